Source: an optimization exercise on an open RTL-to-GDS flow (aim: small area and a short achievable clock period). Production flows keep margins and buffers that such runs may drop.
At most, simulation tests tie the RTL to the original design; equivalence was not proved.
The runs stand in the order in which they began. Some may have run side by side, so a run need not build on the results above it, and the first need not be the original design.
Not every run is shown, and edits may drop behaviour that the tests do not exercise.
The RTL of runs 1 to 3 was laid out without a check of its function.
No activity file was given, so power comes from the tool's default toggle rates.

==> flow/design.v <==
`timescale 1ns / 1ps
package plic_pkg;
   localparam int DEF_NUM_HARTS   = 4;
   localparam int DEF_NUM_SOURCES = 32;
   localparam int CMD_W    = 2;
   localparam int OFFSET_W = 26;
   localparam int DATA_W   = 32;
   localparam int SRC_W    = 5;
   localparam int PRIO_W   = 3;
   localparam int HARTS_W  = 3;
   localparam int LINE_W   = 4;
   localparam int WORD_W   = 10;
   localparam logic [CMD_W-1:0] CMD_READ  = 2'd0;
   localparam logic [CMD_W-1:0] CMD_WRITE = 2'd1;
   localparam logic [CMD_W-1:0] CMD_LEVEL = 2'd2;
   localparam logic [OFFSET_W-1:0] PEND_BASE = 26'h000_1000;
   localparam logic [OFFSET_W-1:0] EN_BASE   = 26'h000_2000;
   localparam logic [OFFSET_W-1:0] CTX_BASE  = 26'h020_0000;
   localparam int EN_STRIDE  = 'h80;
   localparam int CTX_STRIDE = 'h1000;
   localparam int EN_CTX_LSB = 7;
   localparam logic [WORD_W-1:0] CTX_WORD_THRESHOLD = 10'd0;
   localparam logic [WORD_W-1:0] CTX_WORD_CLAIM     = 10'd1;
   localparam logic [HARTS_W-1:0] ACTIVE_HARTS_RESET = 3'd1;
endpackage
`timescale 1ns / 1ps
import plic_pkg::*;
module platform_interrupt_controller #(
   parameter int NUM_HARTS   = plic_pkg::DEF_NUM_HARTS,
   parameter int NUM_SOURCES = plic_pkg::DEF_NUM_SOURCES
) (
   input  logic                             clock,
   input  logic                             reset,
   input  logic                             start,
   output logic                             busy,
   input  logic [plic_pkg::CMD_W-1:0]       req_command,
   input  logic [plic_pkg::OFFSET_W-1:0]    req_offset,
   input  logic [plic_pkg::DATA_W-1:0]      req_write_data,
   input  logic [plic_pkg::SRC_W-1:0]       req_irq_source,
   input  logic                             req_irq_level,
   output logic                             rsp_strobe,
   output logic [plic_pkg::DATA_W-1:0]      rsp_read_data,
   output logic                             rsp_access_error,
   output logic [plic_pkg::LINE_W-1:0]      rsp_supervisor_lines,
   output logic [plic_pkg::LINE_W-1:0]      rsp_machine_lines,
   input  logic                             csr_write_enable,
   input  logic [plic_pkg::HARTS_W-1:0]     csr_write_data
);
   localparam int NUM_CTX   = 2 * NUM_HARTS;
   localparam int SRC_IDX_W = $clog2(NUM_SOURCES);
   localparam int CTX_W     = $clog2(NUM_CTX);
   localparam logic [OFFSET_W-1:0] PRIO_END = OFFSET_W'(4 * NUM_SOURCES);
   localparam logic [OFFSET_W-1:0] PEND_END = PEND_BASE + OFFSET_W'(NUM_SOURCES / 8);
   localparam logic [OFFSET_W-1:0] EN_END   = EN_BASE + OFFSET_W'(EN_STRIDE * NUM_CTX);
   localparam logic [OFFSET_W-1:0] CTX_END  = CTX_BASE + OFFSET_W'(CTX_STRIDE * NUM_CTX);
   logic                   req_valid_ff;
   logic [CMD_W-1:0]       req_command_ff;
   logic [OFFSET_W-1:0]    req_offset_ff;
   logic [DATA_W-1:0]      req_write_data_ff;
   logic [SRC_W-1:0]       req_irq_source_ff;
   logic                   req_irq_level_ff;
   logic [HARTS_W-1:0]     active_harts_ff;
   logic [HARTS_W-1:0]     harts_present;
   logic [NUM_SOURCES-1:0] pending_ff, pending_in;
   logic [NUM_SOURCES-1:0] claimed_ff, claimed_in;
   logic [NUM_SOURCES-1:0][PRIO_W-1:0] prio_ff, prio_in;
   logic [NUM_CTX-1:0][DATA_W-1:0]     enable_ff, enable_in;
   logic                   rsp_strobe_ff;
   logic [DATA_W-1:0]      rsp_read_data_ff, rsp_read_data_in;
   logic                   rsp_access_error_ff, rsp_access_error_in;
   logic [LINE_W-1:0]      rsp_sup_ff, rsp_sup_in;
   logic [LINE_W-1:0]      rsp_mach_ff, rsp_mach_in;
   logic                   is_write;
   logic [SRC_IDX_W-1:0]   prio_idx;
   logic [CTX_W-1:0]       en_ctx;
   logic [HARTS_W-1:0]     en_hart;
   logic [WORD_W-1:0]      ctx_word;
   logic [NUM_SOURCES-1:0] eligible;
   logic [NUM_SOURCES-1:0] eligible_in;
   logic [SRC_IDX_W-1:0]   claim_idx;
   assign busy = 1'b0;
   assign harts_present = (active_harts_ff > HARTS_W'(NUM_HARTS)) ?
                          HARTS_W'(NUM_HARTS) : active_harts_ff;
   always_ff @(posedge clock) begin
      if (reset) begin
         req_valid_ff    <= 1'b0;
         active_harts_ff <= ACTIVE_HARTS_RESET;
      end else begin
         req_valid_ff <= start & ~busy;
         if (csr_write_enable) begin
            active_harts_ff <= csr_write_data;
         end
      end
      if (start && !busy) begin
         req_command_ff    <= req_command;
         req_offset_ff     <= req_offset;
         req_write_data_ff <= req_write_data;
         req_irq_source_ff <= req_irq_source;
         req_irq_level_ff  <= req_irq_level;
      end
   end
   always_comb begin
      is_write  = (req_command_ff == CMD_WRITE);
      prio_idx  = req_offset_ff[2 +: SRC_IDX_W];
      en_ctx    = req_offset_ff[EN_CTX_LSB +: CTX_W];
      en_hart   = HARTS_W'(en_ctx) >> 1;
      ctx_word  = req_offset_ff[2 +: WORD_W];
      eligible  = pending_ff & ~claimed_ff;
      claim_idx = '0;
      for (int i = NUM_SOURCES - 1; i >= 0; i--) begin
         if (eligible[i]) begin
            claim_idx = SRC_IDX_W'(i);
         end
      end
      pending_in          = pending_ff;
      claimed_in          = claimed_ff;
      prio_in             = prio_ff;
      enable_in           = enable_ff;
      rsp_read_data_in    = '0;
      rsp_access_error_in = 1'b0;
      if (req_valid_ff) begin
         case (req_command_ff)
            CMD_LEVEL: begin
               for (int i = 1; i < NUM_SOURCES; i++) begin
                  if (req_irq_source_ff == SRC_W'(i)) begin
                     pending_in[i] = req_irq_level_ff;
                  end
               end
            end
            CMD_READ, CMD_WRITE: begin
               if (req_offset_ff < PRIO_END) begin
                  if (is_write) begin
                     prio_in[prio_idx] = req_write_data_ff[PRIO_W-1:0];
                  end else begin
                     rsp_read_data_in = DATA_W'(prio_ff[prio_idx]);
                  end
               end else if (req_offset_ff >= PEND_BASE && req_offset_ff < PEND_END) begin
                  if (is_write) begin
                     rsp_access_error_in = 1'b1;
                  end else if (req_offset_ff == PEND_BASE) begin
                     rsp_read_data_in = DATA_W'(pending_ff);
                  end
               end else if (req_offset_ff >= EN_BASE && req_offset_ff < EN_END) begin
                  if (en_hart < harts_present) begin
                     if (is_write) begin
                        enable_in[en_ctx] = req_write_data_ff;
                     end else begin
                        rsp_read_data_in = enable_ff[en_ctx];
                     end
                  end
               end else if (req_offset_ff >= CTX_BASE && req_offset_ff < CTX_END) begin
                  if (ctx_word == CTX_WORD_THRESHOLD) begin
                     if (is_write) begin
                        prio_in[0] = req_write_data_ff[PRIO_W-1:0];
                     end
                  end else if (ctx_word == CTX_WORD_CLAIM) begin
                     if (is_write) begin
                        for (int i = 0; i < NUM_SOURCES; i++) begin
                           if (req_write_data_ff[SRC_W-1:0] == SRC_W'(i)) begin
                              claimed_in[i] = 1'b0;
                           end
                        end
                     end else if (|eligible) begin
                        claimed_in[claim_idx] = 1'b1;
                        pending_in[claim_idx] = 1'b0;
                        rsp_read_data_in      = DATA_W'(claim_idx);
                     end
                  end else if (is_write) begin
                     rsp_access_error_in = 1'b1;
                  end
               end else begin
                  rsp_access_error_in = 1'b1;
               end
            end
            default: begin
            end
         endcase
      end
      eligible_in = pending_in & ~claimed_in;
      rsp_sup_in  = '0;
      rsp_mach_in = '0;
      for (int h = 0; h < NUM_HARTS; h++) begin
         if (HARTS_W'(h) < harts_present) begin
            rsp_sup_in[h]  = |(eligible_in & enable_in[2*h][NUM_SOURCES-1:0]);
            rsp_mach_in[h] = |(eligible_in & enable_in[2*h+1][NUM_SOURCES-1:0]);
         end
      end
   end
   always_ff @(posedge clock) begin
      if (reset) begin
         rsp_strobe_ff <= 1'b0;
         pending_ff    <= '0;
         claimed_ff    <= '0;
         for (int i = 0; i < NUM_SOURCES; i++) begin
            prio_ff[i] <= '0;
         end
         for (int c = 0; c < NUM_CTX; c++) begin
            enable_ff[c] <= '0;
         end
      end else begin
         rsp_strobe_ff <= req_valid_ff;
         pending_ff    <= pending_in;
         claimed_ff    <= claimed_in;
         prio_ff       <= prio_in;
         enable_ff     <= enable_in;
      end
      rsp_read_data_ff    <= rsp_read_data_in;
      rsp_access_error_ff <= rsp_access_error_in;
      rsp_sup_ff          <= rsp_sup_in;
      rsp_mach_ff         <= rsp_mach_in;
   end
   assign rsp_strobe           = rsp_strobe_ff;
   assign rsp_read_data        = rsp_read_data_ff;
   assign rsp_access_error     = rsp_access_error_ff;
   assign rsp_supervisor_lines = rsp_sup_ff;
   assign rsp_machine_lines    = rsp_mach_ff;
endmodule
==> flow/run.sh <==
#!/bin/bash
# synth_recipe.tcl (not shown) runs the flow's synth.tcl, then flattens the netlist and writes it again
# the make line also repeats each setting of config.mk as NAME=value (left out here)
make -C /OpenROAD-flow-scripts/flow DESIGN_CONFIG=/design/flow/config.mk WORK_HOME=/design/flow/orfs CLKGATE_MAP_FILE= SYNTH_SCRIPT=/design/flow/synth_recipe.tcl finish
==> flow/config.mk <==
export PLATFORM = sky130hd
export DESIGN_NAME = platform_interrupt_controller
export DESIGN_NICKNAME = platform_interrupt_controller
export VERILOG_FILES = /design/flow/design.v
export SDC_FILE = /design/flow/constraint.sdc
export NUM_CORES = 4
export LEC_CHECK = 0
export CAP_MARGIN = 20
export CORE_MARGIN = 2
export CORE_UTILIZATION = 40
export SLEW_MARGIN = 20
==> flow/constraint.sdc <==
create_clock -name core_clock -period 5.5 [get_ports {clock}]
set_input_delay 1.1000 -clock core_clock [delete_from_list [all_inputs] [get_ports {clock}]]
set_output_delay 1.1000 -clock core_clock [all_outputs]
set_load 0.01 [all_outputs]
==> impl_results.md, run 1 <==
- Final Hold Vio Count: 0
- Die width: roughly 260 um
- Synth-to-Final Area Change: 16.5%
- Share of cells above drive strength 1: roughly 12%
- Number of global-route vias before repair: approximately 24000
- Clock Skews: roughly 0.05 ns
- Worst r2r src: req_offset_ff[9]
- Status: no timing/DRC/antenna violations
- Fmax: ~190 MHz
- Total gr overflow: 0
- Initial cell density of the core: slightly above 40%
- CTS tree: built
- Yosys reg bits: between 500 and 600
- Fin nets: between 3000 and 4000
- First-pass GRT wire length: 173000 um
- Startpoint types: flip-flop
- Post-route minimum period: 5.25 ns
- Detail Route Antenna Nets: 0
- Syn_area_per_cell: about 9 um^2
- H-tree depth: 2
- Max Cap Violations: 0
- Vias: between 20000 and 30000
- Critical path peak fanout: 32
- Row count: between 90 and 100
- R2R depth: 14
- Initial antenna violation count: 12
- Static Leakage: 0.0106 uW
- CP Capture Type: flip-flop
- Cells after Synth: approximately 3000
- RSZ-0062 raised after global routing: no
- Die height: ~260 um
- Routed WL: ~120000 um
- Drt drc: 0
- DP HPWL: between 80000 and 90000 um
- Final design utilization: a little under half
- Warnings from Yosys: 1
- Hold Path Stages: 2
- WL met2: slightly above 50000 um
- Rel. slew slack: around 16%
- Slew of the pin with the lowest slew margin: 1.26 ns
- All-Layer GR Usage: around a third
- Later-pin clock latency in the skew report: 0.68 ns
- Max-slew violation count: 0
- Reg2Reg Setup Slack: ~0.25 ns
- Crit path from: req_offset_ff[9]
- Max layer used: met5
- M1 WL: roughly 48000 um
- CTS clock-pin slew for the worst setup and hold paths: ~0.07 ns
- Post-DR wirelength/cell: 30.8 um
- Iteration-0 DRC Markers: 3686
- FFs w/ async S/R, synth: 0%
- Final hold slack: 0.459 ns
- CTS Sinks: approximately 530
- Longest Clk Path Bufs: 3
- CTS root buffer: clkbuf_16
- Via/cell ratio: approximately 6.5
- Worst endpoint data arrival time: around 5.8 ns
- Sequential element share of the synthesized area: 42.7%
- Distinct cells, synth: ~110
- P per Cell Area: approximately 300 nW/um^2
- Ys flop type: dfxtp_1
- Port bufs: roughly 110
- Placed insts: between 3000 and 4000
- Setup TNS: 0 ns
- Number of fillers in the final layout: ~6300
- Post-CTS setup buffer count: 0
- Worst hold path type: reg2reg
- I/O Pins: roughly 120
- Placer congestion estimate: 1.08
- Hold Path Origin: prio_ff[49]
- Metal3 WL: 14300 um
- Setup violations, final: 0
- Num CTS Buffers: 60
- Worst EP required: 6.01 ns
- Finished Layout Cells: 3942
- Setup CP Type: reg2reg
- Die Area: roughly 68000 um^2
- Largest net degree at the start of global routing: 146
- 1st-pass router iterations: 6
- IR drop worst, VDD: approximately 0.00025 V
- Cell area after synthesis: 26300 um^2
- Number of synthesized flops with an enable pin: 66
- Core Footprint: around 65000 um^2
- Tcrit/Tclk final: between 90% and 100%
## timing repair
item | 4_1_cts | 5_1_grt
setup endpoints to repair | 0 | 3
gates resized for setup | 0 | 6
hold buffers | 0 | 0
## per-layer routing
layer  track usage (%)  up-vias
li1                  -    10900
met1              47.3    12400
met2              51.6     1877
met3              8.72      380
met4              18.8       12
met5                 0        -
## worst max-delay path, cell delays in order, from the launching register on
cell	delay, ns
edfxtp_1	0.43
buf_4	0.27
ha_1	0.26
nor3b_1	0.50
o2111ai_1	0.40
nor4_2	0.61
and2_1	0.40
nand3_2	0.10
buf_4	0.32
a21oi_1	0.31
nor2_1	0.17
a22oi_1	0.36
o211ai_1	0.24
nor4_1	0.48
a41oi_1	0.20
## final timing paths
kind	endpoint
max	rsp_sup_ff[2]
min	prio_ff[49]
max reg2reg	rsp_sup_ff[2]
min reg2reg	prio_ff[49]
## layout make-up
type,instances,area (um^2),area share [%]
Multi-Input combinational cell,2197,14200,46.3
Sequential cell,528,11200,36.7
Timing Repair Buffer,204,1860,6.06
Clock buffer,85,1770,5.78
Tap cell,864,1080,3.53
Clock inverter,27,373,1.22
Inverter,32,125,0.408
Antenna cell,5,12.5,0.0408
## kinds of logic after synthesis
family / count (synthesis) / synth area share, %
adder cells (fa/ha/maj): 15 / 0.714
AO/OA/AOI/OAI: 736 / 19.0
multiplexers: 167 / 10.9
buffers and inverters: 233 / 3.55
other: 1 / 0.0143
AND/OR/NAND/NOR: 1271 / 22.9
flip-flops: 528 / 42.7
XOR/XNOR: 7 / 0.262
## registers in the layout (all words and copies together) (netlist names), 2 cells and up
signal and flops:
rsp_read_data_ff 32, req_irq_source_ff 5, req_offset_ff 26, req_command_ff 2, active_harts_ff 3, req_write_data_ff 32
pending_ff 32, prio_ff 96, rsp_mach_ff 4, enable_ff 256, claimed_ff 32, rsp_sup_ff 4
## stage by stage
stage | area [um^2] | power [uW] | setup slack, ns
2_1_floorplan | 26300 | 4430 | 1.67
3_3_place_gp | 28400 | 4720 | 0.179
3_5_place_dp | 28500 | 4720 | 0.273
4_1_cts | 30600 | 9030 | 0.222
5_1_grt | 30600 | 9230 | 0.143
6_report | 30600 | 9020 | 0.247
## cell usage after synthesis (6+ instances only)
cell type	instances	area (um^2)
a211oi_1	12	90.1
a21oi_1	211	1060
a22o_1	21	184
a22oi_1	169	1270
a2bb2oi_1	6	52.6
a31oi_1	13	81.3
a41oi_1	9	78.8
and2_1	11	68.8
and3_1	20	125
and4_1	6	52.6
buf_1	17	63.8
buf_2	17	85.1
clkbuf_1	161	604
dfxtp_1	462	9250
edfxtp_1	66	1980
ha_1	15	188
inv_1	29	109
mux2_2	9	101
mux2i_1	64	641
mux4_2	94	2120
nand2_1	364	1370
nand2b_1	100	626
nand3_1	39	195
nand4_1	31	194
nor2_1	456	1710
nor2b_1	94	588
nor3_1	61	305
nor3b_1	8	60.1
nor4_1	20	125
o2111ai_1	12	105
o211ai_1	21	158
o21ai_0	114	571
o21ai_1	9	45.0
o22ai_1	39	244
o31ai_1	6	45.0
or3_1	7	43.8
## power breakdown
group / switching (uW) / internal [uW] / total (uW) / leakage [uW]
sequential: 58.7 / 3950 / 4010 / 0.00437
clock: 1780 / 2580 / 4360 / 0.00103
combinational: 466 / 184 / 651 / 0.00518
## cells in the final DEF, fill, tap and decap left out, types with 8 or more instances in the layout
cell / netlist / routed
a22o_1: 21 / 21
mux4_2: 94 / 94
mux2_2: 9 / 9
dfxtp_1: 462 / 462
nor3_1: 61 / 60
o211ai_1: 21 / 21
nor2b_1: 94 / 94
clkbuf_16: 0 / 64
o22ai_1: 39 / 39
nand4_1: 31 / 31
a22oi_1: 169 / 169
and3_1: 20 / 20
nor3b_1: 8 / 8
nand2b_1: 100 / 100
o21ai_1: 9 / 9
a31oi_1: 13 / 13
inv_1: 29 / 29
nand2_1: 364 / 362
buf_4: 3 / 88
a211oi_1: 12 / 12
nor4_1: 20 / 19
nor2_1: 456 / 454
nand3_1: 39 / 39
clkbuf_1: 161 / 12
ha_1: 15 / 14
edfxtp_1: 66 / 66
mux2i_1: 64 / 64
clkdlybuf4s50_1: 0 / 112
and2_1: 11 / 10
clkbuf_8: 0 / 9
a41oi_1: 9 / 9
o2111ai_1: 12 / 12
o21ai_0: 114 / 114
a21oi_1: 211 / 211
==> run 2: changes to the inputs <==
==> flow/design.v (replaced) <==
`timescale 1ns / 1ps
package plic_pkg;
   localparam int DEF_NUM_HARTS   = 4;
   localparam int DEF_NUM_SOURCES = 32;
   localparam int CMD_W    = 2;
   localparam int OFFSET_W = 26;
   localparam int DATA_W   = 32;
   localparam int SRC_W    = 5;
   localparam int PRIO_W   = 3;
   localparam int HARTS_W  = 3;
   localparam int LINE_W   = 4;
   localparam int WORD_W   = 10;
   localparam logic [CMD_W-1:0] CMD_READ  = 2'd0;
   localparam logic [CMD_W-1:0] CMD_WRITE = 2'd1;
   localparam logic [CMD_W-1:0] CMD_LEVEL = 2'd2;
   localparam logic [OFFSET_W-1:0] PEND_BASE = 26'h000_1000;
   localparam logic [OFFSET_W-1:0] EN_BASE   = 26'h000_2000;
   localparam logic [OFFSET_W-1:0] CTX_BASE  = 26'h020_0000;
   localparam int EN_STRIDE  = 'h80;
   localparam int CTX_STRIDE = 'h1000;
   localparam int EN_CTX_LSB = 7;
   localparam logic [WORD_W-1:0] CTX_WORD_THRESHOLD = 10'd0;
   localparam logic [WORD_W-1:0] CTX_WORD_CLAIM     = 10'd1;
   localparam logic [HARTS_W-1:0] ACTIVE_HARTS_RESET = 3'd1;
endpackage
`timescale 1ns / 1ps
import plic_pkg::*;
module platform_interrupt_controller #(
   parameter int NUM_HARTS   = plic_pkg::DEF_NUM_HARTS,
   parameter int NUM_SOURCES = plic_pkg::DEF_NUM_SOURCES
) (
   input  logic                             clock,
   input  logic                             reset,
   input  logic                             start,
   output logic                             busy,
   input  logic [plic_pkg::CMD_W-1:0]       req_command,
   input  logic [plic_pkg::OFFSET_W-1:0]    req_offset,
   input  logic [plic_pkg::DATA_W-1:0]      req_write_data,
   input  logic [plic_pkg::SRC_W-1:0]       req_irq_source,
   input  logic                             req_irq_level,
   output logic                             rsp_strobe,
   output logic [plic_pkg::DATA_W-1:0]      rsp_read_data,
   output logic                             rsp_access_error,
   output logic [plic_pkg::LINE_W-1:0]      rsp_supervisor_lines,
   output logic [plic_pkg::LINE_W-1:0]      rsp_machine_lines,
   input  logic                             csr_write_enable,
   input  logic [plic_pkg::HARTS_W-1:0]     csr_write_data
);
   localparam int NUM_CTX = 2 * NUM_HARTS;
   logic [NUM_SOURCES-1:1]             pending_ff;
   logic [NUM_SOURCES-1:1]             claimed_ff;
   logic [NUM_SOURCES-1:0][PRIO_W-1:0] prio_ff;
   logic [NUM_CTX-1:0][DATA_W-1:0]     enable_ff;
   logic [NUM_HARTS-1:0]               hart_on_ff;    
   logic                   s1_valid;
   logic                   s1_prio_rd;
   logic                   s1_pend_rd;
   logic                   s1_en_rd;
   logic                   s1_err;
   logic [7:0]             s1_off;        
   logic [SRC_W-1:0]       s1_claim_id;   
   logic                   rsp_strobe_ff;
   logic [DATA_W-1:0]      rsp_read_data_ff;
   logic                   rsp_access_error_ff;
   logic [LINE_W-1:0]      rsp_sup_ff;
   logic [LINE_W-1:0]      rsp_mach_ff;
   assign busy = 1'b0;
   logic       acc, is_rd, is_wr, is_lvl;
   logic       r_prio, r_pend, r_en, r_ctx;
   logic       w_thr, w_claim, w_other;
   logic [NUM_HARTS-1:0] hart_on_next;
   logic       en_ok;
   always_comb begin
      acc     = start & ~reset;
      is_rd   = acc & (req_command == CMD_READ);
      is_wr   = acc & (req_command == CMD_WRITE);
      is_lvl  = acc & (req_command == CMD_LEVEL);
      r_prio  = (req_offset[25:7] == 19'd0);
      r_pend  = (req_offset[25:2] == 24'h000400);
      r_en    = (req_offset[25:10] == 16'h0008);
      r_ctx   = (req_offset[25:15] == 11'h040);
      w_thr   = (req_offset[11:2] == 10'd0);
      w_claim = (req_offset[11:2] == 10'd1);
      w_other = ~w_thr & ~w_claim;
      for (int h = 0; h < NUM_HARTS; h++) begin
         hart_on_next[h] = csr_write_enable ? (csr_write_data > HARTS_W'(h)) : hart_on_ff[h];
      end
      en_ok = hart_on_next[req_offset[9:8]];
   end
   logic [NUM_SOURCES-1:0] elig;
   logic [NUM_SOURCES-1:0] first;     
   logic [SRC_W-1:0]       first_id;
   logic [NUM_SOURCES-1:0] seen;
   always_comb begin
      elig = {pending_ff & ~claimed_ff, 1'b0};
      seen[0] = 1'b0;
      for (int i = 1; i < NUM_SOURCES; i++) seen[i] = seen[i-1] | elig[i-1];
      first = elig & ~seen;
      first_id = '0;
      for (int i = 0; i < NUM_SOURCES; i++)
         if (first[i]) first_id = first_id | SRC_W'(i);
   end
   logic do_claim, do_compl;
   assign do_claim = is_rd & r_ctx & w_claim;
   assign do_compl = is_wr & r_ctx & w_claim;
   logic [DATA_W-1:0]      wdata_m;
   logic [NUM_SOURCES-1:0] prio_we;
   logic [NUM_CTX-1:0]     en_we;
   always_comb begin
      wdata_m = req_write_data & {DATA_W{~reset}};
      for (int i = 0; i < NUM_SOURCES; i++)
         prio_we[i] = reset | (is_wr & ((r_prio & (req_offset[6:2] == SRC_W'(i))) |
                                        ((i == 0) & r_ctx & w_thr)));
      for (int c = 0; c < NUM_CTX; c++)
         en_we[c] = reset | (is_wr & r_en & en_ok & (req_offset[9:7] == 3'(c)));
   end
   always_ff @(posedge clock) begin
      for (int i = 1; i < NUM_SOURCES; i++) begin
         if (reset) begin
            pending_ff[i] <= 1'b0;
            claimed_ff[i] <= 1'b0;
         end else begin
            if (is_lvl && req_irq_source == SRC_W'(i))
               pending_ff[i] <= req_irq_level;
            else if (do_claim && first[i])
               pending_ff[i] <= 1'b0;
            if (do_compl && req_write_data[SRC_W-1:0] == SRC_W'(i))
               claimed_ff[i] <= 1'b0;
            else if (do_claim && first[i])
               claimed_ff[i] <= 1'b1;
         end
      end
      for (int i = 0; i < NUM_SOURCES; i++)
         if (prio_we[i]) prio_ff[i] <= wdata_m[PRIO_W-1:0];
      for (int c = 0; c < NUM_CTX; c++)
         if (en_we[c]) enable_ff[c] <= wdata_m;
      if (reset)
         hart_on_ff <= NUM_HARTS'(1);
      else
         hart_on_ff <= hart_on_next;
   end
   always_ff @(posedge clock) begin
      s1_valid    <= acc;
      s1_prio_rd  <= is_rd & r_prio;
      s1_pend_rd  <= is_rd & r_pend & (req_offset[1:0] == 2'd0);
      s1_en_rd    <= is_rd & r_en & en_ok;
      s1_err      <= (is_wr & r_pend) | (is_wr & r_ctx & w_other) |
                     ((is_rd | is_wr) & ~r_prio & ~r_pend & ~r_en & ~r_ctx);
      s1_off      <= req_offset[9:2];
      s1_claim_id <= do_claim ? first_id : '0;
   end
   logic [DATA_W-1:0]      rd_data;
   logic [NUM_SOURCES-1:0] elig_now;
   logic [LINE_W-1:0]      sup, mach;
   always_comb begin
      rd_data = DATA_W'(s1_claim_id);
      if (s1_prio_rd) rd_data = rd_data | DATA_W'(prio_ff[s1_off[4:0]]);
      if (s1_pend_rd) rd_data = rd_data | {pending_ff, 1'b0};
      if (s1_en_rd)   rd_data = rd_data | enable_ff[s1_off[7:5]];
      elig_now = {pending_ff & ~claimed_ff, 1'b0};
      for (int h = 0; h < NUM_HARTS; h++) begin
         sup[h]  = hart_on_ff[h] & |(elig_now & enable_ff[2*h]);
         mach[h] = hart_on_ff[h] & |(elig_now & enable_ff[2*h+1]);
      end
   end
   always_ff @(posedge clock) begin
      rsp_strobe_ff       <= s1_valid;
      rsp_read_data_ff    <= rd_data;
      rsp_access_error_ff <= s1_err;
      rsp_sup_ff          <= sup;
      rsp_mach_ff         <= mach;
   end
   assign rsp_strobe           = rsp_strobe_ff;
   assign rsp_read_data        = rsp_read_data_ff;
   assign rsp_access_error     = rsp_access_error_ff;
   assign rsp_supervisor_lines = rsp_sup_ff;
   assign rsp_machine_lines    = rsp_mach_ff;
endmodule
==> run 2 against run 1 <==
Utilization grew 1.2 points. Via count shrank 43%. Non-clock buffer count shrank 35. Wire length shrank 42%. Synthesized area shrank 21%. Flip-flop and latch count shrank 50. Register-to-register slack gained 2.4 ns. Hold slack lost 0.13 ns. Synthesized cell count shrank 52%. Die area shrank 21%. Clock power shrank 17%. Critical path type is now in2reg. Largest power group is now sequential cells.
==> impl_results.md, run 2 <==
- Drt drc: 0 (unchanged)
- Warnings from Yosys: 1 (unchanged)
- Post-DR wirelength/cell: 31.1 um (+0.72%)
- Slowest cell on crit path: a31o_2
- Critical path depth: 7 (-7)
- Most common cell after layout, fill and taps aside: edfxtp_1
- Placer congestion estimate: 0.993 (-7.7%)
- 1st-pass router iterations: 5 (-1)
- Number of synthesized flops with an enable pin: 352 (+430%)
- Max-slew violation count: 0 (unchanged)
- Rel. slew slack: 31.8% (+16 points)
- IR drop worst, VDD: 0.000226 V (-9.5%)
- Worst path bufs/invs: 2 (unchanged)
- Longest Clk Path Bufs: 3 (unchanged)
- Sequential Area: 13100 um^2 (+17%)
- Synth-to-Final Area Change: 19.1%
- Max Cap Violations: 0 (unchanged)
- Final Hold Vio Count: 0 (unchanged)
- CTS root buffer: clkbuf_16
- Vias: 14700 (-43%)
- CTS Sinks: 478 (-9.5%)
- Num CTS Buffers: 50 (-17%)
- P per Cell Area: 344 nW/um^2 (+17%)
- Status: no timing/DRC/antenna violations
- Initial antenna violation count: 2 (-10)
- Post-CTS sizing: 0 (unchanged)
- Hold Path Stages: 0 (-2)
- Area share of the largest cell type after synthesis: 51.1% (+16 points)
- Routed WL: 71000 um (-42%)
- Die Area: 53500 um^2 (-21%)
- Post-CTS setup buffer count: 0 (unchanged)
- Worst EP required: 5.79 ns (-0.22 ns)
- Worst endpoint data arrival time: 4.18 ns (-1.58 ns)
- Fin nets: 1636 (-47%)
- R2R depth: 5 (-9)
- Critical Path Most Common Cell: nor4_1
- Largest stage delay on the critical path: 0.65 ns (+0.04 ns)
- Tcrit/Tclk final: 70.8% (-25 points)
- Ys flop type: edfxtp_1
- Later-pin clock latency in the skew report: 0.63 ns (-0.05 ns)
- First-pass GRT wire length: 103000 um (-41%)
- Number of fillers in the final layout: 4460 (-29%)
- Setup TNS: 0 ns (unchanged)
- Commonest non-fill, non-tap cells in the layout: edfxtp_1 (352), dfxtp_1 (122), clkdlybuf4s50_1 (113)
- CTS tree: built
- Worst hold path type: reg2reg
- RSZ-0062 raised after global routing: no
- Via/cell ratio: 6.42 (-1.1%)
- Top flop regs: enable_ff (256), prio_ff (96), rsp_read_data_ff (32)
- Top Family by Delay on Critical Path: simple AND/OR/NAND/NOR gates
- Sequential element share of the synthesized area: 63.3% (+21 points)
- Number of flip-flops in the largest register: 256 (unchanged)
- Final design utilization: 48.1% (+1.2 points)
- Syn_area_per_cell: 14.4 um^2 (+62%)
- Number of global-route vias before repair: 14300 (-41%)
- Share of cells above drive strength 1: 18.4% (+6.0 points)
- Cts hold-fix bufs: 0 (unchanged)
- Cell breakdown of the critical path: clkdlybuf4s50_1 -> nor4_1 -> and3_1 -> nand3_1 -> nor4_1 -> a31o_2 -> buf_4
- CTS clock-pin slew for the worst setup and hold paths: 0.06 ns (about the same)
- Core Footprint: 51200 um^2 (-22%)
- Startpoint types: primary input
- Most numerous cell in the Yosys netlist: edfxtp_1
- Slew of the pin with the lowest slew margin: 1.02 ns (-0.244 ns)
- Detail Route Antenna Nets: 0 (unchanged)
- Setup violations, final: 0 (unchanged)
- Largest net degree at the start of global routing: 49 (-66%)
- All-Layer GR Usage: 26.6% (-8.5 points)
- Clock Skews: 0.0487 ns (-0.00173 ns)
- Largest Register: enable_ff
- Synth area leaders: edfxtp_1 (51%), dfxtp_1 (12%), mux4_2 (9.8%)
- Synth area leader: edfxtp_1
- Diode count: 0 (-5)
- Die height: 231 um (-11%)
- Yosys reg bits: 478 (-9.5%)
- Port bufs: 114 (unchanged)
- Critical path peak fanout: 16 (-50%)
- Slack of the critical path: 1.60 ns (+1.36 ns)
- Distinct cells, synth: 67 (-41%)
- I/O Pins: 116 (unchanged)
- Setup CP Type: in2reg
- CP Capture Type: flip-flop
- Row count: 83 (-12%)
- H-tree depth: 2 (unchanged)
- Post-route minimum period: 3.90 ns (-1.36 ns)
- Static Leakage: 0.00820 uW (-23%)
- Commonest cells in the netlist: edfxtp_1 (352), dfxtp_1 (126), mux4_2 (90), a22o_1 (78), nor2b_1 (77)
- Initial cell density of the core: 40.4% (+0.16 points)
- Cells after Synth: 1431 (-52%)
- Iteration-0 DRC Markers: 1990 (-46%)
- Cell area after synthesis: 20700 um^2 (-21%)
- Fmax: 257 MHz (+35%)
- Die width: 231 um (-11%)
- DP HPWL: 51600 um (-42%)
- Total gr overflow: 0 (unchanged)
- Post-Place Worst Slack: 1.07 ns (+0.793 ns)
- Area of the multi-input gates: 7270 um^2 (-49%)
- FFs w/ async S/R, synth: 0% (unchanged)
run 2: changes by cell type in the layout (fill, tap and decap cells not counted), sizes merged, moves of 26 or more:
cell	before	now
nor2	459	57
dfxtp	462	126
nand2	365	70
edfxtp	66	352
a21oi	216	29
a22oi	170	10
o21ai	127	36
nand2b	100	19
a221oi	2	60
a22o	21	78
mux2i	64	10
buf	92	56
nor3	65	34
mux2	9	35
run 2: path summary, 6_finish.rpt:
| kind | startpoint | end | slack, ns |
|---|---|---|---|
| worst max-delay path | req_offset[22] | enable_ff[46] | 1.60 |
| worst max register to register | hart_on_ff[1] | enable_ff[46] | 2.62 |
| worst min-delay path | s1_valid | rsp_strobe_ff | 0.33 |
| worst min register to register | s1_valid | rsp_strobe_ff | 0.33 |
run 2: worst register-to-register path, cell delays in order, from the launching register on:
cell     delay [ns]
dfxtp_1        0.56
mux4_2         0.32
o22ai_1        0.11
nor4_1         0.62
a31o_2         0.65
buf_4          0.30
run 2: cell families after synthesis:
kind of cell    share of synthesized area, %
flops                                   63.3
simple gates                            10.2
compound gates                          12.3
mux                                     12.2
buf+inv                                 1.86
fa+ha+maj                             0.0484
other cells                           0.0181
run 2: through the flow:
step	instance area, um^2	hold slack, ns	total power, uW	cells
floorplan	20700	0.310	4590	1431
global placement	22800	0.311	4900	2191
detailed placement	22800	0.312	4910	2191
CTS	24600	0.327	8480	2285
global route	24600	0.330	8680	2285
finish	24600	0.326	8460	2285
run 2: metal layers:
metal	vias to the layer above	part of all wire, %	track usage [%]
met5	-	0.035	0
met4	4	4.3	9.96
met3	180	11	6.42
met2	985	45	41.0
met1	7390	39	36.5
li1	6100	-	-
run 2: power by group:
| group | leakage (uW) | switching, uW | internal, uW |
|---|---|---|---|
| Combinational | 0.00293 | 299 | 253 |
| Sequential | 0.00441 | 180 | 4120 |
| Clock | 0.000855 | 1480 | 2140 |
run 2: layout make-up:
type,count,share of cell area (%)
Timing Repair Buffer,169,6.30
Inverter,11,0.168
Clock buffer,65,5.96
Tap cell,680,3.46
Multi-Input combinational cell,853,29.5
Clock inverter,29,1.35
Sequential cell,478,53.2
==> run 3: changes to the inputs <==
--- a/flow/design.v
+++ b/flow/design.v
@@ -51,13 +51,18 @@
    logic [NUM_SOURCES-1:1]             claimed_ff;
    logic [NUM_SOURCES-1:0][PRIO_W-1:0] prio_ff;
    logic [NUM_CTX-1:0][DATA_W-1:0]     enable_ff;
+   logic [NUM_CTX-1:0]                 en_valid_ff;   
    logic [NUM_HARTS-1:0]               hart_on_ff;    
+   logic                               rst_q;         
    logic                   s1_valid;
    logic                   s1_prio_rd;
    logic                   s1_pend_rd;
    logic                   s1_en_rd;
    logic                   s1_err;
-   logic [7:0]             s1_off;        
+   logic                   s1_prio_wr;    
+   logic [SRC_W-1:0]       s1_idx;        
+   logic [2:0]             s1_ctx;        
+   logic [PRIO_W-1:0]      s1_prio_data;
    logic [SRC_W-1:0]       s1_claim_id;   
    logic                   rsp_strobe_ff;
    logic [DATA_W-1:0]      rsp_read_data_ff;
@@ -71,7 +76,7 @@
    logic [NUM_HARTS-1:0] hart_on_next;
    logic       en_ok;
    always_comb begin
-      acc     = start & ~reset;
+      acc     = start;
       is_rd   = acc & (req_command == CMD_READ);
       is_wr   = acc & (req_command == CMD_WRITE);
       is_lvl  = acc & (req_command == CMD_LEVEL);
@@ -101,66 +106,64 @@
          if (first[i]) first_id = first_id | SRC_W'(i);
    end
    logic do_claim, do_compl;
+   logic [NUM_CTX-1:0] en_we;
    assign do_claim = is_rd & r_ctx & w_claim;
    assign do_compl = is_wr & r_ctx & w_claim;
-   logic [DATA_W-1:0]      wdata_m;
-   logic [NUM_SOURCES-1:0] prio_we;
-   logic [NUM_CTX-1:0]     en_we;
-   always_comb begin
-      wdata_m = req_write_data & {DATA_W{~reset}};
-      for (int i = 0; i < NUM_SOURCES; i++)
-         prio_we[i] = reset | (is_wr & ((r_prio & (req_offset[6:2] == SRC_W'(i))) |
-                                        ((i == 0) & r_ctx & w_thr)));
+   always_comb
       for (int c = 0; c < NUM_CTX; c++)
-         en_we[c] = reset | (is_wr & r_en & en_ok & (req_offset[9:7] == 3'(c)));
-   end
+         en_we[c] = is_wr & r_en & en_ok & (req_offset[9:7] == 3'(c));
    always_ff @(posedge clock) begin
+      rst_q <= reset;
       for (int i = 1; i < NUM_SOURCES; i++) begin
-         if (reset) begin
+         if (is_lvl && req_irq_source == SRC_W'(i))
+            pending_ff[i] <= req_irq_level;
+         else if (rst_q || (do_claim && first[i]))
             pending_ff[i] <= 1'b0;
+         if (rst_q || (do_compl && req_write_data[SRC_W-1:0] == SRC_W'(i)))
             claimed_ff[i] <= 1'b0;
-         end else begin
-            if (is_lvl && req_irq_source == SRC_W'(i))
-               pending_ff[i] <= req_irq_level;
-            else if (do_claim && first[i])
-               pending_ff[i] <= 1'b0;
-            if (do_compl && req_write_data[SRC_W-1:0] == SRC_W'(i))
-               claimed_ff[i] <= 1'b0;
-            else if (do_claim && first[i])
-               claimed_ff[i] <= 1'b1;
-         end
+         else if (do_claim && first[i])
+            claimed_ff[i] <= 1'b1;
       end
       for (int i = 0; i < NUM_SOURCES; i++)
-         if (prio_we[i]) prio_ff[i] <= wdata_m[PRIO_W-1:0];
-      for (int c = 0; c < NUM_CTX; c++)
-         if (en_we[c]) enable_ff[c] <= wdata_m;
+         if (rst_q || (s1_prio_wr && s1_idx == SRC_W'(i)))
+            prio_ff[i] <= s1_prio_data & {PRIO_W{~rst_q}};
+      for (int c = 0; c < NUM_CTX; c++) begin
+         if (en_we[c]) enable_ff[c] <= req_write_data;
+         if (en_we[c]) en_valid_ff[c] <= 1'b1;
+         else if (rst_q) en_valid_ff[c] <= 1'b0;
+      end
       if (reset)
          hart_on_ff <= NUM_HARTS'(1);
       else
          hart_on_ff <= hart_on_next;
    end
    always_ff @(posedge clock) begin
-      s1_valid    <= acc;
-      s1_prio_rd  <= is_rd & r_prio;
-      s1_pend_rd  <= is_rd & r_pend & (req_offset[1:0] == 2'd0);
-      s1_en_rd    <= is_rd & r_en & en_ok;
-      s1_err      <= (is_wr & r_pend) | (is_wr & r_ctx & w_other) |
-                     ((is_rd | is_wr) & ~r_prio & ~r_pend & ~r_en & ~r_ctx);
-      s1_off      <= req_offset[9:2];
-      s1_claim_id <= do_claim ? first_id : '0;
+      s1_valid     <= start & ~reset;
+      s1_prio_rd   <= is_rd & r_prio;
+      s1_pend_rd   <= is_rd & r_pend & (req_offset[1:0] == 2'd0);
+      s1_en_rd     <= is_rd & r_en & en_ok;
+      s1_err       <= (is_wr & r_pend) | (is_wr & r_ctx & w_other) |
+                      ((is_rd | is_wr) & ~r_prio & ~r_pend & ~r_en & ~r_ctx);
+      s1_prio_wr   <= is_wr & (r_prio | (r_ctx & w_thr));
+      s1_idx       <= r_prio ? req_offset[6:2] : '0;
+      s1_ctx       <= req_offset[9:7];
+      s1_prio_data <= req_write_data[PRIO_W-1:0];
+      s1_claim_id  <= (do_claim && !rst_q) ? first_id : '0;
    end
    logic [DATA_W-1:0]      rd_data;
    logic [NUM_SOURCES-1:0] elig_now;
    logic [LINE_W-1:0]      sup, mach;
    always_comb begin
       rd_data = DATA_W'(s1_claim_id);
-      if (s1_prio_rd) rd_data = rd_data | DATA_W'(prio_ff[s1_off[4:0]]);
+      if (s1_prio_rd) rd_data = rd_data | DATA_W'(prio_ff[s1_idx]);
       if (s1_pend_rd) rd_data = rd_data | {pending_ff, 1'b0};
-      if (s1_en_rd)   rd_data = rd_data | enable_ff[s1_off[7:5]];
+      if (s1_en_rd && en_valid_ff[s1_ctx]) rd_data = rd_data | enable_ff[s1_ctx];
       elig_now = {pending_ff & ~claimed_ff, 1'b0};
       for (int h = 0; h < NUM_HARTS; h++) begin
-         sup[h]  = hart_on_ff[h] & |(elig_now & enable_ff[2*h]);
-         mach[h] = hart_on_ff[h] & |(elig_now & enable_ff[2*h+1]);
+         sup[h]  = ~rst_q & hart_on_ff[h] & en_valid_ff[2*h] &
+                   |(elig_now & enable_ff[2*h]);
+         mach[h] = ~rst_q & hart_on_ff[h] & en_valid_ff[2*h+1] &
+                   |(elig_now & enable_ff[2*h+1]);
       end
    end
    always_ff @(posedge clock) begin
--- a/flow/config.mk
+++ b/flow/config.mk
@@ -8,4 +8,5 @@
 export CAP_MARGIN = 20
 export CORE_MARGIN = 2
 export CORE_UTILIZATION = 40
+export SETUP_SLACK_MARGIN = 3.3
 export SLEW_MARGIN = 20
==> run 3 against run 2 <==
Register-to-register slack gained 0.14 ns. Via count grew 5.7%. Worst setup slack gained 0.74 ns. Count of clock-buffer cells in the layout grew 5. Die area grew 2.0%. Global-route usage grew 0.85 points. Critical endpoint is now enable_ff[192]. Highest routed layer unchanged.
==> impl_results.md, run 3 <==
- Status: no timing/DRC/antenna violations
- Reg2Reg Setup Slack: 2.76 ns (+0.14 ns)
- Num CTS Buffers: 52 (+4.0%)
- Row count: 84 (+1.2%)
- Static Leakage: 0.00959 uW (+17%)
- Drt drc: 0 (unchanged)
- Total chip power: 8000 uW (-5.5%)
- Distinct cells, synth: 58 (-13%)
- CTS tree: built
- Slew of the pin with the lowest slew margin: 1.06 ns (+0.0453 ns)
- Post-route minimum period: 3.15 ns (-0.745 ns)
- Total gr overflow: 0 (unchanged)
- First-pass GRT wire length: 106000 um (+3.7%)
- Longest Clk Path Bufs: 3 (unchanged)
- Number of synthesized flops with an enable pin: 383 (+8.8%)
- Cells after Synth: 1485 (+3.8%)
- Synth area leader: edfxtp_1
- CTS clock-pin slew for the worst setup and hold paths: 0.06 ns (about the same)
- DP HPWL: 49200 um (-4.5%)
- I/O Pins: 116 (unchanged)
- Initial antenna violation count: 2 (unchanged)
- Ys flop type: edfxtp_1
- 1st-pass router iterations: 6 (+1)
- Largest net degree at the start of global routing: 65 (+33%)
- Warnings from Yosys: 1 (unchanged)
- Number of flip-flops in the largest register: 256 (unchanged)
- CTS root buffer: clkbuf_16
- Worst endpoint data arrival time: 3.46 ns (-0.72 ns)
- Port bufs: 114 (unchanged)
- Tcrit/Tclk final: 57.3% (-14 points)
- Most numerous cell in the Yosys netlist: edfxtp_1
- Later-pin clock latency in the skew report: 0.62 ns (about the same)
- Max-slew violation count: 0 (unchanged)
- Die height: 234 um (+1.0%)
- Worst EP required: 5.81 ns (+0.02 ns)
- Cts hold-fix bufs: 0 (unchanged)
- RSZ-0062 raised after global routing: yes
- Syn_area_per_cell: 14.2 um^2 (-1.6%)
- Synth-to-Final Area Change: 29.7%
- Final hold slack: 0.329 ns (+0.00276 ns)
- Routed WL: 76100 um (+7.2%)
- Cell area after synthesis: 21100 um^2 (+2.1%)
- Core Footprint: 52300 um^2 (+2.2%)
- Max Cap Violations: 0 (unchanged)
- Setup violations, final: 0 (unchanged)
- CTS Sinks: 491 (+2.7%)
- H-tree depth: 2 (unchanged)
- Setup CP Type: in2reg
- Commonest cells in the netlist: edfxtp_1 (383), nand2_1 (127), dfxtp_1 (108), mux4_2 (92), nor2_1 (83)
- Clock Skews: 0.0333 ns (-0.0154 ns)
- Post-DR wirelength/cell: 31.0 um (-0.23%)
- Die Area: 54600 um^2 (+2.0%)
- Most common cell after layout, fill and taps aside: edfxtp_1
- Detail Route Antenna Nets: 0 (unchanged)
- Worst hold path type: reg2reg
- Die width: 234 um (+1.0%)
- Placer congestion estimate: 0.973 (-1.9%)
- Vias: 15500 (+5.7%)
- Number of global-route vias before repair: 15100 (+5.3%)
- Yosys reg bits: 491 (+2.7%)
- Number of fillers in the final layout: 4257 (-4.6%)
- All-Layer GR Usage: 27.4% (+0.85 points)
- Share of cells above drive strength 1: 28.4% (+10 points)
- Final Hold Vio Count: 0 (unchanged)
- Area share of the largest cell type after synthesis: 54.5% (+3.4 points)
- CP Capture Type: flip-flop
- Rel. slew slack: 29.0% (-2.8 points)
- Largest Register: enable_ff
- Fmax: 317 MHz (+24%)
- Top flop regs: enable_ff (256), prio_ff (96), rsp_read_data_ff (32)
- Initial cell density of the core: 40.3% (-0.061 points)
- P per Cell Area: 292 nW/um^2 (-15%)
- FFs w/ async S/R, synth: 0% (unchanged)
- Setup TNS: 0 ns (unchanged)
- Startpoint types: primary input
- Fin nets: 1798 (+9.9%)
- Sequential element share of the synthesized area: 64.7% (+1.4 points)
- Iteration-0 DRC Markers: 2253 (+13%)
- Commonest non-fill, non-tap cells in the layout: edfxtp_1 (383), nand2_1 (122), dfxtp_1 (98)
- Via/cell ratio: 6.31 (-1.7%)
- IR drop worst, VDD: 0.000221 V (-2.2%)
- Critical path peak fanout: 4 (-12)
- Synth area leaders: edfxtp_1 (54%), dfxtp_1 (10%), mux4_2 (9.8%)
[run 3: cell types whose count changed in the layout (fill, tap and decap cells not counted), sizes merged, moves of 27 or more]
cell           change
buf              +156
clkdlybuf4s50     -63
nand2             +57
mux2              -34
mux2i             +33
a21oi             +32
edfxtp            +31
nor2              +27
[run 3: kinds of logic after synthesis]
logic type | Yosys count | synth area share (%)
multiplexers | 136 | 11.9
buffers and inverters | 105 | 1.99
other | 1 | 0.0178
flip-flops | 491 | 64.7
AND/OR/NAND/NOR | 435 | 10.7
AO/OA/AOI/OAI | 317 | 10.6
[run 3: routing by layer]
metal | global-route usage (%) | up-vias | part of all wire [%]
met4 | 16.1 | 4 | 7.0
met1 | 35.1 | 7798 | 37
met3 | 5.03 | 277 | 9.3
met5 | 0 | - | 0.030
met2 | 43.7 | 1004 | 47
li1 | - | 6408 | -
[run 3: path summary, 6_finish.rpt]
kind	start	to	cells past startpoint
worst min-delay path	s1_valid	rsp_strobe_ff	0
worst max-delay path	req_offset[17]	enable_ff[192]	10
worst max register to register	pending_ff[20]	pending_ff[27]	8
worst min register to register	s1_valid	rsp_strobe_ff	0
[run 3: cell type report]
cell class | instances | area (um^2) | area share [%]
clock buffers | 70 | 1410 | 5.16
diodes | 1 | 2.50 | 0.00914
clock inverters | 26 | 295 | 1.08
well taps | 688 | 861 | 3.14
flip-flops and latches | 491 | 13700 | 50.0
multi-input cells | 890 | 7660 | 28.0
repair buffers | 284 | 3430 | 12.5
inverters | 6 | 22.5 | 0.0823
[run 3: through the flow]
step / std cells / util (%) / setup WS [ns] / cell area (um^2)
2_1_floorplan: 1485 / - / 1.22 / 21200
5_1_grt: 2455 / 52.3 / 2.33 / 27400
3_3_place_gp: 2235 / 44.3 / 0.985 / 23200
3_5_place_dp: 2235 / 44.3 / 0.970 / 23200
6_report: 2456 / 52.3 / 2.35 / 27400
4_1_cts: 2428 / 51.2 / 2.30 / 26800
[run 3: report_power, final]
group / leakage [uW] / switching, uW / internal [uW] / total (uW)
logic: 0.00428 / 225 / 151 / 376
registers: 0.00447 / 27.2 / 4060 / 4090
clock network: 0.000830 / 1490 / 2040 / 3530
[run 3: what timing repair did]
| item | CTS | global route |
|---|---|---|
| gates resized for setup | 348 | 81 |
| cloned | 31 | 5 |
| endpoints found under the setup margin | 463 | 380 |
| pin swaps | 20 | 20 |
| setup buffers | 66 | 22 |
[run 3: critical path, stage by stage]
cell    delay (ns)
buf_2         0.10
or4_4         0.53
or4b_4        0.57
or3_4         0.36
buf_4         0.15
nor4_4        0.15
buf_6         0.13
buf_4         0.11
buf_12        0.13
buf_16        0.14
==> run 4: changes to the inputs <==
==> flow/design.v (replaced) <==
`timescale 1ns / 1ps
package plic_pkg;
   localparam int DEF_NUM_HARTS   = 4;
   localparam int DEF_NUM_SOURCES = 32;
   localparam int CMD_W    = 2;
   localparam int OFFSET_W = 26;
   localparam int DATA_W   = 32;
   localparam int SRC_W    = 5;
   localparam int PRIO_W   = 3;
   localparam int HARTS_W  = 3;
   localparam int LINE_W   = 4;
   localparam int WORD_W   = 10;
   localparam logic [CMD_W-1:0] CMD_READ  = 2'd0;
   localparam logic [CMD_W-1:0] CMD_WRITE = 2'd1;
   localparam logic [CMD_W-1:0] CMD_LEVEL = 2'd2;
   localparam logic [OFFSET_W-1:0] PEND_BASE = 26'h000_1000;
   localparam logic [OFFSET_W-1:0] EN_BASE   = 26'h000_2000;
   localparam logic [OFFSET_W-1:0] CTX_BASE  = 26'h020_0000;
   localparam int EN_STRIDE  = 'h80;
   localparam int CTX_STRIDE = 'h1000;
   localparam int EN_CTX_LSB = 7;
   localparam logic [WORD_W-1:0] CTX_WORD_THRESHOLD = 10'd0;
   localparam logic [WORD_W-1:0] CTX_WORD_CLAIM     = 10'd1;
   localparam logic [HARTS_W-1:0] ACTIVE_HARTS_RESET = 3'd1;
endpackage
`timescale 1ns / 1ps
import plic_pkg::*;
module platform_interrupt_controller #(
   parameter int NUM_HARTS   = plic_pkg::DEF_NUM_HARTS,
   parameter int NUM_SOURCES = plic_pkg::DEF_NUM_SOURCES
) (
   input  logic                             clock,
   input  logic                             reset,
   input  logic                             start,
   output logic                             busy,
   input  logic [plic_pkg::CMD_W-1:0]       req_command,
   input  logic [plic_pkg::OFFSET_W-1:0]    req_offset,
   input  logic [plic_pkg::DATA_W-1:0]      req_write_data,
   input  logic [plic_pkg::SRC_W-1:0]       req_irq_source,
   input  logic                             req_irq_level,
   output logic                             rsp_strobe,
   output logic [plic_pkg::DATA_W-1:0]      rsp_read_data,
   output logic                             rsp_access_error,
   output logic [plic_pkg::LINE_W-1:0]      rsp_supervisor_lines,
   output logic [plic_pkg::LINE_W-1:0]      rsp_machine_lines,
   input  logic                             csr_write_enable,
   input  logic [plic_pkg::HARTS_W-1:0]     csr_write_data
);
   localparam int NUM_CTX = 2 * NUM_HARTS;
   logic [NUM_SOURCES-1:1]             pending_ff;
   logic [NUM_SOURCES-1:1]             claimed_ff;
   logic [NUM_SOURCES-1:0][PRIO_W-1:0] prio_ff;
   logic [NUM_CTX-1:0][DATA_W-1:0]     enable_ff;
   logic [NUM_CTX-1:0]                 en_valid_ff;   
   logic [NUM_HARTS-1:0]               hart_on_ff;    
   logic                               rst_q;         
   logic [NUM_SOURCES-1:1]             next_ff;       
   logic                   q_valid;
   logic                   q_claim;       
   logic                   q_prio_wr;     
   logic                   q_en_wr;       
   logic                   q_prio_rd;
   logic                   q_pend_rd;
   logic                   q_en_rd;       
   logic                   q_err;
   logic [SRC_W-1:0]       q_idx;         
   logic [2:0]             q_ctx;         
   logic [DATA_W-1:0]      q_wdata;
   logic                   rsp_strobe_ff;
   logic [DATA_W-1:0]      rsp_read_data_ff;
   logic                   rsp_access_error_ff;
   logic [LINE_W-1:0]      rsp_sup_ff;
   logic [LINE_W-1:0]      rsp_mach_ff;
   assign busy = 1'b0;
   logic is_rd, is_wr, is_lvl;
   logic r_prio, r_pend, r_en, r_ctx, w_thr, w_claim;
   logic do_compl;
   always_comb begin
      is_rd   = start & (req_command == CMD_READ);
      is_wr   = start & (req_command == CMD_WRITE);
      is_lvl  = start & (req_command == CMD_LEVEL);
      r_prio  = (req_offset[25:7] == 19'd0);
      r_pend  = (req_offset[25:2] == 24'h000400);
      r_en    = (req_offset[25:10] == 16'h0008);
      r_ctx   = (req_offset[25:15] == 11'h040);
      w_thr   = (req_offset[11:2] == 10'd0);
      w_claim = (req_offset[11:2] == 10'd1);
      do_compl = is_wr & r_ctx & w_claim;
   end
   always_ff @(posedge clock) begin
      rst_q     <= reset;
      q_valid   <= start & ~reset;
      q_claim   <= is_rd & r_ctx & w_claim & ~rst_q;
      q_prio_wr <= is_wr & (r_prio | (r_ctx & w_thr));
      q_en_wr   <= is_wr & r_en;
      q_prio_rd <= is_rd & r_prio;
      q_pend_rd <= is_rd & r_pend & (req_offset[1:0] == 2'd0);
      q_en_rd   <= is_rd & r_en;
      q_err     <= (is_wr & r_pend) | (is_wr & r_ctx & ~w_thr & ~w_claim) |
                   ((is_rd | is_wr) & ~r_prio & ~r_pend & ~r_en & ~r_ctx);
      q_idx     <= r_prio ? req_offset[6:2] : '0;
      q_ctx     <= req_offset[9:7];
      q_wdata   <= req_write_data;
   end
   logic                   hart_ok;
   logic [NUM_CTX-1:0]     en_we;
   logic [NUM_SOURCES-1:1] take;          
   logic [NUM_SOURCES-1:1] elig;          
   logic [NUM_SOURCES-1:1] seen;          
   logic [SRC_W-1:0]       take_id;
   logic [5:0][NUM_SOURCES-1:0] pfx;
   always_comb begin
      hart_ok = hart_on_ff[q_ctx[2:1]];
      for (int c = 0; c < NUM_CTX; c++)
         en_we[c] = q_en_wr & hart_ok & (q_ctx == 3'(c));
      take = next_ff & {(NUM_SOURCES-1){q_claim}};
      elig = pending_ff & ~claimed_ff & ~take;
      pfx[0] = {elig, 1'b0};
      for (int l = 0; l < 5; l++)
         for (int i = 0; i < NUM_SOURCES; i++)
            pfx[l+1][i] = (i >= (1 << l)) ? (pfx[l][i] | pfx[l][i - (1 << l)]) : pfx[l][i];
      for (int i = 1; i < NUM_SOURCES; i++) seen[i] = pfx[5][i-1];
      take_id = '0;
      for (int i = 1; i < NUM_SOURCES; i++)
         if (take[i]) take_id = take_id | SRC_W'(i);
   end
   always_ff @(posedge clock) begin
      next_ff <= elig & ~seen;
      for (int i = 1; i < NUM_SOURCES; i++) begin
         if (is_lvl && req_irq_source == SRC_W'(i))
            pending_ff[i] <= req_irq_level;
         else if (rst_q || take[i])
            pending_ff[i] <= 1'b0;
         if (rst_q || (do_compl && req_write_data[SRC_W-1:0] == SRC_W'(i)))
            claimed_ff[i] <= 1'b0;
         else if (take[i])
            claimed_ff[i] <= 1'b1;
      end
      for (int i = 0; i < NUM_SOURCES; i++)
         if (rst_q || (q_prio_wr && q_idx == SRC_W'(i)))
            prio_ff[i] <= q_wdata[PRIO_W-1:0] & {PRIO_W{~rst_q}};
      for (int c = 0; c < NUM_CTX; c++) begin
         if (en_we[c]) enable_ff[c] <= q_wdata;
         if (rst_q) en_valid_ff[c] <= 1'b0;
         else if (en_we[c]) en_valid_ff[c] <= 1'b1;
      end
      if (reset)
         hart_on_ff <= NUM_HARTS'(1);
      else if (csr_write_enable)
         for (int h = 0; h < NUM_HARTS; h++)
            hart_on_ff[h] <= (csr_write_data > HARTS_W'(h));
   end
   logic [DATA_W-1:0]      rd_data;
   logic                   wdata_line;
   logic [NUM_CTX-1:0]     ctx_line;
   logic [LINE_W-1:0]      sup, mach;
   always_comb begin
      rd_data = DATA_W'(take_id);
      if (q_prio_rd) rd_data = rd_data | DATA_W'(prio_ff[q_idx]);
      if (q_pend_rd) rd_data = rd_data | {pending_ff, 1'b0};
      if (q_en_rd && hart_ok && en_valid_ff[q_ctx]) rd_data = rd_data | enable_ff[q_ctx];
      wdata_line = |(elig & q_wdata[NUM_SOURCES-1:1]);
      for (int c = 0; c < NUM_CTX; c++)
         ctx_line[c] = en_we[c] ? wdata_line
                                : (en_valid_ff[c] & |(elig & enable_ff[c][NUM_SOURCES-1:1]));
      for (int h = 0; h < NUM_HARTS; h++) begin
         sup[h]  = ~rst_q & hart_on_ff[h] & ctx_line[2*h];
         mach[h] = ~rst_q & hart_on_ff[h] & ctx_line[2*h+1];
      end
   end
   always_ff @(posedge clock) begin
      rsp_strobe_ff       <= q_valid;
      rsp_read_data_ff    <= rd_data;
      rsp_access_error_ff <= q_err;
      rsp_sup_ff          <= sup;
      rsp_mach_ff         <= mach;
   end
   assign rsp_strobe           = rsp_strobe_ff;
   assign rsp_read_data        = rsp_read_data_ff;
   assign rsp_access_error     = rsp_access_error_ff;
   assign rsp_supervisor_lines = rsp_sup_ff;
   assign rsp_machine_lines    = rsp_mach_ff;
endmodule
--- a/flow/config.mk
+++ b/flow/config.mk
@@ -8,5 +8,4 @@
 export CAP_MARGIN = 20
 export CORE_MARGIN = 2
 export CORE_UTILIZATION = 40
-export SETUP_SLACK_MARGIN = 3.3
 export SLEW_MARGIN = 20
==> run 4 against run 3 <==
Critical path type is now reg2reg. Maximum frequency down 18%. Combinational power hardly changed. Clock skew is 0.0019 ns higher. Highest routed layer unchanged.
==> impl_results.md, run 4 <==
- Tcrit/Tclk final: 70.1% (+13 points)
- Most numerous cell in the Yosys netlist: edfxtp_1
- Top flop regs: enable_ff (256), prio_ff (96)
- Worst EP required: 5.97 ns (+0.16 ns)
- Final design utilization: 47.3% (-5.0 points)
- CTS root buffer: clkbuf_16
- Number of global-route vias before repair: 15400 (+2.3%)
- Share of cells above drive strength 1: 13.7% (-15 points)
- Synth area leader: edfxtp_1
- RSZ-0062 raised after global routing: no
- Later-pin clock latency in the skew report: 0.64 ns (+0.02 ns)
- R2R depth: 6 (-2)
- Post-route minimum period: 3.85 ns (+0.704 ns)
- Die height: 242 um (+3.6%)
- Cells after Synth: 1673 (+13%)
- Static Leakage: 0.00872 uW (-9.0%)
- 1st-pass router iterations: 8 (+2)
- Cell area after synthesis: 22700 um^2 (+7.4%)
- Number of synthesized flops with an enable pin: 383 (unchanged)
- Num CTS Buffers: 57 (+9.6%)
- Area share of the largest cell type after synthesis: 50.8% (-3.7 points)
- Max-slew violation count: 0 (unchanged)
- P per Cell Area: 339 nW/um^2 (+16%)
- Reg-to-Reg End: rsp_sup_ff[0]
- H-tree depth: 2 (unchanged)
- Largest net degree at the start of global routing: 63 (-3.1%)
- CP Capture Type: flip-flop
- Max Cap Violations: 0 (unchanged)
- Iteration-0 DRC Markers: 2429 (+7.8%)
- Rel. slew slack: 22.7% (-6.3 points)
- Clock Skews: 0.0352 ns (+0.00191 ns)
- Via/cell ratio: 6.30 (-0.13%)
- Status: no timing/DRC/antenna violations
- Worst r2r src: q_claim
- Post-CTS sizing: 0 (-100%)
- Initial antenna violation count: 5 (+3)
- Initial cell density of the core: 40.3% (about the same)
- Setup TNS: 0 ns (unchanged)
- Placer congestion estimate: 1.02 (+4.7%)
- Total gr overflow: 0 (unchanged)
- DP HPWL: 54900 um (+12%)
- Worst endpoint data arrival time: 4.32 ns (+0.86 ns)
- Routed WL: 77700 um (+2.1%)
- CTS clock-pin slew for the worst setup and hold paths: 0.06 ns (about the same)
- Fin nets: 1836 (+2.1%)
- Setup CP Type: reg2reg
- Number of flip-flops in the largest register: 256 (unchanged)
- Total chip power: 9010 uW (+13%)
- Worst hold path type: reg2reg
- Commonest cells in the netlist: edfxtp_1 (383), nand3_1 (168), dfxtp_1 (165), nand2_1 (95), nor2_1 (95)
- Longest Clk Path Bufs: 3 (unchanged)
- Final hold slack: 0.329 ns (-0.000393 ns)
- CTS tree: built
- Row count: 87 (+3.6%)
- Reg2Reg Setup Slack: 1.65 ns (-1.11 ns)
- Post-CTS setup buffer count: 0 (-100%)
- Worst-case hold path end point: rsp_access_error_ff
- Ys flop type: edfxtp_1
- Synth area leaders: edfxtp_1 (51%), dfxtp_1 (15%), mux4_2 (8.4%)
- Synth-to-Final Area Change: 17.3%
- Core Footprint: 56200 um^2 (+7.3%)
- Warnings from Yosys: 1 (unchanged)
- Sequential element share of the synthesized area: 65.3% (+0.59 points)
- Drt drc: 0 (unchanged)
- CTS Sinks: 548 (+12%)
- Startpoint types: flip-flop
- Final Hold Vio Count: 0 (unchanged)
- First-pass GRT wire length: 110000 um (+3.7%)
- IR drop worst, VDD: 0.000200 V (-9.8%)
- Largest Register: enable_ff
- All-Layer GR Usage: 26.0% (-1.5 points)
- Detail Route Antenna Nets: 0 (unchanged)
- Vias: 16200 (+4.5%)
- FFs w/ async S/R, synth: 0% (unchanged)
- I/O Pins: 116 (unchanged)
- Most common cell after layout, fill and taps aside: edfxtp_1
- Die width: 242 um (+3.6%)
- Yosys reg bits: 548 (+12%)
- Die Area: 58600 um^2 (+7.2%)
- Hold Path Origin: q_err
- Distinct cells, synth: 63 (+8.6%)
- Slew of the pin with the lowest slew margin: 1.16 ns (+0.0988 ns)
- Commonest non-fill, non-tap cells in the layout: edfxtp_1 (383), nand3_1 (168), dfxtp_1 (159)
- Hold Path Stages: 0 (unchanged)
- Fmax: 259 MHz (-18%)
- Critical path peak fanout: 30 (+26)
- Setup violations, final: 0 (unchanged)
- Port bufs: 114 (unchanged)
- Syn_area_per_cell: 13.5 um^2 (-4.7%)
- Cts hold-fix bufs: 0 (unchanged)
- Post-DR wirelength/cell: 30.2 um (-2.4%)
==> run 4: cell count changes after synthesis, sizes merged, moves of 11 or more <==
cell | previous run | this run
a221oi | 50 | 0
a22o | 53 | 0
a32oi | 0 | 37
and3 | 4 | 31
buf | 21 | 32
dfxtp | 108 | 165
nand2 | 127 | 95
nand2b | 25 | 10
nand3 | 22 | 168
nand4 | 21 | 51
nor2 | 84 | 95
nor2b | 51 | 18
nor3 | 37 | 25
o21bai | 0 | 16
==> run 4: per-layer routing <==
| layer | wire length, um | share of wire (%) | global-route usage, % | vias up |
|---|---|---|---|---|
| met5 | 43 | 0.055 | 0 | - |
| met4 | 4450 | 5.7 | 13.3 | 6 |
| met3 | 7950 | 10 | 5.95 | 241 |
| met2 | 35000 | 45 | 39.8 | 1104 |
| met1 | 30200 | 39 | 34.7 | 8035 |
| li1 | - | - | - | 6803 |
==> run 4: report_power, final <==
part           total [uW]  leakage, uW  internal, uW  switching [uW]
combinational         378      0.00290           173             205
clock                3990     0.000952          2330            1660
sequential           4640      0.00487          4500             137
total                9010      0.00872          7000            2000
==> run 4: final cells by class <==
cell class	instances	area, um^2
diodes	2	5.00
clock buffers	87	1740
clock inverters	21	220
fillers	4934	29600
inverters	7	26.3
multi-input cells	1002	7440
flip-flops and latches	548	14800
well taps	756	946
repair buffers	147	1390
==> run 4: stage by stage <==
step | area (um^2) | setup slack, ns | cells
final | 26600 | 1.65 | 2570
after global routing | 26600 | 1.43 | 2568
after CTS | 26600 | 1.84 | 2568
after detailed placement | 24600 | 1.78 | 2460
after global placement | 24600 | 1.76 | 2460
after floorplan | 22700 | 0.269 | 1673
==> run 4: worst max path at each step <==
stage          depth (start not counted)  slack [ns]        endpoint           from
5_1_grt                                6        1.43  rsp_mach_ff[2]        q_claim
3_3_place_gp                           8        1.76  claimed_ff[14]  req_offset[7]
2_1_floorplan                          4        0.27   enable_ff[32]       q_ctx[0]
3_5_place_dp                           8        1.78  claimed_ff[14]  req_offset[7]
6_report                               6        1.65   rsp_sup_ff[0]        q_claim
4_1_cts                                6        1.84   rsp_sup_ff[0]        q_claim
==> run 4: logic make-up after synthesis <==
logic type,Yosys count,share of synthesized area [%]
and+or+nand+nor,567,12.9
DFF,548,65.3
AOI/OAI and AO/OA,298,8.90
muxes,136,10.7
buffers and inverters,123,2.14
other,1,0.0165
==> run 4: critical path, stage by stage (launching register included) <==
cell       delay (ns)
dfxtp_2          0.78
a21oi_1          0.33
and2_1           0.41
a2111oi_0        0.82
nand3_1          0.18
nor4_2           0.92
o22ai_1          0.22
==> run 5: changes to the inputs <==
--- a/flow/config.mk
+++ b/flow/config.mk
@@ -8,4 +8,5 @@
 export CAP_MARGIN = 20
 export CORE_MARGIN = 2
 export CORE_UTILIZATION = 40
+export SETUP_SLACK_MARGIN = 3.3
 export SLEW_MARGIN = 20
==> run 5 against run 4 <==
Sequential power barely moved. First-iteration DRC count grew 7.0%. Global-route usage grew 0.86 points. Maximum frequency increased by 52%. Still clean. Flip-flop and latch count unchanged. Non-clock buffer count rose by 131. Wire length up 4.8%. Critical endpoint is now rsp_mach_ff[2]. Largest power group unchanged. Utilization rose by 4.3 points. Cell count up 5.2%. Clock skew down 0.0038 ns. Clock power fell by 3%.
==> impl_results.md, run 5 <==
- Setup TNS: 0 ns (unchanged)
- Cts hold-fix bufs: 0 (unchanged)
- Syn_area_per_cell: 13.5 um^2 (unchanged)
- Number of global-route vias before repair: 16300 (+5.5%)
- Total gr overflow: 0 (unchanged)
- Commonest non-fill, non-tap cells in the layout: edfxtp_1 (383), nand3_1 (154), dfxtp_1 (138)
- Ys flop type: edfxtp_1
- Worst-case hold path end point: rsp_access_error_ff
- Synth area leader: edfxtp_1
- I/O Pins: 116 (unchanged)
- Max-slew violation count: 0 (unchanged)
- Worst r2r src: q_claim
- Final hold slack: 0.327 ns (-0.00135 ns)
- Yosys reg bits: 548 (unchanged)
- Area of the multi-input gates: 8570 um^2 (+15%)
- Met1 Use GR: 35.0% (+0.38 points)
- Sw Ratio: 23.1% (+0.89 points)
- Slowest cell on crit path: or4_1
- Diode count: 0 (-2)
- Iteration-0 DRC Markers: 2600 (+7.0%)
- Distinct cells, synth: 63 (unchanged)
- CTS Sinks: 548 (unchanged)
- Die width: 242 um (unchanged)
- Post-route minimum period: 2.54 ns (-1.32 ns)
- Longest Clk Path Bufs: 3 (unchanged)
- Detail Route Antenna Nets: 0 (unchanged)
- Reg-to-Reg End: rsp_mach_ff[2]
- Hold Path Stages: 0 (unchanged)
- Fin nets: 1971 (+7.4%)
- Cell area after synthesis: 22700 um^2 (unchanged)
- Final design utilization: 51.7% (+4.3 points)
- Core Footprint: 56200 um^2 (unchanged)
- P per Cell Area: 308 nW/um^2 (-9.1%)
- Initial antenna violation count: 1 (-4)
- Cell breakdown of the critical path: buf_12 -> buf_8 -> buf_12 -> a21oi_1 -> buf_4 -> nand3_1 -> nand4_1 -> or4_1 -> o311ai_2 -> o22ai_2
- Grt met3 use: 5.96% (+0.011 points)
- DP HPWL: 54100 um (-1.5%)
- Share of cells above drive strength 1: 31.7% (+18 points)
- Critical path peak fanout: 9 (-70%)
- Number of synthesized flops with an enable pin: 383 (unchanged)
- Cells after Synth: 1673 (unchanged)
- Largest net degree at the start of global routing: 67 (+6.3%)
- CTS tree: built
- Most numerous cell in the Yosys netlist: edfxtp_1
- Seq pwr share: 51.7% (+0.2 points)
- Vias: 17100 (+5.4%)
- Routed WL: 81400 um (+4.8%)
- Reg2Reg Setup Slack: 2.96 ns (+1.32 ns)
- CP Capture Type: flip-flop
- Top flop regs: enable_ff (256), prio_ff (96)
- CTS root buffer: clkbuf_16
- Hold Path Origin: q_err
- All-Layer GR Usage: 26.8% (+0.86 points)
- Sequential Area: 14900 um^2 (+0.26%)
- Setup CP Type: reg2reg
- IR drop worst, VDD: 0.000244 V (+22%)
- Warnings from Yosys: 1 (unchanged)
- Tcrit/Tclk final: 46.1% (-24 points)
- Sequential element share of the synthesized area: 65.3% (unchanged)
- 1st-pass router iterations: 6 (-2)
- RSZ-0062 raised after global routing: yes
- Startpoint types: flip-flop
- Placer congestion estimate: 1.00 (-1.9%)
- Number of flip-flops in the largest register: 256 (unchanged)
- Via/cell ratio: 6.31 (+0.20%)
- CTS clock-pin slew for the worst setup and hold paths: 0.06 ns (about the same)
- GR Util met2: 41.7% (+1.9 points)
- Post-DR wirelength/cell: 30.1 um (-0.35%)
- Port bufs: 114 (unchanged)
- Static Leakage: 0.00990 uW (+13%)
- Area share of the largest cell type after synthesis: 50.8% (unchanged)
- Comb pwr share: 5.1% (+0.9 points)
- Later-pin clock latency in the skew report: 0.64 ns (about the same)
- Most common cell after layout, fill and taps aside: edfxtp_1
- Crit path from: q_claim
- Switching pwr: 2070 uW (+3.2%)
- Clock Skews: 0.0314 ns (-0.00381 ns)
- Setup violations, final: 0 (unchanged)
- FFs w/ async S/R, synth: 0% (unchanged)
- Final Hold Vio Count: 0 (unchanged)
- Initial cell density of the core: 40.3% (unchanged)
- Rel. slew slack: 48.2% (+26 points)
- H-tree depth: 2 (unchanged)
- Drt drc: 0 (unchanged)
- Max Cap Violations: 0 (unchanged)
- Status: no timing/DRC/antenna violations
- Fmax: 394 MHz (+52%)
- Number of fillers in the final layout: 4699 (-4.8%)
- R2R depth: 10 (+4)
- Worst EP required: 5.97 ns (about the same)
- Slack of the critical path: 2.96 ns (+1.32 ns)
- First-pass GRT wire length: 115000 um (+4.2%)
- Num CTS Buffers: 57 (unchanged)
- Clk pwr share: 43.3% (-1.0 points)
- Critical Path Most Common Cell: buf_12
- Int Pwr: 6870 uW (-1.9%)
- Post-Place Worst Slack: 1.72 ns (-0.0611 ns)
- GR peak layer: met2
- Synth area leaders: edfxtp_1 (51%), dfxtp_1 (15%), mux4_2 (8.4%)
- Worst hold path type: reg2reg
- Largest stage delay on the critical path: 0.59 ns (-0.33 ns)
- Commonest cells in the netlist: edfxtp_1 (383), nand3_1 (168), dfxtp_1 (165), nand2_1 (95), nor2_1 (95)
- Synth-to-Final Area Change: 28.1%
- Worst endpoint data arrival time: 3.01 ns (-1.31 ns)
- Die height: 242 um (unchanged)
- Row count: 87 (unchanged)
- Slew of the pin with the lowest slew margin: 0.767 ns (-0.393 ns)
- Largest Register: enable_ff
- Die Area: 58600 um^2 (unchanged)
[run 5: cell counts after synthesis]
No cell type changed its count.
[run 5: per-stage QoR]
stage | instances | total power [uW] | instance area (um^2)
floorplan | 1673 | 4890 | 23000
global placement | 2456 | 5080 | 24800
detailed placement | 2456 | 5090 | 24800
CTS | 2648 | 8940 | 28000
global route | 2703 | 9170 | 29000
finish | 2703 | 8940 | 29000
[run 5: routing by layer]
layer	vias up	wire [um]
li1	7079	-
met4	2	5860
met2	1252	36400
met1	8450	30300
met5	-	8
met3	277	8860
[run 5: power by group through the flow]
stage / registers (uW) / clock network, uW / logic, uW
after floorplan: 4620 / 0 / 263
after detailed placement: 4720 / 0 / 377
after global placement: 4710 / 0 / 373
final: 4620 / 3870 / 453
after CTS: 4610 / 3910 / 427
after global routing: 4620 / 4070 / 478
[run 5: worst max-delay path by stage]
stage | end | slack [ns] | cells after the start
2_1_floorplan | claimed_ff[30] | 2.92 | 7
3_3_place_gp | claimed_ff[10] | 1.72 | 7
3_5_place_dp | claimed_ff[10] | 1.72 | 7
4_1_cts | rsp_mach_ff[2] | 2.99 | 10
5_1_grt | next_ff[25] | 2.95 | 10
6_report | rsp_mach_ff[2] | 2.96 | 10
[run 5: layout make-up]
class | instances | area share (%)
clock buffer | 78 | 5.46
clock inverter | 30 | 0.961
inverter | 7 | 0.0905
multi-input combinational | 1006 | 29.5
sequential | 548 | 51.2
tap | 756 | 3.26
timing repair buffer | 278 | 9.51
[run 5: logic make-up (layout without fill, tap and decap cells)]
family,Yosys count,in the layout,synth area share (%)
and+or+nand+nor,567,571,12.9
DFF,548,548,65.3
AOI/OAI and AO/OA,298,298,8.90
muxes,136,136,10.7
buffers and inverters,123,393,2.14
other,1,1,0.0165
[run 5: what timing repair did]
action,in CTS,in global routing
gates resized for setup,405,121
setup endpoints to repair,496,299
pin swaps,48,48
cloned,8,5
setup buffers,76,50
[run 5: critical path, delay by kind of cell, from the launching register on]
kind,cells,cell delay [ns]
DFF,1,0.39
buffers and inverters,4,0.60
and+or+nand+nor,3,0.88
AOI/OAI and AO/OA,3,0.52
==> run 6: changes to the inputs <==
--- a/flow/design.v
+++ b/flow/design.v
@@ -106,26 +106,32 @@
    logic [NUM_CTX-1:0]     en_we;
    logic [NUM_SOURCES-1:1] take;          
    logic [NUM_SOURCES-1:1] elig;          
-   logic [NUM_SOURCES-1:1] seen;          
+   logic [NUM_SOURCES-1:1] elig_l;        
+   logic [NUM_SOURCES-1:1] first;         
    logic [SRC_W-1:0]       take_id;
-   logic [5:0][NUM_SOURCES-1:0] pfx;
    always_comb begin
       hart_ok = hart_on_ff[q_ctx[2:1]];
       for (int c = 0; c < NUM_CTX; c++)
          en_we[c] = q_en_wr & hart_ok & (q_ctx == 3'(c));
       take = next_ff & {(NUM_SOURCES-1){q_claim}};
-      elig = pending_ff & ~claimed_ff & ~take;
-      pfx[0] = {elig, 1'b0};
-      for (int l = 0; l < 5; l++)
-         for (int i = 0; i < NUM_SOURCES; i++)
-            pfx[l+1][i] = (i >= (1 << l)) ? (pfx[l][i] | pfx[l][i - (1 << l)]) : pfx[l][i];
-      for (int i = 1; i < NUM_SOURCES; i++) seen[i] = pfx[5][i-1];
       take_id = '0;
       for (int i = 1; i < NUM_SOURCES; i++)
          if (take[i]) take_id = take_id | SRC_W'(i);
    end
+   for (genvar i = 1; i < NUM_SOURCES; i++) begin : g_elig
+      plic_elig u_elig   (.p(pending_ff[i]), .c(claimed_ff[i]), .t(take[i]), .e(elig[i]));
+      plic_elig u_elig_l (.p(pending_ff[i]), .c(claimed_ff[i]), .t(take[i]), .e(elig_l[i]));
+   end
+   plic_first #(.N(NUM_SOURCES-1)) u_first (.e(elig), .f(first));
+   logic [NUM_CTX:0] any_line;    
+   for (genvar c = 0; c <= NUM_CTX; c++) begin : g_line
+      plic_or_and31 u_or (.a(elig_l),
+                          .b(c < NUM_CTX ? enable_ff[c % NUM_CTX][NUM_SOURCES-1:1]
+                                         : q_wdata[NUM_SOURCES-1:1]),
+                          .y(any_line[c]));
+   end
    always_ff @(posedge clock) begin
-      next_ff <= elig & ~seen;
+      next_ff <= first;
       for (int i = 1; i < NUM_SOURCES; i++) begin
          if (is_lvl && req_irq_source == SRC_W'(i))
             pending_ff[i] <= req_irq_level;
@@ -159,10 +165,9 @@
       if (q_prio_rd) rd_data = rd_data | DATA_W'(prio_ff[q_idx]);
       if (q_pend_rd) rd_data = rd_data | {pending_ff, 1'b0};
       if (q_en_rd && hart_ok && en_valid_ff[q_ctx]) rd_data = rd_data | enable_ff[q_ctx];
-      wdata_line = |(elig & q_wdata[NUM_SOURCES-1:1]);
+      wdata_line = any_line[NUM_CTX];
       for (int c = 0; c < NUM_CTX; c++)
-         ctx_line[c] = en_we[c] ? wdata_line
-                                : (en_valid_ff[c] & |(elig & enable_ff[c][NUM_SOURCES-1:1]));
+         ctx_line[c] = en_we[c] ? wdata_line : (en_valid_ff[c] & any_line[c]);
       for (int h = 0; h < NUM_HARTS; h++) begin
          sup[h]  = ~rst_q & hart_on_ff[h] & ctx_line[2*h];
          mach[h] = ~rst_q & hart_on_ff[h] & ctx_line[2*h+1];
@@ -181,3 +186,70 @@
    assign rsp_supervisor_lines = rsp_sup_ff;
    assign rsp_machine_lines    = rsp_mach_ff;
 endmodule
+module plic_elig (input logic p, input logic c, input logic t, output logic e);
+   assign e = p & ~c & ~t;
+endmodule
+module plic_inv (input logic a, output logic y);
+   assign y = ~a;
+endmodule
+module plic_nor2 (input logic a, input logic b, output logic y);
+   assign y = ~(a | b);
+endmodule
+module plic_nand2 (input logic a, input logic b, output logic y);
+   assign y = ~(a & b);
+endmodule
+module plic_and2 (input logic a, input logic b, output logic y);
+   assign y = a & b;
+endmodule
+module plic_nand4 (input logic a, input logic b, input logic c, input logic d,
+                   output logic y);
+   assign y = ~(a & b & c & d);
+endmodule
+module plic_aoi22 (input logic a0, input logic b0, input logic a1, input logic b1,
+                   output logic y);
+   assign y = ~((a0 & b0) | (a1 & b1));
+endmodule
+module plic_first #(parameter int N = 31) (
+   input  logic [N:1] e,
+   output logic [N:1] f
+);
+   localparam int L = $clog2(N);      
+   logic [N:1] x [0:L];
+   assign x[0] = e;
+   for (genvar l = 1; l <= L; l++) begin : g_lvl
+      for (genvar j = 1; j <= N; j++) begin : g_bit
+         if (j - (1 << (l - 1)) >= 1) begin : g_op
+            if (l % 2 == 1) begin : g_nor
+               plic_nor2 u (.a(x[l-1][j]), .b(x[l-1][j - (1 << (l - 1))]), .y(x[l][j]));
+            end else begin : g_nand
+               plic_nand2 u (.a(x[l-1][j]), .b(x[l-1][j - (1 << (l - 1))]), .y(x[l][j]));
+            end
+         end else begin : g_pass
+            plic_inv u (.a(x[l-1][j]), .y(x[l][j]));
+         end
+      end
+   end
+   assign f[1] = e[1];
+   for (genvar j = 2; j <= N; j++) begin : g_f
+      plic_and2 u (.a(e[j]), .b(x[L][j-1]), .y(f[j]));
+   end
+endmodule
+module plic_or_and31 (
+   input  logic [31:1] a,
+   input  logic [31:1] b,
+   output logic        y
+);
+   logic [15:0] l1;
+   logic [3:0]  l2;
+   logic [1:0]  l3;
+   for (genvar k = 0; k < 15; k++) begin : g_l1
+      plic_aoi22 u (.a0(a[2*k+1]), .b0(b[2*k+1]), .a1(a[2*k+2]), .b1(b[2*k+2]), .y(l1[k]));
+   end
+   plic_nand2 u_l1_last (.a(a[31]), .b(b[31]), .y(l1[15]));
+   for (genvar k = 0; k < 4; k++) begin : g_l2
+      plic_nand4 u (.a(l1[4*k]), .b(l1[4*k+1]), .c(l1[4*k+2]), .d(l1[4*k+3]), .y(l2[k]));
+   end
+   plic_nor2 u_l3a (.a(l2[0]), .b(l2[1]), .y(l3[0]));
+   plic_nor2 u_l3b (.a(l2[2]), .b(l2[3]), .y(l3[1]));
+   plic_nand2 u_l4 (.a(l3[0]), .b(l3[1]), .y(y));
+endmodule
--- a/flow/config.mk
+++ b/flow/config.mk
@@ -10,3 +10,4 @@
 export CORE_UTILIZATION = 40
 export SETUP_SLACK_MARGIN = 3.3
 export SLEW_MARGIN = 20
+export SYNTH_HIERARCHICAL = 1
==> run 6 against run 5 <==
First-iteration DRC count shrank 36%. Clock skew shrank 0.0073 ns. Design area grew 1.9%. Critical path type unchanged. Critical endpoint is now rsp_read_data_ff[4].
==> impl_results.md, run 6 <==
- Diode count: 0 (unchanged)
- CTS tree: built
- FFs w/ async S/R, synth: 0% (unchanged)
- Seq pwr share: 49.1% (-2.6 points)
- Area share of the largest cell type after synthesis: 48.1% (-2.6 points)
- Later-pin clock latency in the skew report: 0.63 ns (about the same)
- Number of synthesized flops with an enable pin: 383 (unchanged)
- Initial cell density of the core: 40.5% (+0.15 points)
- H-tree depth: 2 (unchanged)
- Sw Ratio: 21.8% (-1.3 points)
- Distinct cells, synth: 54 (-14%)
- Startpoint types: flip-flop
- Port bufs: 114 (unchanged)
- P per Cell Area: 315 nW/um^2 (+2.2%)
- Clk pwr share: 44.8% (+1.5 points)
- Largest net degree at the start of global routing: 90 (+34%)
- Max Cap Violations: 0 (unchanged)
- Number of global-route vias before repair: 16300 (-0.098%)
- Sequential Area: 14900 um^2 (about the same)
- Setup CP Type: reg2reg
- Most numerous cell in the Yosys netlist: edfxtp_1
- Routed WL: 71000 um (-13%)
- Cell breakdown of the critical path: buf_8 -> mux4_2 -> mux2i_1 -> o2111ai_1
- Sequential element share of the synthesized area: 61.9% (-3.4 points)
- Initial antenna violation count: 1 (unchanged)
- Die height: 248 um (+2.7%)
- Vias: 16000 (-6.1%)
- Hold Path Origin: q_valid
- Largest Register: enable_ff
- Reg2Reg Setup Slack: 3.28 ns (+0.32 ns)
- First-pass GRT wire length: 106000 um (-8.0%)
- I/O Pins: 116 (unchanged)
- Setup TNS: 0 ns (unchanged)
- Worst hold path type: reg2reg
- Synth area leader: edfxtp_1
- RSZ-0062 raised after global routing: yes
- Total gr overflow: 0 (unchanged)
- Worst r2r src: q_ctx[1]
- All-Layer GR Usage: 22.7% (-4.1 points)
- Top flop regs: enable_ff (256), prio_ff (96)
- Detail Route Antenna Nets: 0 (unchanged)
- Finished Layout Cells: 2747 (+1.6%)
- Syn_area_per_cell: 14.0 um^2 (+3.0%)
- Number of flip-flops in the largest register: 256 (unchanged)
- Max-slew violation count: 0 (unchanged)
- Via/cell ratio: 5.83 (-7.6%)
- Post-DR wirelength/cell: 25.8 um (-14%)
- 1st-pass router iterations: 7 (+1)
- Cells after Synth: 1713 (+2.4%)
- Cts hold-fix bufs: 0 (unchanged)
- IR drop worst, VDD: 0.000258 V (+5.7%)
- Placed insts: 2548 (+3.7%)
- Fin nets: 1998 (+1.4%)
- Static Leakage: 0.0103 uW (+3.8%)
- Worst EP required: 5.89 ns (-0.08 ns)
- Iteration-0 DRC Markers: 1656 (-36%)
- Area of the multi-input gates: 9340 um^2 (+9.0%)
- Comb pwr share: 6.0% (+0.9 points)
- Clock Skews: 0.0240 ns (-0.00735 ns)
- Share of cells above drive strength 1: 32.9% (+1.2 points)
- Largest stage delay on the critical path: 0.56 ns (-0.03 ns)
- Reg-to-Reg End: rsp_read_data_ff[4]
- Die Area: 61700 um^2 (+5.4%)
- CTS clock-pin slew for the worst setup and hold paths: 0.06 ns (about the same)
- Int Pwr: 7280 uW (+5.9%)
- Cell area after synthesis: 23900 um^2 (+5.5%)
- Placer congestion estimate: 0.904 (-9.6%)
- Yosys reg bits: 548 (unchanged)
- Drt drc: 0 (unchanged)
- Slew of the pin with the lowest slew margin: 0.927 ns (+0.161 ns)
- Number of fillers in the final layout: 5054 (+7.6%)
- CP Capture Type: flip-flop
- Rel. slew slack: 38.2% (-10 points)
- Final Hold Vio Count: 0 (unchanged)
- Synth area leaders: edfxtp_1 (48%), dfxtp_1 (14%), mux4_2 (8.2%)
- Final hold slack: 0.303 ns (-0.0249 ns)
- Worst-case hold path end point: rsp_strobe_ff
- Slowest cell on crit path: dfxtp_4
- Row count: 89 (+2.3%)
- Longest Clk Path Bufs: 3 (unchanged)
- Num CTS Buffers: 57 (unchanged)
- Synth-to-Final Area Change: 23.7%
- Worst endpoint data arrival time: 2.61 ns (-0.40 ns)
- R2R depth: 4 (-6)
- Commonest cells in the netlist: edfxtp_1 (383), nor2_1 (212), dfxtp_1 (165), a22oi_2 (135), nand2_1 (128)
- Setup violations, final: 0 (unchanged)
- Hold Path Stages: 0 (unchanged)
- Fmax: 451 MHz (+14%)
- Warnings from Yosys: 10 (+9)
- Core Footprint: 59000 um^2 (+5.1%)
- CTS root buffer: clkbuf_16
- Die width: 248 um (+2.7%)
- Tcrit/Tclk final: 40.3% (-5.8 points)
- DP HPWL: 48300 um (-11%)
- Most common cell after layout, fill and taps aside: edfxtp_1
- Post-route minimum period: 2.22 ns (-0.320 ns)
- CTS Sinks: 548 (unchanged)
- Ys flop type: edfxtp_1
- Commonest non-fill, non-tap cells in the layout: edfxtp_1 (383), nor2_1 (191), dfxtp_1 (142)
- Critical path peak fanout: 42 (+33)
- Switching pwr: 2030 uW (-1.9%)
- Status: no timing/DRC/antenna violations
run 6: worst max path at each step:
stage / slack [ns] / end / startpoint
floorplan: 3.06 / rsp_mach_ff[2] / q_ctx[0]
finish: 3.28 / rsp_read_data_ff[4] / q_ctx[1]
detailed placement: 2.01 / pending_ff[19] / start
CTS: 3.29 / rsp_read_data[6] / rsp_read_data_ff[6]
global placement: 2.05 / pending_ff[19] / start
global route: 3.18 / rsp_sup_ff[0] / q_claim
run 6: modules after synthesis, one instance, submodules excluded, excerpt:
module	copies in the design	flops+latches
plic_elig	62	0
plic_aoi22	135	0
plic_and2	30	0
plic_nand4	36	0
plic_nor2	87	0
plic_inv	31	0
platform_interrupt_controller	1	548
plic_nand2	68	0
run 6: critical path, delay by kind of cell (launching register included):
kind / cells / cell delay (ns)
flops: 1 / 0.56
compound gates: 1 / 0.33
buf+inv: 1 / 0.38
mux: 2 / 0.70
run 6: stage by stage:
stage | instance area [um^2] | utilization [%] | total power (uW) | setup WS, ns
final | 29600 | 50.1 | 9310 | 3.28
after global routing | 29600 | 50.1 | 9580 | 3.18
after global placement | 26000 | 44.0 | 5120 | 2.05
after floorplan | 24100 | - | 4930 | 3.06
after CTS | 29300 | 49.6 | 9340 | 3.29
after detailed placement | 26000 | 44.1 | 5130 | 2.01
run 6: logic make-up after synthesis:
logic type / count (synthesis) / synth area share (%)
simple gates: 614 / 14.2
other cells: 1 / 0.0157
mux: 130 / 10.1
buf+inv: 103 / 1.85
flops: 548 / 61.9
compound gates: 317 / 11.9
run 6: area by class of cell:
| type | instances | area share [%] |
|---|---|---|
| flip-flops and latches | 548 | 50.2 |
| multi-input cells | 1071 | 31.6 |
| repair buffers | 212 | 7.43 |
| clock buffers | 76 | 5.73 |
| well taps | 773 | 3.27 |
| clock inverters | 32 | 1.28 |
| inverters | 35 | 0.470 |
run 6: per-layer routing:
metal  share of wire (%)  vias to the layer above  global-route usage (%)
li1                    -                     7035                       -
met1                  43                     8145                    31.6
met2                  48                      698                    36.7
met3                 6.6                      143                    3.00
met4                 3.2                        0                    7.48
met5                   0                        -                       0
run 6: power by group through the flow:
stage	clock network, uW	registers [uW]	logic [uW]
2_1_floorplan	0	4620	309
3_3_place_gp	0	4660	452
3_5_place_dp	0	4670	459
4_1_cts	4230	4570	544
5_1_grt	4410	4580	593
6_report	4170	4570	561
run 6: timing repair:
item / CTS / global route
pin swaps: 50 / 29
resized for setup: 302 / 66
endpoints found under the setup margin: 440 / 88
setup buffers: 72 / 9
endpoints found under the hold margin: 0 / 0
cloned: 9 / 1
==> run 7: changes to the inputs <==
--- a/flow/design.v
+++ b/flow/design.v
@@ -130,6 +130,24 @@
                                          : q_wdata[NUM_SOURCES-1:1]),
                           .y(any_line[c]));
    end
+   for (genvar b = 0; b < DATA_W; b++) begin : g_rd
+      logic [NUM_CTX:0] rd_s, rd_d;
+      for (genvar c = 0; c < NUM_CTX; c++) begin : g_c
+         assign rd_s[c] = en_rd_sel[c];
+         assign rd_d[c] = enable_ff[c][b];
+      end
+      assign rd_s[NUM_CTX] = q_pend_rd;
+      if (b == 0) begin : g_p0
+         assign rd_d[NUM_CTX] = 1'b0;
+      end else begin : g_p
+         assign rd_d[NUM_CTX] = pending_ff[b];
+      end
+      if (b < SRC_W) begin : g_x
+         plic_ao9x u (.s(rd_s), .d(rd_d), .xn(rd_low_n[b]), .y(rd_data[b]));
+      end else begin : g_n
+         plic_ao9 u (.s(rd_s), .d(rd_d), .y(rd_data[b]));
+      end
+   end
    always_ff @(posedge clock) begin
       next_ff <= first;
       for (int i = 1; i < NUM_SOURCES; i++) begin
@@ -157,14 +175,18 @@
             hart_on_ff[h] <= (csr_write_data > HARTS_W'(h));
    end
    logic [DATA_W-1:0]      rd_data;
+   logic [NUM_CTX-1:0]     en_rd_sel;     
+   logic [SRC_W-1:0]       rd_low;        
+   logic [SRC_W-1:0]       rd_low_n;
    logic                   wdata_line;
    logic [NUM_CTX-1:0]     ctx_line;
    logic [LINE_W-1:0]      sup, mach;
    always_comb begin
-      rd_data = DATA_W'(take_id);
-      if (q_prio_rd) rd_data = rd_data | DATA_W'(prio_ff[q_idx]);
-      if (q_pend_rd) rd_data = rd_data | {pending_ff, 1'b0};
-      if (q_en_rd && hart_ok && en_valid_ff[q_ctx]) rd_data = rd_data | enable_ff[q_ctx];
+      for (int c = 0; c < NUM_CTX; c++)
+         en_rd_sel[c] = q_en_rd & hart_ok & en_valid_ff[c] & (q_ctx == 3'(c));
+      rd_low = take_id;
+      if (q_prio_rd) rd_low = rd_low | SRC_W'(prio_ff[q_idx]);
+      rd_low_n = ~rd_low;
       wdata_line = any_line[NUM_CTX];
       for (int c = 0; c < NUM_CTX; c++)
          ctx_line[c] = en_we[c] ? wdata_line : (en_valid_ff[c] & any_line[c]);
@@ -253,3 +275,26 @@
    plic_nor2 u_l3b (.a(l2[2]), .b(l2[3]), .y(l3[1]));
    plic_nand2 u_l4 (.a(l3[0]), .b(l3[1]), .y(y));
 endmodule
+module plic_aoi222 (input logic a0, input logic b0, input logic a1, input logic b1,
+                    input logic a2, input logic b2, output logic y);
+   assign y = ~((a0 & b0) | (a1 & b1) | (a2 & b2));
+endmodule
+module plic_nand3 (input logic a, input logic b, input logic c, output logic y);
+   assign y = ~(a & b & c);
+endmodule
+module plic_ao9 (input logic [8:0] s, input logic [8:0] d, output logic y);
+   logic [2:0] t;
+   for (genvar k = 0; k < 3; k++) begin : g_t
+      plic_aoi222 u (.a0(s[3*k]), .b0(d[3*k]), .a1(s[3*k+1]), .b1(d[3*k+1]),
+                     .a2(s[3*k+2]), .b2(d[3*k+2]), .y(t[k]));
+   end
+   plic_nand3 u_y (.a(t[0]), .b(t[1]), .c(t[2]), .y(y));
+endmodule
+module plic_ao9x (input logic [8:0] s, input logic [8:0] d, input logic xn, output logic y);
+   logic [2:0] t;
+   for (genvar k = 0; k < 3; k++) begin : g_t
+      plic_aoi222 u (.a0(s[3*k]), .b0(d[3*k]), .a1(s[3*k+1]), .b1(d[3*k+1]),
+                     .a2(s[3*k+2]), .b2(d[3*k+2]), .y(t[k]));
+   end
+   plic_nand4 u_y (.a(t[0]), .b(t[1]), .c(t[2]), .d(xn), .y(y));
+endmodule
==> run 7 against run 6 <==
Synthesized area shrank 3.6%. Synthesized cell count down 2.3%. Count of clock-buffer cells in the layout is 4 higher. Clock power shrank 6.5%. Critical path depth rose by 7. Wire length decreased by 3.4%.
==> impl_results.md, run 7 <==
- Later-pin clock latency in the skew report: 0.63 ns (about the same)
- P per Cell Area: 311 nW/um^2 (-1.3%)
- Tcrit/Tclk final: 41.0% (+0.73 points)
- Total gr overflow: 0 (unchanged)
- Distinct cells, synth: 71 (+31%)
- Hold Path Origin: q_valid
- DP HPWL: 46800 um (-3.1%)
- CTS Sinks: 548 (unchanged)
- Fmax: 443 MHz (-1.8%)
- Warnings from Yosys: 10 (unchanged)
- Detail Route Antenna Nets: 0 (unchanged)
- Die height: 244 um (-1.8%)
- Startpoint types: flip-flop
- Core Footprint: 56700 um^2 (-3.9%)
- I/O Pins: 116 (unchanged)
- Sw Ratio: 21.6% (-0.16 points)
- Mux cell area share after synthesis: 2.47% (-7.6 points)
- Crit path to: rsp_mach_ff[3]
- CTS tree: built
- Worst hold path type: reg2reg
- Final design utilization: 50.4% (+0.33 points)
- Yosys reg bits: 548 (unchanged)
- Reg-to-Reg End: rsp_mach_ff[3]
- Num CTS Buffers: 57 (unchanged)
- Cells after Synth: 1674 (-2.3%)
- Setup TNS: 0 ns (unchanged)
- Reg2Reg Setup Slack: 3.24 ns (-0.04 ns)
- Number of fillers in the final layout: 4896 (-3.1%)
- Number of flip-flops in the largest register: 256 (unchanged)
- Row count: 87 (-2.2%)
- Total chip power: 8890 uW (-4.5%)
- Synth area leader: edfxtp_1
- Syn_area_per_cell: 13.8 um^2 (-1.4%)
- Area share of the largest cell type after synthesis: 49.9% (+1.8 points)
- Final Hold Vio Count: 0 (unchanged)
- Via/cell ratio: 5.94 (+1.9%)
- Rel. slew slack: 46.8% (+8.6 points)
- Slew of the pin with the lowest slew margin: 0.798 ns (-0.130 ns)
- Final hold slack: 0.326 ns (+0.0233 ns)
- Fin nets: 1993 (-0.25%)
- Number of synthesized flops with an enable pin: 383 (unchanged)
- Placer congestion estimate: 0.946 (+4.6%)
- Clock Skews: 0.0243 ns (+0.000305 ns)
- Largest family of logic cells by synthesized area: compound AO/OA/AOI/OAI gates
- Switching pwr: 1920 uW (-5.2%)
- Crit path from: q_claim
- Setup CP Type: reg2reg
- Number of global-route vias before repair: 16200 (-0.14%)
- Synth area leaders: edfxtp_1 (50%), dfxtp_1 (14%), a22oi_2 (7.3%)
- Clk pwr share: 43.8% (-1.0 points)
- Slack of the critical path: 3.24 ns (-0.0401 ns)
- Static Leakage: 0.00980 uW (-4.6%)
- Synth-to-Final Area Change: 24.1%
- CP Capture Type: flip-flop
- Setup violations, final: 0 (unchanged)
- Post-Place Worst Slack: 2.04 ns (+0.0236 ns)
- Largest Register: enable_ff
- Seq pwr share: 51.4% (+2.3 points)
- First-pass GRT wire length: 102000 um (-3.8%)
- Worst EP required: 6.00 ns (+0.11 ns)
- Diode count: 0 (unchanged)
- All-Layer GR Usage: 22.7% (about the same)
- Comb pwr share: 4.7% (-1.3 points)
- R2R depth: 11 (+7)
- Drt drc: 0 (unchanged)
- 1st-pass router iterations: 6 (-1)
- Status: no timing/DRC/antenna violations
- Initial antenna violation count: 4 (+3)
- Commonest cells in the netlist: edfxtp_1 (383), nor2_1 (220), dfxtp_1 (165), a22oi_2 (135), nand2_1 (99)
- Max Cap Violations: 0 (unchanged)
- IR drop worst, VDD: 0.000262 V (+1.6%)
- Initial cell density of the core: 40.6% (+0.13 points)
- Most numerous cell in the Yosys netlist: edfxtp_1
- Cell area after synthesis: 23000 um^2 (-3.6%)
- CTS root buffer: clkbuf_16
- Die width: 244 um (-1.8%)
- Compound-Gate Fraction of Synth Area: 15.9% (+4.0 points)
- Critical path peak fanout: 9 (-79%)
- Simple-Gate Fraction of Synth Area: 15.9% (+1.7 points)
- Worst endpoint data arrival time: 2.76 ns (+0.15 ns)
- Vias: 16200 (+1.1%)
- Post-synthesis adder-cell area fraction: 0% (unchanged)
- CTS clock-pin slew for the worst setup and hold paths: 0.06 ns (about the same)
- Post-DR wirelength/cell: 25.2 um (-2.7%)
- Iteration-0 DRC Markers: 1958 (+18%)
- RSZ-0062 raised after global routing: yes
- Largest net degree at the start of global routing: 65 (-28%)
- Sequential element share of the synthesized area: 64.3% (+2.3 points)
- H-tree depth: 2 (unchanged)
- Worst r2r src: q_claim
- Routed WL: 68600 um (-3.4%)
- Ys flop type: edfxtp_1
- Die Area: 59500 um^2 (-3.5%)
- Top flop regs: enable_ff (256), prio_ff (96)
- Post-route minimum period: 2.26 ns (+0.0401 ns)
- Share of cells above drive strength 1: 29.8% (-3.1 points)
- Most common cell after layout, fill and taps aside: edfxtp_1
- Cts hold-fix bufs: 0 (unchanged)
- Longest Clk Path Bufs: 3 (unchanged)
- Port bufs: 114 (unchanged)
- Max-slew violation count: 0 (unchanged)
- Int Pwr: 6960 uW (-4.3%)
- FFs w/ async S/R, synth: 0% (unchanged)
- Commonest non-fill, non-tap cells in the layout: edfxtp_1 (383), nor2_1 (200), dfxtp_1 (138)
- XOR/XNOR share of the synthesized area: 0% (unchanged)
[run 7: how the worst min path moves through the flow]
stage / slack (ns) / cells past startpoint / endpoint
floorplan: 0.31 / 0 / rsp_access_error_ff
global placement: 0.31 / 0 / rsp_strobe_ff
detailed placement: 0.31 / 0 / rsp_strobe_ff
CTS: 0.33 / 0 / rsp_strobe_ff
global route: 0.32 / 0 / rsp_access_error_ff
finish: 0.33 / 0 / rsp_strobe_ff
[run 7: layout make-up]
class                   count  area (um^2)  area share, %
clock inverters            28          324           1.13
multi-input cells        1057         8610           30.1
repair buffers            218         2160           7.55
flip-flops and latches    548        14900           51.9
well taps                 756          946           3.31
inverters                  38          143          0.499
clock buffers              80         1560           5.46
[run 7: worst max-delay path, cell delays in order (launching register included)]
cell and delay [ns]:
dfxtp_4 0.42, buf_12 0.16, and2_4 0.16, nor3b_4 0.05, buf_12 0.14, buf_6 0.11
a22oi_2 0.21, nand4_1 0.24, nor2_2 0.28, nand2_1 0.15, o211ai_1 0.10, a21oi_1 0.10
[run 7: power by group through the flow]
stage / clock, uW / sequential (uW) / combinational (uW)
2_1_floorplan: 0 / 4620 / 220
3_3_place_gp: 0 / 4660 / 356
3_5_place_dp: 0 / 4660 / 361
4_1_cts: 3970 / 4570 / 394
5_1_grt: 4130 / 4580 / 447
6_report: 3900 / 4570 / 419
[run 7: cell families after synthesis]
group	after synthesis
simple gates	637
flops	548
compound gates	373
buf+inv	79
mux	36
other cells	1
[run 7: metrics by stage]
step | cells | instance area, um^2
after floorplan | 1675 | 23100
after global placement | 2528 | 25300
after detailed placement | 2528 | 25300
after CTS | 2692 | 28000
after global routing | 2725 | 28600
final | 2725 | 28600
[run 7: modules after synthesis, one instance, submodules excluded, excerpt]
module	area, um^2	copies in the design	flops+latches	cells
plic_elig	12.5	62	0	1
plic_nand2	3.75	68	0	1
plic_nand3	5.00	27	0	1
plic_inv	3.75	31	0	1
platform_interrupt_controller	18300	1	548	1096
plic_and2	6.26	30	0	1
plic_aoi222	10.0	96	0	1
plic_nor2	3.75	87	0	1
plic_nand4	6.26	41	0	1
plic_aoi22	12.5	135	0	1
[run 7: metal layers]
layer	part of all wire, %	global-route usage (%)	wire length, um
met1	43	31.5	29800
met4	3.3	7.82	2260
met5	0.070	0	48
met3	6.4	3.58	4420
met2	47	36.2	32000
[run 7: repair_timing]
action,in CTS,in global routing
gates resized for setup,309,81
setup buffers,47,29
gates cloned,9,4
setup endpoints to repair,218,174
pin swaps,49,51
==> run 8: changes to the inputs <==
--- a/flow/design.v
+++ b/flow/design.v
@@ -54,9 +54,8 @@
    logic [NUM_CTX-1:0]                 en_valid_ff;   
    logic [NUM_HARTS-1:0]               hart_on_ff;    
    logic                               rst_q;         
-   logic [NUM_SOURCES-1:1]             next_ff;       
    logic                   q_valid;
-   logic                   q_claim;       
+   logic [NUM_SOURCES-1:1] q_take;        
    logic                   q_prio_wr;     
    logic                   q_en_wr;       
    logic                   q_prio_rd;
@@ -64,6 +63,7 @@
    logic                   q_en_rd;       
    logic                   q_err;
    logic [SRC_W-1:0]       q_idx;         
+   logic [SRC_W-1:0]       q_ridx;        
    logic [2:0]             q_ctx;         
    logic [DATA_W-1:0]      q_wdata;
    logic                   rsp_strobe_ff;
@@ -90,7 +90,6 @@
    always_ff @(posedge clock) begin
       rst_q     <= reset;
       q_valid   <= start & ~reset;
-      q_claim   <= is_rd & r_ctx & w_claim & ~rst_q;
       q_prio_wr <= is_wr & (r_prio | (r_ctx & w_thr));
       q_en_wr   <= is_wr & r_en;
       q_prio_rd <= is_rd & r_prio;
@@ -99,33 +98,30 @@
       q_err     <= (is_wr & r_pend) | (is_wr & r_ctx & ~w_thr & ~w_claim) |
                    ((is_rd | is_wr) & ~r_prio & ~r_pend & ~r_en & ~r_ctx);
       q_idx     <= r_prio ? req_offset[6:2] : '0;
+      q_ridx    <= req_offset[6:2];
       q_ctx     <= req_offset[9:7];
       q_wdata   <= req_write_data;
    end
    logic                   hart_ok;
    logic [NUM_CTX-1:0]     en_we;
-   logic [NUM_SOURCES-1:1] take;          
    logic [NUM_SOURCES-1:1] elig;          
-   logic [NUM_SOURCES-1:1] elig_l;        
    logic [NUM_SOURCES-1:1] first;         
    logic [SRC_W-1:0]       take_id;
    always_comb begin
       hart_ok = hart_on_ff[q_ctx[2:1]];
       for (int c = 0; c < NUM_CTX; c++)
          en_we[c] = q_en_wr & hart_ok & (q_ctx == 3'(c));
-      take = next_ff & {(NUM_SOURCES-1){q_claim}};
       take_id = '0;
       for (int i = 1; i < NUM_SOURCES; i++)
-         if (take[i]) take_id = take_id | SRC_W'(i);
+         if (q_take[i]) take_id = take_id | SRC_W'(i);
    end
    for (genvar i = 1; i < NUM_SOURCES; i++) begin : g_elig
-      plic_elig u_elig   (.p(pending_ff[i]), .c(claimed_ff[i]), .t(take[i]), .e(elig[i]));
-      plic_elig u_elig_l (.p(pending_ff[i]), .c(claimed_ff[i]), .t(take[i]), .e(elig_l[i]));
+      plic_elig u_elig   (.p(pending_ff[i]), .c(claimed_ff[i]), .t(q_take[i]), .e(elig[i]));
    end
    plic_first #(.N(NUM_SOURCES-1)) u_first (.e(elig), .f(first));
    logic [NUM_CTX:0] any_line;    
    for (genvar c = 0; c <= NUM_CTX; c++) begin : g_line
-      plic_or_and31 u_or (.a(elig_l),
+      plic_or_and31 u_or (.a(elig),
                           .b(c < NUM_CTX ? enable_ff[c % NUM_CTX][NUM_SOURCES-1:1]
                                          : q_wdata[NUM_SOURCES-1:1]),
                           .y(any_line[c]));
@@ -149,15 +145,15 @@
       end
    end
    always_ff @(posedge clock) begin
-      next_ff <= first;
+      q_take <= first & {(NUM_SOURCES-1){is_rd & r_ctx & w_claim & ~rst_q}};
       for (int i = 1; i < NUM_SOURCES; i++) begin
          if (is_lvl && req_irq_source == SRC_W'(i))
             pending_ff[i] <= req_irq_level;
-         else if (rst_q || take[i])
+         else if (rst_q || q_take[i])
             pending_ff[i] <= 1'b0;
          if (rst_q || (do_compl && req_write_data[SRC_W-1:0] == SRC_W'(i)))
             claimed_ff[i] <= 1'b0;
-         else if (take[i])
+         else if (q_take[i])
             claimed_ff[i] <= 1'b1;
       end
       for (int i = 0; i < NUM_SOURCES; i++)
@@ -185,7 +181,7 @@
       for (int c = 0; c < NUM_CTX; c++)
          en_rd_sel[c] = q_en_rd & hart_ok & en_valid_ff[c] & (q_ctx == 3'(c));
       rd_low = take_id;
-      if (q_prio_rd) rd_low = rd_low | SRC_W'(prio_ff[q_idx]);
+      if (q_prio_rd) rd_low = rd_low | SRC_W'(prio_ff[q_ridx]);
       rd_low_n = ~rd_low;
       wdata_line = any_line[NUM_CTX];
       for (int c = 0; c < NUM_CTX; c++)
==> flow/flow/run.sh (new file) <==
#!/bin/bash
# The standard layout (standard.sh: the standard flow's synthesis, floorplan, placement,
# CTS, routing), with two changes to how it is made:
#  - CTS adds no dummy loads to balance its clusters;
#  - port buffers are buf_2 instead of the delay cells buffer_ports picks.
# ORFS writes each step's full log under orfs/logs/; make's own output goes
# to standard_flow.log here.
set -euo pipefail
WORK="$(cd "$(dirname "${BASH_SOURCE[0]}")/.." && pwd)"
cd "$WORK"
bash standard.sh \
  "CTS_ARGS=-sink_clustering_enable -repair_clock_nets -sink_clustering_size 30 -sink_clustering_max_diameter 60 -dont_use_dummy_load" \
  "BUFFER_PORTS_ARGS=-buffer_cell sky130_fd_sc_hd__buf_2" \
  finish > "$WORK/standard_flow.log" 2>&1
test -f "$WORK/out/final.def"
==> flow/standard.sh (new file) <==
#!/bin/bash
# synth_recipe.tcl (not shown) runs the flow's synth.tcl, then flattens the netlist and writes it again
# the make line also repeats each setting of config.mk as NAME=value (left out here)
make -C /OpenROAD-flow-scripts/flow DESIGN_CONFIG=/design/flow/config.mk WORK_HOME=/design/flow/orfs CLKGATE_MAP_FILE= SYNTH_SCRIPT=/design/flow/synth_recipe.tcl "${@:-finish}"
--- a/flow/config.mk
+++ b/flow/config.mk
@@ -7,7 +7,9 @@
 export LEC_CHECK = 0
 export CAP_MARGIN = 20
 export CORE_MARGIN = 2
-export CORE_UTILIZATION = 40
+export CORE_UTILIZATION = 55
+export CTS_CLUSTER_DIAMETER = 60
+export CTS_CLUSTER_SIZE = 30
 export SETUP_SLACK_MARGIN = 3.3
 export SLEW_MARGIN = 20
 export SYNTH_HIERARCHICAL = 1
removed: flow/run.sh
==> run 8 against run 7 <==
Design area is 7.7% lower. Non-clock buffer count is 5 lower. Worst setup slack worse by 0.049 ns. Die area is 28% lower. Still clean on timing, DRC and antenna. Sequential share of layout area is 4.5 points higher. Hold slack better by 0.0027 ns. Global-route usage is 8.0 points higher. Count of clock-buffer cells in the layout is 42 lower. Critical path depth is 5 lower.
==> impl_results.md, run 8 <==
- Worst EP required: 5.91 ns (-0.09 ns)
- Crit path from: q_ctx[1]
- Worst hold path type: reg2reg
- Commonest non-fill, non-tap cells in the layout: edfxtp_1 (383), nor2_1 (202), dfxtp_1 (162)
- Number of flip-flops in the largest register: 256 (unchanged)
- Max Cap Violations: 0 (unchanged)
- Cell area after synthesis: 22600 um^2 (-1.8%)
- Longest Clk Path Bufs: 3 (unchanged)
- Largest Register: enable_ff
- Cts hold-fix bufs: 0 (unchanged)
- Post-route minimum period: 2.30 ns (+0.0487 ns)
- Placer congestion estimate: 0.967 (+2.3%)
- Final design utilization: 64.8% (+14 points)
- Setup CP Type: reg2reg
- Static Leakage: 0.00914 uW (-6.7%)
- Ys flop type: edfxtp_1
- Slowest cell on crit path: mux4_2
- Tcrit/Tclk final: 41.9% (+0.89 points)
- Startpoint types: flip-flop
- Cell breakdown of the critical path: mux4_2 -> and3_4 -> nor3b_4 -> buf_12 -> a222oi_1 -> nand3_1
- Number of fillers in the final layout: 3116 (-36%)
- Number of synthesized flops with an enable pin: 383 (unchanged)
- Detail Route Antenna Nets: 0 (unchanged)
- Fin nets: 1933 (-3.0%)
- Synth area leader: edfxtp_1
- Commonest cells in the netlist: edfxtp_1 (383), nor2_1 (210), dfxtp_1 (169), a22oi_2 (135), nand2_1 (101)
- All-Layer GR Usage: 30.6% (+8.0 points)
- Initial antenna violation count: 6 (+2)
- Most numerous cell in the Yosys netlist: edfxtp_1
- Later-pin clock latency in the skew report: 0.57 ns (-0.06 ns)
- Synth-to-Final Area Change: 16.6%
- Worst r2r src: q_ctx[1]
- Crit path to: rsp_read_data_ff[29]
- Yosys reg bits: 552 (+0.73%)
- Synth area leaders: edfxtp_1 (51%), dfxtp_1 (15%), a22oi_2 (7.5%)
- Hold Path Origin: q_err
- Via/cell ratio: 6.52 (+9.6%)
- Initial cell density of the core: 55.6% (+15 points)
- Sequential element share of the synthesized area: 65.8% (+1.5 points)
- Reg-to-Reg End: rsp_read_data_ff[29]
- Setup TNS: 0 ns (unchanged)
- Top flop regs: enable_ff (256), prio_ff (96)
- H-tree depth: 2 (unchanged)
- Die width: 207 um (-15%)
- Core Footprint: 40700 um^2 (-28%)
- Final hold slack: 0.329 ns (+0.00272 ns)
- Post-DR wirelength/cell: 27.6 um (+9.7%)
- Drt drc: 0 (unchanged)
- Status: no timing/DRC/antenna violations
- Port bufs: 114 (unchanged)
- Warnings from Yosys: 10 (unchanged)
- R2R depth: 6 (-5)
- RSZ-0062 raised after global routing: yes
- P per Cell Area: 287 nW/um^2 (-7.5%)
- Syn_area_per_cell: 13.8 um^2 (about the same)
- Number of global-route vias before repair: 14800 (-8.9%)
- Reg2Reg Setup Slack: 3.20 ns (-0.05 ns)
- I/O Pins: 116 (unchanged)
- Routed WL: 66000 um (-3.7%)
- Row count: 74 (-15%)
- Largest net degree at the start of global routing: 75 (+15%)
- CP Capture Type: flip-flop
- Cells after Synth: 1646 (-1.7%)
- Final Hold Vio Count: 0 (unchanged)
- Critical path peak fanout: 8 (-1)
- Rel. slew slack: 32.3% (-14 points)
- Max-slew violation count: 0 (unchanged)
- Area of the multi-input gates: 7950 um^2 (-7.6%)
- Vias: 15600 (-3.7%)
- Die Area: 42800 um^2 (-28%)
- CTS clock-pin slew for the worst setup and hold paths: 0.08 ns (+0.02 ns)
- Most common cell after layout, fill and taps aside: edfxtp_1
- Setup violations, final: 0 (unchanged)
- Iteration-0 DRC Markers: 1903 (-2.8%)
- Largest stage delay on the critical path: 0.59 ns (+0.17 ns)
- Area share of the largest cell type after synthesis: 50.8% (+0.89 points)
- 1st-pass router iterations: 9 (+3)
- CTS tree: built
- Num CTS Buffers: 38 (-33%)
- FFs w/ async S/R, synth: 0% (unchanged)
- First-pass GRT wire length: 95100 um (-6.6%)
- Fmax: 434 MHz (-2.1%)
- Worst endpoint data arrival time: 2.71 ns (-0.05 ns)
- Total gr overflow: 0 (unchanged)
- Die height: 207 um (-15%)
- Clock Skews: 0.0494 ns (+0.0250 ns)
- Distinct cells, synth: 51 (-28%)
- DP HPWL: 44900 um (-4.0%)
- Share of cells above drive strength 1: 29.1% (-0.69 points)
- Sequential Area: 14900 um^2 (+0.37%)
- CTS Sinks: 552 (+0.73%)
- CTS root buffer: clkbuf_16
- IR drop worst, VDD: 0.000256 V (-2.3%)
- Slew of the pin with the lowest slew margin: 1.01 ns (+0.210 ns)
==> run 8: cell count changes in the layout (fill, tap and decap cells not counted), moves of 16 or more <==
cell | previous run | this run
buf_2 | 33 | 112
clkdlybuf4s50_1 | 46 | 0
nor3b_2 | 44 | 6
dfxtp_1 | 138 | 162
dfxtp_2 | 22 | 2
a211oi_1 | 33 | 14
a211oi_2 | 1 | 19
clkbuf_1 | 18 | 0
clkbuf_16 | 59 | 43
==> run 8: layout make-up <==
cell class / count / area share (%)
diodes: 3 / 0.0284
inverters: 45 / 0.682
repair inverters: 1 / 0.0284
flip-flops and latches: 552 / 56.5
repair buffers: 213 / 6.55
well taps: 532 / 2.52
multi-input cells: 1009 / 30.1
clock buffers: 38 / 3.60
==> run 8: what timing repair did <==
action,CTS,global route
setup endpoints to repair,306,192
cloned,6,3
resized for setup,66,72
setup buffers,44,24
pin swaps,45,78
==> run 8: critical path, delay by kind of cell, from the launching register on <==
family | cells | cell delay, ns
AND/OR/NAND/NOR | 3 | 0.64
multiplexers | 1 | 0.59
AO/OA/AOI/OAI | 1 | 0.40
flip-flops | 1 | 0.36
buffers and inverters | 1 | 0.17
==> run 8: power breakdown <==
group          switching [uW]  internal (uW)  total (uW)  leakage [uW]
clock network            1310           1230        2540      0.000468
registers                72.6           4520        4600       0.00490
logic                     250            204         454       0.00377
==> run 8: logic make-up (layout without fill, tap and decap cells) <==
kind of cell	after synthesis	count (layout)	synth area share [%]
flip-flops	552	552	65.8
multiplexers	45	45	3.06
AND/OR/NAND/NOR	602	604	14.2
buffers and inverters	88	297	1.60
AO/OA/AOI/OAI	358	358	15.4
other	1	5	0.0166
==> run 8: metal layers <==
layer	track usage, %	part of all wire (%)
met5	0	0.062
met1	44.2	42
met2	47.9	46
met3	5.42	9.2
met4	8.97	2.7
==> run 8: how the worst min path moves through the flow <==
stage	end	slack [ns]	depth (start not counted)
after floorplan	rsp_access_error_ff	0.31	0
after global placement	rsp_access_error_ff	0.31	0
after detailed placement	rsp_strobe_ff	0.32	0
after CTS	rsp_access_error_ff	0.33	0
after global routing	rsp_access_error_ff	0.35	0
final	rsp_access_error_ff	0.33	0
==> run 8: through the flow <==
step / total power (uW) / setup slack (ns) / instance area (um^2) / std cells
floorplan: 4910 / 2.96 / 22800 / 1647
global placement: 5060 / 2.30 / 24100 / 2275
detailed placement: 5070 / 2.24 / 24100 / 2275
CTS: 7590 / 3.23 / 25800 / 2363
global route: 7810 / 3.18 / 26400 / 2391
finish: 7590 / 3.20 / 26400 / 2393
==> run 8: per-module statistics from Yosys, one instance, submodules excluded, excerpt <==
module	cell area (um^2)	flops+latches	copies in the design
plic_nand3	5.00	0	27
plic_nand2	3.75	0	68
plic_nand4	6.26	0	41
plic_aoi22	12.5	0	135
plic_aoi222	10.0	0	96
plic_and2	6.26	0	30
platform_interrupt_controller	18300	552	1
plic_inv	3.75	0	31
plic_nor2	3.75	0	87
plic_elig	12.5	0	31
==> run 9: changes to the inputs <==
==> flow/run.sh (new file) <==
#!/bin/bash
# synth_recipe.tcl (not shown) runs the flow's synth.tcl, then flattens the netlist and writes it again
# the make line also repeats each setting of config.mk as NAME=value (left out here)
make -C /OpenROAD-flow-scripts/flow DESIGN_CONFIG=/design/flow/config.mk WORK_HOME=/design/flow/orfs CLKGATE_MAP_FILE= SYNTH_SCRIPT=/design/flow/synth_recipe.tcl finish
removed: flow/flow/run.sh
removed: flow/standard.sh
==> run 9 against run 8 <==
Still clean on timing, DRC and antenna. Cell count is 1.8% higher. Sequential share of layout area is 2.3 points lower. Worst setup slack better by 0.0074 ns. First-iteration DRC count is 12% higher. Die area stayed put. Non-clock buffer count is 12 higher. Critical endpoint is now rsp_read_data_ff[20]. Largest cell class unchanged. Largest power group unchanged. Highest routed layer unchanged.
==> impl_results.md, run 9 <==
- Status: no timing/DRC/antenna violations
- Post-DR wirelength/cell: 27.5 um (-0.16%)
- Num CTS Buffers: 38 (unchanged)
- Placer congestion estimate: 0.992 (+2.6%)
- Commonest non-fill, non-tap cells in the layout: edfxtp_1 (383), nor2_1 (197), dfxtp_1 (158)
- Die height: 207 um (unchanged)
- Number of synthesized flops with an enable pin: 383 (unchanged)
- Setup violations, final: 0 (unchanged)
- Setup TNS: 0 ns (unchanged)
- Synth area leader: edfxtp_1
- Total gr overflow: 0 (unchanged)
- CP Capture Type: flip-flop
- Vias: 15900 (+2.1%)
- Largest Register: enable_ff
- Worst hold path type: reg2reg
- First-pass GRT wire length: 97100 um (+2.1%)
- Critical path depth: 7 (+1)
- Max-slew violation count: 0 (unchanged)
- Slew of the pin with the lowest slew margin: 0.920 ns (-0.0877 ns)
- Crit path from: q_ctx[1]
- 1st-pass router iterations: 9 (unchanged)
- All-Layer GR Usage: 31.2% (+0.52 points)
- CTS root buffer: clkbuf_16
- Share of cells above drive strength 1: 29.2% (+0.078 points)
- Rel. slew slack: 38.7% (+6.4 points)
- Core Footprint: 40700 um^2 (unchanged)
- Fin nets: 1945 (+0.62%)
- Worst EP required: 5.93 ns (+0.02 ns)
- Top flop regs: enable_ff (256), prio_ff (96)
- Cts hold-fix bufs: 0 (unchanged)
- Worst path bufs/invs: 2 (+1)
- Final design utilization: 67.6% (+2.7 points)
- IR drop worst, VDD: 0.000287 V (+12%)
- Detail Route Antenna Nets: 0 (unchanged)
- Number of flip-flops in the largest register: 256 (unchanged)
- Tcrit/Tclk final: 41.8% (-0.13 points)
- Top Family by Delay on Critical Path: multiplexers
- Fmax: 435 MHz (+0.32%)
- P per Cell Area: 298 nW/um^2 (+3.6%)
- Cell breakdown of the critical path: mux4_2 -> and3_4 -> nor3b_4 -> buf_12 -> buf_16 -> a222oi_1 -> nand3_1
- Post-route minimum period: 2.30 ns (-0.00740 ns)
- I/O Pins: 116 (unchanged)
- CTS Sinks: 552 (unchanged)
- Warnings from Yosys: 10 (unchanged)
- Critical path peak fanout: 8 (unchanged)
- Via/cell ratio: 6.54 (+0.32%)
- DP HPWL: 44800 um (-0.36%)
- Slowest cell on crit path: mux4_2
- Die Area: 42800 um^2 (unchanged)
- CTS tree: built
- Iteration-0 DRC Markers: 2122 (+12%)
- Number of global-route vias before repair: 15200 (+2.6%)
- Reg2Reg Setup Slack: 3.20 ns (about the same)
- Synth area leaders: edfxtp_1 (51%), dfxtp_1 (15%), a22oi_2 (7.5%)
- Setup CP Type: reg2reg
- Row count: 74 (unchanged)
- Port bufs: 114 (unchanged)
- Initial antenna violation count: 7 (+1)
- CTS clock-pin slew for the worst setup and hold paths: 0.08 ns (about the same)
- Later-pin clock latency in the skew report: 0.59 ns (+0.02 ns)
- R2R depth: 7 (+1)
- Commonest cells in the netlist: edfxtp_1 (383), nor2_1 (210), dfxtp_1 (169), a22oi_2 (135), nand2_1 (101)
- Longest Clk Path Bufs: 3 (unchanged)
- Sequential element share of the synthesized area: 65.8% (unchanged)
- Cells after Synth: 1646 (unchanged)
- Syn_area_per_cell: 13.8 um^2 (unchanged)
- FFs w/ async S/R, synth: 0% (unchanged)
- Worst endpoint data arrival time: 2.72 ns (about the same)
- Distinct cells, synth: 51 (unchanged)
- Area share of the largest cell type after synthesis: 50.8% (unchanged)
- Routed WL: 67100 um (+1.6%)
- Initial cell density of the core: 55.6% (unchanged)
- Clock Skews: 0.0352 ns (-0.0142 ns)
- Crit path to: rsp_read_data_ff[20]
- Reg-to-Reg End: rsp_read_data_ff[20]
- Worst r2r src: q_ctx[1]
- Drt drc: 0 (unchanged)
- Largest stage delay on the critical path: 0.56 ns (-0.03 ns)
- RSZ-0062 raised after global routing: yes
- Most numerous cell in the Yosys netlist: edfxtp_1
- Largest net degree at the start of global routing: 68 (-9.3%)
- Most common cell after layout, fill and taps aside: edfxtp_1
- Synth-to-Final Area Change: 21.6%
- Ys flop type: edfxtp_1
- Hold Path Stages: 0 (unchanged)
- Total chip power: 8200 uW (+8.0%)
- Cell area after synthesis: 22600 um^2 (unchanged)
- Final Hold Vio Count: 0 (unchanged)
- Startpoint types: flip-flop
- Yosys reg bits: 552 (unchanged)
- H-tree depth: 2 (unchanged)
- Die width: 207 um (unchanged)
- Static Leakage: 0.00954 uW (+4.4%)
- Max Cap Violations: 0 (unchanged)
## run 9: cell counts after synthesis
No cell type changed its count.
## run 9: Yosys stat by module (local to each module, per instance), a selection
module,cells inside,flops+latches
plic_aoi22,1,0
plic_inv,1,0
plic_nor2,1,0
plic_nand4,1,0
plic_nand2,1,0
platform_interrupt_controller,1099,552
plic_elig,1,0
plic_aoi222,1,0
plic_and2,1,0
plic_nand3,1,0
## run 9: layer usage
layer	part of all wire, %	GRT usage, %
met1	41	44.6
met4	3.2	8.61
met2	46	49.5
met3	9.4	5.21
met5	0.080	0
## run 9: what timing repair did
action | 4_1_cts | 5_1_grt
pin swaps | 70 | 80
setup buffers | 50 | 29
gates resized for setup | 314 | 102
gates cloned | 8 | 1
endpoints found under the setup margin | 423 | 206
## run 9: cell type report
cell class	instances	area (um^2)
clock inverters	27	345
repair inverters	1	7.51
multi-input cells	1009	8090
flip-flops and latches	552	14900
inverters	45	180
diodes	3	7.51
well taps	532	666
fillers	2949	13200
clock buffers	42	1020
repair buffers	225	2300
## run 9: through the flow
step | hold slack (ns) | setup WS (ns) | area (um^2) | cells
2_1_floorplan | 0.310 | 2.96 | 22800 | 1647
3_3_place_gp | 0.311 | 1.95 | 24600 | 2276
3_5_place_dp | 0.313 | 1.93 | 24700 | 2276
4_1_cts | 0.326 | 3.19 | 27000 | 2403
5_1_grt | 0.329 | 3.16 | 27500 | 2433
6_report | 0.326 | 3.20 | 27500 | 2436
## run 9: logic make-up (layout without fill, tap and decap cells)
family / count (synthesis) / count (layout) / synth area share (%)
DFF: 552 / 552 / 65.8
AOI/OAI and AO/OA: 358 / 358 / 15.4
and+or+nand+nor: 602 / 604 / 14.2
muxes: 45 / 45 / 3.06
buffers and inverters: 88 / 340 / 1.60
other: 1 / 5 / 0.0166
## run 9: worst min path at each step
stage	from	endpoint	slack (ns)
2_1_floorplan	q_err	rsp_access_error_ff	0.31
3_5_place_dp	q_err	rsp_access_error_ff	0.31
4_1_cts	q_err	rsp_access_error_ff	0.33
3_3_place_gp	q_err	rsp_access_error_ff	0.31
6_report	q_err	rsp_access_error_ff	0.33
5_1_grt	q_err	rsp_access_error_ff	0.33
## run 9: power by group
part | total (uW) | switching [uW] | internal [uW]
registers | 4600 | 73.8 | 4520
clock network | 3110 | 1520 | 1590
logic | 487 | 258 | 229
## run 9: worst register-to-register path: cells and delay by family, from the launching register on
kind,cells,cell delay (ns)
multiplexers,1,0.56
AND/OR/NAND/NOR,3,0.53
AO/OA/AOI/OAI,1,0.40
flip-flops,1,0.35
buffers and inverters,2,0.30
==> run 10: changes to the inputs <==
--- a/flow/design.v
+++ b/flow/design.v
@@ -126,6 +126,10 @@
                                          : q_wdata[NUM_SOURCES-1:1]),
                           .y(any_line[c]));
    end
+   for (genvar c = 0; c < NUM_CTX; c++) begin : g_ctx_line
+      plic_ao22 u (.a0(line_keep[c]), .b0(any_line[c]), .a1(line_new[c]), .b1(any_line[NUM_CTX]),
+                   .y(ctx_line[c]));
+   end
    for (genvar b = 0; b < DATA_W; b++) begin : g_rd
       logic [NUM_CTX:0] rd_s, rd_d;
       for (genvar c = 0; c < NUM_CTX; c++) begin : g_c
@@ -174,7 +178,8 @@
    logic [NUM_CTX-1:0]     en_rd_sel;     
    logic [SRC_W-1:0]       rd_low;        
    logic [SRC_W-1:0]       rd_low_n;
-   logic                   wdata_line;
+   logic [NUM_CTX-1:0]     line_keep;     
+   logic [NUM_CTX-1:0]     line_new;      
    logic [NUM_CTX-1:0]     ctx_line;
    logic [LINE_W-1:0]      sup, mach;
    always_comb begin
@@ -183,12 +188,14 @@
       rd_low = take_id;
       if (q_prio_rd) rd_low = rd_low | SRC_W'(prio_ff[q_ridx]);
       rd_low_n = ~rd_low;
-      wdata_line = any_line[NUM_CTX];
       for (int c = 0; c < NUM_CTX; c++)
-         ctx_line[c] = en_we[c] ? wdata_line : (en_valid_ff[c] & any_line[c]);
+      begin
+         line_keep[c] = ~rst_q & hart_on_ff[c/2] & en_valid_ff[c] & ~en_we[c];
+         line_new[c]  = ~rst_q & hart_on_ff[c/2] & en_we[c];
+      end
       for (int h = 0; h < NUM_HARTS; h++) begin
-         sup[h]  = ~rst_q & hart_on_ff[h] & ctx_line[2*h];
-         mach[h] = ~rst_q & hart_on_ff[h] & ctx_line[2*h+1];
+         sup[h]  = ctx_line[2*h];
+         mach[h] = ctx_line[2*h+1];
       end
    end
    always_ff @(posedge clock) begin
@@ -294,3 +301,7 @@
    end
    plic_nand4 u_y (.a(t[0]), .b(t[1]), .c(t[2]), .d(xn), .y(y));
 endmodule
+module plic_ao22 (input logic a0, input logic b0, input logic a1, input logic b1,
+                  output logic y);
+   assign y = (a0 & b0) | (a1 & b1);
+endmodule
==> flow/flow/run.sh (new file) <==
#!/bin/bash
# The standard layout (standard.sh: the standard flow's synthesis, floorplan, placement,
# CTS, routing), with two changes to how it is made:
#  - CTS adds no dummy loads to balance its clusters;
#  - port buffers are buf_2 instead of the delay cells buffer_ports picks.
# ORFS writes each step's full log under orfs/logs/; make's own output goes
# to standard_flow.log here.
set -euo pipefail
WORK="$(cd "$(dirname "${BASH_SOURCE[0]}")/.." && pwd)"
cd "$WORK"
bash standard.sh \
  "CTS_ARGS=-sink_clustering_enable -repair_clock_nets -sink_clustering_size 30 -sink_clustering_max_diameter 60 -dont_use_dummy_load" \
  "BUFFER_PORTS_ARGS=-buffer_cell sky130_fd_sc_hd__buf_2" \
  finish > "$WORK/standard_flow.log" 2>&1
test -f "$WORK/out/final.def"
==> flow/standard.sh (new file) <==
#!/bin/bash
# synth_recipe.tcl (not shown) runs the flow's synth.tcl, then flattens the netlist and writes it again
# the make line also repeats each setting of config.mk as NAME=value (left out here)
make -C /OpenROAD-flow-scripts/flow DESIGN_CONFIG=/design/flow/config.mk WORK_HOME=/design/flow/orfs CLKGATE_MAP_FILE= SYNTH_SCRIPT=/design/flow/synth_recipe.tcl "${@:-finish}"
removed: flow/run.sh
==> run 10 against run 9 <==
Still clean on timing, DRC and antenna. Sequential share of layout area rose by 3.2 points. Worst setup slack worse by 0.013 ns. Non-clock buffer count fell by 45. Global-route usage down 1.7 points. Combinational power is 14% lower. Synthesized area is 0.21% higher. Critical path depth unchanged. Clock skew up 0.010 ns. Maximum frequency is 0.58% lower. Critical path type is now in2reg. Largest power group unchanged. Highest routed layer unchanged.
==> impl_results.md, run 10 <==
- Area share of the largest cell type after synthesis: 50.7% (-0.11 points)
- Num CTS Buffers: 38 (unchanged)
- Ys flop type: edfxtp_1
- Hold Path Stages: 0 (unchanged)
- Largest Register: enable_ff
- Iteration-0 DRC Markers: 1969 (-7.2%)
- Initial cell density of the core: 55.7% (+0.12 points)
- Worst endpoint data arrival time: 2.73 ns (about the same)
- Yosys reg bits: 552 (unchanged)
- Tcrit/Tclk final: 42.0% (+0.24 points)
- Worst hold path type: reg2reg
- Synth area leaders: edfxtp_1 (51%), dfxtp_1 (15%), a22oi_2 (7.4%)
- CP Capture Type: flip-flop
- Final hold slack: 0.324 ns (-0.00185 ns)
- All-Layer GR Usage: 29.5% (-1.7 points)
- Warnings from Yosys: 10 (unchanged)
- Commonest non-fill, non-tap cells in the layout: edfxtp_1 (383), nor2_1 (223), dfxtp_1 (163)
- Startpoint types: primary input
- Critical path peak fanout: 4 (-4)
- Largest stage delay on the critical path: 0.51 ns (-0.05 ns)
- Detail Route Antenna Nets: 0 (unchanged)
- Largest net degree at the start of global routing: 76 (+12%)
- Rel. slew slack: 35.6% (-3.1 points)
- First-pass GRT wire length: 94600 um (-2.5%)
- Later-pin clock latency in the skew report: 0.58 ns (about the same)
- Setup violations, final: 0 (unchanged)
- Hold Path Origin: q_err
- Post-DR wirelength/cell: 28.3 um (+2.6%)
- Share of cells above drive strength 1: 24.9% (-4.3 points)
- Reg2Reg Setup Slack: 3.21 ns (about the same)
- Drt drc: 0 (unchanged)
- Syn_area_per_cell: 13.6 um^2 (-1.3%)
- Setup CP Type: in2reg
- CTS root buffer: clkbuf_16
- Worst r2r src: q_ctx[1]
- H-tree depth: 2 (unchanged)
- FFs w/ async S/R, synth: 0% (unchanged)
- Initial antenna violation count: 9 (+2)
- Port bufs: 114 (unchanged)
- Die height: 207 um (+0.10%)
- Total gr overflow: 0 (unchanged)
- Number of synthesized flops with an enable pin: 383 (unchanged)
- R2R depth: 7 (unchanged)
- Slowest cell on crit path: or3_4
- Clock Skews: 0.0451 ns (+0.00998 ns)
- RSZ-0062 raised after global routing: yes
- Final Hold Vio Count: 0 (unchanged)
- Max Cap Violations: 0 (unchanged)
- Fin nets: 1928 (-0.87%)
- IR drop worst, VDD: 0.000258 V (-10%)
- Worst path bufs/invs: 2 (unchanged)
- Static Leakage: 0.00898 uW (-5.9%)
- Longest Clk Path Bufs: 3 (unchanged)
- Top flop regs: enable_ff (256), prio_ff (96)
- Final design utilization: 63.7% (-3.8 points)
- CTS Sinks: 552 (unchanged)
- DP HPWL: 44600 um (-0.26%)
- CTS clock-pin slew for the worst setup and hold paths: 0.07 ns (about the same)
- Die Area: 42900 um^2 (+0.20%)
- Fmax: 433 MHz (-0.58%)
- Synth area leader: edfxtp_1
- Worst EP required: 5.92 ns (about the same)
- Worst-case hold path end point: rsp_access_error_ff
- Cell breakdown of the critical path: buf_8 -> nor4_4 -> nand4_1 -> or3_4 -> nor3b_4 -> buf_6 -> a311oi_1
- Placed insts: 2307 (+1.4%)
- Setup TNS: 0 ns (unchanged)
- Most numerous cell in the Yosys netlist: edfxtp_1
- CTS tree: built
- Most common cell after layout, fill and taps aside: edfxtp_1
- 1st-pass router iterations: 8 (-1)
- Die width: 207 um (+0.10%)
- Total chip power: 7550 uW (-7.9%)
- Max layer used: met5
- Synth-to-Final Area Change: 14.5%
- Top Family by Delay on Critical Path: simple AND/OR/NAND/NOR gates
- Max-slew violation count: 0 (unchanged)
- Routed WL: 67600 um (+0.67%)
- Status: no timing/DRC/antenna violations
- Sequential element share of the synthesized area: 65.6% (-0.14 points)
- Cell area after synthesis: 22700 um^2 (+0.21%)
- Reg-to-Reg End: rsp_read_data_ff[3]
- P per Cell Area: 291 nW/um^2 (-2.4%)
- Metal3 WL: 6500 um (+2.7%)
- Number of global-route vias before repair: 15000 (-1.4%)
- Distinct cells, synth: 56 (+9.8%)
- Cells after Synth: 1672 (+1.6%)
- Post-route minimum period: 2.31 ns (+0.0133 ns)
- Commonest cells in the netlist: edfxtp_1 (383), nor2_1 (231), dfxtp_1 (169), a22oi_2 (135), nand2_1 (131)
- WL met2: 31300 um (+0.64%)
- Number of flip-flops in the largest register: 256 (unchanged)
- I/O Pins: 116 (unchanged)
- Via/cell ratio: 6.62 (+1.2%)
- Slew of the pin with the lowest slew margin: 0.962 ns (+0.0422 ns)
- Vias: 15800 (-0.76%)
- Placer congestion estimate: 0.959 (-3.3%)
- Core Footprint: 40700 um^2 (unchanged)
- Finished Layout Cells: 2389 (-1.9%)
- Row count: 74 (unchanged)
- M1 WL: 27400 um (-0.24%)
-- run 10: changes by cell type after synthesis, moves of 11 or more --
cell	delta
nand2_1	+30
and2_1	+24
nor2_1	+21
and2_2	-20
o21bai_1	-16
a21oi_1	-15
and3_1	+13
a311oi_1	+12
a211oi_1	-11
a21o_1	-11
-- run 10: repair_timing --
| item | 4_1_cts | 5_1_grt |
|---|---|---|
| hold buffers | 0 | 0 |
| pin swaps | 27 | 54 |
| setup endpoints to repair | 121 | 184 |
| resized for setup | 64 | 56 |
| gates cloned | 3 | 7 |
| setup buffers | 12 | 18 |
-- run 10: metrics by stage --
stage               cell area (um^2)  worst slack (ns)
global route                   26000              3.12
finish                         26000              3.19
CTS                            25400              3.20
floorplan                      22700              2.92
global placement               24000              2.34
detailed placement             24000              2.32
-- run 10: worst max-delay path by stage --
stage | start | depth (start not counted) | slack [ns] | end
floorplan | req_offset[22] | 6 | 2.92 | claimed_ff[20]
global placement | req_offset[16] | 6 | 2.34 | claimed_ff[20]
detailed placement | req_offset[16] | 6 | 2.32 | claimed_ff[24]
CTS | req_offset[17] | 7 | 3.20 | claimed_ff[7]
global route | req_offset[6] | 7 | 3.12 | claimed_ff[4]
finish | req_offset[6] | 7 | 3.19 | claimed_ff[21]
-- run 10: power breakdown --
group / switching [uW] / leakage [uW] / internal, uW
clock network: 1300 / 0.000468 / 1230
logic: 251 / 0.00361 / 169
registers: 72.7 / 0.00490 / 4530
total: 1630 / 0.00898 / 5920
-- run 10: logic make-up (layout without fill, tap and decap cells) --
| group | count (synthesis) | in the layout | share of synthesized area [%] |
|---|---|---|---|
| mux | 42 | 42 | 3.03 |
| simple gates | 659 | 662 | 15.0 |
| other cells | 1 | 6 | 0.0165 |
| compound gates | 336 | 336 | 14.9 |
| flops | 552 | 552 | 65.6 |
| buf+inv | 82 | 259 | 1.45 |
-- run 10: per-module statistics from Yosys (local to each module, per instance), a selection --
module	times used	area, um^2
platform_interrupt_controller	1	18300
plic_and2	30	6.26
plic_ao22	8	8.76
plic_aoi22	135	12.5
plic_aoi222	96	10.0
plic_elig	31	12.5
plic_inv	31	3.75
plic_nand2	68	3.75
plic_nand3	27	5.00
plic_nand4	41	6.26
-- run 10: metal layers --
metal	track usage, %	vias up
met2	46.8	771
met5	0	-
met4	8.77	6
met3	5.31	133
li1	-	6954
met1	41.8	7941
-- run 10: final cells by class --
| cell class | count | area, um^2 |
|---|---|---|
| fillers | 3141 | 14800 |
| flip-flops and latches | 552 | 14900 |
| well taps | 532 | 666 |
| repair buffers | 180 | 1400 |
| clock buffers | 38 | 951 |
| inverters | 41 | 155 |
| diodes | 4 | 10.0 |
| multi-input cells | 1042 | 7890 |
==> run 11: changes to the inputs <==
--- a/flow/config.mk
+++ b/flow/config.mk
@@ -7,7 +7,7 @@
 export LEC_CHECK = 0
 export CAP_MARGIN = 20
 export CORE_MARGIN = 2
-export CORE_UTILIZATION = 55
+export CORE_UTILIZATION = 65
 export CTS_CLUSTER_DIAMETER = 60
 export CTS_CLUSTER_SIZE = 30
 export SETUP_SLACK_MARGIN = 3.3
==> run 11 against run 10 <==
Via count fell by 0.71%. Worst setup slack better by 0.045 ns. Synthesized cell count unchanged. Count of clock-buffer cells in the layout is 2 lower. Maximum frequency increased by 2.0%. Design area shrank 1.2%. Clock skew is 0.0072 ns higher. Non-clock buffer count shrank 15. Critical path type is now reg2reg. Utilization is 11 points higher. Hold slack better by 0.0055 ns. Sequential share of layout area is 0.72 points higher. Clock power decreased by 4%.
==> impl_results.md, run 11 <==
- Status: no timing/DRC/antenna violations
- Total gr overflow: 0 (unchanged)
- Die width: 191 um (-7.9%)
- Initial cell density of the core: 65.8% (+10 points)
- CTS tree: built
- Largest net degree at the start of global routing: 43 (-43%)
- Setup TNS: 0 ns (unchanged)
- Int Pwr: 5850 uW (-1.1%)
- Vias: 15700 (-0.71%)
- R2R depth: 5 (-2)
- Hold Path Origin: q_valid
- Yosys reg bits: 552 (unchanged)
- Routed WL: 62400 um (-7.6%)
- P per Cell Area: 290 nW/um^2 (-0.31%)
- Post-DR wirelength/cell: 27.3 um (-3.6%)
- Number of fillers in the final layout: 2249 (-28%)
- Setup CP Type: reg2reg
- Max-slew violation count: 0 (unchanged)
- Drt drc: 0 (unchanged)
- Top flop regs: enable_ff (256), prio_ff (96)
- 1st-pass router iterations: 7 (-1)
- Number of global-route vias before repair: 15100 (+0.62%)
- Synth area leader: edfxtp_1
- Row count: 68 (-8.1%)
- Initial antenna violation count: 5 (-4)
- Seq pwr share: 61.9% (+1.0 points)
- Tcrit/Tclk final: 41.2% (-0.81 points)
- Detail Route Antenna Nets: 0 (unchanged)
- Placer congestion estimate: 0.987 (+3.0%)
- Setup violations, final: 0 (unchanged)
- Iteration-0 DRC Markers: 2106 (+7.0%)
- Clk pwr share: 32.7% (-0.8 points)
- Syn_area_per_cell: 13.6 um^2 (unchanged)
- Worst hold path type: reg2reg
- Worst-case hold path end point: rsp_strobe_ff
- Distinct cells, synth: 56 (unchanged)
- Final Hold Vio Count: 0 (unchanged)
- Cts hold-fix bufs: 0 (unchanged)
- First-pass GRT wire length: 91900 um (-2.9%)
- Post-route minimum period: 2.27 ns (-0.0448 ns)
- Die height: 191 um (-7.9%)
- H-tree depth: 2 (unchanged)
- Largest stage delay on the critical path: 0.56 ns (+0.05 ns)
- Commonest cells in the netlist: edfxtp_1 (383), nor2_1 (231), dfxtp_1 (169), a22oi_2 (135), nand2_1 (131)
- CP Capture Type: flip-flop
- Worst r2r src: q_ridx[0]
- Via/cell ratio: 6.85 (+3.6%)
- Port bufs: 114 (unchanged)
- Commonest non-fill, non-tap cells in the layout: edfxtp_1 (383), nor2_1 (223), dfxtp_1 (162)
- Placed insts: 2223 (-3.6%)
- FFs w/ async S/R, synth: 0% (unchanged)
- Most numerous cell in the Yosys netlist: edfxtp_1
- Cell area after synthesis: 22700 um^2 (unchanged)
- Synth area leaders: edfxtp_1 (51%), dfxtp_1 (15%), a22oi_2 (7.4%)
- Reg-to-Reg End: rsp_read_data_ff[1]
- Longest Clk Path Bufs: 3 (unchanged)
- Startpoint types: flip-flop
- Area of the multi-input gates: 7910 um^2 (+0.29%)
- CTS Sinks: 552 (unchanged)
- Worst EP required: 5.88 ns (-0.04 ns)
- I/O Pins: 116 (unchanged)
- Most common cell after layout, fill and taps aside: edfxtp_1
- Cells after Synth: 1672 (unchanged)
- Reg2Reg Setup Slack: 3.23 ns (+0.02 ns)
- Slowest cell on crit path: mux4_1
- CTS clock-pin slew for the worst setup and hold paths: 0.07 ns (about the same)
- Static Leakage: 0.00885 uW (-1.4%)
- Finished Layout Cells: 2290 (-4.1%)
- Later-pin clock latency in the skew report: 0.57 ns (about the same)
- Fmax: 441 MHz (+2.0%)
- Die Area: 36400 um^2 (-15%)
- Final hold slack: 0.330 ns (+0.00552 ns)
- Rel. slew slack: 27.6% (-8.0 points)
- Synth-to-Final Area Change: 13.0%
- Num CTS Buffers: 36 (-5.3%)
- Hold Path Stages: 0 (unchanged)
- DP HPWL: 42500 um (-4.9%)
- Sequential Area: 14900 um^2 (about the same)
- Worst endpoint data arrival time: 2.65 ns (-0.08 ns)
- Comb pwr share: 5.5% (about the same)
- Core Footprint: 34500 um^2 (-15%)
- Slew of the pin with the lowest slew margin: 1.08 ns (+0.119 ns)
- Switching pwr: 1580 uW (-3.1%)
- Critical path peak fanout: 5 (+1)
- Number of flip-flops in the largest register: 256 (unchanged)
- Fin nets: 1908 (-1.0%)
- Sequential element share of the synthesized area: 65.6% (unchanged)
- IR drop worst, VDD: 0.000331 V (+28%)
- Largest Register: enable_ff
- Warnings from Yosys: 10 (unchanged)
- RSZ-0062 raised after global routing: yes
- Area share of the largest cell type after synthesis: 50.7% (unchanged)
- Max Cap Violations: 0 (unchanged)
- Number of synthesized flops with an enable pin: 383 (unchanged)
- All-Layer GR Usage: 34.3% (+4.8 points)
- CTS root buffer: clkbuf_16
- Ys flop type: edfxtp_1
- Clock Skews: 0.0523 ns (+0.00721 ns)
- Cell breakdown of the critical path: mux4_1 -> mux2_2 -> o311a_1 -> a2111oi_2 -> nand4_1
- Share of cells above drive strength 1: 24.7% (-0.27 points)
- Sw Ratio: 21.2% (-0.34 points)
## run 11: layout make-up
cell class | instances | share of cell area [%]
Clock buffer | 36 | 3.51
Tap cell | 455 | 2.22
Multi-Input combinational cell | 1039 | 30.8
Timing Repair Buffer | 165 | 4.69
Inverter | 41 | 0.610
Antenna cell | 2 | 0.0195
Sequential cell | 552 | 58.1
## run 11: worst max-delay path by stage
| stage | start | endpoint | slack (ns) | cells after the start |
|---|---|---|---|---|
| finish | q_ridx[0] | rsp_read_data_ff[1] | 3.23 | 5 |
| global route | req_offset[6] | claimed_ff[26] | 3.19 | 7 |
| CTS | q_ridx[0] | rsp_read_data_ff[1] | 3.22 | 5 |
| detailed placement | req_offset[16] | claimed_ff[25] | 2.44 | 6 |
| global placement | req_offset[22] | claimed_ff[26] | 2.46 | 6 |
| floorplan | req_offset[22] | claimed_ff[20] | 2.92 | 6 |
## run 11: per-layer routing
layer,routed length [um],share of wire [%],track usage (%),vias up
li1,-,-,-,6884
met1,24000,39,47.6,7801
met2,29300,47,54.6,882
met3,6330,10,5.08,119
met4,2730,4.4,14.5,6
met5,41,0.066,0,-
## run 11: worst max-delay path: cells and delay by family (launching register included)
family,cells,cell delay (ns)
mux,2,0.84
compound gates,2,0.72
flops,1,0.41
simple gates,1,0.14
## run 11: cell families (layout without fill, tap and decap cells)
logic type,Yosys count,count (layout),share of synthesized area (%)
AO/OA/AOI/OAI,336,336,14.9
other,1,4,0.0165
AND/OR/NAND/NOR,659,659,15.0
buffers and inverters,82,242,1.45
flip-flops,552,552,65.6
multiplexers,42,42,3.03
## run 11: per-stage QoR
| step | total power [uW] | setup WS (ns) | area [um^2] | utilization (%) |
|---|---|---|---|---|
| 2_1_floorplan | 4910 | 2.92 | 22700 | - |
| 3_3_place_gp | 5050 | 2.46 | 23900 | 69.3 |
| 3_5_place_dp | 5060 | 2.44 | 23900 | 69.3 |
| 4_1_cts | 7440 | 3.22 | 25300 | 73.4 |
| 5_1_grt | 7620 | 3.19 | 25600 | 74.4 |
| 6_report | 7430 | 3.23 | 25600 | 74.4 |
## run 11: repair_timing
action / 4_1_cts / 5_1_grt
pin swaps: 15 / 63
endpoints found under the hold margin: 0 / 0
gates cloned: 3 / 1
resized for setup: 68 / 50
setup endpoints to repair: 183 / 136
setup buffers: 13 / 12
## run 11: power groups by stage
stage / sequential [uW] / clock (uW) / combinational, uW
after CTS: 4590 / 2460 / 387
after global routing: 4610 / 2580 / 431
after global placement: 4680 / 0 / 363
after detailed placement: 4690 / 0 / 371
final: 4600 / 2430 / 405
after floorplan: 4650 / 0 / 254
## run 11: per-module statistics from Yosys, one instance, submodules excluded, a selection
module / flip-flops and latches / cells inside / area (um^2)
plic_nand3: 0 / 1 / 5.00
plic_nand2: 0 / 1 / 3.75
plic_nand4: 0 / 1 / 6.26
plic_aoi22: 0 / 1 / 12.5
plic_and2: 0 / 1 / 6.26
plic_ao22: 0 / 1 / 8.76
plic_nor2: 0 / 1 / 3.75
plic_aoi222: 0 / 1 / 10.0
plic_inv: 0 / 1 / 3.75
==> run 12: changes to the inputs <==
--- a/flow/design.v
+++ b/flow/design.v
@@ -60,7 +60,7 @@
    logic                   q_en_wr;       
    logic                   q_prio_rd;
    logic                   q_pend_rd;
-   logic                   q_en_rd;       
+   logic [NUM_CTX-1:0]     q_en_rd;       
    logic                   q_err;
    logic [SRC_W-1:0]       q_idx;         
    logic [SRC_W-1:0]       q_ridx;        
@@ -74,7 +74,9 @@
    assign busy = 1'b0;
    logic is_rd, is_wr, is_lvl;
    logic r_prio, r_pend, r_en, r_ctx, w_thr, w_claim;
-   logic do_compl;
+   logic do_compl, do_claim, ctx_w1;
+   logic [NUM_HARTS-1:0] hart_on_next;
+   logic [NUM_CTX-1:0]   en_valid_next;
    always_comb begin
       is_rd   = start & (req_command == CMD_READ);
       is_wr   = start & (req_command == CMD_WRITE);
@@ -85,7 +87,12 @@
       r_ctx   = (req_offset[25:15] == 11'h040);
       w_thr   = (req_offset[11:2] == 10'd0);
       w_claim = (req_offset[11:2] == 10'd1);
-      do_compl = is_wr & r_ctx & w_claim;
+      do_compl = ctx_w1 & req_command[0];
+      do_claim = ctx_w1 & ~req_command[0] & ~rst_q;
+      for (int h = 0; h < NUM_HARTS; h++)
+         hart_on_next[h] = reset ? (h == 0) :
+                           csr_write_enable ? (csr_write_data > HARTS_W'(h)) : hart_on_ff[h];
+      en_valid_next = ~{NUM_CTX{rst_q}} & (en_valid_ff | en_we);
    end
    always_ff @(posedge clock) begin
       rst_q     <= reset;
@@ -94,7 +101,9 @@
       q_en_wr   <= is_wr & r_en;
       q_prio_rd <= is_rd & r_prio;
       q_pend_rd <= is_rd & r_pend & (req_offset[1:0] == 2'd0);
-      q_en_rd   <= is_rd & r_en;
+      for (int c = 0; c < NUM_CTX; c++)
+         q_en_rd[c] <= is_rd & r_en & (req_offset[9:7] == 3'(c)) &
+                       hart_on_next[c/2] & en_valid_next[c];
       q_err     <= (is_wr & r_pend) | (is_wr & r_ctx & ~w_thr & ~w_claim) |
                    ((is_rd | is_wr) & ~r_prio & ~r_pend & ~r_en & ~r_ctx);
       q_idx     <= r_prio ? req_offset[6:2] : '0;
@@ -126,6 +135,9 @@
                                          : q_wdata[NUM_SOURCES-1:1]),
                           .y(any_line[c]));
    end
+   plic_line_gate #(.NUM_CTX(NUM_CTX)) u_line_gate (
+      .rst_q(rst_q), .hart_on(hart_on_ff), .en_valid(en_valid_ff), .en_wr(q_en_wr),
+      .ctx(q_ctx), .keep(line_keep), .new_data(line_new));
    for (genvar c = 0; c < NUM_CTX; c++) begin : g_ctx_line
       plic_ao22 u (.a0(line_keep[c]), .b0(any_line[c]), .a1(line_new[c]), .b1(any_line[NUM_CTX]),
                    .y(ctx_line[c]));
@@ -148,8 +160,9 @@
          plic_ao9 u (.s(rd_s), .d(rd_d), .y(rd_data[b]));
       end
    end
+   plic_ctx_w1_dec u_ctx_w1 (.start(start), .cmd1(req_command[1]), .off(req_offset), .y(ctx_w1));
    always_ff @(posedge clock) begin
-      q_take <= first & {(NUM_SOURCES-1){is_rd & r_ctx & w_claim & ~rst_q}};
+      q_take <= first & {(NUM_SOURCES-1){do_claim}};
       for (int i = 1; i < NUM_SOURCES; i++) begin
          if (is_lvl && req_irq_source == SRC_W'(i))
             pending_ff[i] <= req_irq_level;
@@ -168,11 +181,7 @@
          if (rst_q) en_valid_ff[c] <= 1'b0;
          else if (en_we[c]) en_valid_ff[c] <= 1'b1;
       end
-      if (reset)
-         hart_on_ff <= NUM_HARTS'(1);
-      else if (csr_write_enable)
-         for (int h = 0; h < NUM_HARTS; h++)
-            hart_on_ff[h] <= (csr_write_data > HARTS_W'(h));
+      hart_on_ff <= hart_on_next;
    end
    logic [DATA_W-1:0]      rd_data;
    logic [NUM_CTX-1:0]     en_rd_sel;     
@@ -184,15 +193,10 @@
    logic [LINE_W-1:0]      sup, mach;
    always_comb begin
       for (int c = 0; c < NUM_CTX; c++)
-         en_rd_sel[c] = q_en_rd & hart_ok & en_valid_ff[c] & (q_ctx == 3'(c));
+         en_rd_sel[c] = q_en_rd[c];
       rd_low = take_id;
       if (q_prio_rd) rd_low = rd_low | SRC_W'(prio_ff[q_ridx]);
       rd_low_n = ~rd_low;
-      for (int c = 0; c < NUM_CTX; c++)
-      begin
-         line_keep[c] = ~rst_q & hart_on_ff[c/2] & en_valid_ff[c] & ~en_we[c];
-         line_new[c]  = ~rst_q & hart_on_ff[c/2] & en_we[c];
-      end
       for (int h = 0; h < NUM_HARTS; h++) begin
          sup[h]  = ctx_line[2*h];
          mach[h] = ctx_line[2*h+1];
@@ -305,3 +309,37 @@
                   output logic y);
    assign y = (a0 & b0) | (a1 & b1);
 endmodule
+module plic_ctx_w1_dec (input logic start, input logic cmd1, input logic [25:0] off,
+                        output logic y);
+   logic [6:0] a;
+   logic [2:0] b;
+   plic_nor3 u_a0 (.a(off[25]), .b(off[24]), .c(off[23]), .y(a[0]));
+   plic_nor3 u_a1 (.a(off[22]), .b(off[20]), .c(off[19]), .y(a[1]));
+   plic_nor3 u_a2 (.a(off[18]), .b(off[17]), .c(off[16]), .y(a[2]));
+   plic_nor3 u_a3 (.a(off[15]), .b(off[11]), .c(off[10]), .y(a[3]));
+   plic_nor3 u_a4 (.a(off[9]), .b(off[8]), .c(off[7]), .y(a[4]));
+   plic_nor3 u_a5 (.a(off[6]), .b(off[5]), .c(off[4]), .y(a[5]));
+   plic_nor2 u_a6 (.a(off[3]), .b(cmd1), .y(a[6]));
+   plic_nand4 u_b0 (.a(a[0]), .b(a[1]), .c(a[2]), .d(a[3]), .y(b[0]));
+   plic_nand4 u_b1 (.a(a[4]), .b(a[5]), .c(a[6]), .d(start), .y(b[1]));
+   plic_nand2 u_b2 (.a(off[21]), .b(off[2]), .y(b[2]));
+   plic_nor3 u_c (.a(b[0]), .b(b[1]), .c(b[2]), .y(y));
+endmodule
+module plic_nor3 (input logic a, input logic b, input logic c, output logic y);
+   assign y = ~(a | b | c);
+endmodule
+module plic_line_gate #(parameter int NUM_CTX = 8) (
+   input  logic                 rst_q,
+   input  logic [NUM_CTX/2-1:0] hart_on,
+   input  logic [NUM_CTX-1:0]   en_valid,
+   input  logic                 en_wr,
+   input  logic [2:0]           ctx,
+   output logic [NUM_CTX-1:0]   keep,
+   output logic [NUM_CTX-1:0]   new_data
+);
+   always_comb
+      for (int c = 0; c < NUM_CTX; c++) begin
+         new_data[c] = ~rst_q & hart_on[c/2] & en_wr & (ctx == 3'(c));
+         keep[c]     = ~rst_q & hart_on[c/2] & en_valid[c] & ~(en_wr & (ctx == 3'(c)));
+      end
+endmodule
--- a/flow/config.mk
+++ b/flow/config.mk
@@ -7,7 +7,7 @@
 export LEC_CHECK = 0
 export CAP_MARGIN = 20
 export CORE_MARGIN = 2
-export CORE_UTILIZATION = 65
+export CORE_UTILIZATION = 55
 export CTS_CLUSTER_DIAMETER = 60
 export CTS_CLUSTER_SIZE = 30
 export SETUP_SLACK_MARGIN = 3.3
==> run 12 against run 11 <==
Still clean. Synthesized area up 1.1%. Via count is 2.3% lower. Non-clock buffer count shrank 19. Worst setup slack gained 0.061 ns. Wire length rose by 3.5%. Total power grew 2.8%. Utilization decreased by 12 points. Cell count increased by 2.3%. Register-to-register slack better by 0.06 ns. Critical path type unchanged.
==> impl_results.md, run 12 <==
- Share of cells above drive strength 1: 24.7% (+0.064 points)
- Row count: 74 (+8.8%)
- Total gr overflow: 0 (unchanged)
- Drt drc: 0 (unchanged)
- Ys flop type: edfxtp_1
- Detail Route Antenna Nets: 0 (unchanged)
- Number of synthesized flops with an enable pin: 383 (unchanged)
- Worst endpoint data arrival time: 2.63 ns (-0.02 ns)
- Largest net degree at the start of global routing: 80 (+86%)
- Area share of the largest cell type after synthesis: 50.1% (-0.57 points)
- Cells after Synth: 1658 (-0.84%)
- Commonest non-fill, non-tap cells in the layout: edfxtp_1 (383), nor2_1 (211), dfxtp_1 (163)
- Longest Clk Path Bufs: 3 (unchanged)
- Final Hold Vio Count: 0 (unchanged)
- Die Area: 43400 um^2 (+19%)
- Distinct cells, synth: 62 (+11%)
- Most numerous cell in the Yosys netlist: edfxtp_1
- Most common cell after layout, fill and taps aside: edfxtp_1
- RSZ-0062 raised after global routing: yes
- Iteration-0 DRC Markers: 1930 (-8.4%)
- Cell breakdown of the critical path: nor3b_2 -> buf_4 -> a22oi_2 -> nand4_1 -> nor2_4 -> nand2_1 -> a22o_1
- Largest Register: enable_ff
- Static Leakage: 0.00875 uW (-1.1%)
- Post-DR wirelength/cell: 27.6 um (+1.2%)
- Area of the multi-input gates: 8020 um^2 (+1.4%)
- Slowest cell on crit path: edfxtp_1
- Via/cell ratio: 6.54 (-4.5%)
- All-Layer GR Usage: 29.5% (-4.8 points)
- Synth area leaders: edfxtp_1 (50%), dfxtp_1 (15%), a22oi_2 (7.4%)
- Post-synthesis adder-cell area fraction: 0% (unchanged)
- Later-pin clock latency in the skew report: 0.60 ns (+0.03 ns)
- Post-Place Worst Slack: 2.59 ns (+0.151 ns)
- Number of global-route vias before repair: 15100 (-0.013%)
- P per Cell Area: 296 nW/um^2 (+2.3%)
- First-pass GRT wire length: 94700 um (+3.0%)
- CTS tree: built
- Fmax: 454 MHz (+2.8%)
- Port bufs: 114 (unchanged)
- H-tree depth: 2 (unchanged)
- Core Footprint: 41000 um^2 (+19%)
- Largest family of logic cells by synthesized area: compound AO/OA/AOI/OAI gates
- Die width: 208 um (+9.1%)
- Post-route minimum period: 2.20 ns (-0.0612 ns)
- FFs w/ async S/R, synth: 0% (unchanged)
- Startpoint types: flip-flop
- Synth area leader: edfxtp_1
- Warnings from Yosys: 11 (+1)
- Number of fillers in the final layout: 3153 (+40%)
- Status: no timing/DRC/antenna violations
- Cell area after synthesis: 22900 um^2 (+1.1%)
- DP HPWL: 44100 um (+3.8%)
- Sequential Area: 15100 um^2 (+1.0%)
- Slack of the critical path: 3.30 ns (+0.0612 ns)
- Synth-to-Final Area Change: 12.3%
- Cts hold-fix bufs: 0 (unchanged)
- Worst EP required: 5.93 ns (+0.05 ns)
- Simple-Gate Fraction of Synth Area: 14.7% (-0.27 points)
- Worst hold path type: reg2reg
- Placer congestion estimate: 0.935 (-5.3%)
- 1st-pass router iterations: 9 (+2)
- Max-slew violation count: 0 (unchanged)
- Setup CP Type: reg2reg
- I/O Pins: 116 (unchanged)
- Yosys reg bits: 559 (+1.3%)
- Clock Skews: 0.0560 ns (+0.00370 ns)
- IR drop worst, VDD: 0.000208 V (-37%)
- Setup violations, final: 0 (unchanged)
- Top flop regs: enable_ff (256), prio_ff (96)
- Setup TNS: 0 ns (unchanged)
- XOR/XNOR share of the synthesized area: 0% (unchanged)
- Commonest cells in the netlist: edfxtp_1 (383), nor2_1 (227), dfxtp_1 (176), a22oi_2 (135), a222oi_1 (96)
- Rel. slew slack: 34.0% (+6.4 points)
- Compound-Gate Fraction of Synth Area: 15.7% (+0.81 points)
- Mux cell area share after synthesis: 2.64% (-0.39 points)
- Initial cell density of the core: 55.9% (-9.9 points)
- Syn_area_per_cell: 13.8 um^2 (+2.0%)
- Critical path peak fanout: 12 (+7)
- Die height: 208 um (+9.1%)
- Vias: 15300 (-2.3%)
- CTS root buffer: clkbuf_16
- CP Capture Type: flip-flop
- Number of flip-flops in the largest register: 256 (unchanged)
- Initial antenna violation count: 9 (+4)
- Tcrit/Tclk final: 40.1% (-1.1 points)
- CTS Sinks: 559 (+1.3%)
- Largest stage delay on the critical path: 0.50 ns (-0.06 ns)
- Max Cap Violations: 0 (unchanged)
- CTS clock-pin slew for the worst setup and hold paths: 0.07 ns (about the same)
- Fin nets: 1879 (-1.5%)
- Num CTS Buffers: 39 (+8.3%)
- Sequential element share of the synthesized area: 65.5% (-0.13 points)
- Routed WL: 64600 um (+3.5%)
- Slew of the pin with the lowest slew margin: 0.990 ns (-0.0914 ns)
## run 12: power by group
group	internal, uW	total, uW	switching [uW]
Clock	1260	2580	1320
Sequential	4580	4660	80.1
Combinational	164	401	237
Total	6000	7640	1640
## run 12: final timing paths
kind	startpoint	to	slack, ns	cells after the start
setup / recovery	pending_ff[16]	rsp_sup_ff[0]	3.30	7
hold / removal	q_valid	rsp_strobe_ff	0.33	0
setup reg to reg	pending_ff[16]	rsp_sup_ff[0]	3.30	7
hold reg to reg	q_valid	rsp_strobe_ff	0.33	0
## run 12: final cells by class
type / instances / area share [%]
Multi-Input combinational cell: 1027 / 31.1
Inverter: 33 / 0.481
Sequential cell: 559 / 58.4
Antenna cell: 7 / 0.0680
Tap cell: 532 / 2.58
Timing Repair Buffer: 146 / 3.54
Clock buffer: 39 / 3.79
## run 12: cells by family after synthesis
family	after synthesis
AOI/OAI and AO/OA	365
muxes	29
other	1
DFF	559
and+or+nand+nor	630
buffers and inverters	74
## run 12: metal layers
layer	share of wire (%)	GRT usage [%]
met2	46	45.7
met4	4.4	13.4
met1	41	39.7
met3	8.5	6.90
met5	0.063	0
## run 12: timing repair
action,4_1_cts,5_1_grt
gates resized for setup,37,33
endpoints found under the setup margin,99,171
setup buffers,8,1
pin swaps,3,12
cloned,1,2
## run 12: stage by stage
stage | hold slack (ns) | cell area (um^2) | std cells | total power (uW) | utilization [%]
detailed placement | 0.316 | 24300 | 2285 | 5130 | 59.3
finish | 0.327 | 25800 | 2343 | 7640 | 62.8
floorplan | 0.310 | 23100 | 1659 | 4970 | -
global placement | 0.310 | 24300 | 2285 | 5120 | 59.2
CTS | 0.329 | 25500 | 2333 | 7670 | 62.3
global route | 0.334 | 25800 | 2339 | 7860 | 62.8
## run 12: critical path, delay by kind of cell (launching register included)
family / cells / cell delay [ns]
AND/OR/NAND/NOR: 4 / 0.92
flip-flops: 1 / 0.50
AO/OA/AOI/OAI: 2 / 0.43
buffers and inverters: 1 / 0.21
## run 12: modules after synthesis (local to each module, per instance), excerpt
module / flops+latches / cells / times used
plic_nand2: 0 / 1 / 69
platform_interrupt_controller: 559 / 1059 / 1
plic_inv: 0 / 1 / 31
plic_nor3: 0 / 1 / 7
plic_elig: 0 / 1 / 31
plic_nor2: 0 / 1 / 88
plic_aoi22: 0 / 1 / 135
==> run 13: changes to the inputs <==
==> flow/flow/run.sh (replaced) <==
#!/bin/bash
# The standard layout (standard.sh: the standard flow's synthesis, floorplan, placement,
# CTS, routing), with two changes to how it is made:
#  - CTS adds no dummy loads to balance its clusters;
#  - port buffers are buf_1 instead of the delay cells buffer_ports picks.
# ORFS writes each step's full log under orfs/logs/; make's own output goes
# to standard_flow.log here.
set -euo pipefail
WORK="$(cd "$(dirname "${BASH_SOURCE[0]}")/.." && pwd)"
cd "$WORK"
bash standard.sh \
  "CTS_ARGS=-sink_clustering_enable -repair_clock_nets -sink_clustering_size 30 -sink_clustering_max_diameter 60 -dont_use_dummy_load" \
  "BUFFER_PORTS_ARGS=-buffer_cell sky130_fd_sc_hd__buf_1" \
  finish > "$WORK/standard_flow.log" 2>&1
test -f "$WORK/out/final.def"
--- a/flow/config.mk
+++ b/flow/config.mk
@@ -7,7 +7,7 @@
 export LEC_CHECK = 0
 export CAP_MARGIN = 20
 export CORE_MARGIN = 2
-export CORE_UTILIZATION = 55
+export CORE_UTILIZATION = 65
 export CTS_CLUSTER_DIAMETER = 60
 export CTS_CLUSTER_SIZE = 30
 export SETUP_SLACK_MARGIN = 3.3
==> run 13 against run 12 <==
Still clean. Combinational power grew 3%. Flip-flop and latch count is the same. Worst setup slack lost 0.11 ns. Sequential power is essentially flat. Register-to-register slack lost 0.11 ns. Synthesized cell count is the same. Die area shrank 15%. Maximum frequency shrank 4.8%. Critical path type unchanged. Largest power group unchanged. Highest routed layer unchanged.
==> impl_results.md, run 13 <==
- RSZ-0062 raised after global routing: yes
- Yosys reg bits: 559 (unchanged)
- First-pass GRT wire length: 91400 um (-3.5%)
- Worst endpoint data arrival time: 2.78 ns (+0.15 ns)
- Number of synthesized flops with an enable pin: 383 (unchanged)
- CTS clock-pin slew for the worst setup and hold paths: 0.09 ns (+0.02 ns)
- Die Area: 36800 um^2 (-15%)
- IR drop worst, VDD: 0.000473 V (+130%)
- Hold Path Stages: 0 (unchanged)
- Commonest cells in the netlist: edfxtp_1 (383), nor2_1 (227), dfxtp_1 (176), a22oi_2 (135), a222oi_1 (96)
- R2R depth: 7 (unchanged)
- Int Pwr: 5940 uW (-0.90%)
- Final Hold Vio Count: 0 (unchanged)
- Hold Path Origin: q_valid
- Synth-to-Final Area Change: 11.7%
- Sequential element share of the synthesized area: 65.5% (unchanged)
- Port bufs: 114 (unchanged)
- Synth area leaders: edfxtp_1 (50%), dfxtp_1 (15%), a22oi_2 (7.4%)
- Post-DR wirelength/cell: 27.4 um (-0.80%)
- Most common cell after layout, fill and taps aside: edfxtp_1
- Rel. slew slack: 31.1% (-3.0 points)
- Sw Ratio: 21.4% (-0.11 points)
- Largest Register: enable_ff
- I/O Pins: 116 (unchanged)
- Iteration-0 DRC Markers: 1987 (+3.0%)
- Tcrit/Tclk final: 42.1% (+2.0 points)
- Comb pwr share: 5.5% (+0.2 points)
- Initial cell density of the core: 66.3% (+10 points)
- Total gr overflow: 0 (unchanged)
- Ys flop type: edfxtp_1
- Fin nets: 1899 (+1.1%)
- Core Footprint: 34600 um^2 (-16%)
- P per Cell Area: 295 nW/um^2 (-0.55%)
- Later-pin clock latency in the skew report: 0.57 ns (-0.03 ns)
- Setup CP Type: reg2reg
- Reg2Reg Setup Slack: 3.19 ns (-0.11 ns)
- Slew of the pin with the lowest slew margin: 1.03 ns (+0.0424 ns)
- Startpoint types: flip-flop
- Max-slew violation count: 0 (unchanged)
- 1st-pass router iterations: 10 (+1)
- Commonest non-fill, non-tap cells in the layout: edfxtp_1 (383), nor2_1 (214), dfxtp_1 (164)
- Share of cells above drive strength 1: 19.1% (-5.6 points)
- All-Layer GR Usage: 33.9% (+4.4 points)
- Die width: 192 um (-7.9%)
- Static Leakage: 0.00846 uW (-3.4%)
- Slack of the critical path: 3.19 ns (-0.110 ns)
- Num CTS Buffers: 37 (-5.1%)
- CTS Sinks: 559 (unchanged)
- Worst EP required: 5.97 ns (+0.04 ns)
- Synth area leader: edfxtp_1
- Vias: 15800 (+3.0%)
- Drt drc: 0 (unchanged)
- Seq pwr share: 61.6% (+0.6 points)
- Clk pwr share: 33.0% (-0.8 points)
- Cells after Synth: 1658 (unchanged)
- Distinct cells, synth: 62 (unchanged)
- Area share of the largest cell type after synthesis: 50.1% (unchanged)
- Worst r2r src: pending_ff[16]
- Die height: 192 um (-7.9%)
- Post-Place Worst Slack: 2.63 ns (+0.0377 ns)
- CTS root buffer: clkbuf_16
- Final design utilization: 74.0% (+11 points)
- Clock Skews: 0.0383 ns (-0.0177 ns)
- H-tree depth: 2 (unchanged)
- Worst-case hold path end point: rsp_strobe_ff
- FFs w/ async S/R, synth: 0% (unchanged)
- Setup TNS: 0 ns (unchanged)
- Top flop regs: enable_ff (256), prio_ff (96)
- CP Capture Type: flip-flop
- Post-route minimum period: 2.31 ns (+0.110 ns)
- Most numerous cell in the Yosys netlist: edfxtp_1
- Detail Route Antenna Nets: 0 (unchanged)
- Syn_area_per_cell: 13.8 um^2 (unchanged)
- Via/cell ratio: 6.92 (+5.8%)
- Critical path peak fanout: 6 (-6)
- Largest net degree at the start of global routing: 79 (-1.3%)
- Initial antenna violation count: 3 (-6)
- DP HPWL: 42500 um (-3.7%)
- Warnings from Yosys: 11 (unchanged)
- Placer congestion estimate: 0.964 (+3.1%)
- Number of global-route vias before repair: 15100 (+0.17%)
- Status: no timing/DRC/antenna violations
- Worst hold path type: reg2reg
- Reg-to-Reg End: rsp_sup_ff[1]
- Max Cap Violations: 0 (unchanged)
- Number of flip-flops in the largest register: 256 (unchanged)
- Setup violations, final: 0 (unchanged)
- Longest Clk Path Bufs: 3 (unchanged)
- CTS tree: built
- Switching pwr: 1610 uW (-1.5%)
- Cell area after synthesis: 22900 um^2 (unchanged)
- Fmax: 432 MHz (-4.8%)
- Routed WL: 62400 um (-3.5%)
- Row count: 68 (-8.1%)
## run 13: cell counts after synthesis
Identical to the previous run, type by type.
## run 13: final cells by class
type	count	area, um^2
Fill cell	2301	8990
Tap cell	455	569
Timing Repair Buffer	166	938
Sequential cell	559	15000
Antenna cell	1	2.50
Multi-Input combinational cell	1029	8030
Clock buffer	37	926
Inverter	33	124
## run 13: how the worst max path moves through the flow
stage,start,endpoint,cells past startpoint
after global routing,q_ctx[0],q_en_rd[1],6
after detailed placement,req_offset[8],claimed_ff[9],7
final,pending_ff[16],rsp_sup_ff[1],7
after CTS,q_ridx[0],rsp_read_data_ff[0],6
after global placement,req_offset[8],claimed_ff[2],7
after floorplan,q_ctx[2],enable_ff[192],2
## run 13: kinds of logic (layout without fill, tap and decap cells)
kind of cell	Yosys count	after routing	share of synthesized area [%]
flip-flops	559	559	65.5
AO/OA/AOI/OAI	365	365	15.7
other	1	3	0.0163
buffers and inverters	74	236	1.42
multiplexers	29	29	2.64
AND/OR/NAND/NOR	630	633	14.7
## run 13: what timing repair did
| item | 4_1_cts | 5_1_grt |
|---|---|---|
| resized for setup | 39 | 27 |
| setup endpoints to repair | 110 | 124 |
| hold buffers | 0 | 0 |
| cloned | 1 | 2 |
| pin swaps | 1 | 5 |
| hold endpoints to repair | 0 | 0 |
| setup buffers | 2 | 31 |
## run 13: modules after synthesis (local to each module, per instance), a selection
module                         cell area (um^2)  flops+latches  copies in the design  cells inside
plic_nand2                                 3.75              0                    69             1
plic_ao22                                  8.76              0                     8             1
plic_nand4                                 6.26              0                    43             1
platform_interrupt_controller             18200            559                     1          1059
plic_aoi222                                10.0              0                    96             1
plic_nor2                                  3.75              0                    88             1
## run 13: power groups by stage
stage | combinational [uW] | clock (uW) | sequential [uW]
final | 414 | 2490 | 4650
after global placement | 358 | 0 | 4740
after CTS | 377 | 2500 | 4650
after detailed placement | 366 | 0 | 4750
after floorplan | 260 | 0 | 4710
after global routing | 439 | 2630 | 4660
## run 13: critical path, cell delays in order (launching register included)
cell	delay, ns
edfxtp_1	0.53
nor3b_4	0.26
buf_4	0.17
a22oi_2	0.14
nand4_1	0.21
nor2_1	0.47
nand2_1	0.20
a22o_1	0.24
## run 13: per-layer routing
| metal | track usage, % | vias up | wire, um |
|---|---|---|---|
| met5 | 0 | - | 42 |
| met4 | 15.1 | 6 | 2910 |
| met3 | 5.61 | 158 | 6600 |
| met2 | 54.0 | 934 | 29100 |
| met1 | 46.3 | 7773 | 23700 |
| li1 | - | 6913 | - |
## run 13: through the flow
stage	hold WS (ns)	power [uW]	cell area (um^2)	instances
after global routing	0.362	7730	25600	2279
final	0.350	7560	25600	2280
after CTS	0.357	7530	25200	2246
after global placement	0.311	5100	24000	2205
after floorplan	0.310	4970	23100	1659
after detailed placement	0.344	5110	24000	2206
==> run 14: changes to the inputs <==
--- a/flow/design.v
+++ b/flow/design.v
@@ -234,10 +234,6 @@
                    output logic y);
    assign y = ~(a & b & c & d);
 endmodule
-module plic_aoi22 (input logic a0, input logic b0, input logic a1, input logic b1,
-                   output logic y);
-   assign y = ~((a0 & b0) | (a1 & b1));
-endmodule
 module plic_first #(parameter int N = 31) (
    input  logic [N:1] e,
    output logic [N:1] f
@@ -268,20 +264,24 @@
    input  logic [31:1] b,
    output logic        y
 );
-   logic [15:0] l1;
-   logic [3:0]  l2;
+   logic [31:1] l1;
+   logic [7:0]  l2;
    logic [1:0]  l3;
-   for (genvar k = 0; k < 15; k++) begin : g_l1
-      plic_aoi22 u (.a0(a[2*k+1]), .b0(b[2*k+1]), .a1(a[2*k+2]), .b1(b[2*k+2]), .y(l1[k]));
+   for (genvar k = 1; k <= 31; k++) begin : g_l1
+      plic_nand2 u (.a(a[k]), .b(b[k]), .y(l1[k]));
    end
-   plic_nand2 u_l1_last (.a(a[31]), .b(b[31]), .y(l1[15]));
-   for (genvar k = 0; k < 4; k++) begin : g_l2
-      plic_nand4 u (.a(l1[4*k]), .b(l1[4*k+1]), .c(l1[4*k+2]), .d(l1[4*k+3]), .y(l2[k]));
+   for (genvar k = 0; k < 7; k++) begin : g_l2
+      plic_nand4 u (.a(l1[4*k+1]), .b(l1[4*k+2]), .c(l1[4*k+3]), .d(l1[4*k+4]), .y(l2[k]));
    end
-   plic_nor2 u_l3a (.a(l2[0]), .b(l2[1]), .y(l3[0]));
-   plic_nor2 u_l3b (.a(l2[2]), .b(l2[3]), .y(l3[1]));
+   plic_nand3 u_l2_last (.a(l1[29]), .b(l1[30]), .c(l1[31]), .y(l2[7]));
+   plic_nor4 u_l3a (.a(l2[0]), .b(l2[1]), .c(l2[2]), .d(l2[3]), .y(l3[0]));
+   plic_nor4 u_l3b (.a(l2[4]), .b(l2[5]), .c(l2[6]), .d(l2[7]), .y(l3[1]));
    plic_nand2 u_l4 (.a(l3[0]), .b(l3[1]), .y(y));
 endmodule
+module plic_nor4 (input logic a, input logic b, input logic c, input logic d,
+                  output logic y);
+   assign y = ~(a | b | c | d);
+endmodule
 module plic_aoi222 (input logic a0, input logic b0, input logic a1, input logic b1,
                     input logic a2, input logic b2, output logic y);
    assign y = ~((a0 & b0) | (a1 & b1) | (a2 & b2));
==> run 14 against run 13 <==
Still clean on timing, DRC and antenna. Design area shrank 2.7%. Critical path depth shrank 1. Register-to-register slack gained 0.09 ns. Combinational power fell by 13%. Flip-flop and latch count stayed put. Total power shrank 0.68%. Worst setup slack improved by 0.085 ns. Utilization shrank 1.6 points. Non-clock buffer count decreased by 29. Sequential power barely moved. Synthesized cell count is 10% higher. Largest cell class unchanged.
==> impl_results.md, run 14 <==
- Via/cell ratio: 6.69 (-3.3%)
- Reg2Reg Setup Slack: 3.27 ns (+0.09 ns)
- Max Cap Violations: 0 (unchanged)
- P per Cell Area: 301 nW/um^2 (+2.0%)
- Static Leakage: 0.00861 uW (+1.9%)
- Placer congestion estimate: 0.987 (+2.3%)
- Setup CP Type: reg2reg
- All-Layer GR Usage: 34.2% (+0.31 points)
- Crit path from: pending_ff[7]
- Setup violations, final: 0 (unchanged)
- Startpoint types: flip-flop
- Distinct cells, synth: 61 (-1.6%)
- Row count: 68 (unchanged)
- Total gr overflow: 0 (unchanged)
- FFs w/ async S/R, synth: 0% (unchanged)
- Worst endpoint data arrival time: 2.66 ns (-0.12 ns)
- CTS Sinks: 559 (unchanged)
- Syn_area_per_cell: 12.4 um^2 (-11%)
- Cts hold-fix bufs: 0 (unchanged)
- Tcrit/Tclk final: 40.5% (-1.6 points)
- Commonest non-fill, non-tap cells in the layout: edfxtp_1 (383), nand2_1 (360), nor2_1 (201)
- Worst hold path type: reg2reg
- Post-DR wirelength/cell: 25.9 um (-5.4%)
- IR drop worst, VDD: 0.000270 V (-43%)
- Number of synthesized flops with an enable pin: 383 (unchanged)
- I/O Pins: 116 (unchanged)
- Cells after Synth: 1829 (+10%)
- CTS tree: built
- Routed WL: 62600 um (+0.32%)
- Die Area: 36300 um^2 (-1.3%)
- Slew of the pin with the lowest slew margin: 0.948 ns (-0.0835 ns)
- Number of flip-flops in the largest register: 256 (unchanged)
- Setup TNS: 0 ns (unchanged)
- Worst EP required: 5.93 ns (-0.04 ns)
- Most common cell after layout, fill and taps aside: edfxtp_1
- CP Capture Type: flip-flop
- Hold Path Origin: q_valid
- Max-slew violation count: 0 (unchanged)
- Share of cells above drive strength 1: 10.1% (-8.9 points)
- CTS clock-pin slew for the worst setup and hold paths: 0.07 ns (-0.02 ns)
- Top flop regs: enable_ff (256), prio_ff (96)
- Largest Register: enable_ff
- Later-pin clock latency in the skew report: 0.58 ns (about the same)
- Detail Route Antenna Nets: 0 (unchanged)
- Placed insts: 2376 (+7.7%)
- Number of global-route vias before repair: 15300 (+1.6%)
- RSZ-0062 raised after global routing: yes
- Final Hold Vio Count: 0 (unchanged)
- Diode count: 0 (-1)
- Finished Layout Cells: 2419 (+6.1%)
- Core Footprint: 34500 um^2 (-0.49%)
- Max layer used: met5
- Port bufs: 114 (unchanged)
- DP HPWL: 43100 um (+1.4%)
- Most numerous cell in the Yosys netlist: edfxtp_1
- Commonest cells in the netlist: edfxtp_1 (383), nand2_1 (365), nor2_1 (209), dfxtp_1 (176), a222oi_1 (96)
- Num CTS Buffers: 37 (unchanged)
- First-pass GRT wire length: 91800 um (+0.49%)
- 1st-pass router iterations: 6 (-4)
- WL met2: 29600 um (+1.7%)
- Initial antenna violation count: 1 (-2)
- Post-route minimum period: 2.23 ns (-0.0854 ns)
- M1 WL: 23800 um (+0.47%)
- Rel. slew slack: 36.8% (+5.7 points)
- Status: no timing/DRC/antenna violations
- Initial cell density of the core: 65.7% (-0.56 points)
- H-tree depth: 2 (unchanged)
- Area share of the largest cell type after synthesis: 50.8% (+0.67 points)
- Warnings from Yosys: 11 (unchanged)
- Synth area leader: edfxtp_1
- Number of fillers in the final layout: 2403 (+4.4%)
- Vias: 16200 (+2.6%)
- Die width: 191 um (-0.65%)
- Drt drc: 0 (unchanged)
- Worst r2r src: pending_ff[7]
- CTS root buffer: clkbuf_16
- Sequential element share of the synthesized area: 66.4% (+0.88 points)
- Fin nets: 2039 (+7.4%)
- Clock Skews: 0.0621 ns (+0.0238 ns)
- Metal3 WL: 6760 um (+2.5%)
- Cell area after synthesis: 22600 um^2 (-1.3%)
- Synth area leaders: edfxtp_1 (51%), dfxtp_1 (16%), nand2_1 (6.1%)
- Critical path peak fanout: 12 (+6)
- Iteration-0 DRC Markers: 2351 (+18%)
- Total chip power: 7510 uW (-0.68%)
- Yosys reg bits: 559 (unchanged)
- Ys flop type: edfxtp_1
- Largest net degree at the start of global routing: 77 (-2.5%)
- Fmax: 449 MHz (+3.8%)
- Longest Clk Path Bufs: 3 (unchanged)
- Synth-to-Final Area Change: 10.2%
- Die height: 191 um (-0.65%)
run 14: final cells by class:
class / instances / area [um^2] / area share (%)
clock buffers: 37 / 926 / 3.71
inverters: 33 / 124 / 0.496
multi-input cells: 1198 / 7610 / 30.5
flip-flops and latches: 559 / 15000 / 60.3
well taps: 455 / 569 / 2.28
repair buffers: 137 / 683 / 2.74
run 14: final timing paths:
| kind | depth (start not counted) | end |
|---|---|---|
| setup / recovery | 6 | rsp_sup_ff[1] |
| hold / removal | 0 | rsp_strobe_ff |
| setup reg to reg | 6 | rsp_sup_ff[1] |
| hold reg to reg | 0 | rsp_strobe_ff |
run 14: per-stage QoR:
stage | util (%) | setup slack [ns] | area (um^2) | hold WS, ns
floorplan | - | 3.09 | 22800 | 0.310
global placement | 68.8 | 2.68 | 23700 | 0.310
detailed placement | 68.8 | 2.62 | 23700 | 0.315
CTS | 72.0 | 3.24 | 24800 | 0.338
global route | 72.4 | 3.23 | 25000 | 0.352
finish | 72.4 | 3.27 | 25000 | 0.339
run 14: cell families after synthesis:
kind of cell,after synthesis,synth area share (%)
AO/OA/AOI/OAI,230,8.45
other,1,0.0166
multiplexers,29,2.67
AND/OR/NAND/NOR,936,21.1
buffers and inverters,74,1.44
flip-flops,559,66.4
run 14: timing repair:
action,4_1_cts,5_1_grt
gates resized for setup,23,35
setup endpoints to repair,78,173
setup buffers,3,1
pin swaps,6,11
gates cloned,1,1
run 14: metal layers:
metal	vias up	GRT usage (%)
met5	-	0
met2	1042	55.1
met4	2	12.8
met3	128	6.40
li1	7174	-
met1	7842	46.9
run 14: Yosys stat by module, one instance, submodules excluded, a selection:
| module | flip-flops and latches | copies in the design | cells inside | area (um^2) |
|---|---|---|---|---|
| plic_aoi222 | 0 | 96 | 1 | 10.0 |
| plic_ao22 | 0 | 8 | 1 | 8.76 |
| plic_nor4 | 0 | 18 | 1 | 12.5 |
| plic_and2 | 0 | 30 | 1 | 6.26 |
| plic_elig | 0 | 31 | 1 | 12.5 |
| platform_interrupt_controller | 559 | 1 | 1059 | 18200 |
| plic_nor3 | 0 | 7 | 1 | 10.0 |
| plic_nand4 | 0 | 70 | 1 | 6.26 |
| plic_nor2 | 0 | 70 | 1 | 3.75 |
| plic_inv | 0 | 31 | 1 | 3.75 |
| plic_nand3 | 0 | 36 | 1 | 5.00 |
| plic_nand2 | 0 | 339 | 1 | 3.75 |
run 14: power breakdown:
group	switching, uW	internal [uW]
Combinational	232	128
Sequential	78.7	4580
Clock	1300	1190
run 14: critical path: stages (launching register included):
cell,delay (ns)
edfxtp_1,0.46
nor3b_2,0.29
nand2_1,0.11
nand4_1,0.21
nor4_4,0.57
nand2_2,0.21
a22o_1,0.26
==> run 15: changes to the inputs <==
--- a/flow/design.v
+++ b/flow/design.v
@@ -71,6 +71,20 @@
    logic                   rsp_access_error_ff;
    logic [LINE_W-1:0]      rsp_sup_ff;
    logic [LINE_W-1:0]      rsp_mach_ff;
+   logic                   hart_ok;
+   logic [NUM_CTX-1:0]     en_we;
+   logic [NUM_SOURCES-1:1] elig;          
+   logic [NUM_SOURCES-1:1] first;         
+   logic [SRC_W-1:0]       take_id;
+   logic [NUM_CTX:0]       any_line;      
+   logic [DATA_W-1:0]      rd_data;
+   logic [NUM_CTX-1:0]     en_rd_sel;     
+   logic [SRC_W-1:0]       rd_low;        
+   logic [SRC_W-1:0]       rd_low_n;
+   logic [NUM_CTX-1:0]     line_keep;     
+   logic [NUM_CTX-1:0]     line_new;      
+   logic [NUM_CTX-1:0]     ctx_line;
+   logic [LINE_W-1:0]      sup, mach;
    assign busy = 1'b0;
    logic is_rd, is_wr, is_lvl;
    logic r_prio, r_pend, r_en, r_ctx, w_thr, w_claim;
@@ -111,11 +125,6 @@
       q_ctx     <= req_offset[9:7];
       q_wdata   <= req_write_data;
    end
-   logic                   hart_ok;
-   logic [NUM_CTX-1:0]     en_we;
-   logic [NUM_SOURCES-1:1] elig;          
-   logic [NUM_SOURCES-1:1] first;         
-   logic [SRC_W-1:0]       take_id;
    always_comb begin
       hart_ok = hart_on_ff[q_ctx[2:1]];
       for (int c = 0; c < NUM_CTX; c++)
@@ -128,13 +137,10 @@
       plic_elig u_elig   (.p(pending_ff[i]), .c(claimed_ff[i]), .t(q_take[i]), .e(elig[i]));
    end
    plic_first #(.N(NUM_SOURCES-1)) u_first (.e(elig), .f(first));
-   logic [NUM_CTX:0] any_line;    
-   for (genvar c = 0; c <= NUM_CTX; c++) begin : g_line
-      plic_or_and31 u_or (.a(elig),
-                          .b(c < NUM_CTX ? enable_ff[c % NUM_CTX][NUM_SOURCES-1:1]
-                                         : q_wdata[NUM_SOURCES-1:1]),
-                          .y(any_line[c]));
+   for (genvar c = 0; c < NUM_CTX; c++) begin : g_line
+      plic_or_and31 u_or (.a(elig), .b(enable_ff[c][NUM_SOURCES-1:1]), .y(any_line[c]));
    end
+   plic_or_and31 u_or_wdata (.a(elig), .b(q_wdata[NUM_SOURCES-1:1]), .y(any_line[NUM_CTX]));
    plic_line_gate #(.NUM_CTX(NUM_CTX)) u_line_gate (
       .rst_q(rst_q), .hart_on(hart_on_ff), .en_valid(en_valid_ff), .en_wr(q_en_wr),
       .ctx(q_ctx), .keep(line_keep), .new_data(line_new));
@@ -183,14 +189,6 @@
       end
       hart_on_ff <= hart_on_next;
    end
-   logic [DATA_W-1:0]      rd_data;
-   logic [NUM_CTX-1:0]     en_rd_sel;     
-   logic [SRC_W-1:0]       rd_low;        
-   logic [SRC_W-1:0]       rd_low_n;
-   logic [NUM_CTX-1:0]     line_keep;     
-   logic [NUM_CTX-1:0]     line_new;      
-   logic [NUM_CTX-1:0]     ctx_line;
-   logic [LINE_W-1:0]      sup, mach;
    always_comb begin
       for (int c = 0; c < NUM_CTX; c++)
          en_rd_sel[c] = q_en_rd[c];
@@ -230,6 +228,10 @@
 module plic_and2 (input logic a, input logic b, output logic y);
    assign y = a & b;
 endmodule
+module plic_aoi22 (input logic a0, input logic b0, input logic a1, input logic b1,
+                   output logic y);
+   assign y = ~((a0 & b0) | (a1 & b1));
+endmodule
 module plic_nand4 (input logic a, input logic b, input logic c, input logic d,
                    output logic y);
    assign y = ~(a & b & c & d);
@@ -264,24 +266,20 @@
    input  logic [31:1] b,
    output logic        y
 );
-   logic [31:1] l1;
-   logic [7:0]  l2;
+   logic [15:0] l1;
+   logic [3:0]  l2;
    logic [1:0]  l3;
-   for (genvar k = 1; k <= 31; k++) begin : g_l1
-      plic_nand2 u (.a(a[k]), .b(b[k]), .y(l1[k]));
+   for (genvar k = 0; k < 15; k++) begin : g_l1
+      plic_aoi22 u (.a0(a[2*k+1]), .b0(b[2*k+1]), .a1(a[2*k+2]), .b1(b[2*k+2]), .y(l1[k]));
    end
-   for (genvar k = 0; k < 7; k++) begin : g_l2
-      plic_nand4 u (.a(l1[4*k+1]), .b(l1[4*k+2]), .c(l1[4*k+3]), .d(l1[4*k+4]), .y(l2[k]));
+   plic_nand2 u_l1_last (.a(a[31]), .b(b[31]), .y(l1[15]));
+   for (genvar k = 0; k < 4; k++) begin : g_l2
+      plic_nand4 u (.a(l1[4*k]), .b(l1[4*k+1]), .c(l1[4*k+2]), .d(l1[4*k+3]), .y(l2[k]));
    end
-   plic_nand3 u_l2_last (.a(l1[29]), .b(l1[30]), .c(l1[31]), .y(l2[7]));
-   plic_nor4 u_l3a (.a(l2[0]), .b(l2[1]), .c(l2[2]), .d(l2[3]), .y(l3[0]));
-   plic_nor4 u_l3b (.a(l2[4]), .b(l2[5]), .c(l2[6]), .d(l2[7]), .y(l3[1]));
+   plic_nor2 u_l3a (.a(l2[0]), .b(l2[1]), .y(l3[0]));
+   plic_nor2 u_l3b (.a(l2[2]), .b(l2[3]), .y(l3[1]));
    plic_nand2 u_l4 (.a(l3[0]), .b(l3[1]), .y(y));
 endmodule
-module plic_nor4 (input logic a, input logic b, input logic c, input logic d,
-                  output logic y);
-   assign y = ~(a | b | c | d);
-endmodule
 module plic_aoi222 (input logic a0, input logic b0, input logic a1, input logic b1,
                     input logic a2, input logic b2, output logic y);
    assign y = ~((a0 & b0) | (a1 & b1) | (a2 & b2));
==> flow/flow/run.sh (replaced) <==
#!/bin/bash
# The standard layout (standard.sh: the standard flow's synthesis, floorplan, placement,
# CTS, routing), with two changes to how it is made:
#  - CTS adds no dummy loads to balance its clusters;
#  - port buffers are buf_2 instead of the delay cells buffer_ports picks.
# ORFS writes each step's full log under orfs/logs/; make's own output goes
# to standard_flow.log here.
set -euo pipefail
WORK="$(cd "$(dirname "${BASH_SOURCE[0]}")/.." && pwd)"
cd "$WORK"
bash standard.sh \
  "CTS_ARGS=-sink_clustering_enable -repair_clock_nets -sink_clustering_size 30 -sink_clustering_max_diameter 60 -dont_use_dummy_load" \
  "BUFFER_PORTS_ARGS=-buffer_cell sky130_fd_sc_hd__buf_2" \
  finish > "$WORK/standard_flow.log" 2>&1
test -f "$WORK/out/final.def"
--- a/flow/config.mk
+++ b/flow/config.mk
@@ -7,7 +7,7 @@
 export LEC_CHECK = 0
 export CAP_MARGIN = 20
 export CORE_MARGIN = 2
-export CORE_UTILIZATION = 65
+export CORE_UTILIZATION = 55
 export CTS_CLUSTER_DIAMETER = 60
 export CTS_CLUSTER_SIZE = 30
 export SETUP_SLACK_MARGIN = 3.3
==> run 15 against run 14 <==
Count of clock-buffer cells in the layout grew 2. Synthesized cell count shrank 8.3%. Largest cell class unchanged. Highest routed layer unchanged. Combinational power up 17%. Cell count decreased by 1.6%. Non-clock buffer count is 36 higher.
==> impl_results.md, run 15 <==
- Status: no timing/DRC/antenna violations
- Row count: 74 (+8.8%)
- Placer congestion estimate: 0.990 (+0.33%)
- Total gr overflow: 0 (unchanged)
- Commonest cells in the netlist: edfxtp_1 (383), nor2_1 (226), dfxtp_1 (176), a22oi_2 (135), nand2_1 (97)
- Later-pin clock latency in the skew report: 0.58 ns (about the same)
- Fin nets: 1923 (-5.7%)
- First-pass GRT wire length: 95000 um (+3.4%)
- Core Footprint: 41100 um^2 (+19%)
- Setup CP Type: in2reg
- CTS clock-pin slew for the worst setup and hold paths: 0.06 ns (about the same)
- Top flop regs: enable_ff (256), prio_ff (96)
- Hold Path Stages: 0 (unchanged)
- Synth area leaders: edfxtp_1 (50%), dfxtp_1 (15%), a22oi_2 (7.3%)
- Syn_area_per_cell: 13.7 um^2 (+11%)
- Drt drc: 0 (unchanged)
- Most common cell after layout, fill and taps aside: edfxtp_1
- 1st-pass router iterations: 6 (unchanged)
- Number of synthesized flops with an enable pin: 383 (unchanged)
- Commonest non-fill, non-tap cells in the layout: edfxtp_1 (383), nor2_1 (211), dfxtp_1 (164)
- Routed WL: 64500 um (+3.1%)
- Worst endpoint data arrival time: 2.64 ns (-0.02 ns)
- DP HPWL: 45800 um (+6.5%)
- Initial cell density of the core: 56.0% (-9.7 points)
- Area share of the largest cell type after synthesis: 50.0% (-0.83 points)
- All-Layer GR Usage: 29.3% (-4.9 points)
- Post-route minimum period: 2.25 ns (+0.0170 ns)
- Worst r2r src: pending_ff[15]
- R2R depth: 7 (+1)
- Slowest cell on crit path: nor3_4
- FFs w/ async S/R, synth: 0% (unchanged)
- Crit path to: claimed_ff[9]
- CTS root buffer: clkbuf_16
- RSZ-0062 raised after global routing: yes
- Crit path from: req_offset[7]
- Top Family by Delay on Critical Path: simple AND/OR/NAND/NOR gates
- Longest Clk Path Bufs: 3 (unchanged)
- Share of cells above drive strength 1: 25.3% (+15 points)
- Cts hold-fix bufs: 0 (unchanged)
- IR drop worst, VDD: 0.000261 V (-3.1%)
- Warnings from Yosys: 11 (unchanged)
- Startpoint types: primary input
- Max Cap Violations: 0 (unchanged)
- Static Leakage: 0.00892 uW (+3.5%)
- CTS tree: built
- Largest Register: enable_ff
- Die Area: 43500 um^2 (+20%)
- Reg-to-Reg End: rsp_sup_ff[0]
- Synth area leader: edfxtp_1
- Worst hold path type: reg2reg
- Yosys reg bits: 559 (unchanged)
- Initial antenna violation count: 6 (+5)
- Vias: 15500 (-4.2%)
- Die height: 209 um (+9.4%)
- Setup violations, final: 0 (unchanged)
- Number of global-route vias before repair: 15000 (-2.0%)
- Port bufs: 114 (unchanged)
- Final hold slack: 0.344 ns (+0.00440 ns)
- Rel. slew slack: 32.4% (-4.4 points)
- I/O Pins: 116 (unchanged)
- CP Capture Type: flip-flop
- Worst path bufs/invs: 2 (+2)
- H-tree depth: 2 (unchanged)
- Critical path depth: 8 (+2)
- Number of flip-flops in the largest register: 256 (unchanged)
- Largest net degree at the start of global routing: 83 (+7.8%)
- Post-DR wirelength/cell: 27.1 um (+4.8%)
- Cell breakdown of the critical path: buf_12 -> nor3_4 -> nand4_1 -> nor3_4 -> buf_6 -> nand3_4 -> nor3_4 -> a211oi_2
- Tcrit/Tclk final: 40.8% (+0.31 points)
- Critical path peak fanout: 4 (-8)
- Cell area after synthesis: 23000 um^2 (+1.7%)
- Fmax: 445 MHz (-0.76%)
- Distinct cells, synth: 57 (-6.6%)
- Critical Path Most Common Cell: nor3_4
- Detail Route Antenna Nets: 0 (unchanged)
- Sequential element share of the synthesized area: 65.3% (-1.1 points)
- Largest stage delay on the critical path: 0.33 ns (-0.24 ns)
- Clock Skews: 0.0364 ns (-0.0258 ns)
- Num CTS Buffers: 39 (+5.4%)
- Ys flop type: edfxtp_1
- CTS Sinks: 559 (unchanged)
- Cells after Synth: 1677 (-8.3%)
- Iteration-0 DRC Markers: 2029 (-14%)
- Most numerous cell in the Yosys netlist: edfxtp_1
- Slew of the pin with the lowest slew margin: 1.01 ns (+0.0633 ns)
- Via/cell ratio: 6.51 (-2.7%)
- Max-slew violation count: 0 (unchanged)
- P per Cell Area: 294 nW/um^2 (-2.2%)
- Reg2Reg Setup Slack: 3.27 ns (about the same)
- Worst EP required: 5.90 ns (-0.03 ns)
- Setup TNS: 0 ns (unchanged)
- Synth-to-Final Area Change: 13.1%
- Die width: 209 um (+9.4%)
- Final Hold Vio Count: 0 (unchanged)
-- run 15: cell type report --
cell class | instances | area, um^2
Fill cell | 3172 | 15100
Sequential cell | 559 | 15000
Multi-Input combinational cell | 1043 | 8120
Timing Repair Buffer | 173 | 1100
Clock buffer | 39 | 976
Tap cell | 532 | 666
Inverter | 34 | 128
Antenna cell | 1 | 2.50
-- run 15: worst min-delay path by stage --
stage                                     end  slack [ns]     from
after floorplan           rsp_access_error_ff        0.31    q_err
after global placement    rsp_access_error_ff        0.32    q_err
after detailed placement  rsp_access_error_ff        0.31    q_err
after CTS                 rsp_access_error_ff        0.35    q_err
after global routing            rsp_strobe_ff        0.36  q_valid
final                           rsp_strobe_ff        0.34  q_valid
-- run 15: stage by stage --
step                      worst slack [ns]  area (um^2)  utilization [%]  power (uW)  cells
after floorplan                       2.97        23100                -        4970   1678
after global placement                2.61        24300             59.2        5130   2301
after detailed placement              2.53        24400             59.3        5140   2303
after CTS                             3.24        25700             62.4        7670   2354
after global routing                  3.20        26000             63.3        7870   2381
final                                 3.25        26000             63.3        7660   2381
-- run 15: kinds of logic after synthesis --
group	after synthesis	synth area share, %
DFF	559	65.3
and+or+nand+nor	637	14.8
other	1	0.0163
buffers and inverters	77	1.52
AOI/OAI and AO/OA	359	15.5
muxes	44	2.89
-- run 15: modules after synthesis, one instance, submodules excluded, a selection --
| module | cells inside | cell area, um^2 |
|---|---|---|
| plic_aoi22 | 1 | 12.5 |
| plic_aoi222 | 1 | 10.0 |
| plic_nor2 | 1 | 3.75 |
| plic_nand2 | 1 | 3.75 |
| platform_interrupt_controller | 1078 | 18300 |
| plic_elig | 1 | 12.5 |
| plic_ao22 | 1 | 8.76 |
| plic_nand4 | 1 | 6.26 |
| plic_and2 | 1 | 6.26 |
| plic_inv | 1 | 3.75 |
| plic_nor3 | 1 | 10.0 |
-- run 15: worst reg2reg max path: stages, from the launching register on --
cell,delay [ns]
edfxtp_1,0.44
nor3b_4,0.24
buf_4,0.17
a22oi_2,0.24
nand4_1,0.30
nor2_4,0.29
nand2_1,0.18
a22o_1,0.27
-- run 15: per-layer routing --
layer | vias to the layer above | track usage, % | share of wire [%]
li1 | 6963 | - | -
met1 | 7766 | 41.7 | 43
met2 | 663 | 46.0 | 47
met3 | 109 | 3.89 | 7.4
met4 | 8 | 11.9 | 3.5
met5 | - | 0 | 0.073
-- run 15: report_power, final --
part | switching [uW] | total [uW] | leakage (uW) | internal (uW)
combinational | 246 | 423 | 0.00347 | 177
sequential | 85.2 | 4660 | 0.00496 | 4580
clock | 1320 | 2570 | 0.000481 | 1260
total | 1650 | 7660 | 0.00892 | 6010
-- run 15: what timing repair did --
action	CTS	global route
endpoints found under the setup margin	142	85
setup buffers	11	26
gates resized for setup	40	44
pin swaps	6	17
gates cloned	1	0
==> run 16: changes to the inputs <==
--- a/flow/design.v
+++ b/flow/design.v
@@ -228,10 +228,6 @@
 module plic_and2 (input logic a, input logic b, output logic y);
    assign y = a & b;
 endmodule
-module plic_aoi22 (input logic a0, input logic b0, input logic a1, input logic b1,
-                   output logic y);
-   assign y = ~((a0 & b0) | (a1 & b1));
-endmodule
 module plic_nand4 (input logic a, input logic b, input logic c, input logic d,
                    output logic y);
    assign y = ~(a & b & c & d);
@@ -266,20 +262,24 @@
    input  logic [31:1] b,
    output logic        y
 );
-   logic [15:0] l1;
-   logic [3:0]  l2;
+   logic [31:1] l1;
+   logic [7:0]  l2;
    logic [1:0]  l3;
-   for (genvar k = 0; k < 15; k++) begin : g_l1
-      plic_aoi22 u (.a0(a[2*k+1]), .b0(b[2*k+1]), .a1(a[2*k+2]), .b1(b[2*k+2]), .y(l1[k]));
+   for (genvar k = 1; k <= 31; k++) begin : g_l1
+      plic_nand2 u (.a(a[k]), .b(b[k]), .y(l1[k]));
    end
-   plic_nand2 u_l1_last (.a(a[31]), .b(b[31]), .y(l1[15]));
-   for (genvar k = 0; k < 4; k++) begin : g_l2
-      plic_nand4 u (.a(l1[4*k]), .b(l1[4*k+1]), .c(l1[4*k+2]), .d(l1[4*k+3]), .y(l2[k]));
+   for (genvar k = 0; k < 7; k++) begin : g_l2
+      plic_nand4 u (.a(l1[4*k+1]), .b(l1[4*k+2]), .c(l1[4*k+3]), .d(l1[4*k+4]), .y(l2[k]));
    end
-   plic_nor2 u_l3a (.a(l2[0]), .b(l2[1]), .y(l3[0]));
-   plic_nor2 u_l3b (.a(l2[2]), .b(l2[3]), .y(l3[1]));
+   plic_nand3 u_l2_last (.a(l1[29]), .b(l1[30]), .c(l1[31]), .y(l2[7]));
+   plic_nor4 u_l3a (.a(l2[0]), .b(l2[1]), .c(l2[2]), .d(l2[3]), .y(l3[0]));
+   plic_nor4 u_l3b (.a(l2[4]), .b(l2[5]), .c(l2[6]), .d(l2[7]), .y(l3[1]));
    plic_nand2 u_l4 (.a(l3[0]), .b(l3[1]), .y(y));
 endmodule
+module plic_nor4 (input logic a, input logic b, input logic c, input logic d,
+                  output logic y);
+   assign y = ~(a | b | c | d);
+endmodule
 module plic_aoi222 (input logic a0, input logic b0, input logic a1, input logic b1,
                     input logic a2, input logic b2, output logic y);
    assign y = ~((a0 & b0) | (a1 & b1) | (a2 & b2));
==> flow/flow/run.sh (replaced) <==
#!/bin/bash
# The standard layout (standard.sh: the standard flow's synthesis, floorplan, placement,
# CTS, routing), with two changes to how it is made:
#  - CTS adds no dummy loads to balance its clusters;
#  - port buffers are buf_1 instead of the delay cells buffer_ports picks.
# ORFS writes each step's full log under orfs/logs/; make's own output goes
# to standard_flow.log here.
set -euo pipefail
WORK="$(cd "$(dirname "${BASH_SOURCE[0]}")/.." && pwd)"
cd "$WORK"
bash standard.sh \
  "CTS_ARGS=-sink_clustering_enable -repair_clock_nets -sink_clustering_size 30 -sink_clustering_max_diameter 60 -dont_use_dummy_load" \
  "BUFFER_PORTS_ARGS=-buffer_cell sky130_fd_sc_hd__buf_1" \
  finish > "$WORK/standard_flow.log" 2>&1
test -f "$WORK/out/final.def"
--- a/flow/config.mk
+++ b/flow/config.mk
@@ -7,7 +7,7 @@
 export LEC_CHECK = 0
 export CAP_MARGIN = 20
 export CORE_MARGIN = 2
-export CORE_UTILIZATION = 55
+export CORE_UTILIZATION = 65
 export CTS_CLUSTER_DIAMETER = 60
 export CTS_CLUSTER_SIZE = 30
 export SETUP_SLACK_MARGIN = 3.3
==> run 16 against run 15 <==
Still clean. Worst setup slack improved by 0.029 ns. First-iteration DRC count grew 21%. Via count up 5.5%. Sequential power about the same. Design area decreased by 3.8%. Synthesized cell count grew 10%. Highest routed layer unchanged.
==> impl_results.md, run 16 <==
- I/O Pins: 116 (unchanged)
- Cell area after synthesis: 22700 um^2 (-1.3%)
- CTS root buffer: clkbuf_16
- Tcrit/Tclk final: 40.3% (-0.52 points)
- Cells after Synth: 1848 (+10%)
- Detail Route Antenna Nets: 0 (unchanged)
- CTS tree: built
- RSZ-0062 raised after global routing: yes
- Later-pin clock latency in the skew report: 0.59 ns (about the same)
- Rel. slew slack: 35.7% (+3.3 points)
- Post-DR wirelength/cell: 25.8 um (-4.7%)
- CTS clock-pin slew for the worst setup and hold paths: 0.10 ns (+0.04 ns)
- Vias: 16400 (+5.5%)
- Diode count: 0 (-1)
- Initial cell density of the core: 65.9% (+9.9 points)
- P per Cell Area: 300 nW/um^2 (+2.1%)
- Routed WL: 63100 um (-2.2%)
- Die width: 191 um (-8.5%)
- Number of global-route vias before repair: 15600 (+3.8%)
- Max-slew violation count: 0 (unchanged)
- Placed inst area: 23800 um^2 (-2.5%)
- Post-route minimum period: 2.22 ns (-0.0289 ns)
- Top flop regs: enable_ff (256), prio_ff (96)
- Placer congestion estimate: 0.952 (-3.9%)
- Synth area leader: edfxtp_1
- Final Hold Vio Count: 0 (unchanged)
- Static Leakage: 0.00864 uW (-3.1%)
- Core Footprint: 34500 um^2 (-16%)
- Metal3 WL: 6920 um (+45%)
- All-Layer GR Usage: 34.5% (+5.1 points)
- Finished Layout Cells: 2442 (+2.6%)
- Worst endpoint data arrival time: 2.69 ns (+0.05 ns)
- Die Area: 36500 um^2 (-16%)
- Largest Register: enable_ff
- Critical Path Most Common Cell: nand2_1
- Placed insts: 2395 (+4.0%)
- Yosys reg bits: 559 (unchanged)
- CP Capture Type: flip-flop
- Warnings from Yosys: 11 (unchanged)
- Longest Clk Path Bufs: 3 (unchanged)
- Die height: 191 um (-8.5%)
- Largest net degree at the start of global routing: 68 (-18%)
- Fmax: 451 MHz (+1.3%)
- CTS Sinks: 559 (unchanged)
- Sequential element share of the synthesized area: 66.2% (+0.87 points)
- Syn_area_per_cell: 12.3 um^2 (-10%)
- Worst hold path type: reg2reg
- Area share of the largest cell type after synthesis: 50.6% (+0.67 points)
- Iteration-0 DRC Markers: 2446 (+21%)
- Critical path peak fanout: 12 (+8)
- Largest stage delay on the critical path: 0.52 ns (+0.19 ns)
- Cell breakdown of the critical path: nor3b_4 -> nand2_1 -> nand4_1 -> nor4_4 -> nand2_1 -> a22o_1
- FFs w/ async S/R, synth: 0% (unchanged)
- Status: no timing/DRC/antenna violations
- Clock Skews: 0.0484 ns (+0.0121 ns)
- First-pass GRT wire length: 92900 um (-2.1%)
- Commonest non-fill, non-tap cells in the layout: edfxtp_1 (383), nand2_1 (365), nor2_1 (199)
- Distinct cells, synth: 56 (-1.8%)
- Num CTS Buffers: 37 (-5.1%)
- IR drop worst, VDD: 0.000340 V (+30%)
- M1 WL: 23900 um (-13%)
- Slew of the pin with the lowest slew margin: 0.960 ns (-0.0517 ns)
- Ys flop type: edfxtp_1
- Total gr overflow: 0 (unchanged)
- Port bufs: 114 (unchanged)
- Synth area leaders: edfxtp_1 (51%), dfxtp_1 (16%), nand2_1 (6.1%)
- Setup CP Type: reg2reg
- 1st-pass router iterations: 9 (+3)
- Share of cells above drive strength 1: 9.56% (-16 points)
- Number of flip-flops in the largest register: 256 (unchanged)
- Max layer used: met5
- Worst path bufs/invs: 0 (-2)
- Drt drc: 0 (unchanged)
- Initial antenna violation count: 1 (-5)
- DP HPWL: 43100 um (-5.9%)
- Design Area, Final: 25000 um^2 (-3.8%)
- Startpoint types: flip-flop
- H-tree depth: 2 (unchanged)
- Fin nets: 2062 (+7.2%)
- Row count: 68 (-8.1%)
- Worst EP required: 5.97 ns (+0.07 ns)
- WL met2: 29500 um (-1.6%)
- Slowest cell on crit path: nor4_4
- Number of synthesized flops with an enable pin: 383 (unchanged)
- Most common cell after layout, fill and taps aside: edfxtp_1
- Commonest cells in the netlist: edfxtp_1 (383), nand2_1 (367), nor2_1 (208), dfxtp_1 (176), a222oi_1 (96)
- Via/cell ratio: 6.70 (+2.9%)
- Setup TNS: 0 ns (unchanged)
- Synth-to-Final Area Change: 10.3%
- Max Cap Violations: 0 (unchanged)
- Most numerous cell in the Yosys netlist: edfxtp_1
- Setup violations, final: 0 (unchanged)
- Top Family by Delay on Critical Path: simple AND/OR/NAND/NOR gates
## run 16: cell type report
type	count	area, um^2
inverters	34	128
fillers	2377	9420
multi-input cells	1214	7700
repair buffers	143	678
well taps	455	569
flip-flops and latches	559	15000
clock buffers	37	926
## run 16: per-module statistics from Yosys (local to each module, per instance), a selection
module / cell area [um^2] / flip-flops and latches
plic_ao22: 8.76 / 0
plic_aoi222: 10.0 / 0
plic_nor2: 3.75 / 0
plic_nor4: 12.5 / 0
plic_nand2: 3.75 / 0
plic_nand4: 6.26 / 0
plic_and2: 6.26 / 0
plic_nor3: 10.0 / 0
plic_inv: 3.75 / 0
platform_interrupt_controller: 18300 / 559
## run 16: metal layers
metal	global-route usage [%]	vias up
met4	15.1	2
met3	6.50	152
li1	-	7241
met2	54.4	1085
met5	0	-
met1	47.1	7888
## run 16: final timing paths
kind / start / end / slack, ns / depth (start not counted)
setup reg to reg: pending_ff[7] / rsp_sup_ff[0] / 3.28 / 6
setup / recovery: pending_ff[7] / rsp_sup_ff[0] / 3.28 / 6
hold / removal: q_valid / rsp_strobe_ff / 0.33 / 0
hold reg to reg: q_valid / rsp_strobe_ff / 0.33 / 0
## run 16: per-stage QoR
stage               setup slack (ns)  util, %  hold WS (ns)  power (uW)
CTS                             3.27     72.0         0.332        7510
global route                    3.23     72.7         0.336        7700
global placement                2.72     69.0         0.319        5080
floorplan                       2.97        -         0.310        4950
finish                          3.28     72.7         0.331        7520
detailed placement              2.72     69.0         0.317        5100
## run 16: cell families after synthesis
family                 share of synthesized area (%)
AOI/OAI and AO/OA                               8.26
buffers and inverters                           1.54
DFF                                             66.2
muxes                                           2.93
other                                         0.0165
and+or+nand+nor                                 21.1
## run 16: what timing repair did
item,CTS,global route
pin swaps,4,6
gates resized for setup,20,27
hold buffers,0,0
endpoints found under the setup margin,134,149
endpoints found under the hold margin,0,0
setup buffers,1,8
gates cloned,1,0
## run 16: worst register-to-register path, stage by stage, from the launching register on
cell and delay, ns:
edfxtp_1 0.49, nor3b_4 0.26, nand2_1 0.12, nand4_1 0.19, nor4_4 0.52, nand2_1 0.28, a22o_1 0.28
## run 16: where the power goes
part           switching (uW)  internal [uW]  leakage [uW]
Combinational             239            130       0.00323
Clock                    1290           1200      0.000456
Sequential               84.8           4580       0.00496
Total                    1620           5900       0.00864
==> run 17: changes to the inputs <==
==> flow/flow/run.sh (replaced) <==
#!/bin/bash
# The standard layout (standard.sh: the standard flow's synthesis, floorplan, placement,
# CTS, routing), with two changes to how it is made:
#  - CTS adds no dummy loads to balance its clusters;
#  - port buffers are buf_2 instead of the delay cells buffer_ports picks.
# ORFS writes each step's full log under orfs/logs/; make's own output goes
# to standard_flow.log here.
set -euo pipefail
WORK="$(cd "$(dirname "${BASH_SOURCE[0]}")/.." && pwd)"
cd "$WORK"
bash standard.sh \
  "CTS_ARGS=-sink_clustering_enable -repair_clock_nets -sink_clustering_size 30 -sink_clustering_max_diameter 60 -dont_use_dummy_load" \
  "BUFFER_PORTS_ARGS=-buffer_cell sky130_fd_sc_hd__buf_2" \
  finish > "$WORK/standard_flow.log" 2>&1
test -f "$WORK/out/final.def"
--- a/flow/config.mk
+++ b/flow/config.mk
@@ -7,7 +7,7 @@
 export LEC_CHECK = 0
 export CAP_MARGIN = 20
 export CORE_MARGIN = 2
-export CORE_UTILIZATION = 65
+export CORE_UTILIZATION = 55
 export CTS_CLUSTER_DIAMETER = 60
 export CTS_CLUSTER_SIZE = 30
 export SETUP_SLACK_MARGIN = 3.3
==> run 17 against run 16 <==
Total power grew 0.23%. Hold slack gained 0.016 ns. Global-route usage shrank 4.5 points. Worst setup slack gained 0.0051 ns.
==> impl_results.md, run 17 <==
- Warnings from Yosys: 11 (unchanged)
- Slack of the critical path: 3.29 ns (+0.00508 ns)
- Setup TNS: 0 ns (unchanged)
- All-Layer GR Usage: 29.9% (-4.5 points)
- Most numerous cell in the Yosys netlist: edfxtp_1
- Die height: 207 um (+8.5%)
- Via/cell ratio: 6.33 (-5.6%)
- Clock Skews: 0.0324 ns (-0.0161 ns)
- Area share of the largest cell type after synthesis: 50.6% (unchanged)
- Number of fillers in the final layout: 3250 (+37%)
- Num CTS Buffers: 37 (unchanged)
- CTS clock-pin slew for the worst setup and hold paths: 0.09 ns (about the same)
- Placer congestion estimate: 0.967 (+1.6%)
- Slowest cell on crit path: nor4_4
- Worst hold path type: reg2reg
- Commonest cells in the netlist: edfxtp_1 (383), nand2_1 (367), nor2_1 (208), dfxtp_1 (176), a222oi_1 (96)
- Worst r2r src: pending_ff[2]
- Cts hold-fix bufs: 0 (unchanged)
- Share of cells above drive strength 1: 15.7% (+6.1 points)
- Commonest non-fill, non-tap cells in the layout: edfxtp_1 (383), nand2_1 (361), nor2_1 (199)
- H-tree depth: 2 (unchanged)
- Distinct cells, synth: 56 (unchanged)
- Largest net degree at the start of global routing: 71 (+4.4%)
- Synth-to-Final Area Change: 11.7%
- Cells after Synth: 1848 (unchanged)
- Largest Register: enable_ff
- RSZ-0062 raised after global routing: yes
- Worst EP required: 5.97 ns (about the same)
- Worst-case hold path end point: rsp_strobe_ff
- 1st-pass router iterations: 9 (unchanged)
- Drt drc: 0 (unchanged)
- First-pass GRT wire length: 96700 um (+4.0%)
- Slew of the pin with the lowest slew margin: 0.961 ns (+0.00126 ns)
- Largest stage delay on the critical path: 0.50 ns (-0.02 ns)
- Top flop regs: enable_ff (256), prio_ff (96)
- Placed inst area: 24000 um^2 (+1.0%)
- Die width: 207 um (+8.5%)
- Worst endpoint data arrival time: 2.68 ns (about the same)
- Static Leakage: 0.00908 uW (+5.0%)
- Core Footprint: 40800 um^2 (+18%)
- CP Capture Type: flip-flop
- Seq pwr share: 61.8% (-0.2 points)
- Post-DR wirelength/cell: 25.8 um (-0.30%)
- Top Family by Delay on Critical Path: simple AND/OR/NAND/NOR gates
- CTS tree: built
- Hold Path Origin: q_valid
- Initial antenna violation count: 3 (+2)
- Max-slew violation count: 0 (unchanged)
- Clk pwr share: 33.2% (about the same)
- Critical Path Most Common Cell: nand2_1
- Row count: 74 (+8.8%)
- Fmax: 452 MHz (+0.23%)
- Sequential element share of the synthesized area: 66.2% (unchanged)
- Design Area, Final: 25400 um^2 (+1.3%)
- Critical path peak fanout: 12 (unchanged)
- I/O Pins: 116 (unchanged)
- Post-Place Worst Slack: 2.55 ns (-0.168 ns)
- Later-pin clock latency in the skew report: 0.58 ns (about the same)
- Critical path depth: 6 (unchanged)
- Initial cell density of the core: 55.6% (-10 points)
- Yosys reg bits: 559 (unchanged)
- Port bufs: 114 (unchanged)
- Hold Path Stages: 0 (unchanged)
- Status: no timing/DRC/antenna violations
- Rel. slew slack: 35.6% (-0.085 points)
- Number of global-route vias before repair: 15600 (+0.11%)
- Worst path bufs/invs: 0 (unchanged)
- Fin nets: 2062 (unchanged)
- Comb pwr share: 5.0% (about the same)
- Post-route minimum period: 2.21 ns (-0.00508 ns)
- P per Cell Area: 297 nW/um^2 (-1.1%)
- Number of flip-flops in the largest register: 256 (unchanged)
- Vias: 16000 (-2.5%)
- Ys flop type: edfxtp_1
- Longest Clk Path Bufs: 3 (unchanged)
- Detail Route Antenna Nets: 0 (unchanged)
- CTS Sinks: 559 (unchanged)
- Most common cell after layout, fill and taps aside: edfxtp_1
- FFs w/ async S/R, synth: 0% (unchanged)
- Routed WL: 64900 um (+2.9%)
- Synth area leaders: edfxtp_1 (51%), dfxtp_1 (16%), nand2_1 (6.1%)
- Max Cap Violations: 0 (unchanged)
- Final Hold Vio Count: 0 (unchanged)
- Reg2Reg Setup Slack: 3.29 ns (about the same)
- CTS root buffer: clkbuf_16
- Cell breakdown of the critical path: nor3b_2 -> nand2_1 -> nand4_1 -> nor4_4 -> nand2_1 -> a22o_1
- Sw Ratio: 21.6% (+0.068 points)
- R2R depth: 6 (unchanged)
- Synth area leader: edfxtp_1
- Int Pwr: 5910 uW (+0.15%)
- Reg-to-Reg End: rsp_sup_ff[1]
- Setup violations, final: 0 (unchanged)
- Total gr overflow: 0 (unchanged)
- Number of synthesized flops with an enable pin: 383 (unchanged)
- Cell area after synthesis: 22700 um^2 (unchanged)
- Startpoint types: flip-flop
- Iteration-0 DRC Markers: 1901 (-22%)
- Setup CP Type: reg2reg
- DP HPWL: 44700 um (+3.6%)
- Die Area: 42900 um^2 (+18%)
- Switching pwr: 1630 uW (+0.55%)
- Syn_area_per_cell: 12.3 um^2 (unchanged)
- Tcrit/Tclk final: 40.2% (-0.092 points)
- IR drop worst, VDD: 0.000250 V (-27%)
-- run 17: cell counts after synthesis --
No cell type changed its count.
-- run 17: kinds of logic after synthesis --
family / after synthesis / share of synthesized area (%)
AO/OA/AOI/OAI: 224 / 8.26
flip-flops: 559 / 66.2
buffers and inverters: 77 / 1.54
multiplexers: 44 / 2.93
other: 1 / 0.0165
AND/OR/NAND/NOR: 943 / 21.1
-- run 17: power by group through the flow --
stage               Sequential (uW)  Clock, uW  Combinational (uW)
finish                         4660       2500                 380
global route                   4670       2670                 412
CTS                            4660       2550                 366
detailed placement             4750          0                 354
global placement               4750          0                 350
floorplan                      4700          0                 241
-- run 17: how the worst max path moves through the flow --
stage                        startpoint              to
after detailed placement  req_offset[8]  claimed_ff[12]
after global routing      req_offset[9]   claimed_ff[2]
after floorplan                q_ctx[0]      q_en_rd[1]
final                     pending_ff[2]   rsp_sup_ff[1]
after global placement    req_offset[8]  claimed_ff[14]
after CTS                      q_ctx[2]  enable_ff[199]
-- run 17: cell type report --
type,instances,area [um^2],area share (%)
antenna,1,2.50,0.00986
sequential,559,15000,59.3
inverter,34,128,0.503
multi-input combinational,1214,7740,30.5
tap,532,666,2.62
clock buffer,37,926,3.65
timing repair buffer,143,876,3.45
-- run 17: routing by layer --
| metal | share of wire [%] | track usage [%] | routed length, um |
|---|---|---|---|
| met5 | 0.028 | 0 | 18 |
| met4 | 4.1 | 12.0 | 2660 |
| met3 | 9.0 | 6.04 | 5840 |
| met2 | 47 | 48.2 | 30400 |
| met1 | 40 | 40.2 | 26000 |
-- run 17: stage by stage --
| stage | total power (uW) | util [%] | instances | hold WS (ns) |
|---|---|---|---|---|
| 2_1_floorplan | 4950 | - | 1849 | 0.310 |
| 3_3_place_gp | 5100 | 58.8 | 2471 | 0.318 |
| 3_5_place_dp | 5110 | 58.8 | 2471 | 0.325 |
| 4_1_cts | 7580 | 61.7 | 2513 | 0.352 |
| 5_1_grt | 7760 | 62.1 | 2519 | 0.350 |
| 6_report | 7540 | 62.1 | 2520 | 0.346 |
-- run 17: repair_timing --
action | CTS | global route
setup buffers | 3 | 6
cloned | 2 | 0
pin swaps | 12 | 12
resized for setup | 36 | 27
endpoints found under the setup margin | 202 | 231
-- run 17: per-module statistics from Yosys, one instance, submodules excluded, excerpt --
module | copies in the design | cells
plic_aoi222 | 96 | 1
plic_ao22 | 8 | 1
plic_nand4 | 70 | 1
plic_nor3 | 7 | 1
plic_inv | 31 | 1
plic_nand2 | 339 | 1
plic_nand3 | 36 | 1
platform_interrupt_controller | 1 | 1078
plic_nor4 | 18 | 1
plic_elig | 31 | 1
plic_nor2 | 70 | 1
plic_and2 | 30 | 1
-- run 17: worst register-to-register path: stages (launching register included) --
cell	delay (ns)
edfxtp_1	0.45
nor3b_2	0.29
nand2_1	0.11
nand4_1	0.22
nor4_4	0.50
nand2_1	0.26
a22o_1	0.27

-- static timing again, ports no longer ideal --
The results above use ideal ports. As a check the final layouts listed here were re-extracted and re-timed, cells and wires unchanged.
Step 1 sets driving cells, clkbuf_16 on the clock port and buf_2 on the other inputs (assumed; they add their load-dependent delay and slew).
Step 2 adds t to the input delays and takes it off the output delays; t is the mean of the earliest and latest rising clock arrival at the registers after step 1. Input paths then give back, and output paths get back, about the clock's delay inside the block.
Slacks: no drivers / after step 1 / after step 2; pairs: no drivers / after step 1.
| run | t (ns) | slack for setup (ns) | worst setup path after step 2 | cell pins on the clock port's net |
|---|---|---|---|---|
| run 1 | 0.716 | 0.247 / 0.247 / 0.247 | register to register | 1 |
| run 2 | 0.659 | 1.604 / 1.641 / 0.981 | input to register | 1 |
| run 3 | 0.666 | 2.349 / 2.375 / 1.709 | input to register | 1 |
| run 4 | 0.683 | 1.645 / 1.645 / 1.645 | register to register | 1 |
| run 5 | 0.683 | 2.964 / 2.964 / 2.538 | input to register | 1 |
| run 6 | 0.675 | 3.284 / 3.260 / 2.672 | input to register | 1 |
| run 7 | 0.676 | 3.244 / 3.244 / 2.630 | input to register | 1 |
| run 8 | 0.605 | 3.195 / 3.195 / 2.681 | input to register | 1 |
| run 9 | 0.623 | 3.203 / 3.203 / 2.653 | input to register | 1 |
| run 10 | 0.617 | 3.189 / 3.205 / 2.590 | input to register | 1 |
| run 11 | 0.601 | 3.234 / 3.234 / 2.711 | input to register | 1 |
| run 12 | 0.624 | 3.295 / 3.295 / 2.749 | input to register | 1 |
| run 13 | 0.605 | 3.185 / 3.185 / 2.824 | input to register | 1 |
| run 14 | 0.605 | 3.271 / 3.271 / 2.749 | input to register | 1 |
| run 15 | 0.621 | 3.254 / 3.259 / 2.639 | input to register | 1 |
| run 16 | 0.613 | 3.282 / 3.268 / 2.750 | input to register | 1 |
| run 17 | 0.619 | 3.288 / 3.267 / 2.769 | input to register | 1 |
After both steps setup and hold are still met in every run listed. For run 3, which loses most, drivers alone change the setup slack by +0.026 ns; drivers and shift together by -0.640 ns.
